This is an optimization exercise on Yosys and OpenROAD, whose aim is small area, a short achievable clock period and few clock cycles per item, not a production implementation. Only simulation tests tie the RTL to the original design; equivalence was not proved. The runs stand in the order in which they began. Some may have run side by side, so a run need not build on the results above it, and the first need not be the original design. The series may have gaps, and a smaller design here may also do less where the tests do not look. Power figures rest on the tool's default switching activity, not on a simulated workload.

<file path="design/flow/config.mk">
export PLATFORM = sky130hd
export DESIGN_NAME = bark_difference_hash_bits_core
export DESIGN_NICKNAME = bark_difference_hash_bits_core
export VERILOG_FILES = /design/flow/design.v
export SDC_FILE = /design/flow/constraint.sdc
export NUM_CORES = 4
export LEC_CHECK = 0
export CAP_MARGIN = 20
export CORE_MARGIN = 2
export CORE_UTILIZATION = 45
export SLEW_MARGIN = 20
</file>
<file path="design/flow/design.v">
package bdh_pkg;
    localparam int CFG_IDX_W = 2;
    typedef logic [CFG_IDX_W-1:0] cfg_idx_t;
    localparam cfg_idx_t CFG_ENERGY_THR = 2'd0;
    localparam cfg_idx_t CFG_DIFF_THR   = 2'd1;
    localparam cfg_idx_t CFG_TOGGLE_CNT = 2'd2;
    localparam int CFG_DATA_W   = 32;
    localparam int TOGGLE_CNT_W = 6;
    localparam int MAX_TOGGLES  = 32;
    localparam int BAND_W     = 32;
    localparam int HASH_W     = 32;
    localparam int RANK_W     = 5;
    localparam int S_TDATA_W  = 32;
    localparam int M_TDATA_W  = 48;
    localparam int ST_W = 3;
    typedef logic [ST_W-1:0] state_t;
    localparam state_t ST_BAND  = 3'd0;
    localparam state_t ST_CALC  = 3'd1;
    localparam state_t ST_WRITE = 3'd2;
    localparam state_t ST_SCAN  = 3'd3;
    localparam state_t ST_DRAIN = 3'd4;
    localparam state_t ST_EMIT  = 3'd5;
    localparam state_t ST_EMIT0 = 3'd6;
endpackage
module bdh_ram #(
    parameter int WIDTH  = 8,
    parameter int DEPTH  = 32,
    parameter int ADDR_W = (DEPTH > 1) ? $clog2(DEPTH) : 1
) (
    input  logic              aclk,
    input  logic              we,
    input  logic [ADDR_W-1:0] waddr,
    input  logic [WIDTH-1:0]  wdata,
    input  logic              re,
    input  logic [ADDR_W-1:0] raddr,
    output logic [WIDTH-1:0]  rdata
);
    logic [WIDTH-1:0] mem [DEPTH];
    logic [WIDTH-1:0] rdata_reg;
    always_ff @(posedge aclk) begin
        if (we) begin
            mem[waddr] <= wdata;
        end
        if (re) begin
            rdata_reg <= mem[raddr];
        end
    end
    assign rdata = rdata_reg;
endmodule
import bdh_pkg::*;
module bark_difference_hash_bits_core #(
    parameter int NUM_BANDS    = 33,
    parameter int ENERGY_WIDTH = 32
) (
    input  logic                          aclk,
    input  logic                          aresetn,
    input  logic                          cfg_valid,
    output logic                          cfg_ready,
    input  bdh_pkg::cfg_idx_t             cfg_index,
    input  logic [bdh_pkg::CFG_DATA_W-1:0] cfg_data,
    input  logic                          s_tvalid,
    output logic                          s_tready,
    input  logic [bdh_pkg::S_TDATA_W-1:0] s_tdata,    
    input  logic [0:0]                    s_tuser,    
    output logic                          m_tvalid,
    input  logic                          m_tready,
    output logic [bdh_pkg::M_TDATA_W-1:0] m_tdata,
    output logic [0:0]                    m_tuser,    
    output logic                          m_tlast     
);
    localparam int PAIRS = NUM_BANDS - 1;
    localparam int IW    = (PAIRS > 1) ? $clog2(PAIRS) : 1;   
    localparam int CNTW  = $clog2(NUM_BANDS);
    localparam int EW    = ENERGY_WIDTH;
    localparam int DW    = EW + 1;                   
    localparam int HW    = EW + 3;                   
    localparam int CW    = (HW > 33) ? HW : 33;      
    localparam int EXW   = (EW > 32) ? EW : 32;      
    localparam int MAXP  = (PAIRS < MAX_TOGGLES) ? PAIRS : MAX_TOGGLES;
    localparam int CURW  = HW + IW;                  
    bdh_pkg::state_t                    state_reg, state_next;
    logic [31:0]               energy_thr_reg, energy_thr_next;
    logic [31:0]               diff_thr_reg, diff_thr_next;
    logic [TOGGLE_CNT_W-1:0]   toggle_cnt_reg, toggle_cnt_next;
    logic [CNTW-1:0]           band_cnt_reg, band_cnt_next;
    logic                      first_reg, first_next;
    logic [EW-1:0]             prev_e_reg, prev_e_next;
    logic [HASH_W-1:0]         hash_reg, hash_next;
    logic signed [DW-1:0]      d_reg, d_next;
    logic                      strong_reg, strong_next;
    logic [IW-1:0]             m_reg, m_next;
    logic signed [HW-1:0]      h_reg, h_next;
    logic [TOGGLE_CNT_W-1:0]   count_reg, count_next;
    logic [IW-1:0]             i_reg, i_next;
    logic [IW-1:0]             j_reg, j_next;
    logic                      rv_reg, rv_next;
    logic [IW-1:0]             rpos_reg, rpos_next;
    logic signed [HW-1:0]      best_h_reg, best_h_next;
    logic [IW-1:0]             best_idx_reg, best_idx_next;
    logic [IW-1:0]             best_pos_reg, best_pos_next;
    logic [CURW-1:0]           vali_reg, vali_next;
    logic                      m_valid_reg, m_valid_next;
    logic [HASH_W-1:0]         m_hash_reg, m_hash_next;
    logic                      m_tv_reg, m_tv_next;
    logic [RANK_W-1:0]         m_rank_reg, m_rank_next;
    logic [RANK_W-1:0]         m_idx_reg, m_idx_next;
    logic                      m_last_reg, m_last_next;
    logic              prev_we, prev_re;
    logic [IW-1:0]     prev_raddr;
    logic [DW-1:0]     prev_rd;
    logic              cur_we, cur_re;
    logic [IW-1:0]     cur_waddr, cur_raddr;
    logic [CURW-1:0]   cur_wdata, cur_rd;
    bdh_ram #(.WIDTH(DW), .DEPTH(PAIRS), .ADDR_W(IW)) u_prev_ram (
        .aclk  (aclk),
        .we    (prev_we),
        .waddr (m_reg),
        .wdata (d_reg),
        .re    (prev_re),
        .raddr (prev_raddr),
        .rdata (prev_rd)
    );
    bdh_ram #(.WIDTH(CURW), .DEPTH(PAIRS), .ADDR_W(IW)) u_cur_ram (
        .aclk  (aclk),
        .we    (cur_we),
        .waddr (cur_waddr),
        .wdata (cur_wdata),
        .re    (cur_re),
        .raddr (cur_raddr),
        .rdata (cur_rd)
    );
    logic                  s_xfer;
    logic                  out_free;
    logic [EW+31:0]        e_wide;
    logic [EW-1:0]         e_in;
    logic signed [HW-1:0]  h_calc;
    logic                  h_bit;
    logic signed [HW-1:0]  rd_h;
    logic [IW-1:0]         rd_idx;
    logic                  rd_less;
    logic [TOGGLE_CNT_W-1:0] count_calc;
    logic                  is_last_rank;
    logic [IW+RANK_W-1:0]  rank_wide, idx_wide;
    assign s_tready  = (state_reg == ST_BAND);
    assign s_xfer    = s_tvalid && s_tready;
    assign cfg_ready = 1'b1;
    assign out_free  = !m_valid_reg || m_tready;
    assign e_wide = {{EW{1'b0}}, s_tdata[BAND_W-1:0]};
    assign e_in   = e_wide[EW-1:0];
    assign h_calc = first_reg ? HW'(d_reg) : (HW'(d_reg) - HW'($signed(prev_rd)));
    assign h_bit  = strong_reg && (CW'(h_reg) > CW'($signed({1'b0, diff_thr_reg})));
    assign rd_h    = $signed(cur_rd[HW-1:0]);
    assign rd_idx  = cur_rd[CURW-1:HW];
    assign rd_less = rd_h < best_h_reg;
    assign count_calc = (toggle_cnt_reg > TOGGLE_CNT_W'(MAXP)) ?
                        TOGGLE_CNT_W'(MAXP) : toggle_cnt_reg;
    assign is_last_rank = ((TOGGLE_CNT_W+1)'(i_reg) + 1'b1) == (TOGGLE_CNT_W+1)'(count_reg);
    assign rank_wide = {{RANK_W{1'b0}}, i_reg};
    assign idx_wide  = {{RANK_W{1'b0}}, best_idx_reg};
    assign prev_re    = s_xfer && (band_cnt_reg != '0);
    assign prev_raddr = IW'(band_cnt_reg - 1'b1);
    assign prev_we    = (state_reg == ST_CALC);
    always_comb begin
        state_next      = state_reg;
        energy_thr_next = energy_thr_reg;
        diff_thr_next   = diff_thr_reg;
        toggle_cnt_next = toggle_cnt_reg;
        band_cnt_next   = band_cnt_reg;
        first_next      = first_reg;
        prev_e_next     = prev_e_reg;
        hash_next       = hash_reg;
        d_next          = d_reg;
        strong_next     = strong_reg;
        m_next          = m_reg;
        h_next          = h_reg;
        count_next      = count_reg;
        i_next          = i_reg;
        j_next          = j_reg;
        rv_next         = 1'b0;
        rpos_next       = rpos_reg;
        best_h_next     = best_h_reg;
        best_idx_next   = best_idx_reg;
        best_pos_next   = best_pos_reg;
        vali_next       = vali_reg;
        m_valid_next    = m_valid_reg;
        m_hash_next     = m_hash_reg;
        m_tv_next       = m_tv_reg;
        m_rank_next     = m_rank_reg;
        m_idx_next      = m_idx_reg;
        m_last_next     = m_last_reg;
        cur_we    = 1'b0;
        cur_waddr = m_reg;
        cur_wdata = {m_reg, h_reg};
        cur_re    = 1'b0;
        cur_raddr = j_reg;
        if (m_valid_reg && m_tready) begin
            m_valid_next = 1'b0;
        end
        if (cfg_valid) begin
            case (cfg_index)
                CFG_ENERGY_THR: energy_thr_next = cfg_data;
                CFG_DIFF_THR:   diff_thr_next   = cfg_data;
                CFG_TOGGLE_CNT: toggle_cnt_next = cfg_data[TOGGLE_CNT_W-1:0];
                default: ;
            endcase
        end
        if (rv_reg) begin
            if (rpos_reg == i_reg) begin
                best_h_next   = rd_h;
                best_idx_next = rd_idx;
                best_pos_next = i_reg;
                vali_next     = cur_rd;
            end else if (rd_less) begin
                best_h_next   = rd_h;
                best_idx_next = rd_idx;
                best_pos_next = rpos_reg;
            end
        end
        case (state_reg)
            ST_BAND: begin
                if (s_xfer) begin
                    prev_e_next = e_in;
                    if (band_cnt_reg == '0) begin
                        if (s_tuser[0]) begin
                            first_next = 1'b1;
                        end
                        hash_next     = '0;
                        band_cnt_next = CNTW'(1);
                    end else begin
                        d_next      = $signed({1'b0, prev_e_reg} - {1'b0, e_in});
                        strong_next = (EXW'(prev_e_reg) > EXW'(energy_thr_reg)) ||
                                      (EXW'(e_in) > EXW'(energy_thr_reg));
                        m_next      = prev_raddr;
                        state_next  = ST_CALC;
                    end
                end
            end
            ST_CALC: begin
                h_next     = h_calc;
                state_next = ST_WRITE;
            end
            ST_WRITE: begin
                cur_we    = 1'b1;
                hash_next = {hash_reg[HASH_W-2:0], h_bit};
                if (band_cnt_reg == CNTW'(NUM_BANDS - 1)) begin
                    band_cnt_next = '0;
                    first_next    = 1'b0;
                    count_next    = count_calc;
                    i_next        = '0;
                    j_next        = '0;
                    state_next    = (count_calc == '0) ? ST_EMIT0 : ST_SCAN;
                end else begin
                    band_cnt_next = band_cnt_reg + 1'b1;
                    state_next    = ST_BAND;
                end
            end
            ST_SCAN: begin
                cur_re    = 1'b1;
                rv_next   = 1'b1;
                rpos_next = j_reg;
                if (j_reg == IW'(PAIRS - 1)) begin
                    state_next = ST_DRAIN;
                end else begin
                    j_next = j_reg + 1'b1;
                end
            end
            ST_DRAIN: begin
                state_next = ST_EMIT;
            end
            ST_EMIT: begin
                if (out_free) begin
                    m_valid_next = 1'b1;
                    m_hash_next  = hash_reg;
                    m_tv_next    = 1'b1;
                    m_rank_next  = rank_wide[RANK_W-1:0];
                    m_idx_next   = idx_wide[RANK_W-1:0];
                    m_last_next  = is_last_rank;
                    if (best_pos_reg != i_reg) begin
                        cur_we    = 1'b1;
                        cur_waddr = best_pos_reg;
                        cur_wdata = vali_reg;
                    end
                    if (is_last_rank) begin
                        state_next = ST_BAND;
                    end else begin
                        i_next     = i_reg + 1'b1;
                        j_next     = i_reg + 1'b1;
                        state_next = ST_SCAN;
                    end
                end
            end
            ST_EMIT0: begin
                if (out_free) begin
                    m_valid_next = 1'b1;
                    m_hash_next  = hash_reg;
                    m_tv_next    = 1'b0;
                    m_rank_next  = '0;
                    m_idx_next   = '0;
                    m_last_next  = 1'b1;
                    state_next   = ST_BAND;
                end
            end
            default: begin
                state_next = ST_BAND;
            end
        endcase
    end
    always_ff @(posedge aclk) begin
        if (!aresetn) begin
            state_reg      <= ST_BAND;
            energy_thr_reg <= 32'd25600;
            diff_thr_reg   <= 32'd2560;
            toggle_cnt_reg <= '0;
            band_cnt_reg   <= '0;
            first_reg      <= 1'b1;
            prev_e_reg     <= '0;
            hash_reg       <= '0;
            rv_reg         <= 1'b0;
            m_valid_reg    <= 1'b0;
        end else begin
            state_reg      <= state_next;
            energy_thr_reg <= energy_thr_next;
            diff_thr_reg   <= diff_thr_next;
            toggle_cnt_reg <= toggle_cnt_next;
            band_cnt_reg   <= band_cnt_next;
            first_reg      <= first_next;
            prev_e_reg     <= prev_e_next;
            hash_reg       <= hash_next;
            rv_reg         <= rv_next;
            m_valid_reg    <= m_valid_next;
        end
        d_reg        <= d_next;
        strong_reg   <= strong_next;
        m_reg        <= m_next;
        h_reg        <= h_next;
        count_reg    <= count_next;
        i_reg        <= i_next;
        j_reg        <= j_next;
        rpos_reg     <= rpos_next;
        best_h_reg   <= best_h_next;
        best_idx_reg <= best_idx_next;
        best_pos_reg <= best_pos_next;
        vali_reg     <= vali_next;
        m_hash_reg   <= m_hash_next;
        m_tv_reg     <= m_tv_next;
        m_rank_reg   <= m_rank_next;
        m_idx_reg    <= m_idx_next;
        m_last_reg   <= m_last_next;
    end
    assign m_tvalid = m_valid_reg;
    assign m_tdata  = {{(M_TDATA_W - HASH_W - 2*RANK_W){1'b0}},
                       m_idx_reg, m_rank_reg, m_hash_reg};
    assign m_tuser  = m_tv_reg;
    assign m_tlast  = m_last_reg;
endmodule
</file>
<file path="design/flow/constraint.sdc">
create_clock -name core_clock -period 9.0 [get_ports {aclk}]
set_input_delay 1.8000 -clock core_clock [delete_from_list [all_inputs] [get_ports {aclk}]]
set_output_delay 1.8000 -clock core_clock [all_outputs]
set_load 0.01 [all_outputs]
</file>
<file path="design/flow/run.sh">
#!/bin/bash
# synth_recipe.tcl (not shown) runs the flow's synth.tcl, then flattens the netlist and writes it again
# the make line also repeats each setting of config.mk as NAME=value (left out here)
make -C /OpenROAD-flow-scripts/flow DESIGN_CONFIG=/design/flow/config.mk WORK_HOME=/design/flow/orfs CLKGATE_MAP_FILE= SYNTH_SCRIPT=/design/flow/synth_recipe.tcl finish
</file>
==> flow_metrics.env, run 1 <==
export IMPL_status="complete, no violations"
export IMPL_final_antenna_net_count=0
export IMPL_most_common_layout_cells="edfxtp_1 (2632), nand2_1 (558), mux4_2 (490)"
export IMPL_grt_usage_pct=22.5
export IMPL_cts_clk_slew_worst_paths_ns=0.06
export IMPL_async_flop_share_pct=0
export IMPL_dieArea_um2=253000
export IMPL_fin_ws_ns=4.31
export IMPL_cts_path_max_buffers=4
export IMPL_htreeDepth=5
export IMPL_cts_hold_buf=0
export IMPL_cts_tree="done"
export IMPL_num_rows=183
export IMPL_path_common_cell="buf_4"
export IMPL_drt_total_wl_um=287000
export IMPL_finalSetupViolations=0
export IMPL_wl_per_cell_um=28.5
export IMPL_hold_path_class="register to register"
export IMPL_die_h_um=503
export IMPL_layout_commonest_cell="edfxtp_1"
export IMPL_p_leak_uw=0.0430
export IMPL_cts_resized=0
export IMPL_finalCritPeriodShare_pct=52.1
export IMPL_ys_seq_area_share_pct=73.0
export IMPL_largestRegisters="u_cur_ram.mem (1280), u_prev_ram.mem (1056)"
export IMPL_yosysWarningCount=3
export IMPL_skew_ns=0.0570
export IMPL_nets=6807
export IMPL_cp_data_arrival_time_ns=5.24
export IMPL_max_stage_delay_ns=0.61
export IMPL_finalHoldViolations=0
export IMPL_synth_ff_type="edfxtp_1"
export IMPL_ys_types=92
export IMPL_core_um2=248000
export IMPL_synth_seq_cells=2778
export IMPL_root_buffer="clkbuf_16"
export IMPL_synth_area_leader_cell="edfxtp_1"
export IMPL_dr_pass1_iters=6
export IMPL_syn_avg_cell_area_um2=17.9
export IMPL_cap_violations=0
export IMPL_start_kind="input pin"
export IMPL_crit_chain="clkdlybuf4s50_1 > nand2b_1 > o311ai_4 > buf_4 > nor2_1 > a22oi_1 > buf_4 > nor2_4 > buf_4"
export IMPL_critPathKind="input pin to register"
export IMPL_io_pins=125
export IMPL_cts_num_sinks=2778
export IMPL_fin_tns_setup_ns=0
export IMPL_viasPerCell=5.87
export IMPL_r2r_start="band_cnt_reg[0]$_SDFFE_PN0P_"
export IMPL_dp_hpwl_um=164000
export IMPL_post_cts_buffers=0
export IMPL_regMostFlops="u_cur_ram.mem"
export IMPL_grt_pass1_vias=58500
export IMPL_pre_cts_ws_ns=3.48
export IMPL_drt_iter0_drc=6300
export IMPL_drive_above_1_share_pct=18.7
export IMPL_worstReg2RegEnd="u_prev_ram.rdata_reg[32]$_DFFE_PP_"
export IMPL_min_delay_start="u_cur_ram.rdata_reg[37]$_DFFE_PP_"
export IMPL_hold_depth=0
export IMPL_crit_path_end_kind="register"
export IMPL_grt_max_degree=140
export IMPL_hold_path_end="vali_reg[37]$_DFFE_PP_"
export IMPL_finalMaxSlewViolations=0
export IMPL_largest_reg_flops=1280
export IMPL_netlist_instances=6261
export IMPL_antenna_found_initial=14
export IMPL_synth_edf_count=2632
export IMPL_power_density_nw_per_um2=217
export IMPL_critPathMaxFanout=39
export IMPL_io_buffers=117
export IMPL_initial_core_util_pct=45.2
export IMPL_reg2regPathDepth=8
export IMPL_crit_slowest_cell="nor2_4"
export IMPL_num_vias=59100
export IMPL_ff2ff_setup_slack_ns=4.67
export IMPL_vdd_drop_max_uv=188
export IMPL_max_freq_ghz=0.213
export IMPL_syn_area_um2=112000
export IMPL_worstPathRequired_ns=9.55
export IMPL_yosysTopAreaCellShare_pct=70.4
export IMPL_drc=0
export IMPL_die_x_um=503
export IMPL_rsz0062_at_grt="false"
export IMPL_grt_pass1_wl_um=412000
export IMPL_numCtsBuffers=299
export IMPL_area_growth_pct=13.3
export IMPL_slew_headroom_pct=25.6
export IMPL_globalplace_congestion=0.853
export IMPL_fin_crit_ns=4.69
export IMPL_clock_latency_ns=0.94
export IMPL_overflow=0
export IMPL_synthTopCellsByArea="edfxtp_1 (70%), mux4_2 (9.8%), dfxtp_1 (2.6%)"
export IMPL_tightest_slew_ns=1.11
worst max path at each step:
stage / from / end
after floorplan: state_reg[0]$_SDFFE_PN0P_ / u_prev_ram.mem[30][0]$_DFFE_PP_
after global placement: m_tready / u_cur_ram.mem[6][18]$_DFFE_PP_
after detailed placement: m_tready / u_cur_ram.mem[6][25]$_DFFE_PP_
after CTS: m_tready / u_cur_ram.mem[6][24]$_DFFE_PP_
after global routing: m_tready / u_cur_ram.mem[6][26]$_DFFE_PP_
final: m_tready / u_cur_ram.mem[6][2]$_DFFE_PP_
through the flow:
| step | hold slack (ns) | total power, uW | std cells | utilization [%] | cell area (um^2) |
|---|---|---|---|---|---|
| floorplan | 0.409 | 15800 | 6266 | - | 112000 |
| global placement | 0.423 | 16400 | 9556 | 47.6 | 118000 |
| detailed placement | 0.424 | 16400 | 9556 | 47.6 | 118000 |
| CTS | 0.447 | 27800 | 10100 | 51.2 | 127000 |
| global route | 0.463 | 28400 | 10100 | 51.2 | 127000 |
| finish | 0.447 | 27500 | 10100 | 51.2 | 127000 |
worst max-delay path, delay by kind of cell:
kind,cells,cell delay (ns)
AND/OR/NAND/NOR,3,1.16
buffers and inverters,4,1.76
AO/OA/AOI/OAI,2,0.45
per-layer routing:
metal	GRT usage [%]	vias to the layer above	routed length [um]
met4	6.78	4	7820
met5	0	-	21
met3	3.96	412	21300
li1	-	25500	-
met1	32.8	30900	125000
met2	34.7	2286	132000
where the power goes:
group | total (uW) | switching, uW | internal, uW
Sequential | 14300 | 85.5 | 14300
Combinational | 1830 | 1090 | 734
Clock | 11400 | 4810 | 6560
Total | 27500 | 5990 | 21600
cell usage after synthesis (5+ instances only):
cell,count
a21boi_0,96
o22ai_1,46
clkbuf_1,177
mux2_2,119
o211ai_1,13
a221oi_1,5
mux4_2,490
a31oi_1,8
and3_1,11
buf_2,86
nor4_1,7
o221ai_1,121
nand2_1,559
nor2b_1,71
mux2i_1,248
a22oi_1,37
nand3_1,31
o21bai_1,6
nand4_1,29
nand3b_1,7
or3_1,5
nor2_1,135
edfxtp_1,2632
a211oi_1,9
buf_4,11
o21a_1,29
nor3b_1,5
nand2b_1,20
and2_1,18
a21oi_1,198
a21o_1,68
dfxtp_1,146
o21ai_0,192
inv_1,203
o21ai_1,5
nor3_1,24
buf_1,29
xor2_1,30
xnor2_1,39
ha_1,201
o31ai_1,11
area by class of cell:
cell class	instances	area, um^2
clock inverter	127	935
multi-input combinational	2976	28800
antenna	13	32.5
clock buffer	373	7940
fill	20000	121000
tap	3330	4170
inverter	204	767
timing repair buffer	273	2480
sequential	2778	82000
cells by family after synthesis:
| logic type | Yosys count | synth area share, % |
|---|---|---|
| other | 2 | 0.00669 |
| AOI/OAI and AO/OA | 896 | 5.32 |
| and+or+nand+nor | 944 | 3.72 |
| adders and majority gates | 203 | 2.28 |
| xor gates and xnor gates | 69 | 0.539 |
| DFF | 2778 | 73.0 |
| muxes | 857 | 13.2 |
| buffers and inverters | 512 | 1.86 |
Testbench counts, summed over its fixed seeds: cycles 102,397, frames 192.
==> run 2, diff against run 1 <==
==> design/flow/design.v (replaced) <==
package bdh_pkg;
    localparam int CFG_IDX_W = 2;
    typedef logic [CFG_IDX_W-1:0] cfg_idx_t;
    localparam cfg_idx_t CFG_ENERGY_THR = 2'd0;
    localparam cfg_idx_t CFG_DIFF_THR   = 2'd1;
    localparam cfg_idx_t CFG_TOGGLE_CNT = 2'd2;
    localparam int CFG_DATA_W   = 32;
    localparam int TOGGLE_CNT_W = 6;
    localparam int MAX_TOGGLES  = 32;
    localparam int BAND_W     = 32;
    localparam int HASH_W     = 32;
    localparam int RANK_W     = 5;
    localparam int S_TDATA_W  = 32;
    localparam int M_TDATA_W  = 48;
    localparam int ST_W = 3;
    typedef logic [ST_W-1:0] state_t;
    localparam state_t ST_BAND  = 3'd0;
    localparam state_t ST_CALC  = 3'd1;
    localparam state_t ST_WRITE = 3'd2;
    localparam state_t ST_SCAN  = 3'd3;
    localparam state_t ST_DRAIN = 3'd4;
    localparam state_t ST_EMIT  = 3'd5;
    localparam state_t ST_EMIT0 = 3'd6;
endpackage
module bdh_ram #(
    parameter int WIDTH  = 8,
    parameter int DEPTH  = 32,
    parameter int ADDR_W = (DEPTH > 1) ? $clog2(DEPTH) : 1
) (
    input  logic              aclk,
    input  logic              we,
    input  logic [ADDR_W-1:0] waddr,
    input  logic [WIDTH-1:0]  wdata,
    input  logic              re,
    input  logic [ADDR_W-1:0] raddr,
    output logic [WIDTH-1:0]  rdata
);
    logic [WIDTH-1:0] mem [DEPTH];
    logic [WIDTH-1:0] rdata_reg;
    always_ff @(posedge aclk) begin
        if (we) begin
            mem[waddr] <= wdata;
        end
        if (re) begin
            rdata_reg <= mem[raddr];
        end
    end
    assign rdata = rdata_reg;
endmodule
import bdh_pkg::*;
module bark_difference_hash_bits_core #(
    parameter int NUM_BANDS    = 33,
    parameter int ENERGY_WIDTH = 32
) (
    input  logic                          aclk,
    input  logic                          aresetn,
    input  logic                          cfg_valid,
    output logic                          cfg_ready,
    input  bdh_pkg::cfg_idx_t             cfg_index,
    input  logic [bdh_pkg::CFG_DATA_W-1:0] cfg_data,
    input  logic                          s_tvalid,
    output logic                          s_tready,
    input  logic [bdh_pkg::S_TDATA_W-1:0] s_tdata,    
    input  logic [0:0]                    s_tuser,    
    output logic                          m_tvalid,
    input  logic                          m_tready,
    output logic [bdh_pkg::M_TDATA_W-1:0] m_tdata,
    output logic [0:0]                    m_tuser,    
    output logic                          m_tlast     
);
    localparam int NP = 32;      
    localparam int HW = 34;      
    logic [31:0] energy_thr_reg, diff_thr_reg;
    logic [5:0]  toggle_cnt_reg;
    logic [5:0]  band_cnt_reg;           
    logic        first_reg;
    logic [31:0] prev_e_reg;
    logic [NP-1:0][32:0] dq;             
    logic          st_v_reg;
    logic [HW-1:0] st_h_reg;             
    logic          st_loud_reg;
    logic [4:0]    st_idx_reg;
    logic [31:0]   hash_acc_reg;
    logic [NP-1:0][HW-1:0] sh;           
    logic [NP-1:0][4:0]    sk;           
    logic [NP-1:0][4:0]    sx;           
    logic [NP-1:0]         mask_reg;     
    logic [NP-1:0]         lm_reg;       
    logic [NP-1:0]         pl_reg;       
    logic        fc_reg;                 
    logic        active_reg;             
    logic        zero_reg;               
    logic [4:0]  rank_reg;
    logic [5:0]  left_reg;               
    logic [31:0] sort_hash_reg;
    logic        m_valid_reg;
    logic [4:0]  m_rank_reg, m_idx_reg;
    logic        m_tv_reg, m_last_reg;
    logic out_ok, step, ins_ok, ins, band0, s_xfer;
    assign cfg_ready = 1'b1;
    assign out_ok    = !m_valid_reg || m_tready;
    assign step      = active_reg && out_ok;
    assign ins_ok    = !fc_reg && (!active_reg || out_ok);
    assign ins       = st_v_reg && ins_ok;
    assign band0     = (band_cnt_reg == 6'd0);
    assign s_tready  = band0 || !st_v_reg || ins_ok;
    assign s_xfer    = s_tvalid && s_tready;
    logic [32:0]   d_new;
    logic [HW-1:0] a_part, h_new;
    logic          loud;
    assign d_new  = {1'b0, prev_e_reg} - {1'b0, s_tdata};
    assign a_part = {2'b00, prev_e_reg} - (first_reg ? {HW{1'b0}} : {dq[0][32], dq[0]});
    assign h_new  = a_part - {2'b00, s_tdata};
    assign loud   = (prev_e_reg > energy_thr_reg) || (s_tdata > energy_thr_reg);
    logic h_bit;
    assign h_bit = st_loud_reg && (st_h_reg > {1'b1, 1'b0, diff_thr_reg});
    logic [NP-1:0] lt, gt;               
    genvar gn;
    generate
        for (gn = 0; gn < NP; gn++) begin : g_cmp
            assign lt[gn] = lm_reg[gn] && (sh[gn] < st_h_reg);
            assign gt[gn] = lm_reg[gn] && (st_h_reg < sh[gn]);
        end
    endgenerate
    logic [5:0] pc;
    always_comb begin
        pc = '0;
        for (int j = 0; j < NP; j++) pc = pc + {5'd0, pl_reg[j]};
    end
    logic [NP-1:0] cand, win;
    logic [NP-1:0] below;                
    always_comb begin
        for (int j = 0; j < NP; j++) cand[j] = mask_reg[j] && (sk[j] <= rank_reg);
        below[0] = 1'b0;
        for (int j = 1; j < NP; j++) below[j] = below[j-1] || cand[j-1];
        win = cand & ~below;
    end
    logic [4:0] win_idx;
    always_comb begin
        win_idx = '0;
        for (int j = 0; j < NP; j++) win_idx = win_idx | (win[j] ? sx[j] : 5'd0);
    end
    logic mv;                            
    assign mv = step && !zero_reg;
    always_ff @(posedge aclk) begin
        if (s_xfer && !band0) begin
            for (int j = 0; j < NP - 1; j++) dq[j] <= dq[j+1];
            dq[NP-1]    <= d_new;
            st_h_reg    <= {~h_new[HW-1], h_new[HW-2:0]};
            st_loud_reg <= loud;
            st_idx_reg  <= band_cnt_reg[4:0] - 5'd1;
        end
        if (s_xfer) begin
            prev_e_reg <= s_tdata;
        end
        for (int j = 0; j < NP - 1; j++) begin
            if (ins || (mv && mask_reg[j])) begin
                sh[j] <= sh[j+1];
                if (mv && win[j+1]) begin
                    sk[j] <= sk[0];
                    sx[j] <= sx[0];
                end else begin
                    sk[j] <= sk[j+1] + {4'd0, ins && gt[j+1]}
                                     + ((j == NP - 2) ? pc[4:0] : 5'd0);
                    sx[j] <= sx[j+1];
                end
            end
        end
        if (ins) begin
            sh[NP-1] <= st_h_reg;
            sk[NP-1] <= 5'd0;
            sx[NP-1] <= st_idx_reg;
        end else begin
            sk[NP-1] <= sk[NP-1] + pc[4:0];
        end
        pl_reg <= ins ? lt : '0;
        if (ins) begin
            hash_acc_reg <= {hash_acc_reg[30:0], h_bit};
        end
        if (step && rank_reg == 5'd0) begin
            sort_hash_reg <= hash_acc_reg;
        end
        if (step) begin
            m_rank_reg <= rank_reg;
            m_idx_reg  <= zero_reg ? 5'd0 : win_idx;
            m_tv_reg   <= !zero_reg;
            m_last_reg <= zero_reg || (left_reg == 6'd1);
            rank_reg   <= rank_reg + 5'd1;
            left_reg   <= left_reg - 6'd1;
            mask_reg   <= {1'b0, mask_reg[NP-1:1]};
        end
        if (fc_reg) begin
            rank_reg <= 5'd0;
            left_reg <= (toggle_cnt_reg > 6'd32) ? 6'd32 : toggle_cnt_reg;
            zero_reg <= (toggle_cnt_reg == 6'd0);
            mask_reg <= '1;
        end
        if (!aresetn) begin
            energy_thr_reg <= 32'd25600;
            diff_thr_reg   <= 32'd2560;
            toggle_cnt_reg <= '0;
            band_cnt_reg   <= '0;
            first_reg      <= 1'b1;
            st_v_reg       <= 1'b0;
            lm_reg         <= '0;
            fc_reg         <= 1'b0;
            active_reg     <= 1'b0;
            m_valid_reg    <= 1'b0;
        end else begin
            if (cfg_valid) begin
                case (cfg_index)
                    CFG_ENERGY_THR: energy_thr_reg <= cfg_data;
                    CFG_DIFF_THR:   diff_thr_reg   <= cfg_data;
                    CFG_TOGGLE_CNT: toggle_cnt_reg <= cfg_data[TOGGLE_CNT_W-1:0];
                    default: ;
                endcase
            end
            if (s_xfer) begin
                if (band0) begin
                    band_cnt_reg <= 6'd1;
                    if (s_tuser[0]) first_reg <= 1'b1;
                end else if (band_cnt_reg == 6'd32) begin
                    band_cnt_reg <= 6'd0;
                    first_reg    <= 1'b0;
                end else begin
                    band_cnt_reg <= band_cnt_reg + 6'd1;
                end
            end
            if (s_xfer && !band0) begin
                st_v_reg <= 1'b1;
            end else if (ins) begin
                st_v_reg <= 1'b0;
            end
            if (ins) begin
                lm_reg <= (st_idx_reg == 5'd31) ? '0 : {1'b1, lm_reg[NP-1:1]};
            end
            fc_reg <= ins && (st_idx_reg == 5'd31);
            if (out_ok) begin
                m_valid_reg <= step;
            end
            if (step && (zero_reg || left_reg == 6'd1)) begin
                active_reg <= 1'b0;
            end
            if (fc_reg) begin
                active_reg <= 1'b1;
            end
        end
    end
    assign m_tvalid = m_valid_reg;
    assign m_tdata  = {6'd0, m_idx_reg, m_rank_reg, sort_hash_reg};
    assign m_tuser  = m_tv_reg;
    assign m_tlast  = m_last_reg;
endmodule
==> flow_metrics.env, run 2 <==
export IMPL_status="complete, no violations"
export IMPL_hold_depth=0
export IMPL_pwr_share_comb_pct=12.6
export IMPL_most_common_layout_cells="edfxtp_1 (2614), ha_1 (1488), inv_1 (1296)"
export IMPL_reg2regPathDepth=11
export IMPL_rsz0062_at_grt="false"
export IMPL_num_vias=76200
export IMPL_grt_pass1_vias=80300
export IMPL_globalplace_congestion=0.901
export IMPL_viasPerCell=5.40
export IMPL_nets=11600
export IMPL_cts_num_sinks=2801
export IMPL_layout_commonest_cell="edfxtp_1"
export IMPL_critPathKind="input pin to register"
export IMPL_drt_iter0_drc=5499
export IMPL_syn_area_um2=131000
export IMPL_crit_family="compound AO/OA/AOI/OAI gates"
export IMPL_vdd_drop_max_uv=186
export IMPL_final_antenna_net_count=0
export IMPL_drive_above_1_share_pct=8.22
export IMPL_ys_types=99
export IMPL_slew_headroom_pct=13.9
export IMPL_p_sw_uw=7940
export IMPL_finalSetupViolations=0
export IMPL_top_layer_used="met4"
export IMPL_clock_latency_ns=0.93
export IMPL_worstPathBufferInverterCount=3
export IMPL_final_cells=14100
export IMPL_post_cts_buffers=0
export IMPL_synth_most_common_cell="edfxtp_1"
export IMPL_netlist_instances=9546
export IMPL_antenna_found_initial=9
export IMPL_p_sw_share_pct=25.3
export IMPL_dr_pass1_iters=6
export IMPL_path_depth=16
export IMPL_drc=0
export IMPL_cts_tree="done"
export IMPL_synth_seq_cells=2801
export IMPL_largestRegisters="sh (1088), dq (1056)"
export IMPL_dr_wl_met3_um=14700
export IMPL_core_um2=291000
export IMPL_fin_tns_setup_ns=0
export IMPL_finalHoldViolations=0
export IMPL_dp_hpwl_um=214000
export IMPL_skew_ns=0.0949
export IMPL_wl_met2_um=139000
export IMPL_drt_total_wl_um=291000
export IMPL_die_h_um=544
export IMPL_max_freq_ghz=0.163
export IMPL_p_int_uw=23400
export IMPL_overflow=0
export IMPL_cp_data_arrival_time_ns=6.76
export IMPL_crit_slowest_cell="a221oi_1"
export IMPL_seq_power_share_pct=49.3
export IMPL_async_flop_share_pct=0
export IMPL_cts_hold_buf=0
export IMPL_grt_pass1_wl_um=451000
export IMPL_die_x_um=544
export IMPL_cap_violations=0
export IMPL_dieArea_um2=296000
export IMPL_grt_usage_pct=19.6
export IMPL_cts_path_max_buffers=4
export IMPL_syn_avg_cell_area_um2=13.8
export IMPL_yosysWarningCount=1
export IMPL_area_growth_pct=12.5
export IMPL_root_buffer="clkbuf_16"
export IMPL_synth_common_cells="edfxtp_1 (2614), ha_1 (1488), inv_1 (1298)"
export IMPL_synthTopCellsByArea="edfxtp_1 (60%), ha_1 (14%), inv_1 (3.7%)"
export IMPL_cts_clk_slew_worst_paths_ns=0.06
export IMPL_dpl_cell_count=13600
export IMPL_critPathMaxFanout=4
export IMPL_synth_ff_type="edfxtp_1"
export IMPL_hold_path_class="register to register"
export IMPL_htreeDepth=5
export IMPL_cts_resized=0
export IMPL_initial_core_util_pct=45.2
export IMPL_num_rows=198
export IMPL_worstPathRequired_ns=9.63
export IMPL_io_buffers=117
export IMPL_io_pins=125
export IMPL_total_power_uw=31300
export IMPL_ys_seq_area_share_pct=62.6
export IMPL_fin_crit_ns=6.13
export IMPL_clkPwrFrac_pct=38.1
export IMPL_wl_per_cell_um=20.6
export IMPL_power_density_nw_per_um2=212
export IMPL_regMostFlops="sh"
export IMPL_synth_edf_count=2614
export IMPL_fillers=24400
export IMPL_finalCritPeriodShare_pct=68.1
export IMPL_numCtsBuffers=305
export IMPL_start_kind="input pin"
export IMPL_grt_max_degree=146
export IMPL_p_leak_uw=0.0599
export IMPL_yosysTopAreaCellShare_pct=59.8
export IMPL_crit_chain="clkdlybuf4s50_1 > inv_1 > fa_1 > inv_1 > ha_1 > or2_2 > fa_1 > a21o_1 > a221oi_1 > a21boi_0 > o21ai_0 > nand3_1 > nand3_1 > a21o_1 > a21oi_1 > or3b_2"
export IMPL_synth_area_leader_cell="edfxtp_1"
export IMPL_max_stage_delay_ns=0.67
export IMPL_largest_reg_flops=1088
export IMPL_wl_met1_um=128000
export IMPL_crit_path_end_kind="register"
export IMPL_finalMaxSlewViolations=0
export IMPL_tightest_slew_ns=1.29
run 2: cell types whose count changed after synthesis, sizes merged, moves of 238 or more:
cell / before / now
inv: 203 / 1299
mux4: 490 / 0
ha: 201 / 1488
a21oi: 200 / 485
a21o: 69 / 554
mux2i: 248 / 10
run 2: cell type report:
| cell class | count | area [um^2] | share of cell area (%) |
|---|---|---|---|
| Tap cell | 3900 | 4880 | 3.30 |
| Clock buffer | 401 | 8270 | 5.60 |
| Timing Repair Buffer | 255 | 2350 | 1.59 |
| Inverter | 1301 | 4890 | 3.31 |
| Multi-Input combinational cell | 5299 | 43800 | 29.7 |
| Clock inverter | 144 | 1230 | 0.830 |
| Antenna cell | 5 | 12.5 | 0.00847 |
| Sequential cell | 2801 | 82200 | 55.7 |
run 2: path summary, 6_finish.rpt:
path	from	to	slack (ns)
worst min-delay path	dq[756]$_DFFE_PP_	dq[723]$_DFFE_PP_	0.37
worst max-delay path	s_tdata[0]	st_h_reg[32]$_DFFE_PP_	2.87
worst max register to register	rank_reg[2]$_SDFFE_PP0P_	sk[146]$_DFFE_PP_	3.07
worst min register to register	dq[756]$_DFFE_PP_	dq[723]$_DFFE_PP_	0.37
run 2: cells by family after synthesis:
logic type,synth area share [%]
flops,62.6
compound gates,8.40
xor+xnor,1.09
buf+inv,4.24
simple gates,6.67
other cells,0.00572
mux,1.88
fa+ha+maj,15.1
run 2: layer usage:
| metal | vias to the layer above | track usage [%] |
|---|---|---|
| li1 | 36100 | - |
| met1 | 37800 | 26.0 |
| met2 | 1798 | 33.0 |
| met3 | 504 | 2.85 |
| met4 | 0 | 6.69 |
| met5 | - | 0 |
run 2: power by group through the flow:
stage | registers [uW] | logic, uW | clock network (uW)
6_report | 15400 | 3950 | 11900
5_1_grt | 15500 | 4430 | 12800
4_1_cts | 15400 | 3960 | 12200
3_5_place_dp | 15700 | 3930 | 0
3_3_place_gp | 15700 | 3740 | 0
2_1_floorplan | 16000 | 2480 | 0
run 2: through the flow:
stage | utilization, % | hold WS [ns] | area (um^2) | setup WS (ns)
floorplan | - | 0.400 | 131000 | -10.03
global placement | 47.5 | 0.400 | 138000 | 1.94
detailed placement | 47.5 | 0.405 | 138000 | 2.00
CTS | 50.8 | 0.355 | 148000 | 2.97
global route | 50.8 | 0.373 | 148000 | 2.64
finish | 50.8 | 0.366 | 148000 | 2.87
Testbench counts for the RTL of run 2, summed over its fixed seeds: cycles 7,756, frames 192.
==> run 3, diff against run 2 <==
--- a/design/flow/design.v
+++ b/design/flow/design.v
@@ -74,2 +74,5 @@
     logic [5:0]  toggle_cnt_reg;
+    logic        in_v_reg;               
+    logic [31:0] in_e_reg;
+    logic        in_u_reg;
     logic [5:0]  band_cnt_reg;           
@@ -98,11 +101,13 @@
     logic        m_tv_reg, m_last_reg;
-    logic out_ok, step, ins_ok, ins, band0, s_xfer;
+    logic        q_valid_reg;            
+    logic [4:0]  q_rank_reg, q_idx_reg;
+    logic        q_tv_reg, q_last_reg;
+    logic step, ins_ok, ins, band0, in_take;
     assign cfg_ready = 1'b1;
-    assign out_ok    = !m_valid_reg || m_tready;
-    assign step      = active_reg && out_ok;
-    assign ins_ok    = !fc_reg && (!active_reg || out_ok);
+    assign step      = active_reg && !q_valid_reg && (rank_reg != 5'd0 || !m_valid_reg);
+    assign ins_ok    = !fc_reg && (!active_reg || step);
     assign ins       = st_v_reg && ins_ok;
     assign band0     = (band_cnt_reg == 6'd0);
-    assign s_tready  = band0 || !st_v_reg || ins_ok;
-    assign s_xfer    = s_tvalid && s_tready;
+    assign in_take   = in_v_reg && (band0 || !st_v_reg || ins_ok);
+    assign s_tready  = !in_v_reg || in_take;
     logic [32:0]   d_new;
@@ -110,6 +115,6 @@
     logic          loud;
-    assign d_new  = {1'b0, prev_e_reg} - {1'b0, s_tdata};
+    assign d_new  = {1'b0, prev_e_reg} - {1'b0, in_e_reg};
     assign a_part = {2'b00, prev_e_reg} - (first_reg ? {HW{1'b0}} : {dq[0][32], dq[0]});
-    assign h_new  = a_part - {2'b00, s_tdata};
-    assign loud   = (prev_e_reg > energy_thr_reg) || (s_tdata > energy_thr_reg);
+    assign h_new  = a_part - {2'b00, in_e_reg};
+    assign loud   = (prev_e_reg > energy_thr_reg) || (in_e_reg > energy_thr_reg);
     logic h_bit;
@@ -124,14 +129,24 @@
     endgenerate
-    logic [5:0] pc;
+    logic [7:0][2:0] pc4;
+    logic [3:0][3:0] pc8;
+    logic [1:0][4:0] pc16;
+    logic [5:0]      pc;
     always_comb begin
-        pc = '0;
-        for (int j = 0; j < NP; j++) pc = pc + {5'd0, pl_reg[j]};
+        for (int g = 0; g < 8; g++)
+            pc4[g] = {2'd0, pl_reg[4*g]} + {2'd0, pl_reg[4*g+1]}
+                   + {2'd0, pl_reg[4*g+2]} + {2'd0, pl_reg[4*g+3]};
+        for (int g = 0; g < 4; g++) pc8[g] = {1'b0, pc4[2*g]} + {1'b0, pc4[2*g+1]};
+        for (int g = 0; g < 2; g++) pc16[g] = {1'b0, pc8[2*g]} + {1'b0, pc8[2*g+1]};
+        pc = {1'b0, pc16[0]} + {1'b0, pc16[1]};
     end
     logic [NP-1:0] cand, win;
-    logic [NP-1:0] below;                
+    logic [NP-1:0] incl;                 
     always_comb begin
         for (int j = 0; j < NP; j++) cand[j] = mask_reg[j] && (sk[j] <= rank_reg);
-        below[0] = 1'b0;
-        for (int j = 1; j < NP; j++) below[j] = below[j-1] || cand[j-1];
-        win = cand & ~below;
+        incl = cand;
+        for (int l = 0; l < 5; l++)
+            for (int j = 0; j < NP; j++)
+                if ((j >> l) & 1) incl[j] = incl[j] | incl[((j >> l) << l) - 1];
+        win[0] = cand[0];
+        for (int j = 1; j < NP; j++) win[j] = cand[j] && !incl[j-1];
     end
@@ -145,3 +160,7 @@
     always_ff @(posedge aclk) begin
-        if (s_xfer && !band0) begin
+        if (s_tvalid && s_tready) begin
+            in_e_reg <= s_tdata;
+            in_u_reg <= s_tuser[0];
+        end
+        if (in_take && !band0) begin
             for (int j = 0; j < NP - 1; j++) dq[j] <= dq[j+1];
@@ -152,4 +171,4 @@
         end
-        if (s_xfer) begin
-            prev_e_reg <= s_tdata;
+        if (in_take) begin
+            prev_e_reg <= in_e_reg;
         end
@@ -182,7 +201,22 @@
         end
+        if (!m_valid_reg || m_tready) begin
+            if (q_valid_reg) begin
+                m_rank_reg <= q_rank_reg;
+                m_idx_reg  <= q_idx_reg;
+                m_tv_reg   <= q_tv_reg;
+                m_last_reg <= q_last_reg;
+            end else begin
+                m_rank_reg <= rank_reg;
+                m_idx_reg  <= zero_reg ? 5'd0 : win_idx;
+                m_tv_reg   <= !zero_reg;
+                m_last_reg <= zero_reg || (left_reg == 6'd1);
+            end
+        end
+        if (!q_valid_reg) begin
+            q_rank_reg <= rank_reg;
+            q_idx_reg  <= zero_reg ? 5'd0 : win_idx;
+            q_tv_reg   <= !zero_reg;
+            q_last_reg <= zero_reg || (left_reg == 6'd1);
+        end
         if (step) begin
-            m_rank_reg <= rank_reg;
-            m_idx_reg  <= zero_reg ? 5'd0 : win_idx;
-            m_tv_reg   <= !zero_reg;
-            m_last_reg <= zero_reg || (left_reg == 6'd1);
             rank_reg   <= rank_reg + 5'd1;
@@ -203,2 +237,3 @@
             first_reg      <= 1'b1;
+            in_v_reg       <= 1'b0;
             st_v_reg       <= 1'b0;
@@ -208,2 +243,3 @@
             m_valid_reg    <= 1'b0;
+            q_valid_reg    <= 1'b0;
         end else begin
@@ -217,6 +253,11 @@
             end
-            if (s_xfer) begin
+            if (s_tvalid && s_tready) begin
+                in_v_reg <= 1'b1;
+            end else if (in_take) begin
+                in_v_reg <= 1'b0;
+            end
+            if (in_take) begin
                 if (band0) begin
                     band_cnt_reg <= 6'd1;
-                    if (s_tuser[0]) first_reg <= 1'b1;
+                    if (in_u_reg) first_reg <= 1'b1;
                 end else if (band_cnt_reg == 6'd32) begin
@@ -228,3 +269,3 @@
             end
-            if (s_xfer && !band0) begin
+            if (in_take && !band0) begin
                 st_v_reg <= 1'b1;
@@ -237,4 +278,7 @@
             fc_reg <= ins && (st_idx_reg == 5'd31);
-            if (out_ok) begin
-                m_valid_reg <= step;
+            if (!m_valid_reg || m_tready) begin
+                m_valid_reg <= q_valid_reg || step;
+                q_valid_reg <= 1'b0;
+            end else if (step) begin
+                q_valid_reg <= 1'b1;
             end
--- a/design/flow/config.mk
+++ b/design/flow/config.mk
@@ -10,2 +10,3 @@
 export CORE_UTILIZATION = 45
+export SETUP_SLACK_MARGIN = 4.5
 export SLEW_MARGIN = 20
==> flow_metrics.env, run 3 <==
export IMPL_yosys_area_share_simple_pct=6.84
export IMPL_cts_path_max_buffers=4
export IMPL_critPathKind="register to register"
export IMPL_start_kind="register"
export IMPL_largestRegisters="sh (1088), dq (1056)"
export IMPL_p_leak_uw=0.0608
export IMPL_die_x_um=547
export IMPL_yosysWarningCount=1
export IMPL_cts_num_sinks=2848
export IMPL_tightest_slew_ns=1.21
export IMPL_crit_path_end_kind="register"
export IMPL_grt_usage_pct=20.0
export IMPL_antenna_found_initial=9
export IMPL_fin_tns_setup_ns=0
export IMPL_grt_pass1_vias=80500
export IMPL_register_area_um2=83500
export IMPL_vdd_drop_max_uv=182
export IMPL_regMostFlops="sh"
export IMPL_cts_tree="done"
export IMPL_fillers=24300
export IMPL_drt_total_wl_um=304000
export IMPL_layout_commonest_cell="edfxtp_1"
export IMPL_numCtsBuffers=309
export IMPL_ys_types=92
export IMPL_cap_violations=0
export IMPL_syn_area_um2=133000
export IMPL_synth_comb_area_leader="adder cells"
export IMPL_synth_seq_cells=2848
export IMPL_num_rows=199
export IMPL_synthMuxAreaShare_pct=1.71
export IMPL_drc=0
export IMPL_syn_avg_cell_area_um2=13.7
export IMPL_area_growth_pct=14.0
export IMPL_most_common_layout_cells="edfxtp_1 (2647), ha_1 (1481), inv_1 (1301)"
export IMPL_cp_data_arrival_time_ns=6.19
export IMPL_synth_area_leader_cell="edfxtp_1"
export IMPL_synth_most_common_cell="edfxtp_1"
export IMPL_overflow=0
export IMPL_grt_pass1_wl_um=464000
export IMPL_dp_hpwl_um=219000
export IMPL_finalMaxSlewViolations=0
export IMPL_largest_reg_flops=1088
export IMPL_htreeDepth=5
export IMPL_power_density_nw_per_um2=200
export IMPL_root_buffer="clkbuf_16"
export IMPL_skew_ns=0.0851
export IMPL_core_um2=294000
export IMPL_max_freq_ghz=0.180
export IMPL_finalCritPeriodShare_pct=61.8
export IMPL_async_flop_share_pct=0
export IMPL_yosysTopAreaCellShare_pct=60.0
export IMPL_num_vias=77500
export IMPL_dpl_cell_count=13700
export IMPL_slew_headroom_pct=19.0
export IMPL_viasPerCell=5.41
export IMPL_synth_xor_area_share_pct=1.08
export IMPL_netlist_instances=9672
export IMPL_wl_per_cell_um=21.2
export IMPL_reg2regPathDepth=19
export IMPL_initial_core_util_pct=45.1
export IMPL_drt_iter0_drc=5073
export IMPL_critPathMaxFanout=2
export IMPL_nets=11800
export IMPL_status="complete, no violations"
export IMPL_rsz0062_at_grt="true"
export IMPL_drive_above_1_share_pct=9.90
export IMPL_globalplace_congestion=0.892
export IMPL_dr_pass1_iters=6
export IMPL_final_antenna_net_count=0
export IMPL_synth_edf_count=2647
export IMPL_worstPathRequired_ns=9.63
export IMPL_synthTopCellsByArea="edfxtp_1 (60%), ha_1 (14%), inv_1 (3.7%)"
export IMPL_clock_latency_ns=0.94
export IMPL_multi_input_area_um2=44500
export IMPL_synth_compound_area_share_pct=8.18
export IMPL_cts_clk_slew_worst_paths_ns=0.06
export IMPL_final_cells=14300
export IMPL_ys_seq_area_share_pct=63.0
export IMPL_synth_ff_type="edfxtp_1"
export IMPL_hold_path_class="register to register"
export IMPL_io_buffers=117
export IMPL_io_pins=125
export IMPL_finalSetupViolations=0
export IMPL_dieArea_um2=299000
export IMPL_die_h_um=547
export IMPL_synth_common_cells="edfxtp_1 (2647), ha_1 (1488), inv_1 (1313)"
export IMPL_hold_depth=0
export IMPL_fin_crit_ns=5.56
export IMPL_finalHoldViolations=0
export IMPL_synthAdderAreaFrac_pct=15.0
export IMPL_grt_max_degree=159
## run 3: cell types whose count changed in the layout (fill, tap and decap cells not counted), sizes merged, moves of 33 or more
cell / previous run / this run
a21o: 554 / 491
a21oi: 485 / 520
buf: 138 / 192
edfxtp: 2614 / 2647
mux2: 209 / 175
nand2b: 79 / 112
nor2b: 73 / 131
nor3: 101 / 59
o21ai: 249 / 292
## run 3: metrics by stage
step | instance area (um^2) | total power, uW | hold WS [ns] | setup WS, ns | utilization, %
2_1_floorplan | 133000 | 16800 | 0.400 | -10.03 | -
3_3_place_gp | 139000 | 17500 | 0.400 | 3.10 | 47.4
3_5_place_dp | 139000 | 17600 | 0.405 | 3.19 | 47.5
4_1_cts | 150000 | 30400 | 0.396 | 3.41 | 51.2
5_1_grt | 151000 | 31300 | 0.414 | 3.29 | 51.5
6_report | 151000 | 30200 | 0.404 | 3.44 | 51.5
## run 3: cell type report
cell class	instances	share of cell area (%)
Clock buffer	404	5.64
Inverter	1315	3.28
Clock inverter	152	1.09
Multi-Input combinational cell	5361	29.4
Sequential cell	2848	55.3
Antenna cell	6	0.00993
Tap cell	3919	3.24
Timing Repair inverter	2	0.00662
Timing Repair Buffer	310	2.04
## run 3: final timing paths
kind,startpoint,endpoint,slack [ns]
worst max-delay path,pl_reg[15]$_SDFF_PN0_,sk[154]$_DFFE_PP_,3.44
worst min-delay path,sh[921]$_DFFE_PP_,sh[887]$_DFFE_PP_,0.40
worst max register to register,pl_reg[15]$_SDFF_PN0_,sk[154]$_DFFE_PP_,3.44
worst min register to register,sh[921]$_DFFE_PP_,sh[887]$_DFFE_PP_,0.40
## run 3: what timing repair did
action | 4_1_cts | 5_1_grt
gates cloned | 4 | 2
gates resized for setup | 111 | 123
hold buffers | 0 | 0
endpoints found under the setup margin | 1986 | 514
pin swaps | 14 | 35
setup buffers | 23 | 39
## run 3: metal layers
metal | GRT usage (%) | vias to the layer above | share of wire [%]
met3 | 2.65 | 624 | 4.5
met4 | 7.85 | 2 | 3.9
met2 | 34.5 | 1782 | 49
met1 | 25.5 | 38500 | 43
met5 | 0 | - | 0.0043
li1 | - | 36600 | -
## run 3: cell families after synthesis
family,after synthesis
flip-flops,2848
AND/OR/NAND/NOR,1752
AO/OA/AOI/OAI,1684
adder cells (fa/ha/maj),1548
buffers and inverters,1471
multiplexers,203
XOR/XNOR,164
other,2
## run 3: power by group
group	switching [uW]	leakage, uW	internal [uW]
Sequential	198	0.0257	14800
Combinational	1560	0.0302	988
Clock	5280	0.00496	7390
## run 3: critical path: stages, from the launching register on
cell and delay (ns):
dfxtp_2 0.32, fa_1 0.56, inv_1 0.06, fa_1 0.49
inv_2 0.04, fa_1 0.50, fa_1 0.43, fa_1 0.52
inv_2 0.05, fa_1 0.50, inv_2 0.05, ha_4 0.16
fa_2 0.57, inv_2 0.05, fa_2 0.35, inv_2 0.06
a21o_1 0.12, a21oi_2 0.06, xor2_1 0.15, mux2_4 0.28
Testbench counts for the RTL of run 3, summed over its fixed seeds: cycles 7,800, frames 192.
==> run 4, diff against run 3 <==
--- a/design/flow/design.v
+++ b/design/flow/design.v
@@ -78,4 +78,6 @@
     logic [5:0]  band_cnt_reg;           
+    logic        band0_reg;              
     logic        first_reg;
     logic [31:0] prev_e_reg;
+    logic [HW-1:0] a_reg;                
     logic [NP-1:0][32:0] dq;             
@@ -89,9 +91,15 @@
     logic [NP-1:0][4:0]    sx;           
+    logic [NP-1:0]         sc;           
     logic [NP-1:0]         mask_reg;     
     logic [NP-1:0]         lm_reg;       
-    logic [NP-1:0]         pl_reg;       
+    logic [NP-1:0] pl_reg;               
+    logic [4:0]    h0_reg, h1_reg;       
+    logic          moved_reg;            
+    logic          z_reg, one_reg;       
     logic        fc_reg;                 
+    logic        pend_reg;               
     logic        active_reg;             
     logic        zero_reg;               
-    logic [4:0]  rank_reg;
+    logic        rank0_reg;              
+    logic [4:0]  rank_reg, rank1_reg;    
     logic [5:0]  left_reg;               
@@ -104,17 +112,20 @@
     logic        q_tv_reg, q_last_reg;
-    logic step, ins_ok, ins, band0, in_take;
+    logic step, mv, ins_ok, ins, in_take;
     assign cfg_ready = 1'b1;
-    assign step      = active_reg && !q_valid_reg && (rank_reg != 5'd0 || !m_valid_reg);
+    assign step      = active_reg && !q_valid_reg && (!rank0_reg || !m_valid_reg);
+    assign mv        = step && !zero_reg;
     assign ins_ok    = !fc_reg && (!active_reg || step);
     assign ins       = st_v_reg && ins_ok;
-    assign band0     = (band_cnt_reg == 6'd0);
-    assign in_take   = in_v_reg && (band0 || !st_v_reg || ins_ok);
+    assign in_take   = in_v_reg && (band0_reg || !st_v_reg || ins_ok);
     assign s_tready  = !in_v_reg || in_take;
     logic [32:0]   d_new;
-    logic [HW-1:0] a_part, h_new;
-    logic          loud;
+    logic [HW-1:0] h_new, a_next;
+    logic          loud, first_next;
     assign d_new  = {1'b0, prev_e_reg} - {1'b0, in_e_reg};
-    assign a_part = {2'b00, prev_e_reg} - (first_reg ? {HW{1'b0}} : {dq[0][32], dq[0]});
-    assign h_new  = a_part - {2'b00, in_e_reg};
+    assign h_new  = a_reg - {2'b00, in_e_reg};
     assign loud   = (prev_e_reg > energy_thr_reg) || (in_e_reg > energy_thr_reg);
+    assign first_next = band0_reg ? (first_reg || in_u_reg) : first_reg;
+    assign a_next = {2'b00, in_e_reg}
+                  - (first_next ? {HW{1'b0}}
+                                : (band0_reg ? {dq[0][32], dq[0]} : {dq[1][32], dq[1]}));
     logic h_bit;
@@ -129,18 +140,22 @@
     endgenerate
-    logic [7:0][2:0] pc4;
-    logic [3:0][3:0] pc8;
-    logic [1:0][4:0] pc16;
-    logic [5:0]      pc;
+    logic [4:0] h0, h1;
     always_comb begin
-        for (int g = 0; g < 8; g++)
-            pc4[g] = {2'd0, pl_reg[4*g]} + {2'd0, pl_reg[4*g+1]}
-                   + {2'd0, pl_reg[4*g+2]} + {2'd0, pl_reg[4*g+3]};
-        for (int g = 0; g < 4; g++) pc8[g] = {1'b0, pc4[2*g]} + {1'b0, pc4[2*g+1]};
-        for (int g = 0; g < 2; g++) pc16[g] = {1'b0, pc8[2*g]} + {1'b0, pc8[2*g+1]};
-        pc = {1'b0, pc16[0]} + {1'b0, pc16[1]};
+        h0 = '0;
+        h1 = '0;
+        for (int j = 0; j < 16; j++) begin
+            h0 = h0 + {4'd0, pl_reg[j]};
+            h1 = h1 + {4'd0, pl_reg[16+j]};
+        end
+    end
+    logic [4:0] ksum;                    
+    assign ksum = h0_reg + h1_reg;
+    logic [NP-1:0] add_at;               
+    always_comb begin
+        add_at = '0;
+        add_at[NP-1] = !moved_reg;
+        add_at[NP-2] = moved_reg;
     end
-    logic [NP-1:0] cand, win;
-    logic [NP-1:0] incl;                 
+    logic [NP-1:0] cand, win, incl;
     always_comb begin
-        for (int j = 0; j < NP; j++) cand[j] = mask_reg[j] && (sk[j] <= rank_reg);
+        cand = sc & mask_reg;
         incl = cand;
@@ -157,4 +172,7 @@
     end
-    logic mv;                            
-    assign mv = step && !zero_reg;
+    logic [NP-1:0] cnext;
+    always_comb begin
+        for (int j = 0; j < NP; j++) cnext[j] = (sk[j] <= rank1_reg);
+        if (pend_reg) cnext[NP-1] = z_reg || one_reg;
+    end
     always_ff @(posedge aclk) begin
@@ -164,3 +182,7 @@
         end
-        if (in_take && !band0) begin
+        if (in_take) begin
+            prev_e_reg <= in_e_reg;
+            a_reg      <= a_next;
+        end
+        if (in_take && !band0_reg) begin
             for (int j = 0; j < NP - 1; j++) dq[j] <= dq[j+1];
@@ -171,16 +193,18 @@
         end
-        if (in_take) begin
-            prev_e_reg <= in_e_reg;
+        if (ins) begin
+            for (int j = 0; j < NP - 1; j++) sh[j] <= sh[j+1];
+            sh[NP-1] <= st_h_reg;
         end
         for (int j = 0; j < NP - 1; j++) begin
-            if (ins || (mv && mask_reg[j])) begin
-                sh[j] <= sh[j+1];
-                if (mv && win[j+1]) begin
-                    sk[j] <= sk[0];
-                    sx[j] <= sx[0];
-                end else begin
-                    sk[j] <= sk[j+1] + {4'd0, ins && gt[j+1]}
-                                     + ((j == NP - 2) ? pc[4:0] : 5'd0);
-                    sx[j] <= sx[j+1];
-                end
+            if (mv && win[j+1]) begin
+                sk[j] <= sk[0];
+                sx[j] <= sx[0];
+                sc[j] <= cnext[0];
+            end else if (ins || (mv && mask_reg[j])) begin
+                sk[j] <= sk[j+1] + {4'd0, ins && gt[j+1]} + (add_at[j+1] ? ksum : 5'd0);
+                sx[j] <= sx[j+1];
+                sc[j] <= cnext[j+1];
+            end else begin
+                if (add_at[j]) sk[j] <= sk[j] + ksum;
+                if (fc_reg) sc[j] <= (sk[j] == 5'd0) && (!add_at[j] || ksum == 5'd0);
             end
@@ -188,3 +212,2 @@
         if (ins) begin
-            sh[NP-1] <= st_h_reg;
             sk[NP-1] <= 5'd0;
@@ -192,5 +215,13 @@
         end else begin
-            sk[NP-1] <= sk[NP-1] + pc[4:0];
+            sk[NP-1] <= sk[NP-1] + (add_at[NP-1] ? ksum : 5'd0);
+        end
+        if (fc_reg) sc[NP-1] <= (pl_reg == '0);
+        pl_reg    <= ins ? lt : '0;
+        h0_reg    <= h0;
+        h1_reg    <= h1;
+        moved_reg <= ins;
+        if (fc_reg) begin
+            z_reg   <= (pl_reg == '0);
+            one_reg <= (h0 + h1 == 5'd1);
         end
-        pl_reg <= ins ? lt : '0;
         if (ins) begin
@@ -198,3 +229,3 @@
         end
-        if (step && rank_reg == 5'd0) begin
+        if (step && rank0_reg) begin
             sort_hash_reg <= hash_acc_reg;
@@ -221,3 +252,5 @@
         if (step) begin
-            rank_reg   <= rank_reg + 5'd1;
+            rank_reg   <= rank1_reg;
+            rank1_reg  <= rank1_reg + 5'd1;
+            rank0_reg  <= 1'b0;
             left_reg   <= left_reg - 6'd1;
@@ -225,7 +258,10 @@
         end
+        pend_reg <= fc_reg;
         if (fc_reg) begin
-            rank_reg <= 5'd0;
-            left_reg <= (toggle_cnt_reg > 6'd32) ? 6'd32 : toggle_cnt_reg;
-            zero_reg <= (toggle_cnt_reg == 6'd0);
-            mask_reg <= '1;
+            rank_reg  <= 5'd0;
+            rank1_reg <= 5'd1;
+            rank0_reg <= 1'b1;
+            left_reg  <= (toggle_cnt_reg > 6'd32) ? 6'd32 : toggle_cnt_reg;
+            zero_reg  <= (toggle_cnt_reg == 6'd0);
+            mask_reg  <= '1;
         end
@@ -235,5 +271,6 @@
             toggle_cnt_reg <= '0;
+            in_v_reg       <= 1'b0;
             band_cnt_reg   <= '0;
+            band0_reg      <= 1'b1;
             first_reg      <= 1'b1;
-            in_v_reg       <= 1'b0;
             st_v_reg       <= 1'b0;
@@ -259,7 +296,9 @@
             if (in_take) begin
-                if (band0) begin
+                first_reg <= first_next;
+                if (band0_reg) begin
                     band_cnt_reg <= 6'd1;
-                    if (in_u_reg) first_reg <= 1'b1;
+                    band0_reg    <= 1'b0;
                 end else if (band_cnt_reg == 6'd32) begin
                     band_cnt_reg <= 6'd0;
+                    band0_reg    <= 1'b1;
                     first_reg    <= 1'b0;
@@ -269,3 +308,3 @@
             end
-            if (in_take && !band0) begin
+            if (in_take && !band0_reg) begin
                 st_v_reg <= 1'b1;
--- a/design/flow/config.mk
+++ b/design/flow/config.mk
@@ -10,3 +10,3 @@
 export CORE_UTILIZATION = 45
-export SETUP_SLACK_MARGIN = 4.5
+export SETUP_SLACK_MARGIN = 5
 export SLEW_MARGIN = 20
==> flow_metrics.env, run 4 <==
export IMPL_cts_clk_slew_worst_paths_ns=0.06
export IMPL_netlist_instances=10300
export IMPL_yosysTopAreaCellShare_pct=59.1
export IMPL_critPathKind="register to register"
export IMPL_crit_path_end_kind="register"
export IMPL_whs_ns=0.401
export IMPL_drc=0
export IMPL_dr_pass1_iters=9
export IMPL_crit_slowest_cell="fa_1"
export IMPL_dp_hpwl_um=245000
export IMPL_status="complete, no violations"
export IMPL_ys_seq_area_share_pct=62.3
export IMPL_num_rows=203
export IMPL_final_area_um2=160000
export IMPL_slew_headroom_pct=16.9
export IMPL_numCtsBuffers=317
export IMPL_synth_edf_count=2714
export IMPL_dieArea_um2=311000
export IMPL_start_kind="register"
export IMPL_cts_path_max_buffers=4
export IMPL_die_h_um=557
export IMPL_fin_crit_ns=4.30
export IMPL_r2r_start="pl_reg[9]$_SDFF_PN0_"
export IMPL_finalCritPeriodShare_pct=47.8
export IMPL_worstPathRequired_ns=9.61
export IMPL_num_vias=84600
export IMPL_path_common_cell="fa_1"
export IMPL_rsz0062_at_grt="true"
export IMPL_power_density_nw_per_um2=187
export IMPL_layout_commonest_cell="edfxtp_1"
export IMPL_synth_area_leader_cell="edfxtp_1"
export IMPL_crit_start="pl_reg[9]$_SDFF_PN0_"
export IMPL_ys_types=88
export IMPL_root_buffer="clkbuf_16"
export IMPL_critPathMaxFanout=3
export IMPL_final_antenna_net_count=0
export IMPL_drt_iter0_drc=6858
export IMPL_min_delay_start="dq[299]$_DFFE_PP_"
export IMPL_cts_tree="done"
export IMPL_finalSetupViolations=0
export IMPL_syn_avg_cell_area_um2=13.3
export IMPL_crit_chain="inv_1 > fa_1 > fa_1 > fa_1 > fa_1 > inv_1 > ha_2 > inv_2 > fa_2 > inv_2 > fa_2 > a21o_1 > a21oi_2 > xor2_1 > nor2_1"
export IMPL_globalplace_congestion=0.900
export IMPL_finalHoldViolations=0
export IMPL_synthTopCellsByArea="edfxtp_1 (59%), ha_1 (14%), inv_1 (3.6%)"
export IMPL_async_flop_share_pct=0
export IMPL_cp_data_arrival_time_ns=4.91
export IMPL_synth_ff_type="edfxtp_1"
export IMPL_viasPerCell=5.55
export IMPL_yosysWarningCount=1
export IMPL_largestRegisters="sh (1088), dq (1056)"
export IMPL_p_leak_uw=0.0633
export IMPL_max_freq_ghz=0.233
export IMPL_antenna_found_initial=15
export IMPL_fillers=25600
export IMPL_cap_violations=0
export IMPL_core_um2=305000
export IMPL_die_x_um=557
export IMPL_grt_max_degree=205
export IMPL_drt_total_wl_um=358000
export IMPL_grt_pass1_wl_um=528000
export IMPL_syn_area_um2=138000
export IMPL_largest_reg_flops=1088
export IMPL_grt_pass1_vias=86400
export IMPL_synth_most_common_cell="edfxtp_1"
export IMPL_overflow=0
export IMPL_drive_above_1_share_pct=12.3
export IMPL_area_growth_pct=15.9
export IMPL_initial_core_util_pct=45.1
export IMPL_io_pins=125
export IMPL_nets=12500
export IMPL_synth_seq_cells=2933
export IMPL_most_common_layout_cells="edfxtp_1 (2714), ha_1 (1436), inv_1 (1315)"
export IMPL_place_area_um2=145000
export IMPL_grt_usage_pct=22.6
export IMPL_skew_ns=0.0723
export IMPL_regMostFlops="sh"
export IMPL_tightest_slew_ns=1.24
export IMPL_clock_latency_ns=0.89
export IMPL_finalMaxSlewViolations=0
export IMPL_synth_common_cells="edfxtp_1 (2714), ha_1 (1533), inv_1 (1322)"
export IMPL_vdd_drop_max_uv=190
export IMPL_cts_num_sinks=2933
export IMPL_htreeDepth=5
export IMPL_max_stage_delay_ns=0.56
export IMPL_hold_path_class="register to register"
export IMPL_io_buffers=117
export IMPL_wl_per_cell_um=23.5
[run 4: cell count changes after synthesis, sizes merged, moves of 35 or more]
cell    change
edfxtp     +67
nand2b     -35
xnor2      +35
o21ai      +65
nor2       +46
a21o       -53
ha         +45
nand2     +186
a21oi     +132
or4        +37
[run 4: power by group]
group / total, uW / switching [uW] / internal [uW]
sequential: 15200 / 154 / 15000
combinational: 1790 / 1110 / 679
clock: 12900 / 5430 / 7500
total: 29900 / 6690 / 23200
[run 4: stage by stage]
stage / setup TNS [ns] / power (uW) / std cells / worst slack (ns) / utilization, %
3_3_place_gp: 0 / 17100 / 14500 / 3.47 / 47.4
6_report: 0 / 29900 / 15200 / 4.70 / 52.3
4_1_cts: 0 / 30100 / 15200 / 4.70 / 51.6
3_5_place_dp: 0 / 17100 / 14500 / 3.74 / 47.4
2_1_floorplan: -9621.68 / 16500 / 10300 / -9.14 / -
5_1_grt: 0 / 30900 / 15200 / 4.51 / 52.3
[run 4: final cells by class]
class / instances / area (um^2) / share of cell area [%]
flip-flops and latches: 2933 / 85900 / 53.8
inverters: 1325 / 4990 / 3.13
well taps: 4100 / 5130 / 3.21
repair buffers: 404 / 4340 / 2.72
clock buffers: 414 / 8650 / 5.42
multi-input cells: 5891 / 49000 / 30.7
clock inverters: 159 / 1600 / 1.00
diodes: 9 / 22.5 / 0.0141
repair inverters: 1 / 8.76 / 0.00549
[run 4: final timing paths]
check | cells past startpoint | slack, ns | to
max | 15 | 4.70 | one_reg$_DFFE_PP_
min | 0 | 0.40 | dq[266]$_DFFE_PP_
max reg2reg | 15 | 4.70 | one_reg$_DFFE_PP_
min reg2reg | 0 | 0.40 | dq[266]$_DFFE_PP_
[run 4: what timing repair did]
action | CTS | global route
setup buffers | 74 | 61
hold buffers | 0 | 0
gates cloned | 10 | 5
setup endpoints to repair | 774 | 201
pin swaps | 129 | 223
gates resized for setup | 389 | 292
[run 4: logic make-up after synthesis]
family	after synthesis	share of synthesized area [%]
DFF	2933	62.3
and+or+nand+nor	2012	7.31
AOI/OAI and AO/OA	1880	8.62
adders and majority gates	1564	14.4
buffers and inverters	1522	4.23
muxes	219	1.80
xor gates and xnor gates	209	1.33
other	2	0.00545
[run 4: worst max-delay path: cells and delay by family (launching register included)]
family	cells	cell delay, ns
simple gates	1	0.07
xor+xnor	1	0.15
fa+ha+maj	7	2.95
compound gates	2	0.33
buf+inv	4	0.21
flops	1	0.32
[run 4: routing by layer]
metal,track usage [%],part of all wire [%],up-vias
li1,-,-,39300
met1,28.5,41,42300
met2,38.2,48,2285
met3,2.59,4.6,693
met4,11.9,5.7,2
met5,0,0.0028,-
Testbench counts for the RTL of run 4, summed over its fixed seeds: cycles 7,800, frames 192.
==> run 5, diff against run 4 <==
--- a/design/flow/design.v
+++ b/design/flow/design.v
@@ -91,2 +91,3 @@
     logic [NP-1:0][4:0]    sx;           
+    logic [NP-1:0]         si;           
     logic [NP-1:0]         sc;           
@@ -112,10 +113,34 @@
     logic        q_tv_reg, q_last_reg;
-    logic step, mv, ins_ok, ins, in_take;
+    logic step_reg, mv_reg, ins_reg, in_take_reg;
+    logic step, mv, ins, in_take;
+    assign step    = step_reg;
+    assign mv      = mv_reg;
+    assign ins     = ins_reg;
+    assign in_take = in_take_reg;
     assign cfg_ready = 1'b1;
-    assign step      = active_reg && !q_valid_reg && (!rank0_reg || !m_valid_reg);
-    assign mv        = step && !zero_reg;
-    assign ins_ok    = !fc_reg && (!active_reg || step);
-    assign ins       = st_v_reg && ins_ok;
-    assign in_take   = in_v_reg && (band0_reg || !st_v_reg || ins_ok);
     assign s_tready  = !in_v_reg || in_take;
+    logic in_v_n, st_v_n, fc_n, active_n, m_valid_n, q_valid_n, rank0_n, zero_n, band0_n;
+    logic step_n, ins_ok_n;
+    always_comb begin
+        in_v_n    = (s_tvalid && s_tready) || (in_v_reg && !in_take);
+        st_v_n    = (in_take && !band0_reg) || (st_v_reg && !ins);
+        fc_n      = ins && (st_idx_reg == 5'd31);
+        active_n  = fc_reg || (active_reg && !(step && (zero_reg || left_reg == 6'd1)));
+        if (!m_valid_reg || m_tready) begin
+            m_valid_n = q_valid_reg || step;
+            q_valid_n = 1'b0;
+        end else begin
+            m_valid_n = m_valid_reg;
+            q_valid_n = q_valid_reg || step;
+        end
+        rank0_n   = fc_reg || (rank0_reg && !step);
+        zero_n    = fc_reg ? (toggle_cnt_reg == 6'd0) : zero_reg;
+        band0_n   = in_take ? (!band0_reg && band_cnt_reg == 6'd32) : band0_reg;
+        if (!aresetn) begin
+            in_v_n = 1'b0; st_v_n = 1'b0; fc_n = 1'b0; active_n = 1'b0;
+            m_valid_n = 1'b0; q_valid_n = 1'b0; band0_n = 1'b1;
+        end
+        step_n   = active_n && !q_valid_n && (!rank0_n || !m_valid_n);
+        ins_ok_n = !fc_n && (!active_n || step_n);
+    end
     logic [32:0]   d_new;
@@ -149,2 +174,14 @@
     end
+    logic [NP-1:0] ob_any, ob_many;
+    logic          pl_one;
+    always_comb begin
+        ob_any  = pl_reg;
+        ob_many = '0;
+        for (int l = 0; l < 5; l++)
+            for (int j = 0; j < (NP >> (l + 1)); j++) begin
+                ob_many[j] = ob_many[2*j] || ob_many[2*j+1] || (ob_any[2*j] && ob_any[2*j+1]);
+                ob_any[j]  = ob_any[2*j] || ob_any[2*j+1];
+            end
+        pl_one = ob_any[0] && !ob_many[0];
+    end
     logic [4:0] ksum;                    
@@ -174,3 +211,4 @@
     always_comb begin
-        for (int j = 0; j < NP; j++) cnext[j] = (sk[j] <= rank1_reg);
+        for (int j = 0; j < NP; j++)
+            cnext[j] = si[j] ? (sk[j] <= rank_reg) : (sk[j] <= rank1_reg);
         if (pend_reg) cnext[NP-1] = z_reg || one_reg;
@@ -200,2 +238,3 @@
                 sk[j] <= sk[0];
+                si[j] <= si[0];
                 sx[j] <= sx[0];
@@ -203,3 +242,4 @@
             end else if (ins || (mv && mask_reg[j])) begin
-                sk[j] <= sk[j+1] + {4'd0, ins && gt[j+1]} + (add_at[j+1] ? ksum : 5'd0);
+                sk[j] <= sk[j+1] + {4'd0, si[j+1]} + (add_at[j+1] ? ksum : 5'd0);
+                si[j] <= ins && gt[j+1];
                 sx[j] <= sx[j+1];
@@ -207,4 +247,7 @@
             end else begin
-                if (add_at[j]) sk[j] <= sk[j] + ksum;
-                if (fc_reg) sc[j] <= (sk[j] == 5'd0) && (!add_at[j] || ksum == 5'd0);
+                if (add_at[j]) begin
+                    sk[j] <= sk[j] + {4'd0, si[j]} + ksum;
+                    si[j] <= 1'b0;
+                end
+                if (fc_reg) sc[j] <= (sk[j] == 5'd0) && !si[j] && (!add_at[j] || ksum == 5'd0);
             end
@@ -217,2 +260,3 @@
         end
+        si[NP-1] <= 1'b0;
         if (fc_reg) sc[NP-1] <= (pl_reg == '0);
@@ -224,3 +268,3 @@
             z_reg   <= (pl_reg == '0);
-            one_reg <= (h0 + h1 == 5'd1);
+            one_reg <= pl_one;
         end
@@ -259,2 +303,6 @@
         pend_reg <= fc_reg;
+        step_reg    <= step_n;
+        mv_reg      <= step_n && !zero_n;
+        ins_reg     <= st_v_n && ins_ok_n;
+        in_take_reg <= in_v_n && (band0_n || !st_v_n || ins_ok_n);
         if (fc_reg) begin
==> flow_metrics.env, run 5 <==
export IMPL_critPathMaxFanout=9
export IMPL_fillers=26600
export IMPL_min_delay_start="dq[969]$_DFFE_PP_"
export IMPL_area_growth_pct=12.6
export IMPL_dr_pass1_iters=9
export IMPL_worstPathRequired_ns=9.60
export IMPL_r2r_start="mask_reg[0]$_SDFFE_PP1P_"
export IMPL_yosysWarningCount=1
export IMPL_cts_tree="done"
export IMPL_final_antenna_net_count=0
export IMPL_layout_commonest_cell="edfxtp_1"
export IMPL_regMostFlops="sh"
export IMPL_final_cells=15500
export IMPL_synth_area_leader_cell="edfxtp_1"
export IMPL_finalHoldViolations=0
export IMPL_grt_max_degree=181
export IMPL_worstReg2RegEnd="m_idx_reg[3]$_DFFE_PN_"
export IMPL_ff2ff_setup_slack_ns=5.02
export IMPL_ys_types=85
export IMPL_io_buffers=117
export IMPL_cts_clk_slew_worst_paths_ns=0.06
export IMPL_fin_crit_ns=3.98
export IMPL_synth_common_cells="edfxtp_1 (2744), ha_1 (1690), inv_1 (1357)"
export IMPL_final_core_util_pct=50.9
export IMPL_crit_path_end_kind="register"
export IMPL_synth_edf_count=2744
export IMPL_nets=12900
export IMPL_max_stage_delay_ns=0.52
export IMPL_core_um2=315000
export IMPL_netlist_instances=10700
export IMPL_drt_iter0_drc=7542
export IMPL_tightest_slew_ns=1.18
export IMPL_root_buffer="clkbuf_16"
export IMPL_crit_family="compound AO/OA/AOI/OAI gates"
export IMPL_die_x_um=567
export IMPL_synth_seq_cells=2968
export IMPL_finalCritPeriodShare_pct=44.2
export IMPL_antenna_found_initial=23
export IMPL_pre_cts_ws_ns=4.55
export IMPL_initial_core_util_pct=45.2
export IMPL_die_h_um=567
export IMPL_status="complete, no violations"
export IMPL_numCtsBuffers=322
export IMPL_dp_hpwl_um=253000
export IMPL_skew_ns=0.116
export IMPL_yosysTopAreaCellShare_pct=57.8
export IMPL_largest_reg_flops=1088
export IMPL_finalMaxSlewViolations=0
export IMPL_power_density_nw_per_um2=193
export IMPL_largestRegisters="sh (1088), dq (1056)"
export IMPL_synth_ff_type="edfxtp_1"
export IMPL_hold_path_end="dq[936]$_DFFE_PP_"
export IMPL_hold_path_class="register to register"
export IMPL_globalplace_congestion=0.927
export IMPL_crit_slowest_cell="a221oi_1"
export IMPL_cp_data_arrival_time_ns=4.58
export IMPL_cts_num_sinks=2968
export IMPL_drt_total_wl_um=353000
export IMPL_dieArea_um2=321000
export IMPL_crit_start="mask_reg[0]$_SDFFE_PP1P_"
export IMPL_htreeDepth=5
export IMPL_drive_above_1_share_pct=8.44
export IMPL_io_pins=125
export IMPL_slew_headroom_pct=21.0
export IMPL_grt_usage_pct=21.6
export IMPL_wl_per_cell_um=22.8
export IMPL_viasPerCell=5.58
export IMPL_syn_area_um2=143000
export IMPL_place_area_um2=150000
export IMPL_ys_seq_area_share_pct=60.9
export IMPL_start_kind="register"
export IMPL_async_flop_share_pct=0
export IMPL_finalSetupViolations=0
export IMPL_drc=0
export IMPL_num_rows=206
export IMPL_syn_avg_cell_area_um2=13.4
export IMPL_cts_hold_buf=0
export IMPL_cts_path_max_buffers=4
export IMPL_synth_most_common_cell="edfxtp_1"
export IMPL_most_common_layout_cells="edfxtp_1 (2744), ha_1 (1690), inv_1 (1357)"
export IMPL_fin_ws_ns=5.02
export IMPL_final_area_um2=161000
export IMPL_clock_latency_ns=0.98
export IMPL_crit_chain="and2_1 > nor2_1 > a221o_1 > a221oi_1 > o211ai_1 > a221o_1 > a221oi_2 > nand4_1 > a221oi_1 > a21oi_1"
export IMPL_worstPathBufferInverterCount=0
export IMPL_critPathKind="register to register"
export IMPL_vdd_drop_max_uv=235
export IMPL_overflow=0
export IMPL_rsz0062_at_grt="true"
export IMPL_hold_depth=0
export IMPL_dpl_cell_count=14900
export IMPL_max_freq_ghz=0.252
export IMPL_grt_pass1_vias=88800
export IMPL_grt_pass1_wl_um=535000
export IMPL_num_vias=86600
export IMPL_p_leak_uw=0.0653
export IMPL_cap_violations=0
export IMPL_synthTopCellsByArea="edfxtp_1 (58%), ha_1 (15%), inv_1 (3.6%)"
export IMPL_reg2regPathDepth=10
-- run 5: cell types whose count changed in the layout (fill, tap and decap cells not counted), sizes merged, moves of 42 or more --
cell	delta
nor2	-65
ha	+157
a31oi	+54
a21o	+52
nand2	-182
a21oi	-97
a21boi	+58
o22ai	+42
nor2b	+101
buf	-120
nand3	-59
and2	+48
nand2b	+47
-- run 5: timing repair --
item                                    in CTS  in global routing
gates resized for setup                     15                 32
endpoints found under the setup margin     179                 91
setup buffers                               10                  5
gates cloned                                 1                  2
endpoints found under the hold margin        0                  0
pin swaps                                    2                  4
-- run 5: kinds of logic after synthesis --
logic type               synth area share (%)
XOR/XNOR                                 1.25
multiplexers                             1.94
adder cells (fa/ha/maj)                  15.2
buffers and inverters                    4.05
AND/OR/NAND/NOR                          7.10
flip-flops                               60.9
other                                 0.00527
AO/OA/AOI/OAI                            9.52
-- run 5: routing by layer --
metal / routed length (um) / GRT usage [%] / vias up
met5: 38 / 0 / -
met4: 10600 / 6.61 / 4
met3: 19700 / 2.72 / 588
met2: 162000 / 34.6 / 2417
met1: 161000 / 30.8 / 43100
li1: - / - / 40500
-- run 5: where the power goes --
| part | switching (uW) | total [uW] | internal (uW) |
|---|---|---|---|
| Clock | 5600 | 13000 | 7370 |
| Sequential | 227 | 15700 | 15500 |
| Combinational | 1420 | 2260 | 842 |
-- run 5: area by class of cell --
cell class / count / area (um^2) / share of cell area, %
Inverter: 1358 / 5100 / 3.17
Clock buffer: 412 / 8550 / 5.32
Sequential cell: 2968 / 86900 / 54.1
Tap cell: 4160 / 5200 / 3.24
Antenna cell: 3 / 7.51 / 0.00468
Clock inverter: 178 / 1850 / 1.15
Timing Repair Buffer: 276 / 2690 / 1.67
Multi-Input combinational cell: 6174 / 50300 / 31.3
-- run 5: through the flow --
| step | power [uW] | setup TNS, ns | hold slack [ns] |
|---|---|---|---|
| after detailed placement | 18200 | 0 | 0.405 |
| after global placement | 18100 | 0 | 0.400 |
| after global routing | 32000 | 0 | 0.375 |
| final | 30900 | 0 | 0.387 |
| after CTS | 31200 | 0 | 0.374 |
| after floorplan | 17400 | -37.28 | 0.385 |
-- run 5: how the worst max path moves through the flow --
stage / end / slack (ns) / cells after the start
finish: m_idx_reg[3]$_DFFE_PN_ / 5.02 / 10
global route: st_h_reg[32]$_DFFE_PP_ / 4.89 / 12
CTS: a_reg[32]$_DFFE_PP_ / 5.00 / 15
detailed placement: sc[26]$_DFFE_PP_ / 4.55 / 9
global placement: si[8]$_DFFE_PP_ / 4.35 / 13
floorplan: si[1]$_DFFE_PP_ / -0.25 / 4
Testbench counts for the RTL of run 5, summed over its fixed seeds: cycles 7,800, frames 192.
==> run 6, diff against run 5 <==
==> design/flow/flow/run.sh (new file) <==
#!/bin/bash
set -euo pipefail
sed -e 's/SETUP_SLACK_MARGIN=[0-9.]*/SETUP_SLACK_MARGIN=5.8/' standard.sh > standard_margin.sh
grep -q 'SETUP_SLACK_MARGIN=5.8' standard_margin.sh
bash standard_margin.sh > standard_flow.log 2>&1
==> design/flow/standard.sh (new file) <==
#!/bin/bash
# synth_recipe.tcl (not shown) runs the flow's synth.tcl, then flattens the netlist and writes it again
# the make line also repeats each setting of config.mk as NAME=value (left out here)
make -C /OpenROAD-flow-scripts/flow DESIGN_CONFIG=/design/flow/config.mk WORK_HOME=/design/flow/orfs CLKGATE_MAP_FILE= SYNTH_SCRIPT=/design/flow/synth_recipe.tcl "${@:-finish}"
removed: design/flow/run.sh
==> flow_metrics.env, run 6 <==
export IMPL_status="complete, no violations"
export IMPL_tightest_slew_ns=1.12
export IMPL_area_growth_pct=16.5
export IMPL_overflow=0
export IMPL_wl_per_cell_um=23.3
export IMPL_yosysTopAreaCellShare_pct=57.8
export IMPL_ff2ff_setup_slack_ns=5.48
export IMPL_cap_violations=0
export IMPL_netlist_instances=10700
export IMPL_io_pins=125
export IMPL_finalHoldViolations=0
export IMPL_globalplace_congestion=0.927
export IMPL_reg2regPathDepth=14
export IMPL_fin_ws_ns=5.48
export IMPL_yosysWarningCount=1
export IMPL_total_power_uw=31200
export IMPL_drt_total_wl_um=367000
export IMPL_final_cells=15800
export IMPL_clock_latency_ns=0.98
export IMPL_synth_common_cells="edfxtp_1 (2744), ha_1 (1690), inv_1 (1357)"
export IMPL_cp_data_arrival_time_ns=4.16
export IMPL_slew_headroom_pct=25.1
export IMPL_dieArea_um2=321000
export IMPL_rsz0062_at_grt="true"
export IMPL_finalMaxSlewViolations=0
export IMPL_synth_edf_count=2744
export IMPL_most_common_layout_cells="edfxtp_1 (2744), ha_1 (1612), inv_1 (1330)"
export IMPL_layout_commonest_cell="edfxtp_1"
export IMPL_final_antenna_net_count=0
export IMPL_largestRegisters="sh (1088), dq (1056)"
export IMPL_whs_ns=0.389
export IMPL_initial_core_util_pct=45.2
export IMPL_root_buffer="clkbuf_16"
export IMPL_grt_usage_pct=22.1
export IMPL_regMostFlops="sh"
export IMPL_grt_pass1_wl_um=545000
export IMPL_ys_types=85
export IMPL_critPathMaxFanout=7
export IMPL_synth_seq_cells=2968
export IMPL_cts_num_sinks=2968
export IMPL_critPathKind="register to register"
export IMPL_async_flop_share_pct=0
export IMPL_grt_max_degree=174
export IMPL_io_buffers=117
export IMPL_largest_reg_flops=1088
export IMPL_finalCritPeriodShare_pct=39.2
export IMPL_viasPerCell=5.62
export IMPL_cts_tree="done"
export IMPL_cts_clk_slew_worst_paths_ns=0.06
export IMPL_grt_pass1_vias=90100
export IMPL_power_density_nw_per_um2=188
export IMPL_htreeDepth=5
export IMPL_syn_avg_cell_area_um2=13.4
export IMPL_die_h_um=567
export IMPL_skew_ns=0.122
export IMPL_antenna_found_initial=23
export IMPL_num_vias=88600
export IMPL_r2r_start="band0_reg$_SDFFE_PN1P_"
export IMPL_synth_ff_type="edfxtp_1"
export IMPL_finalSetupViolations=0
export IMPL_vdd_drop_max_uv=236
export IMPL_ys_seq_area_share_pct=60.9
export IMPL_fillers=26100
export IMPL_worstReg2RegEnd="a_reg[31]$_DFFE_PP_"
export IMPL_synthTopCellsByArea="edfxtp_1 (58%), ha_1 (15%), inv_1 (3.6%)"
export IMPL_crit_path_end_kind="register"
export IMPL_numCtsBuffers=322
export IMPL_dpl_cell_count=14900
export IMPL_hold_path_class="register to register"
export IMPL_pre_cts_ws_ns=4.55
export IMPL_num_rows=206
export IMPL_dp_hpwl_um=253000
export IMPL_hold_depth=0
export IMPL_min_delay_start="dq[969]$_DFFE_PP_"
export IMPL_drc=0
export IMPL_syn_area_um2=143000
export IMPL_synth_area_leader_cell="edfxtp_1"
export IMPL_cts_path_max_buffers=4
export IMPL_core_um2=315000
export IMPL_dr_pass1_iters=6
export IMPL_max_freq_ghz=0.284
export IMPL_drive_above_1_share_pct=14.5
export IMPL_hold_path_end="dq[936]$_DFFE_PP_"
export IMPL_final_core_util_pct=52.7
export IMPL_die_x_um=567
export IMPL_worstPathRequired_ns=9.64
export IMPL_synth_most_common_cell="edfxtp_1"
export IMPL_fin_crit_ns=3.52
export IMPL_nets=13100
export IMPL_start_kind="register"
export IMPL_p_leak_uw=0.0673
export IMPL_drt_iter0_drc=8010
==> run 6: routing by layer <==
layer	vias up	global-route usage [%]	routed length, um
li1	41000	-	-
met1	44400	31.5	165000
met2	2555	35.4	168000
met3	642	2.77	22200
met4	10	6.82	11700
met5	-	0	84
==> run 6: per-stage QoR <==
step / TNS, ns / instance area [um^2]
floorplan: -37.28 / 143000
finish: 0 / 166000
global route: 0 / 166000
global placement: 0 / 150000
detailed placement: 0 / 150000
CTS: 0 / 163000
==> run 6: how the worst max path moves through the flow <==
stage,slack (ns),start,cells past startpoint,end
CTS,5.39,band0_reg$_SDFFE_PN1P_,16,a_reg[32]$_DFFE_PP_
finish,5.48,band0_reg$_SDFFE_PN1P_,14,a_reg[31]$_DFFE_PP_
global route,5.39,band0_reg$_SDFFE_PN1P_,16,a_reg[32]$_DFFE_PP_
global placement,4.35,st_h_reg[8]$_DFFE_PP_,13,si[8]$_DFFE_PP_
floorplan,-0.25,ins_reg$_DFF_P_,4,si[1]$_DFFE_PP_
detailed placement,4.55,sc[1]$_DFFE_PP_,9,sc[26]$_DFFE_PP_
==> run 6: final cells by class <==
| type | instances | area (um^2) | share of cell area (%) |
|---|---|---|---|
| antenna | 6 | 15.0 | 0.00903 |
| clock buffer | 412 | 8550 | 5.14 |
| clock inverter | 178 | 1850 | 1.12 |
| inverter | 1358 | 5110 | 3.07 |
| multi-input combinational | 6182 | 53200 | 32.0 |
| sequential | 2968 | 87000 | 52.3 |
| tap | 4160 | 5200 | 3.13 |
| timing repair buffer | 510 | 5230 | 3.15 |
==> run 6: critical path, stage by stage, from the launching register on <==
cell and delay (ns):
dfxtp_4 0.39, buf_12 0.15, mux2_4 0.32, nand2_4 0.07
ha_4 0.19, nor2b_4 0.12, o31a_1 0.26, o21ai_2 0.19
a21oi_2 0.11, o31a_1 0.38, o31ai_4 0.24, a31oi_2 0.14
a2111o_1 0.44, a21oi_2 0.17, xnor2_1 0.08
==> run 6: kinds of logic (layout without fill, tap and decap cells) <==
| group | Yosys count | in the layout | share of synthesized area (%) |
|---|---|---|---|
| other | 2 | 13 | 0.00527 |
| flip-flops | 2968 | 2968 | 60.9 |
| buffers and inverters | 1528 | 2458 | 4.05 |
| multiplexers | 247 | 247 | 1.94 |
| adder cells (fa/ha/maj) | 1717 | 1717 | 15.2 |
| AND/OR/NAND/NOR | 1918 | 1926 | 7.10 |
| XOR/XNOR | 204 | 204 | 1.25 |
| AO/OA/AOI/OAI | 2081 | 2081 | 9.52 |
==> run 6: timing repair <==
action                                  in CTS  in global routing
endpoints found under the setup margin    1909                618
gates resized for setup                    632                424
endpoints found under the hold margin        0                  0
gates cloned                                10                 12
setup buffers                              137                101
pin swaps                                  145                242
hold buffers                                 0                  0
==> run 6: report_power, final <==
group | leakage, uW | switching, uW | internal, uW
logic | 0.0355 | 1560 | 1020
registers | 0.0269 | 227 | 15400
clock network | 0.00500 | 5610 | 7370
total | 0.0673 | 7390 | 23800
==> run 7, diff against run 6 <==
==> design/flow/flow/run.sh (replaced) <==
#!/bin/bash
set -euo pipefail
sed -e 's/SETUP_SLACK_MARGIN=[0-9.]*/SETUP_SLACK_MARGIN=6.5/' standard.sh > standard_margin.sh
grep -q 'SETUP_SLACK_MARGIN=6.5' standard_margin.sh
bash standard_margin.sh > standard_flow.log 2>&1
==> flow_metrics.env, run 7 <==
export IMPL_whs_ns=0.390
export IMPL_synth_seq_cells=2968
export IMPL_viasPerCell=5.66
export IMPL_drt_total_wl_um=387000
export IMPL_most_common_layout_cells="edfxtp_1 (2744), ha_1 (1565), inv_1 (1325)"
export IMPL_syn_avg_cell_area_um2=13.4
export IMPL_reg2regPathDepth=15
export IMPL_fin_tns_setup_ns=0
export IMPL_synth_area_leader_cell="edfxtp_1"
export IMPL_cp_data_arrival_time_ns=4.27
export IMPL_cts_tree="done"
export IMPL_final_antenna_net_count=0
export IMPL_crit_path_end_kind="register"
export IMPL_critPathMaxFanout=20
export IMPL_layout_commonest_cell="edfxtp_1"
export IMPL_power_density_nw_per_um2=183
export IMPL_finalCritPeriodShare_pct=40.4
export IMPL_p_leak_uw=0.0703
export IMPL_finalSetupViolations=0
export IMPL_dp_hpwl_um=253000
export IMPL_tightest_slew_ns=1.01
export IMPL_pre_cts_ws_ns=4.55
export IMPL_globalplace_congestion=0.927
export IMPL_hold_depth=0
export IMPL_hold_path_class="register to register"
export IMPL_finalMaxSlewViolations=0
export IMPL_root_buffer="clkbuf_16"
export IMPL_drc=0
export IMPL_netlist_instances=10700
export IMPL_place_area_um2=150000
export IMPL_clock_latency_ns=0.98
export IMPL_grt_max_degree=91
export IMPL_max_freq_ghz=0.275
export IMPL_cap_violations=0
export IMPL_core_um2=315000
export IMPL_synth_most_common_cell="edfxtp_1"
export IMPL_dieArea_um2=321000
export IMPL_drive_above_1_share_pct=19.9
export IMPL_fin_ws_ns=5.36
export IMPL_largest_reg_flops=1088
export IMPL_largestRegisters="sh (1088), dq (1056)"
export IMPL_synth_ff_type="edfxtp_1"
export IMPL_overflow=0
export IMPL_initial_core_util_pct=45.2
export IMPL_drt_iter0_drc=8356
export IMPL_finalHoldViolations=0
export IMPL_regMostFlops="sh"
export IMPL_synth_edf_count=2744
export IMPL_grt_usage_pct=23.1
export IMPL_final_area_um2=174000
export IMPL_grt_pass1_wl_um=567000
export IMPL_ys_seq_area_share_pct=60.9
export IMPL_start_kind="register"
export IMPL_syn_area_um2=143000
export IMPL_fin_crit_ns=3.64
export IMPL_io_pins=125
export IMPL_htreeDepth=5
export IMPL_critPathKind="register to register"
export IMPL_cts_path_max_buffers=4
export IMPL_synth_common_cells="edfxtp_1 (2744), ha_1 (1690), inv_1 (1357)"
export IMPL_ys_types=85
export IMPL_skew_ns=0.122
export IMPL_register_area_um2=87000
export IMPL_cts_clk_slew_worst_paths_ns=0.06
export IMPL_slew_headroom_pct=32.1
export IMPL_rsz0062_at_grt="true"
export IMPL_cts_num_sinks=2968
export IMPL_numCtsBuffers=322
export IMPL_area_growth_pct=22.1
export IMPL_die_h_um=567
export IMPL_yosysTopAreaCellShare_pct=57.8
export IMPL_num_rows=206
export IMPL_yosysWarningCount=1
export IMPL_grt_pass1_vias=92300
export IMPL_vdd_drop_max_uv=235
export IMPL_async_flop_share_pct=0
export IMPL_fillers=25300
export IMPL_antenna_found_initial=30
export IMPL_die_x_um=567
export IMPL_dr_pass1_iters=6
export IMPL_nets=13500
export IMPL_status="complete, no violations"
export IMPL_final_core_util_pct=55.2
export IMPL_worstPathRequired_ns=9.64
export IMPL_multi_input_area_um2=56500
export IMPL_wl_per_cell_um=24.0
export IMPL_synthTopCellsByArea="edfxtp_1 (58%), ha_1 (15%), inv_1 (3.6%)"
export IMPL_num_vias=91200
export IMPL_io_buffers=117
==> run 7: changes by cell type in the layout (fill, tap and decap cells not counted), moves of 52 or more <==
cell	change
a21oi_1	-82
a21oi_2	+76
buf_12	+52
buf_6	+173
ha_4	+54
o21ai_0	-53
==> run 7: cells by family after synthesis <==
| family | count (synthesis) | share of synthesized area, % |
|---|---|---|
| flops | 2968 | 60.9 |
| compound gates | 2081 | 9.52 |
| simple gates | 1918 | 7.10 |
| fa+ha+maj | 1717 | 15.2 |
| buf+inv | 1528 | 4.05 |
| mux | 247 | 1.94 |
| xor+xnor | 204 | 1.25 |
| other cells | 2 | 0.00527 |
==> run 7: worst paths after layout <==
check                              start                   to  slack (ns)
setup / recovery  band0_reg$_SDFFE_PN1P_  a_reg[31]$_DFFE_PP_        5.36
hold / removal         dq[969]$_DFFE_PP_    dq[936]$_DFFE_PP_        0.39
setup reg to reg  band0_reg$_SDFFE_PN1P_  a_reg[31]$_DFFE_PP_        5.36
hold reg to reg        dq[969]$_DFFE_PP_    dq[936]$_DFFE_PP_        0.39
==> run 7: power by group <==
part           internal [uW]  switching (uW)
Combinational           1340            1750
Sequential             15400             232
Clock                   7370            5630
Total                  24200            7610
==> run 7: area by class of cell <==
class,instances,area share [%]
inverter,1358,2.96
tap,4160,2.99
clock buffer,412,4.91
antenna,9,0.0129
clock inverter,178,1.07
timing repair buffer,838,5.64
multi-input combinational,6205,32.4
sequential,2968,50.0
==> run 7: timing repair <==
action | 4_1_cts | 5_1_grt
setup buffers | 351 | 190
setup endpoints to repair | 3001 | 1271
hold buffers | 0 | 0
cloned | 41 | 28
pin swaps | 406 | 440
gates resized for setup | 1295 | 677
==> run 7: per-layer routing <==
layer	GRT usage (%)	wire length, um
met5	0	32
met2	36.9	177000
met1	32.7	172000
met3	3.31	25700
met4	7.15	12400
==> run 7: critical path: stages (launching register included) <==
cell,delay [ns]
dfxtp_4,0.39
buf_12,0.13
bufbuf_16,0.33
mux2_2,0.42
nand2_1,0.09
ha_1,0.30
nor2_1,0.19
nor2_2,0.09
nor2_1,0.18
o21bai_2,0.12
and3_1,0.21
o31ai_4,0.07
a31oi_2,0.14
a2111o_1,0.44
a21oi_2,0.17
xnor2_1,0.08
==> run 7: stage by stage <==
step                total power [uW]  std cells
floorplan                      17400      10700
global placement               18100      14900
detailed placement             18200      14900
CTS                            31700      15900
global route                   32800      16100
finish                         31800      16100
==> run 8, diff against run 7 <==
--- a/design/flow/design.v
+++ b/design/flow/design.v
@@ -162,3 +162,3 @@
             assign lt[gn] = lm_reg[gn] && (sh[gn] < st_h_reg);
-            assign gt[gn] = lm_reg[gn] && (st_h_reg < sh[gn]);
+            assign gt[gn] = lm_reg[gn] && !(sh[gn] < st_h_reg) && !(sh[gn] == st_h_reg);
         end
==> design/flow/flow/run.sh (replaced) <==
#!/bin/bash
set -euo pipefail
sed -e 's/SETUP_SLACK_MARGIN=[0-9.]*/SETUP_SLACK_MARGIN=5.8/' standard.sh > standard_margin.sh
grep -q 'SETUP_SLACK_MARGIN=5.8' standard_margin.sh
bash standard_margin.sh > standard_flow.log 2>&1
--- a/design/flow/config.mk
+++ b/design/flow/config.mk
@@ -10,2 +10,5 @@
 export CORE_UTILIZATION = 45
+export CTS_BUF_LIST = sky130_fd_sc_hd__clkbuf_8
+export CTS_CLUSTER_DIAMETER = 50
+export CTS_CLUSTER_SIZE = 16
 export SETUP_SLACK_MARGIN = 5
==> flow_metrics.env, run 8 <==
export IMPL_status="complete, no violations"
export IMPL_initial_core_util_pct=45.1
export IMPL_p_leak_uw=0.0619
export IMPL_root_buffer="clkbuf_8"
export IMPL_drc=0
export IMPL_drt_total_wl_um=344000
export IMPL_fillers=25500
export IMPL_cts_tree="done"
export IMPL_finalMaxSlewViolations=0
export IMPL_reg2regPathDepth=15
export IMPL_antenna_found_initial=6
export IMPL_most_common_layout_cells="edfxtp_1 (2744), ha_1 (1590), a21o_1 (517)"
export IMPL_hold_path_class="register to register"
export IMPL_final_core_util_pct=52.4
export IMPL_synth_ff_type="edfxtp_1"
export IMPL_cts_path_max_buffers=4
export IMPL_finalSetupViolations=0
export IMPL_cts_num_sinks=2968
export IMPL_synth_area_leader_cell="edfxtp_1"
export IMPL_power_density_nw_per_um2=177
export IMPL_wl_per_cell_um=23.2
export IMPL_io_pins=125
export IMPL_grtUsageMet3_pct=2.72
export IMPL_finalHoldViolations=0
export IMPL_num_vias=84500
export IMPL_clock_latency_ns=1.10
export IMPL_syn_avg_cell_area_um2=14.4
export IMPL_max_freq_ghz=0.282
export IMPL_yosysWarningCount=1
export IMPL_critPathMaxFanout=8
export IMPL_fin_tns_setup_ns=0
export IMPL_dr_pass1_iters=9
export IMPL_viasPerCell=5.70
export IMPL_r2r_start="band0_reg$_SDFFE_PN1P_"
export IMPL_area_growth_pct=16.1
export IMPL_crit_path_end_kind="register"
export IMPL_synth_most_common_cell="edfxtp_1"
export IMPL_vdd_drop_max_uv=155
export IMPL_slew_headroom_pct=25.5
export IMPL_largest_reg_flops=1088
export IMPL_overflow=0
export IMPL_cap_violations=0
export IMPL_ys_types=83
export IMPL_grtUsageMet2_pct=35.4
export IMPL_start_kind="register"
export IMPL_drive_above_1_share_pct=18.2
export IMPL_min_delay_start="dq[106]$_DFFE_PP_"
export IMPL_largestRegisters="sh (1088), dq (1056)"
export IMPL_htreeDepth=5
export IMPL_yosysTopAreaCellShare_pct=59.2
export IMPL_synth_edf_count=2744
export IMPL_dieArea_um2=314000
export IMPL_hold_path_end="dq[73]$_DFFE_PP_"
export IMPL_syn_area_um2=139000
export IMPL_rsz0062_at_grt="true"
export IMPL_numCtsBuffers=340
export IMPL_synthTopCellsByArea="edfxtp_1 (59%), ha_1 (15%), dfxtp_1 (3.2%)"
export IMPL_ys_seq_area_share_pct=62.4
export IMPL_grt_usage_pct=21.1
export IMPL_regMostFlops="sh"
export IMPL_globalplace_congestion=0.900
export IMPL_fin_crit_ns=3.54
export IMPL_ff2ff_setup_slack_ns=5.46
export IMPL_die_h_um=560
export IMPL_busiest_layer="met2"
export IMPL_finalCritPeriodShare_pct=39.4
export IMPL_layout_commonest_cell="edfxtp_1"
export IMPL_core_um2=308000
export IMPL_drt_iter0_drc=6407
export IMPL_synth_common_cells="edfxtp_1 (2744), ha_1 (1690), a21o_1 (517)"
export IMPL_netlist_instances=9687
export IMPL_skew_ns=0.122
export IMPL_cts_hold_buf=0
export IMPL_worstReg2RegEnd="a_reg[33]$_DFFE_PP_"
export IMPL_die_x_um=560
export IMPL_cp_data_arrival_time_ns=4.28
export IMPL_async_flop_share_pct=0
export IMPL_critPathKind="register to register"
export IMPL_synth_seq_cells=2968
export IMPL_grt_pass1_vias=87400
export IMPL_worstPathRequired_ns=9.74
export IMPL_final_antenna_net_count=0
export IMPL_grt_util_met1_pct=27.0
export IMPL_num_rows=204
export IMPL_grt_pass1_wl_um=510000
export IMPL_cts_clk_slew_worst_paths_ns=0.09
export IMPL_hold_depth=0
export IMPL_tightest_slew_ns=1.12
export IMPL_dp_hpwl_um=228000
export IMPL_io_buffers=117
export IMPL_grt_max_degree=203
export IMPL_nets=12200
run 8: changes by cell type in the layout (fill, tap and decap cells not counted), sizes merged, moves of 29 or more:
cell / change
inv: -928
buf: -260
o21a: +65
clkbuf: -64
a21oi: -54
and3: +31
nor2b: -29
run 8: how the worst max path moves through the flow:
stage                                 startpoint             endpoint  cells past startpoint
after CTS                    in_take_reg$_DFF_P_             s_tready                      3
after global routing      band0_reg$_SDFFE_PN1P_  a_reg[33]$_DFFE_PP_                     17
final                     band0_reg$_SDFFE_PN1P_  a_reg[33]$_DFFE_PP_                     15
after detailed placement         sc[0]$_DFFE_PP_     sc[28]$_DFFE_PP_                     10
after floorplan                  ins_reg$_DFF_P_      si[3]$_DFFE_PP_                      5
after global placement    band0_reg$_SDFFE_PN1P_  a_reg[32]$_DFFE_PP_                     16
run 8: area by class of cell:
class	count	area (um^2)	area share (%)
multi-input combinational	6208	54500	33.7
antenna	4	10.0	0.00619
clock buffer	352	4840	3.00
inverter	347	1350	0.834
sequential	2968	87000	53.8
tap	4120	5150	3.19
clock inverter	266	2870	1.77
timing repair buffer	564	5920	3.67
run 8: report_power, final:
part	internal (uW)	total, uW	switching, uW
Sequential	15400	15700	245
Clock	4880	10400	5500
Combinational	1080	2580	1500
Total	21400	28600	7240
run 8: per-stage QoR:
stage	instances	setup WS (ns)	hold WS (ns)	instance area, um^2	power [uW]
6_report	14800	5.46	0.377	162000	28600
5_1_grt	14800	5.35	0.389	162000	29700
4_1_cts	14700	5.36	0.369	158000	28700
3_5_place_dp	13800	4.04	0.405	146000	18100
3_3_place_gp	13800	4.18	0.400	146000	18000
2_1_floorplan	9692	-0.267	0.373	139000	17400
run 8: cell families after synthesis:
group | share of synthesized area [%]
flip-flops | 62.4
adder cells (fa/ha/maj) | 15.6
other | 0.00540
buffers and inverters | 1.47
AND/OR/NAND/NOR | 7.24
AO/OA/AOI/OAI | 10.0
multiplexers | 1.99
XOR/XNOR | 1.28
run 8: critical path, stage by stage (launching register included):
cell	delay (ns)
dfxtp_4	0.36
buf_12	0.14
a21oi_4	0.18
buf_12	0.17
nand2_2	0.07
ha_4	0.28
o21a_1	0.17
o21ai_2	0.08
and2_4	0.15
a2111oi_4	0.47
o2111ai_4	0.21
a211o_1	0.39
a31oi_1	0.24
o21ai_1	0.09
nand2b_1	0.12
a211oi_1	0.09
run 8: layer usage:
metal / wire length (um) / vias up
li1: - / 39200
met1: 145000 / 42200
met2: 163000 / 2261
met3: 16600 / 772
met4: 19200 / 0
met5: 0 / -
run 8: timing repair:
item,CTS,global route
gates resized for setup,794,465
pin swaps,199,283
setup endpoints to repair,979,692
cloned,18,15
setup buffers,172,153
Testbench counts for the RTL of run 8, summed over its fixed seeds: cycles 7,800, frames 192.
==> run 9, diff against run 8 <==
--- a/design/flow/design.v
+++ b/design/flow/design.v
@@ -82,2 +82,3 @@
     logic [HW-1:0] a_reg;                
+    logic [32:0]   dsel_reg;             
     logic [NP-1:0][32:0] dq;             
@@ -114,7 +115,8 @@
     logic step_reg, mv_reg, ins_reg, in_take_reg;
+    logic rst_d_reg;                     
     logic step, mv, ins, in_take;
-    assign step    = step_reg;
-    assign mv      = mv_reg;
-    assign ins     = ins_reg;
-    assign in_take = in_take_reg;
+    assign step    = step_reg && !rst_d_reg;
+    assign mv      = mv_reg && !rst_d_reg;
+    assign ins     = ins_reg && !rst_d_reg;
+    assign in_take = in_take_reg && !rst_d_reg;
     assign cfg_ready = 1'b1;
@@ -138,6 +140,2 @@
         band0_n   = in_take ? (!band0_reg && band_cnt_reg == 6'd32) : band0_reg;
-        if (!aresetn) begin
-            in_v_n = 1'b0; st_v_n = 1'b0; fc_n = 1'b0; active_n = 1'b0;
-            m_valid_n = 1'b0; q_valid_n = 1'b0; band0_n = 1'b1;
-        end
         step_n   = active_n && !q_valid_n && (!rank0_n || !m_valid_n);
@@ -152,5 +150,9 @@
     assign first_next = band0_reg ? (first_reg || in_u_reg) : first_reg;
-    assign a_next = {2'b00, in_e_reg}
-                  - (first_next ? {HW{1'b0}}
-                                : (band0_reg ? {dq[0][32], dq[0]} : {dq[1][32], dq[1]}));
+    assign a_next = first_next ? {2'b00, in_e_reg}
+                               : {2'b00, in_e_reg} - {dsel_reg[32], dsel_reg};
+    logic [32:0] dsel_n;
+    always_comb begin
+        if (in_take && !band0_reg) dsel_n = band0_n ? dq[1] : dq[2];
+        else                       dsel_n = band0_n ? dq[0] : dq[1];
+    end
     logic h_bit;
@@ -303,2 +305,4 @@
         pend_reg <= fc_reg;
+        dsel_reg <= dsel_n;
+        rst_d_reg <= !aresetn;
         step_reg    <= step_n;
--- a/design/flow/config.mk
+++ b/design/flow/config.mk
@@ -10,5 +10,2 @@
 export CORE_UTILIZATION = 45
-export CTS_BUF_LIST = sky130_fd_sc_hd__clkbuf_8
-export CTS_CLUSTER_DIAMETER = 50
-export CTS_CLUSTER_SIZE = 16
 export SETUP_SLACK_MARGIN = 5
==> flow_metrics.env, run 9 <==
export IMPL_status="complete, no violations"
export IMPL_die_x_um=563
export IMPL_die_h_um=563
export IMPL_total_power_uw=31800
export IMPL_largestRegisters="sh (1088), dq (1056)"
export IMPL_skew_ns=0.0924
export IMPL_overflow=0
export IMPL_largest_reg_flops=1088
export IMPL_p_leak_uw=0.0630
export IMPL_critPathKind="register to output port"
export IMPL_root_buffer="clkbuf_16"
export IMPL_finalHoldViolations=0
export IMPL_dp_hpwl_um=238000
export IMPL_r2r_start="sc[2]$_DFFE_PP_"
export IMPL_grt_usage_pct=21.6
export IMPL_most_common_layout_cells="edfxtp_1 (2744), ha_1 (1617), nand2_1 (647)"
export IMPL_cts_num_sinks=3002
export IMPL_drt_total_wl_um=351000
export IMPL_vdd_drop_max_uv=179
export IMPL_crit_start="m_idx_reg[3]$_DFFE_PN_"
export IMPL_cts_path_max_buffers=4
export IMPL_yosysTopAreaCellShare_pct=58.7
export IMPL_hold_path_end="dq[982]$_DFFE_PP_"
export IMPL_register_area_um2=87600
export IMPL_critPathMaxFanout=1
export IMPL_crit_chain="buf_6"
export IMPL_crit_slowest_cell="edfxtp_1"
export IMPL_syn_avg_cell_area_um2=14.0
export IMPL_finalSetupViolations=0
export IMPL_max_stage_delay_ns=0.83
export IMPL_final_cells=15100
export IMPL_hold_path_class="register to register"
export IMPL_synth_seq_cells=3002
export IMPL_worstPathRequired_ns=7.20
export IMPL_multi_input_area_um2=54600
export IMPL_nets=12500
export IMPL_rsz0062_at_grt="true"
export IMPL_synth_most_common_cell="edfxtp_1"
export IMPL_syn_area_um2=140000
export IMPL_clock_latency_ns=0.95
export IMPL_drive_above_1_share_pct=16.0
export IMPL_ys_seq_area_share_pct=62.4
export IMPL_crit_path_end_kind="output port"
export IMPL_cts_tree="done"
export IMPL_reg2regPathDepth=11
export IMPL_initial_core_util_pct=45.1
export IMPL_final_antenna_net_count=0
export IMPL_worstReg2RegEnd="sk[141]$_DFFE_PP_"
export IMPL_hold_depth=0
export IMPL_grt_max_degree=191
export IMPL_layout_commonest_cell="edfxtp_1"
export IMPL_globalplace_congestion=0.909
export IMPL_wl_per_cell_um=23.2
export IMPL_synthTopCellsByArea="edfxtp_1 (59%), ha_1 (15%), dfxtp_1 (3.7%)"
export IMPL_min_delay_start="dq[1015]$_DFFE_PP_"
export IMPL_core_um2=311000
export IMPL_drt_iter0_drc=7120
export IMPL_worstPathBufferInverterCount=1
export IMPL_htreeDepth=5
export IMPL_ys_types=83
export IMPL_grt_pass1_wl_um=523000
export IMPL_max_freq_ghz=0.267
export IMPL_pre_cts_ws_ns=3.44
export IMPL_cp_data_arrival_time_ns=1.94
export IMPL_finalCritPeriodShare_pct=41.6
export IMPL_async_flop_share_pct=0
export IMPL_viasPerCell=5.71
export IMPL_dieArea_um2=316000
export IMPL_grt_pass1_vias=88000
export IMPL_synth_area_leader_cell="edfxtp_1"
export IMPL_fillers=25200
export IMPL_tightest_slew_ns=1.07
export IMPL_num_rows=205
export IMPL_synth_common_cells="edfxtp_1 (2744), ha_1 (1690), nand2_1 (694)"
export IMPL_power_density_nw_per_um2=193
export IMPL_final_core_util_pct=53.1
export IMPL_fin_crit_ns=3.74
export IMPL_finalMaxSlewViolations=0
export IMPL_area_growth_pct=17.6
export IMPL_yosysWarningCount=1
export IMPL_cts_hold_buf=0
export IMPL_antenna_found_initial=12
export IMPL_num_vias=86400
export IMPL_cap_violations=0
export IMPL_synth_edf_count=2744
export IMPL_dr_pass1_iters=10
export IMPL_netlist_instances=9999
export IMPL_drc=0
export IMPL_numCtsBuffers=323
export IMPL_ff2ff_setup_slack_ns=5.40
export IMPL_start_kind="register"
export IMPL_slew_headroom_pct=28.5
export IMPL_io_buffers=117
export IMPL_crit_family="flip-flops"
export IMPL_io_pins=125
export IMPL_cts_clk_slew_worst_paths_ns=0.06
export IMPL_fin_ws_ns=5.26
export IMPL_regMostFlops="sh"
export IMPL_synth_ff_type="edfxtp_1"
export IMPL_dpl_cell_count=14200
run 9: cell types whose count changed after synthesis, moves of 27 or more:
cell,previous run,this run
dfxtp_1,224,258
a21oi_1,501,625
a21boi_0,72,4
o22ai_1,51,13
and2_1,56,21
nand3b_1,9,42
nand2_1,497,694
a211o_1,43,9
o21ai_0,323,350
clkbuf_1,137,176
nand3_1,128,169
mux2_2,216,183
run 9: repair_timing:
item / 4_1_cts / 5_1_grt
cloned: 17 / 15
setup endpoints to repair: 1837 / 1183
resized for setup: 826 / 429
pin swaps: 221 / 252
setup buffers: 188 / 118
run 9: final cells by class:
| cell class | instances | area share (%) |
|---|---|---|
| flip-flops and latches | 3002 | 53.1 |
| multi-input cells | 6481 | 33.1 |
| clock buffers | 409 | 5.17 |
| repair buffers | 579 | 3.70 |
| well taps | 4140 | 3.14 |
| clock inverters | 180 | 1.05 |
| inverters | 331 | 0.787 |
| diodes | 2 | 0.00303 |
run 9: cells by family after synthesis:
logic type | synth area share (%)
AO/OA/AOI/OAI | 9.71
flip-flops | 62.4
multiplexers | 1.62
AND/OR/NAND/NOR | 8.12
buffers and inverters | 1.48
adder cells (fa/ha/maj) | 15.5
XOR/XNOR | 1.24
other | 0.00535
run 9: report_power, final:
part / internal (uW) / switching [uW]
clock: 7360 / 5580
combinational: 1160 / 1750
sequential: 15700 / 307
total: 24200 / 7630
run 9: routing by layer:
layer	track usage [%]	up-vias	part of all wire (%)
li1	-	40200	-
met1	28.8	43000	43
met2	35.2	2502	47
met3	3.83	670	6.4
met4	8.20	6	4.0
met5	0	-	0.017
run 9: worst max path at each step:
stage / cells past startpoint / to
global placement: 9 / sc[28]$_DFFE_PP_
global route: 1 / m_tdata[40]
CTS: 1 / m_tdata[40]
detailed placement: 9 / sc[28]$_DFFE_PP_
floorplan: 6 / band_cnt_reg[3]$_SDFFE_PN0P_
finish: 1 / m_tdata[40]
run 9: metrics by stage:
step	hold slack, ns	TNS [ns]	cell area (um^2)
after floorplan	0.400	-9069.72	140000
after global placement	0.400	0	147000
after detailed placement	0.405	0	147000
after CTS	0.362	0	162000
after global routing	0.374	0	165000
final	0.355	0	165000
Testbench counts for the RTL of run 9, summed over its fixed seeds: cycles 7,800, frames 192.
==> run 10, diff against run 9 <==
--- a/design/flow/config.mk
+++ b/design/flow/config.mk
@@ -10,2 +10,5 @@
 export CORE_UTILIZATION = 45
+export CTS_BUF_LIST = sky130_fd_sc_hd__clkbuf_8
+export CTS_CLUSTER_DIAMETER = 50
+export CTS_CLUSTER_SIZE = 16
 export SETUP_SLACK_MARGIN = 5
==> flow_metrics.env, run 10 <==
export IMPL_root_buffer="clkbuf_8"
export IMPL_drc=0
export IMPL_final_core_util_pct=51.8
export IMPL_synthMuxAreaShare_pct=1.62
export IMPL_clock_latency_ns=1.08
export IMPL_dr_pass1_iters=7
export IMPL_pwr_share_comb_pct=10.0
export IMPL_tightest_slew_ns=1.08
export IMPL_status="complete, no violations"
export IMPL_netlist_instances=9999
export IMPL_viasPerCell=5.70
export IMPL_cp_data_arrival_time_ns=2.02
export IMPL_p_leak_uw=0.0615
export IMPL_largest_reg_flops=1088
export IMPL_syn_avg_cell_area_um2=14.0
export IMPL_critPathKind="register to output port"
export IMPL_num_vias=86200
export IMPL_area_growth_pct=14.9
export IMPL_start_kind="register"
export IMPL_io_buffers=117
export IMPL_slew_headroom_pct=27.7
export IMPL_yosysWarningCount=1
export IMPL_skew_ns=0.129
export IMPL_synth_seq_cells=3002
export IMPL_cts_num_sinks=3002
export IMPL_drt_iter0_drc=7028
export IMPL_synth_most_common_cell="edfxtp_1"
export IMPL_worstPathRequired_ns=7.20
export IMPL_final_antenna_net_count=0
export IMPL_syn_area_um2=140000
export IMPL_crit_slowest_cell="edfxtp_1"
export IMPL_critPathMaxFanout=1
export IMPL_finalCritPeriodShare_pct=42.4
export IMPL_cts_path_max_buffers=4
export IMPL_overflow=0
export IMPL_cap_violations=0
export IMPL_power_density_nw_per_um2=179
export IMPL_hold_path_class="register to register"
export IMPL_synthTopCellsByArea="edfxtp_1 (59%), ha_1 (15%), dfxtp_1 (3.7%)"
export IMPL_p_int_uw=21400
export IMPL_initial_core_util_pct=45.1
export IMPL_dieArea_um2=316000
export IMPL_grt_max_degree=191
export IMPL_finalHoldViolations=0
export IMPL_numCtsBuffers=337
export IMPL_htreeDepth=5
export IMPL_crit_chain="buf_6"
export IMPL_async_flop_share_pct=0
export IMPL_ys_seq_area_share_pct=62.4
export IMPL_synth_common_cells="edfxtp_1 (2744), ha_1 (1690), nand2_1 (694)"
export IMPL_final_cells=15100
export IMPL_globalplace_congestion=0.909
export IMPL_finalMaxSlewViolations=0
export IMPL_grt_pass1_vias=87900
export IMPL_largestRegisters="sh (1088), dq (1056)"
export IMPL_die_x_um=563
export IMPL_max_stage_delay_ns=0.76
export IMPL_dpl_cell_count=14200
export IMPL_synthAdderAreaFrac_pct=15.5
export IMPL_worstPathBufferInverterCount=1
export IMPL_layout_commonest_cell="edfxtp_1"
export IMPL_drt_total_wl_um=350000
export IMPL_core_um2=311000
export IMPL_fin_ws_ns=5.18
export IMPL_clkPwrFrac_pct=35.0
export IMPL_vdd_drop_max_uv=175
export IMPL_io_pins=125
export IMPL_seq_power_share_pct=55.0
export IMPL_most_common_layout_cells="edfxtp_1 (2744), ha_1 (1625), nand2_1 (647)"
export IMPL_synth_comb_area_leader="adder cells"
export IMPL_p_sw_share_pct=26.1
export IMPL_cts_clk_slew_worst_paths_ns=0.09
export IMPL_synth_area_leader_cell="edfxtp_1"
export IMPL_drive_above_1_share_pct=16.4
export IMPL_die_h_um=563
export IMPL_p_sw_uw=7560
export IMPL_fin_tns_setup_ns=0
export IMPL_wl_per_cell_um=23.1
export IMPL_ys_types=83
export IMPL_grt_usage_pct=21.6
export IMPL_dp_hpwl_um=238000
export IMPL_synth_ff_type="edfxtp_1"
export IMPL_pre_cts_ws_ns=3.44
export IMPL_num_rows=205
export IMPL_antenna_found_initial=13
export IMPL_rsz0062_at_grt="true"
export IMPL_synth_compound_area_share_pct=9.71
export IMPL_synth_edf_count=2744
export IMPL_fin_crit_ns=3.82
export IMPL_yosys_area_share_simple_pct=8.12
export IMPL_regMostFlops="sh"
export IMPL_synth_xor_area_share_pct=1.24
export IMPL_finalSetupViolations=0
export IMPL_crit_path_end_kind="output port"
export IMPL_cts_tree="done"
export IMPL_grt_pass1_wl_um=522000
export IMPL_nets=12500
export IMPL_yosysTopAreaCellShare_pct=58.7
export IMPL_crit_family="flip-flops"
export IMPL_max_freq_ghz=0.262
-- run 10: cell types whose count changed in the layout (fill, tap and decap cells not counted), sizes merged, moves of 7 or more --
cell | previous run | this run
diode | 2 | 9
buf | 501 | 465
clkinv | 135 | 90
inv | 338 | 435
clkinvlp | 18 | 40
clkbuf | 414 | 349
-- run 10: final cells by class --
class	instances	area [um^2]
Clock buffer	345	4750
Timing Repair Buffer	544	5690
Inverter	331	1310
Clock inverter	260	2630
Antenna cell	9	22.5
Multi-Input combinational cell	6474	54100
Tap cell	4140	5180
Fill cell	25700	150000
Sequential cell	3002	87600
-- run 10: path summary, 6_finish.rpt --
check,from,end,slack (ns),cells past startpoint
worst max-delay path,m_idx_reg[4]$_DFFE_PN_,m_tdata[41],5.18,1
worst min-delay path,sh[445]$_DFFE_PP_,sh[411]$_DFFE_PP_,0.35,0
worst max register to register,sc[2]$_DFFE_PP_,sk[137]$_DFFE_PP_,5.34,16
worst min register to register,sh[445]$_DFFE_PP_,sh[411]$_DFFE_PP_,0.35,0
-- run 10: through the flow --
stage / power, uW / instance area [um^2] / hold slack [ns]
finish: 28900 / 161000 / 0.346
global route: 30100 / 161000 / 0.354
CTS: 29100 / 159000 / 0.338
detailed placement: 18800 / 147000 / 0.405
global placement: 18600 / 147000 / 0.400
floorplan: 17900 / 140000 / 0.400
-- run 10: logic make-up after synthesis --
| group | Yosys count |
|---|---|
| buffers and inverters | 537 |
| adder cells (fa/ha/maj) | 1718 |
| AND/OR/NAND/NOR | 2216 |
| XOR/XNOR | 198 |
| AO/OA/AOI/OAI | 2122 |
| other | 2 |
| flip-flops | 3002 |
| multiplexers | 204 |
-- run 10: repair_timing --
| item | in CTS | in global routing |
|---|---|---|
| setup buffers | 186 | 86 |
| setup endpoints to repair | 1826 | 1159 |
| pin swaps | 177 | 222 |
| cloned | 18 | 6 |
| gates resized for setup | 804 | 358 |
| hold buffers | 0 | 0 |
-- run 10: power groups by stage --
stage,clock [uW],sequential (uW),combinational [uW]
6_report,10100,15900,2890
2_1_floorplan,0,16200,1690
3_3_place_gp,0,16200,2420
5_1_grt,10900,16000,3190
4_1_cts,10400,15900,2770
3_5_place_dp,0,16200,2540
-- run 10: per-layer routing --
layer / up-vias / routed length (um) / global-route usage [%]
li1: 40100 / - / -
met1: 42900 / 151000 / 28.8
met2: 2575 / 163000 / 35.2
met3: 647 / 22400 / 3.95
met4: 0 / 13200 / 7.77
met5: - / 0 / 0
==> run 11, diff against run 10 <==
--- a/design/flow/design.v
+++ b/design/flow/design.v
@@ -198,3 +198,3 @@
     always_comb begin
-        cand = sc & mask_reg;
+        cand = sc;
         incl = cand;
@@ -216,2 +216,3 @@
         if (pend_reg) cnext[NP-1] = z_reg || one_reg;
+        cnext = cnext & mask_reg;
     end
@@ -264,2 +265,3 @@
         if (fc_reg) sc[NP-1] <= (pl_reg == '0);
+        else if (ins || mv) sc[NP-1] <= 1'b0;
         pl_reg    <= ins ? lt : '0;
==> flow_metrics.env, run 11 <==
export IMPL_largestRegisters="sh (1088), dq (1056)"
export IMPL_reg2regPathDepth=14
export IMPL_ff2ff_setup_slack_ns=5.51
export IMPL_cts_hold_buf=0
export IMPL_fin_tns_setup_ns=0
export IMPL_syn_avg_cell_area_um2=14.0
export IMPL_crit_slowest_cell="edfxtp_1"
export IMPL_fin_ws_ns=5.10
export IMPL_synth_area_leader_cell="edfxtp_1"
export IMPL_critPathKind="register to output port"
export IMPL_max_freq_ghz=0.256
export IMPL_worstPathBufferInverterCount=1
export IMPL_fillers=25600
export IMPL_synth_common_cells="edfxtp_1 (2745), ha_1 (1690), nand2_1 (687)"
export IMPL_wl_per_cell_um=23.1
export IMPL_clock_latency_ns=1.14
export IMPL_yosysWarningCount=1
export IMPL_pre_cts_ws_ns=4.42
export IMPL_dieArea_um2=316000
export IMPL_cap_violations=0
export IMPL_die_x_um=562
export IMPL_tightest_slew_ns=1.10
export IMPL_synthTopCellsByArea="edfxtp_1 (59%), ha_1 (15%), dfxtp_1 (3.7%)"
export IMPL_largest_reg_flops=1088
export IMPL_yosysTopAreaCellShare_pct=58.7
export IMPL_num_rows=205
export IMPL_min_delay_start="dq[478]$_DFFE_PP_"
export IMPL_cts_num_sinks=3003
export IMPL_hold_depth=0
export IMPL_finalCritPeriodShare_pct=43.3
export IMPL_crit_chain="buf_6"
export IMPL_antenna_found_initial=13
export IMPL_viasPerCell=5.69
export IMPL_syn_area_um2=140000
export IMPL_p_leak_uw=0.0615
export IMPL_finalMaxSlewViolations=0
export IMPL_multi_input_area_um2=54600
export IMPL_ys_types=86
export IMPL_most_common_layout_cells="edfxtp_1 (2745), ha_1 (1598), nand2_1 (642)"
export IMPL_netlist_instances=10100
export IMPL_slew_headroom_pct=26.4
export IMPL_dp_hpwl_um=235000
export IMPL_htreeDepth=5
export IMPL_grt_pass1_wl_um=523000
export IMPL_status="complete, no violations"
export IMPL_worstPathRequired_ns=7.20
export IMPL_overflow=0
export IMPL_start_kind="register"
export IMPL_numCtsBuffers=349
export IMPL_drive_above_1_share_pct=17.1
export IMPL_num_vias=86500
export IMPL_hold_path_class="register to register"
export IMPL_finalSetupViolations=0
export IMPL_dr_pass1_iters=6
export IMPL_final_core_util_pct=52.3
export IMPL_rsz0062_at_grt="true"
export IMPL_register_area_um2=87700
export IMPL_nets=12600
export IMPL_die_h_um=562
export IMPL_grt_usage_pct=21.6
export IMPL_synth_seq_cells=3003
export IMPL_root_buffer="clkbuf_8"
export IMPL_max_stage_delay_ns=0.82
export IMPL_regMostFlops="sh"
export IMPL_ys_seq_area_share_pct=62.4
export IMPL_final_antenna_net_count=0
export IMPL_cts_clk_slew_worst_paths_ns=0.10
export IMPL_async_flop_share_pct=0
export IMPL_worstReg2RegEnd="si[3]$_DFFE_PP_"
export IMPL_layout_commonest_cell="edfxtp_1"
export IMPL_synth_most_common_cell="edfxtp_1"
export IMPL_drt_total_wl_um=351000
export IMPL_io_pins=125
export IMPL_crit_path_end_kind="output port"
export IMPL_skew_ns=0.141
export IMPL_cts_tree="done"
export IMPL_critPathMaxFanout=1
export IMPL_hold_path_end="dq[445]$_DFFE_PP_"
export IMPL_globalplace_congestion=0.887
export IMPL_drc=0
export IMPL_drt_iter0_drc=7404
export IMPL_power_density_nw_per_um2=182
export IMPL_synth_edf_count=2745
export IMPL_vdd_drop_max_uv=140
export IMPL_cts_path_max_buffers=4
export IMPL_finalHoldViolations=0
export IMPL_initial_core_util_pct=45.1
export IMPL_fin_crit_ns=3.90
export IMPL_grt_max_degree=206
export IMPL_synth_ff_type="edfxtp_1"
export IMPL_io_buffers=117
export IMPL_core_um2=311000
export IMPL_r2r_start="st_h_reg[3]$_DFFE_PP_"
export IMPL_grt_pass1_vias=88800
export IMPL_area_growth_pct=15.9
export IMPL_cp_data_arrival_time_ns=2.10
export IMPL_crit_family="flip-flops"
run 11: cell count changes in the layout (fill, tap and decap cells not counted), sizes merged, moves of 28 or more:
| cell | delta |
|---|---|
| a31oi | -49 |
| a221oi | +28 |
| a211oi | -31 |
| nor2 | +47 |
| and3 | -33 |
| a21oi | +38 |
| o21ai | +72 |
| o21a | -57 |
| nand3 | +53 |
| a21o | -46 |
run 11: worst register-to-register path, stage by stage, from the launching register on:
cell and delay, ns:
edfxtp_1 0.43, clkinvlp_4 0.15, buf_12 0.16, buf_12 0.15
buf_6 0.13, ha_4 0.21, a21o_1 0.15, a21o_1 0.16
a221oi_2 0.30, o21ai_1 0.09, a221o_1 0.41, a221oi_2 0.36
o21ai_1 0.14, a21oi_2 0.21, o22ai_1 0.10
run 11: repair_timing:
item	4_1_cts	5_1_grt
setup buffers	161	157
resized for setup	765	436
gates cloned	15	13
setup endpoints to repair	1046	1533
endpoints found under the hold margin	0	0
pin swaps	177	352
run 11: metal layers:
metal | wire length (um) | part of all wire [%] | up-vias | track usage [%]
met1 | 151000 | 43 | 43000 | 28.7
met2 | 164000 | 47 | 2439 | 35.3
met5 | 71 | 0.020 | - | 0
met3 | 21300 | 6.1 | 703 | 3.51
met4 | 15300 | 4.3 | 8 | 8.80
li1 | - | - | 40300 | -
run 11: worst max path at each step:
stage                                start                           end  slack (ns)  depth (start not counted)
floorplan                rst_d_reg$_DFF_P_  band_cnt_reg[3]$_SDFFE_PN0P_      -10.17                          6
global placement     st_h_reg[7]$_DFFE_PP_              si[21]$_DFFE_PP_        4.44                         12
detailed placement   st_h_reg[7]$_DFFE_PP_              si[21]$_DFFE_PP_        4.42                         12
CTS                 m_idx_reg[4]$_DFFE_PN_                   m_tdata[41]        5.02                          1
global route        m_idx_reg[4]$_DFFE_PN_                   m_tdata[41]        4.97                          1
finish              m_idx_reg[4]$_DFFE_PN_                   m_tdata[41]        5.10                          1
run 11: per-stage QoR:
| stage | hold WS [ns] | instance area [um^2] | cells | total power [uW] |
|---|---|---|---|---|
| 6_report | 0.344 | 163000 | 15200 | 29600 |
| 5_1_grt | 0.378 | 163000 | 15200 | 30700 |
| 4_1_cts | 0.357 | 159000 | 15000 | 29700 |
| 3_5_place_dp | 0.405 | 147000 | 14200 | 18700 |
| 3_3_place_gp | 0.400 | 147000 | 14200 | 18500 |
| 2_1_floorplan | 0.373 | 140000 | 10100 | 17800 |
run 11: area by class of cell:
cell class / instances / area share, %
multi-input combinational: 6518 / 33.5
timing repair buffer: 561 / 3.61
antenna: 2 / 0.00308
inverter: 341 / 0.835
tap: 4140 / 3.18
clock buffer: 361 / 3.05
sequential: 3003 / 53.9
clock inverter: 286 / 1.91
run 11: logic make-up after synthesis:
logic type	synth area share, %
buffers and inverters	1.52
flip-flops	62.4
AO/OA/AOI/OAI	9.53
AND/OR/NAND/NOR	8.33
other	0.00535
XOR/XNOR	1.29
adder cells (fa/ha/maj)	15.5
multiplexers	1.45
run 11: where the power goes:
part | switching (uW) | internal [uW] | total, uW
logic | 1670 | 1150 | 2820
registers | 320 | 15600 | 15900
clock network | 5690 | 5100 | 10800
Testbench counts for the RTL of run 11, summed over its fixed seeds: cycles 7,800, frames 192.
==> run 12, diff against run 11 <==
--- a/design/flow/config.mk
+++ b/design/flow/config.mk
@@ -9,3 +9,3 @@
 export CORE_MARGIN = 2
-export CORE_UTILIZATION = 45
+export CORE_UTILIZATION = 55
 export CTS_BUF_LIST = sky130_fd_sc_hd__clkbuf_8
==> flow_metrics.env, run 12 <==
export IMPL_yosysTopAreaCellShare_pct=58.7
export IMPL_grt_usage_pct=26.8
export IMPL_htreeDepth=5
export IMPL_cts_hold_buf=0
export IMPL_final_area_um2=160000
export IMPL_io_pins=125
export IMPL_finalMaxSlewViolations=0
export IMPL_viasPerCell=5.98
export IMPL_grt_pass1_vias=87700
export IMPL_worstPathRequired_ns=7.20
export IMPL_path_depth=1
export IMPL_cts_num_sinks=3003
export IMPL_p_sw_share_pct=25.6
export IMPL_area_growth_pct=14.0
export IMPL_ff2ff_setup_slack_ns=5.51
export IMPL_synth_area_leader_cell="edfxtp_1"
export IMPL_dr_pass1_iters=6
export IMPL_syn_avg_cell_area_um2=14.0
export IMPL_nets=12500
export IMPL_finalHoldViolations=0
export IMPL_p_leak_uw=0.0607
export IMPL_wl_per_cell_um=24.6
export IMPL_fin_crit_ns=3.83
export IMPL_final_antenna_net_count=0
export IMPL_root_buffer="clkbuf_8"
export IMPL_cts_path_max_buffers=4
export IMPL_crit_path_end_kind="output port"
export IMPL_max_freq_ghz=0.261
export IMPL_crit_family="flip-flops"
export IMPL_place_area_um2=146000
export IMPL_critPathKind="register to output port"
export IMPL_largest_reg_flops=1088
export IMPL_dp_hpwl_um=236000
export IMPL_netlist_instances=10100
export IMPL_largestRegisters="sh (1088), dq (1056)"
export IMPL_most_common_layout_cells="edfxtp_1 (2745), ha_1 (1624), nand2_1 (643)"
export IMPL_slew_headroom_pct=25.5
export IMPL_clock_latency_ns=1.12
export IMPL_drt_iter0_drc=6777
export IMPL_total_power_uw=28700
export IMPL_num_vias=85800
export IMPL_r2r_start="in_e_reg[1]$_DFFE_PP_"
export IMPL_yosysWarningCount=1
export IMPL_synthTopCellsByArea="edfxtp_1 (59%), ha_1 (15%), dfxtp_1 (3.7%)"
export IMPL_numCtsBuffers=343
export IMPL_drc=0
export IMPL_crit_slowest_cell="edfxtp_1"
export IMPL_worstReg2RegEnd="dq[1054]$_DFFE_PP_"
export IMPL_pwr_share_comb_pct=9.6
export IMPL_drt_total_wl_um=352000
export IMPL_finalCritPeriodShare_pct=42.6
export IMPL_drive_above_1_share_pct=15.9
export IMPL_skew_ns=0.0862
export IMPL_initial_core_util_pct=55.3
export IMPL_die_x_um=509
export IMPL_p_sw_uw=7360
export IMPL_finalSetupViolations=0
export IMPL_status="complete, no violations"
export IMPL_worstPathBufferInverterCount=1
export IMPL_tightest_slew_ns=1.12
export IMPL_fillers=18900
export IMPL_rsz0062_at_grt="true"
export IMPL_num_rows=185
export IMPL_hold_depth=0
export IMPL_async_flop_share_pct=0
export IMPL_grt_max_degree=202
export IMPL_critPathMaxFanout=1
export IMPL_p_int_uw=21400
export IMPL_seq_power_share_pct=55.5
export IMPL_synth_common_cells="edfxtp_1 (2745), ha_1 (1690), nand2_1 (687)"
export IMPL_io_buffers=117
export IMPL_min_delay_start="dq[517]$_DFFE_PP_"
export IMPL_synth_edf_count=2745
export IMPL_syn_area_um2=140000
export IMPL_crit_start="m_idx_reg[4]$_DFFE_PN_"
export IMPL_cts_clk_slew_worst_paths_ns=0.10
export IMPL_cp_data_arrival_time_ns=2.03
export IMPL_vdd_drop_max_uv=167
export IMPL_hold_path_end="dq[484]$_DFFE_PP_"
export IMPL_crit_chain="buf_2"
export IMPL_start_kind="register"
export IMPL_reg2regPathDepth=16
export IMPL_synth_seq_cells=3003
export IMPL_max_stage_delay_ns=0.69
export IMPL_antenna_found_initial=7
export IMPL_overflow=0
export IMPL_cts_tree="done"
export IMPL_synth_most_common_cell="edfxtp_1"
export IMPL_dieArea_um2=259000
export IMPL_grt_pass1_wl_um=525000
export IMPL_core_um2=254000
export IMPL_layout_commonest_cell="edfxtp_1"
export IMPL_clkPwrFrac_pct=35.0
export IMPL_globalplace_congestion=0.887
export IMPL_ys_seq_area_share_pct=62.4
export IMPL_ys_types=86
export IMPL_hold_path_class="register to register"
export IMPL_power_density_nw_per_um2=180
export IMPL_cap_violations=0
export IMPL_synth_ff_type="edfxtp_1"
export IMPL_die_h_um=509
export IMPL_regMostFlops="sh"
run 12: cells by family after synthesis:
| group | after synthesis | synth area share, % |
|---|---|---|
| flip-flops | 3003 | 62.4 |
| multiplexers | 181 | 1.45 |
| XOR/XNOR | 206 | 1.29 |
| adder cells (fa/ha/maj) | 1718 | 15.5 |
| AO/OA/AOI/OAI | 2114 | 9.53 |
| buffers and inverters | 551 | 1.52 |
| AND/OR/NAND/NOR | 2284 | 8.33 |
| other | 2 | 0.00535 |
run 12: final cells by class:
cell class,count,area [um^2],area share (%)
well taps,3366,4210,2.63
multi-input cells,6520,54300,33.9
flip-flops and latches,3003,87700,54.8
inverters,341,1350,0.843
repair buffers,491,5120,3.20
repair inverters,2,17.5,0.0109
diodes,7,17.5,0.0109
clock buffers,353,4860,3.04
clock inverters,246,2460,1.54
run 12: worst max path at each step:
| stage | end |
|---|---|
| floorplan | band_cnt_reg[3]$_SDFFE_PN0P_ |
| global placement | si[15]$_DFFE_PP_ |
| detailed placement | si[4]$_DFFE_PP_ |
| CTS | m_tdata[41] |
| global route | m_tdata[38] |
| finish | m_tdata[41] |
run 12: repair_timing:
action | in CTS | in global routing
hold endpoints to repair | 0 | 0
cloned | 15 | 16
gates resized for setup | 720 | 395
setup buffers | 121 | 109
endpoints found under the setup margin | 1757 | 818
pin swaps | 187 | 330
run 12: per-layer routing:
layer	routed length, um	track usage [%]	vias up
li1	-	-	40200
met1	144000	34.0	42800
met2	177000	46.9	2144
met3	15900	3.29	687
met4	14800	10.3	2
met5	12	0	-
run 12: through the flow:
step / util (%) / worst slack [ns] / TNS, ns / hold slack (ns) / std cells
floorplan: - / -10.17 / -9069.72 / 0.373 / 10100
global placement: 57.5 / 4.18 / 0 / 0.400 / 13500
detailed placement: 57.5 / 4.29 / 0 / 0.405 / 13500
CTS: 61.8 / 5.09 / 0 / 0.364 / 14200
global route: 63.0 / 5.07 / 0 / 0.376 / 14300
finish: 63.0 / 5.17 / 0 / 0.386 / 14300
run 12: power by group through the flow:
stage | logic [uW] | registers [uW] | clock network (uW)
global route | 3050 | 16000 | 10800
detailed placement | 2410 | 16300 | 0
global placement | 2300 | 16200 | 0
floorplan | 1630 | 16200 | 0
finish | 2750 | 15900 | 10100
CTS | 2630 | 15900 | 10300
==> run 13, diff against run 12 <==
--- a/design/flow/design.v
+++ b/design/flow/design.v
@@ -82,3 +82,2 @@
     logic [HW-1:0] a_reg;                
-    logic [32:0]   dsel_reg;             
     logic [NP-1:0][32:0] dq;             
@@ -115,8 +114,7 @@
     logic step_reg, mv_reg, ins_reg, in_take_reg;
-    logic rst_d_reg;                     
     logic step, mv, ins, in_take;
-    assign step    = step_reg && !rst_d_reg;
-    assign mv      = mv_reg && !rst_d_reg;
-    assign ins     = ins_reg && !rst_d_reg;
-    assign in_take = in_take_reg && !rst_d_reg;
+    assign step    = step_reg;
+    assign mv      = mv_reg;
+    assign ins     = ins_reg;
+    assign in_take = in_take_reg;
     assign cfg_ready = 1'b1;
@@ -140,2 +138,6 @@
         band0_n   = in_take ? (!band0_reg && band_cnt_reg == 6'd32) : band0_reg;
+        if (!aresetn) begin
+            in_v_n = 1'b0; st_v_n = 1'b0; fc_n = 1'b0; active_n = 1'b0;
+            m_valid_n = 1'b0; q_valid_n = 1'b0; band0_n = 1'b1;
+        end
         step_n   = active_n && !q_valid_n && (!rank0_n || !m_valid_n);
@@ -150,9 +152,5 @@
     assign first_next = band0_reg ? (first_reg || in_u_reg) : first_reg;
-    assign a_next = first_next ? {2'b00, in_e_reg}
-                               : {2'b00, in_e_reg} - {dsel_reg[32], dsel_reg};
-    logic [32:0] dsel_n;
-    always_comb begin
-        if (in_take && !band0_reg) dsel_n = band0_n ? dq[1] : dq[2];
-        else                       dsel_n = band0_n ? dq[0] : dq[1];
-    end
+    assign a_next = {2'b00, in_e_reg}
+                  - (first_next ? {HW{1'b0}}
+                                : (band0_reg ? {dq[0][32], dq[0]} : {dq[1][32], dq[1]}));
     logic h_bit;
@@ -198,3 +196,3 @@
     always_comb begin
-        cand = sc;
+        cand = sc & mask_reg;
         incl = cand;
@@ -216,3 +214,2 @@
         if (pend_reg) cnext[NP-1] = z_reg || one_reg;
-        cnext = cnext & mask_reg;
     end
@@ -265,3 +262,2 @@
         if (fc_reg) sc[NP-1] <= (pl_reg == '0);
-        else if (ins || mv) sc[NP-1] <= 1'b0;
         pl_reg    <= ins ? lt : '0;
@@ -307,4 +303,2 @@
         pend_reg <= fc_reg;
-        dsel_reg <= dsel_n;
-        rst_d_reg <= !aresetn;
         step_reg    <= step_n;
==> design/flow/flow/run.sh (replaced) <==
#!/bin/bash
set -euo pipefail
sed -e 's/SETUP_SLACK_MARGIN=[0-9.]*/SETUP_SLACK_MARGIN=5.5/' standard.sh > standard_margin.sh
grep -q 'SETUP_SLACK_MARGIN=5.5' standard_margin.sh
bash standard_margin.sh > standard_flow.log 2>&1
--- a/design/flow/config.mk
+++ b/design/flow/config.mk
@@ -9,3 +9,3 @@
 export CORE_MARGIN = 2
-export CORE_UTILIZATION = 55
+export CORE_UTILIZATION = 45
 export CTS_BUF_LIST = sky130_fd_sc_hd__clkbuf_8
==> flow_metrics.env, run 13 <==
export IMPL_syn_area_um2=139000
export IMPL_cts_clk_slew_worst_paths_ns=0.09
export IMPL_core_um2=308000
export IMPL_pre_cts_ws_ns=4.04
export IMPL_numCtsBuffers=340
export IMPL_synth_ff_type="edfxtp_1"
export IMPL_grt_max_degree=203
export IMPL_io_buffers=117
export IMPL_rsz0062_at_grt="true"
export IMPL_max_stage_delay_ns=0.49
export IMPL_finalHoldViolations=0
export IMPL_ff2ff_setup_slack_ns=5.37
export IMPL_cp_data_arrival_time_ns=4.36
export IMPL_final_cells=14600
export IMPL_largest_reg_flops=1088
export IMPL_synth_most_common_cell="edfxtp_1"
export IMPL_area_growth_pct=12.2
export IMPL_layout_commonest_cell="edfxtp_1"
export IMPL_min_delay_start="dq[106]$_DFFE_PP_"
export IMPL_finalCritPeriodShare_pct=40.3
export IMPL_htreeDepth=5
export IMPL_final_core_util_pct=50.6
export IMPL_final_area_um2=156000
export IMPL_vdd_drop_max_uv=155
export IMPL_drt_iter0_drc=6309
export IMPL_finalMaxSlewViolations=0
export IMPL_initial_core_util_pct=45.1
export IMPL_ys_seq_area_share_pct=62.4
export IMPL_crit_chain="buf_12 > buf_4 > mux2_2 > nand2_2 > ha_4 > o21a_1 > o21ai_2 > and2_4 > a2111oi_4 > o2111ai_4 > a211o_1 > a31oi_1 > o21ai_1 > nand2b_1 > a211oi_1"
export IMPL_drt_total_wl_um=332000
export IMPL_top_layer_used="met4"
export IMPL_power_density_nw_per_um2=181
export IMPL_cap_violations=0
export IMPL_final_antenna_net_count=0
export IMPL_worstReg2RegEnd="a_reg[33]$_DFFE_PP_"
export IMPL_crit_slowest_cell="a2111oi_4"
export IMPL_tightest_slew_ns=1.14
export IMPL_critPathMaxFanout=5
export IMPL_finalSetupViolations=0
export IMPL_overflow=0
export IMPL_whs_ns=0.371
export IMPL_dp_hpwl_um=228000
export IMPL_cts_num_sinks=2968
export IMPL_dieArea_um2=314000
export IMPL_skew_ns=0.117
export IMPL_regMostFlops="sh"
export IMPL_viasPerCell=5.68
export IMPL_synth_area_leader_cell="edfxtp_1"
export IMPL_grt_pass1_wl_um=498000
export IMPL_hold_path_class="register to register"
export IMPL_fin_ws_ns=5.37
export IMPL_die_x_um=560
export IMPL_clock_latency_ns=1.08
export IMPL_largestRegisters="sh (1088), dq (1056)"
export IMPL_yosysTopAreaCellShare_pct=59.2
export IMPL_cts_path_max_buffers=4
export IMPL_dpl_cell_count=13800
export IMPL_synth_edf_count=2744
export IMPL_globalplace_congestion=0.900
export IMPL_yosysWarningCount=1
export IMPL_hold_depth=0
export IMPL_async_flop_share_pct=0
export IMPL_dr_wl_met3_um=15900
export IMPL_grt_usage_pct=20.5
export IMPL_wl_met2_um=162000
export IMPL_synthTopCellsByArea="edfxtp_1 (59%), ha_1 (15%), dfxtp_1 (3.2%)"
export IMPL_fin_crit_ns=3.63
export IMPL_reg2regPathDepth=15
export IMPL_slew_headroom_pct=24.3
export IMPL_num_vias=83000
export IMPL_nets=12000
export IMPL_p_leak_uw=0.0601
export IMPL_synth_common_cells="edfxtp_1 (2744), ha_1 (1690), a21o_1 (517)"
export IMPL_root_buffer="clkbuf_8"
export IMPL_most_common_layout_cells="edfxtp_1 (2744), ha_1 (1666), a21o_1 (517)"
export IMPL_netlist_instances=9687
export IMPL_synth_seq_cells=2968
export IMPL_drc=0
export IMPL_num_rows=204
export IMPL_critPathKind="register to register"
export IMPL_ys_types=83
export IMPL_io_pins=125
export IMPL_fillers=26000
export IMPL_syn_avg_cell_area_um2=14.4
export IMPL_cts_tree="done"
export IMPL_drive_above_1_share_pct=13.1
export IMPL_crit_path_end_kind="register"
export IMPL_max_freq_ghz=0.276
export IMPL_worstPathRequired_ns=9.73
export IMPL_r2r_start="band0_reg$_SDFFE_PN1P_"
export IMPL_status="complete, no violations"
export IMPL_hold_path_end="dq[73]$_DFFE_PP_"
export IMPL_die_h_um=560
export IMPL_grt_pass1_vias=86300
export IMPL_place_area_um2=146000
export IMPL_dr_pass1_iters=6
export IMPL_antenna_found_initial=9
export IMPL_wl_per_cell_um=22.7
export IMPL_wl_met1_um=139000
export IMPL_start_kind="register"
-- run 13: cell types whose count changed after synthesis, sizes merged, moves of 33 or more --
cell / change
a21boi: +67
clkbuf: -38
o21ai: -97
and2: +36
dfxtp: -34
a21oi: -162
o21a: +42
mux2: +42
nand3: -94
nor2: -58
nand2: -188
a21o: +64
and3: +40
nand3b: -33
-- run 13: final cells by class --
| cell class | instances | area (um^2) | area share [%] |
|---|---|---|---|
| Sequential cell | 2968 | 86900 | 55.7 |
| Inverter | 347 | 1320 | 0.848 |
| Antenna cell | 4 | 10.0 | 0.00641 |
| Timing Repair Buffer | 348 | 3390 | 2.17 |
| Tap cell | 4120 | 5150 | 3.30 |
| Clock buffer | 352 | 4840 | 3.10 |
| Clock inverter | 266 | 2870 | 1.84 |
| Multi-Input combinational cell | 6196 | 51600 | 33.1 |
-- run 13: through the flow --
step	setup TNS, ns	total power (uW)
floorplan	-37.56	17400
global placement	0	18000
detailed placement	0	18100
CTS	0	28600
global route	0	29400
finish	0	28300
-- run 13: power by group --
group	switching [uW]	internal (uW)	leakage, uW
Sequential	243	15400	0.0268
Clock	5480	4880	0.00393
Combinational	1370	906	0.0293
-- run 13: cell families after synthesis --
logic type                 share of synthesized area [%]
other                                            0.00540
adders and majority gates                           15.6
AOI/OAI and AO/OA                                   10.0
buffers and inverters                               1.47
and+or+nand+nor                                     7.24
muxes                                               1.99
xor gates and xnor gates                            1.28
DFF                                                 62.4
-- run 13: worst max-delay path by stage --
stage                                 from                   to  cells after the start
finish              band0_reg$_SDFFE_PN1P_  a_reg[33]$_DFFE_PP_                     15
global route               sc[2]$_DFFE_PP_     sc[19]$_DFFE_PP_                     10
CTS                    in_take_reg$_DFF_P_             s_tready                      3
detailed placement         sc[0]$_DFFE_PP_     sc[28]$_DFFE_PP_                     10
global placement    band0_reg$_SDFFE_PN1P_  a_reg[32]$_DFFE_PP_                     16
floorplan                  ins_reg$_DFF_P_      si[3]$_DFFE_PP_                      5
-- run 13: layer usage --
layer | GRT usage, % | vias up
li1 | - | 38800
met1 | 25.7 | 41400
met2 | 35.3 | 2098
met3 | 2.81 | 684
met4 | 9.58 | 0
met5 | 0 | -
-- run 13: what timing repair did --
action,4_1_cts,5_1_grt
setup endpoints to repair,690,605
resized for setup,406,159
gates cloned,7,5
setup buffers,59,59
pin swaps,44,70
hold buffers,0,0
-- run 13: worst max-delay path: cells and delay by family (launching register included) --
| family | cells | cell delay [ns] |
|---|---|---|
| AO/OA/AOI/OAI | 8 | 1.76 |
| flip-flops | 1 | 0.37 |
| AND/OR/NAND/NOR | 3 | 0.36 |
| adder cells (fa/ha/maj) | 1 | 0.28 |
| multiplexers | 1 | 0.23 |
| buffers and inverters | 2 | 0.30 |
Testbench counts for the RTL of run 13, summed over its fixed seeds: cycles 7,800, frames 192.
==> run 14, diff against run 13 <==
--- a/design/flow/design.v
+++ b/design/flow/design.v
@@ -82,2 +82,3 @@
     logic [HW-1:0] a_reg;                
+    logic [32:0]   dsel_reg;             
     logic [NP-1:0][32:0] dq;             
@@ -114,9 +115,11 @@
     logic step_reg, mv_reg, ins_reg, in_take_reg;
+    logic rst_d_reg;                     
     logic step, mv, ins, in_take;
-    assign step    = step_reg;
-    assign mv      = mv_reg;
-    assign ins     = ins_reg;
-    assign in_take = in_take_reg;
+    assign step    = step_reg && !rst_d_reg;
+    assign mv      = mv_reg && !rst_d_reg;
+    assign ins     = ins_reg && !rst_d_reg;
+    assign in_take = in_take_reg && !rst_d_reg;
     assign cfg_ready = 1'b1;
-    assign s_tready  = !in_v_reg || in_take;
+    logic s_tready_reg;                  
+    assign s_tready  = s_tready_reg;
     logic in_v_n, st_v_n, fc_n, active_n, m_valid_n, q_valid_n, rank0_n, zero_n, band0_n;
@@ -138,6 +141,2 @@
         band0_n   = in_take ? (!band0_reg && band_cnt_reg == 6'd32) : band0_reg;
-        if (!aresetn) begin
-            in_v_n = 1'b0; st_v_n = 1'b0; fc_n = 1'b0; active_n = 1'b0;
-            m_valid_n = 1'b0; q_valid_n = 1'b0; band0_n = 1'b1;
-        end
         step_n   = active_n && !q_valid_n && (!rank0_n || !m_valid_n);
@@ -152,5 +151,9 @@
     assign first_next = band0_reg ? (first_reg || in_u_reg) : first_reg;
-    assign a_next = {2'b00, in_e_reg}
-                  - (first_next ? {HW{1'b0}}
-                                : (band0_reg ? {dq[0][32], dq[0]} : {dq[1][32], dq[1]}));
+    assign a_next = first_next ? {2'b00, in_e_reg}
+                               : {2'b00, in_e_reg} - {dsel_reg[32], dsel_reg};
+    logic [32:0] dsel_n;
+    always_comb begin
+        if (in_take && !band0_reg) dsel_n = band0_n ? dq[1] : dq[2];
+        else                       dsel_n = band0_n ? dq[0] : dq[1];
+    end
     logic h_bit;
@@ -196,3 +199,3 @@
     always_comb begin
-        cand = sc & mask_reg;
+        cand = sc;
         incl = cand;
@@ -214,2 +217,3 @@
         if (pend_reg) cnext[NP-1] = z_reg || one_reg;
+        cnext = cnext & mask_reg;
     end
@@ -262,2 +266,3 @@
         if (fc_reg) sc[NP-1] <= (pl_reg == '0);
+        else if (ins || mv) sc[NP-1] <= 1'b0;
         pl_reg    <= ins ? lt : '0;
@@ -303,2 +308,4 @@
         pend_reg <= fc_reg;
+        dsel_reg <= dsel_n;
+        rst_d_reg <= !aresetn;
         step_reg    <= step_n;
@@ -307,2 +314,3 @@
         in_take_reg <= in_v_n && (band0_n || !st_v_n || ins_ok_n);
+        s_tready_reg <= !aresetn || !in_v_n || (band0_n || !st_v_n || ins_ok_n);
         if (fc_reg) begin
==> design/flow/flow/run.sh (replaced) <==
#!/bin/bash
set -euo pipefail
sed -e 's/SETUP_SLACK_MARGIN=[0-9.]*/SETUP_SLACK_MARGIN=5.8/' standard.sh > standard_margin.sh
grep -q 'SETUP_SLACK_MARGIN=5.8' standard_margin.sh
bash standard_margin.sh > standard_flow.log 2>&1
==> flow_metrics.env, run 14 <==
export IMPL_fin_tns_setup_ns=0
export IMPL_overflow=0
export IMPL_r2r_start="in_e_reg[0]$_DFFE_PP_"
export IMPL_cap_violations=0
export IMPL_syn_avg_cell_area_um2=13.9
export IMPL_numCtsBuffers=354
export IMPL_drt_iter0_drc=7621
export IMPL_grt_usage_pct=22.2
export IMPL_io_pins=125
export IMPL_dp_hpwl_um=243000
export IMPL_die_x_um=563
export IMPL_fin_crit_ns=3.64
export IMPL_whs_ns=0.354
export IMPL_busiest_layer="met2"
export IMPL_largest_reg_flops=1088
export IMPL_status="complete, no violations"
export IMPL_worstPathRequired_ns=7.20
export IMPL_crit_slowest_cell="edfxtp_1"
export IMPL_finalMaxSlewViolations=0
export IMPL_vdd_drop_max_uv=163
export IMPL_place_area_um2=147000
export IMPL_die_h_um=563
export IMPL_rsz0062_at_grt="true"
export IMPL_grt_max_degree=199
export IMPL_dpl_cell_count=14300
export IMPL_register_area_um2=87700
export IMPL_nets=12600
export IMPL_tightest_slew_ns=1.13
export IMPL_worstPathBufferInverterCount=1
export IMPL_synth_ff_type="edfxtp_1"
export IMPL_syn_area_um2=141000
export IMPL_drive_above_1_share_pct=16.9
export IMPL_grt_pass1_wl_um=537000
export IMPL_finalCritPeriodShare_pct=40.4
export IMPL_critPathMaxFanout=1
export IMPL_final_cells=15300
export IMPL_clock_latency_ns=1.11
export IMPL_synth_area_leader_cell="edfxtp_1"
export IMPL_num_rows=205
export IMPL_min_delay_start="dq[559]$_DFFE_PP_"
export IMPL_synthTopCellsByArea="edfxtp_1 (59%), ha_1 (15%), dfxtp_1 (3.7%)"
export IMPL_core_um2=311000
export IMPL_regMostFlops="sh"
export IMPL_ys_types=92
export IMPL_crit_path_end_kind="output port"
export IMPL_drc=0
export IMPL_cts_clk_slew_worst_paths_ns=0.10
export IMPL_cts_path_max_buffers=4
export IMPL_p_leak_uw=0.0615
export IMPL_num_vias=87600
export IMPL_synth_edf_count=2745
export IMPL_grtUsageMet2_pct=36.0
export IMPL_grt_pass1_vias=89600
export IMPL_crit_chain="buf_6"
export IMPL_finalSetupViolations=0
export IMPL_crit_start="m_idx_reg[4]$_DFFE_PN_"
export IMPL_max_stage_delay_ns=0.53
export IMPL_async_flop_share_pct=0
export IMPL_initial_core_util_pct=45.2
export IMPL_grtUsageMet3_pct=3.91
export IMPL_crit_family="flip-flops"
export IMPL_globalplace_congestion=0.905
export IMPL_finalHoldViolations=0
export IMPL_power_density_nw_per_um2=180
export IMPL_viasPerCell=5.73
export IMPL_final_area_um2=163000
export IMPL_wl_per_cell_um=23.6
export IMPL_yosysTopAreaCellShare_pct=58.6
export IMPL_area_growth_pct=15.8
export IMPL_yosysWarningCount=1
export IMPL_fillers=26000
export IMPL_grt_util_met1_pct=30.3
export IMPL_hold_path_class="register to register"
export IMPL_multi_input_area_um2=54800
export IMPL_pre_cts_ws_ns=4.54
export IMPL_slew_headroom_pct=24.9
export IMPL_layout_commonest_cell="edfxtp_1"
export IMPL_critPathKind="register to output port"
export IMPL_htreeDepth=5
export IMPL_cts_hold_buf=0
export IMPL_most_common_layout_cells="edfxtp_1 (2745), ha_1 (1589), nand2_1 (647)"
export IMPL_ys_seq_area_share_pct=62.3
export IMPL_io_buffers=117
export IMPL_max_freq_ghz=0.275
export IMPL_final_antenna_net_count=0
export IMPL_dr_pass1_iters=8
export IMPL_largestRegisters="sh (1088), dq (1056)"
export IMPL_netlist_instances=10100
export IMPL_root_buffer="clkbuf_8"
export IMPL_synth_common_cells="edfxtp_1 (2745), ha_1 (1690), a21oi_1 (683)"
export IMPL_drt_total_wl_um=361000
export IMPL_fin_ws_ns=5.36
export IMPL_cp_data_arrival_time_ns=1.84
export IMPL_cts_num_sinks=3004
export IMPL_synth_seq_cells=3004
export IMPL_cts_tree="done"
export IMPL_antenna_found_initial=11
export IMPL_dieArea_um2=317000
export IMPL_skew_ns=0.122
export IMPL_synth_most_common_cell="edfxtp_1"
export IMPL_start_kind="register"
run 14: cell types whose count changed after synthesis, moves of 39 or more:
cell and change:
nor2_1 +93, and3_1 -49, o21a_1 -58, o21ai_0 +73, mux2_1 +39, a21o_1 -62
mux2_2 -87, nand3_1 +80, nand2_1 +172, a21boi_0 -68, a21oi_1 +182
run 14: worst register-to-register path, cell delays in order (launching register included):
cell      delay, ns
edfxtp_1       0.40
buf_6          0.12
ha_4           0.13
fa_2           0.23
nor2b_4        0.05
o31a_1         0.26
or4b_4         0.51
a21oi_4        0.21
buf_12         0.13
and3b_2        0.23
o31a_1         0.32
a22o_1         0.25
o21a_1         0.18
nor2_2         0.12
xnor2_1        0.09
run 14: path summary, 6_finish.rpt:
path                                      endpoint  slack [ns]  cells after the start
worst min-delay path             dq[526]$_DFFE_PP_        0.35                      0
worst min register to register   dq[526]$_DFFE_PP_        0.35                      0
worst max register to register  dq[1053]$_DFFE_PP_        5.50                     14
worst max-delay path                   m_tdata[41]        5.36                      1
run 14: where the power goes:
part	internal, uW	leakage [uW]	switching (uW)	total, uW
sequential	15600	0.0272	346	16000
clock	4820	0.00405	5680	10500
combinational	1120	0.0303	1650	2770
run 14: routing by layer:
metal / part of all wire (%) / wire [um]
met5: 0.0036 / 13
met4: 3.4 / 12100
met3: 6.7 / 24200
met2: 46 / 167000
met1: 44 / 158000
run 14: area by class of cell:
cell class | instances | area share [%]
diodes | 2 | 0.00308
clock buffers | 364 | 3.08
clock inverters | 283 | 1.75
inverters | 340 | 0.839
multi-input cells | 6565 | 33.7
flip-flops and latches | 3004 | 53.9
well taps | 4140 | 3.18
repair buffers | 580 | 3.59
repair inverters | 2 | 0.00999
run 14: metrics by stage:
stage / power, uW / utilization [%]
2_1_floorplan: 17800 / -
3_3_place_gp: 18500 / 47.3
3_5_place_dp: 18700 / 47.3
4_1_cts: 29400 / 51.3
5_1_grt: 30400 / 52.3
6_report: 29200 / 52.3
run 14: logic make-up after synthesis:
| group | count (synthesis) | synth area share, % |
|---|---|---|
| compound gates | 2137 | 9.59 |
| other cells | 2 | 0.00534 |
| flops | 3004 | 62.3 |
| xor+xnor | 198 | 1.23 |
| simple gates | 2316 | 8.47 |
| fa+ha+maj | 1718 | 15.4 |
| mux | 184 | 1.46 |
| buf+inv | 548 | 1.49 |
run 14: timing repair:
item,in CTS,in global routing
setup buffers,181,135
gates cloned,18,6
endpoints found under the setup margin,1627,398
resized for setup,787,387
pin swaps,201,286
Testbench counts for the RTL of run 14, summed over its fixed seeds: cycles 7,800, frames 192.
==> run 15, diff against run 14 <==
==> design/flow/flow/run.sh (replaced) <==
#!/bin/bash
set -euo pipefail
sed -e 's/SETUP_SLACK_MARGIN=[0-9.]*/SETUP_SLACK_MARGIN=5.5/' standard.sh > standard_margin.sh
grep -q 'SETUP_SLACK_MARGIN=5.5' standard_margin.sh
bash standard_margin.sh > standard_flow.log 2>&1
==> flow_metrics.env, run 15 <==
export IMPL_ys_seq_area_share_pct=62.3
export IMPL_numCtsBuffers=354
export IMPL_cts_tree="done"
export IMPL_synth_common_cells="edfxtp_1 (2745), ha_1 (1690), a21oi_1 (683)"
export IMPL_cap_violations=0
export IMPL_drt_total_wl_um=348000
export IMPL_synth_xor_area_share_pct=1.23
export IMPL_synth_compound_area_share_pct=9.59
export IMPL_critPathMaxFanout=1
export IMPL_globalplace_congestion=0.905
export IMPL_p_leak_uw=0.0597
export IMPL_worstPathBufferInverterCount=1
export IMPL_status="complete, no violations"
export IMPL_nets=12400
export IMPL_synth_edf_count=2745
export IMPL_initial_core_util_pct=45.2
export IMPL_slew_headroom_pct=20.4
export IMPL_num_rows=205
export IMPL_fin_tns_setup_ns=0
export IMPL_htreeDepth=5
export IMPL_largest_reg_flops=1088
export IMPL_overflow=0
export IMPL_io_buffers=117
export IMPL_vdd_drop_max_uv=162
export IMPL_pre_cts_ws_ns=4.54
export IMPL_cts_clk_slew_worst_paths_ns=0.09
export IMPL_root_buffer="clkbuf_8"
export IMPL_power_density_nw_per_um2=184
export IMPL_finalMaxSlewViolations=0
export IMPL_synth_area_leader_cell="edfxtp_1"
export IMPL_antenna_found_initial=13
export IMPL_cts_path_max_buffers=4
export IMPL_yosys_area_share_simple_pct=8.47
export IMPL_synthTopCellsByArea="edfxtp_1 (59%), ha_1 (15%), dfxtp_1 (3.7%)"
export IMPL_ys_types=92
export IMPL_crit_chain="buf_6"
export IMPL_grt_max_degree=199
export IMPL_crit_path_end_kind="output port"
export IMPL_netlist_instances=10100
export IMPL_finalSetupViolations=0
export IMPL_max_freq_ghz=0.275
export IMPL_core_um2=311000
export IMPL_viasPerCell=5.71
export IMPL_final_antenna_net_count=0
export IMPL_largestRegisters="sh (1088), dq (1056)"
export IMPL_dp_hpwl_um=243000
export IMPL_drc=0
export IMPL_dr_pass1_iters=7
export IMPL_grt_pass1_vias=88300
export IMPL_tightest_slew_ns=1.19
export IMPL_drt_iter0_drc=7207
export IMPL_most_common_layout_cells="edfxtp_1 (2745), ha_1 (1673), a21oi_1 (670)"
export IMPL_cts_num_sinks=3004
export IMPL_worstPathRequired_ns=7.20
export IMPL_synthMuxAreaShare_pct=1.46
export IMPL_finalHoldViolations=0
export IMPL_syn_avg_cell_area_um2=13.9
export IMPL_synth_comb_area_leader="adder cells"
export IMPL_synth_most_common_cell="edfxtp_1"
export IMPL_final_cells=15000
export IMPL_grt_pass1_wl_um=524000
export IMPL_area_growth_pct=12.0
export IMPL_fillers=26500
export IMPL_dieArea_um2=317000
export IMPL_critPathKind="register to output port"
export IMPL_clock_latency_ns=1.10
export IMPL_regMostFlops="sh"
export IMPL_syn_area_um2=141000
export IMPL_synthAdderAreaFrac_pct=15.4
export IMPL_skew_ns=0.116
export IMPL_die_x_um=563
export IMPL_yosysTopAreaCellShare_pct=58.6
export IMPL_cts_hold_buf=0
export IMPL_synth_seq_cells=3004
export IMPL_wl_per_cell_um=23.1
export IMPL_crit_family="flip-flops"
export IMPL_rsz0062_at_grt="true"
export IMPL_cp_data_arrival_time_ns=1.83
export IMPL_layout_commonest_cell="edfxtp_1"
export IMPL_grt_usage_pct=21.6
export IMPL_hold_path_class="register to register"
export IMPL_synth_ff_type="edfxtp_1"
export IMPL_fin_ws_ns=5.37
export IMPL_dpl_cell_count=14300
export IMPL_fin_crit_ns=3.63
export IMPL_yosysWarningCount=1
export IMPL_num_vias=85800
export IMPL_crit_slowest_cell="edfxtp_1"
export IMPL_max_stage_delay_ns=0.53
export IMPL_finalCritPeriodShare_pct=40.4
export IMPL_die_h_um=563
export IMPL_io_pins=125
export IMPL_drive_above_1_share_pct=12.0
export IMPL_async_flop_share_pct=0
export IMPL_start_kind="register"
export IMPL_final_core_util_pct=50.6
==> run 15: cell type report <==
type / instances / area (um^2) / area share [%]
Clock inverter: 283 / 2850 / 1.81
Clock buffer: 364 / 5010 / 3.18
Multi-Input combinational cell: 6560 / 52200 / 33.1
Timing Repair Buffer: 345 / 3230 / 2.05
Sequential cell: 3004 / 87700 / 55.7
Inverter: 340 / 1330 / 0.842
Antenna cell: 3 / 7.51 / 0.00477
Tap cell: 4140 / 5180 / 3.29
==> run 15: logic make-up after synthesis <==
kind of cell | after synthesis
buffers and inverters | 548
DFF | 3004
and+or+nand+nor | 2316
muxes | 184
xor gates and xnor gates | 198
AOI/OAI and AO/OA | 2137
other | 2
adders and majority gates | 1718
==> run 15: path summary, 6_finish.rpt <==
path	start	end	slack, ns	cells past startpoint
hold reg to reg	dq[559]$_DFFE_PP_	dq[526]$_DFFE_PP_	0.36	0
hold / removal	dq[559]$_DFFE_PP_	dq[526]$_DFFE_PP_	0.36	0
setup reg to reg	sc[19]$_DFFE_PP_	m_idx_reg[2]$_DFFE_PN_	5.43	10
setup / recovery	m_idx_reg[4]$_DFFE_PN_	m_tdata[41]	5.37	1
==> run 15: power breakdown <==
| part | internal [uW] | switching, uW |
|---|---|---|
| Combinational | 969 | 1550 |
| Sequential | 15600 | 341 |
| Clock | 4820 | 5670 |
==> run 15: timing repair <==
item | 4_1_cts | 5_1_grt
setup buffers | 45 | 48
gates cloned | 2 | 3
gates resized for setup | 397 | 160
setup endpoints to repair | 1160 | 653
pin swaps | 27 | 48
==> run 15: routing by layer <==
metal,vias to the layer above,GRT usage (%),share of wire (%)
li1,40100,-,-
met1,42700,29.1,43
met2,2428,35.4,47
met3,590,3.77,6.5
met4,4,7.01,3.3
met5,-,0,0.0075
==> run 15: metrics by stage <==
step | power (uW) | hold WS [ns] | instance area [um^2]
global placement | 18500 | 0.400 | 147000
detailed placement | 18700 | 0.405 | 147000
global route | 30200 | 0.382 | 157000
floorplan | 17800 | 0.400 | 141000
CTS | 29200 | 0.361 | 156000
finish | 29000 | 0.359 | 157000
==> run 16, diff against run 15 <==
==> design/flow/design.v: back to that of run 8 <==
==> design/flow/flow/run.sh (replaced) <==
#!/bin/bash
set -euo pipefail
sed -e 's/SETUP_SLACK_MARGIN=[0-9.]*/SETUP_SLACK_MARGIN=5.3/' standard.sh > standard_margin.sh
grep -q 'SETUP_SLACK_MARGIN=5.3' standard_margin.sh
bash standard_margin.sh > standard_flow.log 2>&1
==> flow_metrics.env, run 16 <==
export IMPL_skew_ns=0.120
export IMPL_fillers=26100
export IMPL_regMostFlops="sh"
export IMPL_final_antenna_net_count=0
export IMPL_cp_data_arrival_time_ns=4.39
export IMPL_slew_headroom_pct=23.3
export IMPL_dieArea_um2=314000
export IMPL_finalSetupViolations=0
export IMPL_ys_types=83
export IMPL_drc=0
export IMPL_die_h_um=560
export IMPL_start_kind="register"
export IMPL_most_common_layout_cells="edfxtp_1 (2744), ha_1 (1685), a21o_1 (517)"
export IMPL_pre_cts_ws_ns=4.04
export IMPL_syn_avg_cell_area_um2=14.4
export IMPL_finalCritPeriodShare_pct=40.8
export IMPL_cts_num_sinks=2968
export IMPL_grt_pass1_vias=86100
export IMPL_syn_area_um2=139000
export IMPL_finalHoldViolations=0
export IMPL_grt_max_degree=203
export IMPL_fin_ws_ns=5.33
export IMPL_core_um2=308000
export IMPL_dpl_cell_count=13800
export IMPL_largestRegisters="sh (1088), dq (1056)"
export IMPL_drt_total_wl_um=327000
export IMPL_synth_most_common_cell="edfxtp_1"
export IMPL_cts_path_max_buffers=4
export IMPL_critPathMaxFanout=15
export IMPL_max_stage_delay_ns=0.50
export IMPL_status="complete, no violations"
export IMPL_register_area_um2=86900
export IMPL_root_buffer="clkbuf_8"
export IMPL_finalMaxSlewViolations=0
export IMPL_area_growth_pct=11.2
export IMPL_synth_common_cells="edfxtp_1 (2744), ha_1 (1690), a21o_1 (517)"
export IMPL_synth_edf_count=2744
export IMPL_wl_per_cell_um=22.5
export IMPL_rsz0062_at_grt="true"
export IMPL_htreeDepth=5
export IMPL_multi_input_area_um2=51000
export IMPL_dr_pass1_iters=8
export IMPL_initial_core_util_pct=45.1
export IMPL_largest_reg_flops=1088
export IMPL_cap_violations=0
export IMPL_grt_usage_pct=20.3
export IMPL_overflow=0
export IMPL_crit_path_end_kind="register"
export IMPL_yosysWarningCount=1
export IMPL_cts_clk_slew_worst_paths_ns=0.09
export IMPL_ys_seq_area_share_pct=62.4
export IMPL_cts_hold_buf=0
export IMPL_drt_iter0_drc=6007
export IMPL_clock_latency_ns=1.08
export IMPL_netlist_instances=9687
export IMPL_critPathKind="register to register"
export IMPL_crit_chain="buf_12 > a21oi_4 > buf_6 > bufbuf_16 > nand2_1 > ha_4 > nand3_2 > a2111oi_4 > o2111ai_4 > a211o_1 > a31oi_1 > o21ai_0 > nand2b_1 > a211oi_1"
export IMPL_max_freq_ghz=0.273
export IMPL_worstPathBufferInverterCount=3
export IMPL_synth_ff_type="edfxtp_1"
export IMPL_io_buffers=117
export IMPL_num_vias=82400
export IMPL_fin_crit_ns=3.67
export IMPL_layout_commonest_cell="edfxtp_1"
export IMPL_viasPerCell=5.68
export IMPL_synth_area_leader_cell="edfxtp_1"
export IMPL_power_density_nw_per_um2=182
export IMPL_vdd_drop_max_uv=154
export IMPL_final_cells=14500
export IMPL_hold_path_class="register to register"
export IMPL_crit_family="compound AO/OA/AOI/OAI gates"
export IMPL_yosysTopAreaCellShare_pct=59.2
export IMPL_worstPathRequired_ns=9.73
export IMPL_die_x_um=560
export IMPL_nets=11900
export IMPL_numCtsBuffers=340
export IMPL_tightest_slew_ns=1.15
export IMPL_drive_above_1_share_pct=10.8
export IMPL_crit_slowest_cell="a2111oi_4"
export IMPL_cts_tree="done"
export IMPL_globalplace_congestion=0.900
export IMPL_antenna_found_initial=8
export IMPL_dp_hpwl_um=228000
export IMPL_synthTopCellsByArea="edfxtp_1 (59%), ha_1 (15%), dfxtp_1 (3.2%)"
export IMPL_synth_seq_cells=2968
export IMPL_io_pins=125
export IMPL_async_flop_share_pct=0
export IMPL_num_rows=204
export IMPL_p_leak_uw=0.0595
export IMPL_grt_pass1_wl_um=494000
-- run 16: cell count changes after synthesis, sizes merged, moves of 37 or more --
cell	previous run	this run
o21ai	418	326
nor2	360	266
a21oi	684	501
nand3	210	129
mux2	168	216
o21a	113	171
a21o	455	517
a21boi	4	72
and3	63	112
nand2	671	501
and2	19	56
-- run 16: kinds of logic (layout without fill, tap and decap cells) --
family	Yosys count	in the layout	synth area share, %
AOI/OAI and AO/OA	2101	2101	10.0
xor gates and xnor gates	203	203	1.28
adders and majority gates	1717	1717	15.6
buffers and inverters	529	1225	1.47
DFF	2968	2968	62.4
muxes	249	249	1.99
other	2	10	0.00540
and+or+nand+nor	1918	1919	7.24
-- run 16: worst reg2reg max path, cell delays in order (launching register included) --
cell       delay (ns)
dfxtp_4          0.36
buf_12           0.15
a21oi_4          0.21
buf_6            0.15
bufbuf_16        0.29
nand2_1          0.10
ha_4             0.32
nand3_2          0.12
a2111oi_4        0.50
o2111ai_4        0.21
a211o_1          0.40
a31oi_1          0.24
o21ai_0          0.11
nand2b_1         0.12
a211oi_1         0.09
-- run 16: through the flow --
stage | setup TNS (ns) | util, % | hold slack [ns] | total power, uW | area [um^2]
after floorplan | -37.56 | - | 0.373 | 17400 | 139000
after global placement | 0 | 47.3 | 0.400 | 18000 | 146000
after detailed placement | 0 | 47.3 | 0.405 | 18100 | 146000
after CTS | 0 | 50.0 | 0.369 | 28500 | 154000
after global routing | 0 | 50.2 | 0.386 | 29300 | 155000
final | 0 | 50.2 | 0.371 | 28200 | 155000
-- run 16: timing repair --
item                                   CTS  global route
gates cloned                             4             2
gates resized for setup                168            73
endpoints found under the hold margin    0             0
pin swaps                               20            27
setup buffers                           19            17
setup endpoints to repair              518           257
-- run 16: power breakdown --
part	switching, uW	internal [uW]	leakage, uW	total [uW]
Combinational	1330	846	0.0287	2180
Clock	5490	4880	0.00393	10400
Sequential	242	15400	0.0268	15700
Total	7060	21200	0.0595	28200
-- run 16: area by class of cell --
class / count / area share, %
flip-flops and latches: 2968 / 56.2
multi-input cells: 6196 / 33.0
inverters: 347 / 0.849
clock inverters: 266 / 1.85
diodes: 3 / 0.00485
well taps: 4120 / 3.33
clock buffers: 352 / 3.13
repair buffers: 260 / 1.68
-- run 16: metal layers --
| metal | routed length, um | part of all wire, % | global-route usage [%] |
|---|---|---|---|
| met4 | 16000 | 4.9 | 9.62 |
| met5 | 13 | 0.0040 | 0 |
| met1 | 136000 | 42 | 25.3 |
| met2 | 160000 | 49 | 35.1 |
| met3 | 15200 | 4.6 | 2.70 |
-- run 16: final timing paths --
path	start	cells after the start	to	slack, ns
max	band0_reg$_SDFFE_PN1P_	14	a_reg[33]$_DFFE_PP_	5.33
min	dq[106]$_DFFE_PP_	0	dq[73]$_DFFE_PP_	0.37
max reg2reg	band0_reg$_SDFFE_PN1P_	14	a_reg[33]$_DFFE_PP_	5.33
min reg2reg	dq[106]$_DFFE_PP_	0	dq[73]$_DFFE_PP_	0.37
Testbench counts for the RTL of run 16, summed over its fixed seeds: cycles 7,800, frames 192.
==> run 17, diff against run 16 <==
==> design/flow/design.v: back to that of run 14 <==
==> design/flow/flow/run.sh (replaced) <==
#!/bin/bash
set -euo pipefail
sed -e 's/SETUP_SLACK_MARGIN=[0-9.]*/SETUP_SLACK_MARGIN=5.5/' standard.sh > standard_margin.sh
grep -q 'SETUP_SLACK_MARGIN=5.5' standard_margin.sh
bash standard_margin.sh > standard_flow.log 2>&1
--- a/design/flow/config.mk
+++ b/design/flow/config.mk
@@ -9,3 +9,3 @@
 export CORE_MARGIN = 2
-export CORE_UTILIZATION = 45
+export CORE_UTILIZATION = 50
 export CTS_BUF_LIST = sky130_fd_sc_hd__clkbuf_8
==> flow_metrics.env, run 17 <==
export IMPL_initial_core_util_pct=50.3
export IMPL_final_core_util_pct=56.0
export IMPL_cp_data_arrival_time_ns=1.85
export IMPL_dp_hpwl_um=243000
export IMPL_seq_power_share_pct=55.0
export IMPL_async_flop_share_pct=0
export IMPL_numCtsBuffers=351
export IMPL_clkPwrFrac_pct=36.2
export IMPL_num_vias=85200
export IMPL_syn_avg_cell_area_um2=13.9
export IMPL_start_kind="register"
export IMPL_r2r_start="in_e_reg[1]$_DFFE_PP_"
export IMPL_die_h_um=534
export IMPL_fillers=22300
export IMPL_p_sw_uw=7510
export IMPL_finalHoldViolations=0
export IMPL_drt_iter0_drc=6549
export IMPL_synth_ff_type="edfxtp_1"
export IMPL_power_density_nw_per_um2=185
export IMPL_cts_clk_slew_worst_paths_ns=0.10
export IMPL_vdd_drop_max_uv=221
export IMPL_core_um2=280000
export IMPL_cts_tree="done"
export IMPL_yosysWarningCount=1
export IMPL_ys_types=92
export IMPL_grt_max_degree=189
export IMPL_fin_crit_ns=3.65
export IMPL_cts_path_max_buffers=4
export IMPL_ff2ff_setup_slack_ns=5.53
export IMPL_layout_commonest_cell="edfxtp_1"
export IMPL_drc=0
export IMPL_drt_total_wl_um=346000
export IMPL_worstPathRequired_ns=7.20
export IMPL_max_stage_delay_ns=0.57
export IMPL_grt_pass1_vias=86900
export IMPL_crit_slowest_cell="edfxtp_1"
export IMPL_total_power_uw=29000
export IMPL_syn_area_um2=141000
export IMPL_htreeDepth=5
export IMPL_final_antenna_net_count=0
export IMPL_largestRegisters="sh (1088), dq (1056)"
export IMPL_crit_family="flip-flops"
export IMPL_antenna_found_initial=20
export IMPL_p_leak_uw=0.0596
export IMPL_pre_cts_ws_ns=4.33
export IMPL_skew_ns=0.0871
export IMPL_finalSetupViolations=0
export IMPL_max_freq_ghz=0.274
export IMPL_num_rows=194
export IMPL_rsz0062_at_grt="true"
export IMPL_regMostFlops="sh"
export IMPL_critPathMaxFanout=1
export IMPL_synth_common_cells="edfxtp_1 (2745), ha_1 (1690), a21oi_1 (683)"
export IMPL_synth_edf_count=2745
export IMPL_die_x_um=534
export IMPL_synth_seq_cells=3004
export IMPL_grt_usage_pct=23.9
export IMPL_critPathKind="register to output port"
export IMPL_hold_path_class="register to register"
export IMPL_finalMaxSlewViolations=0
export IMPL_clock_latency_ns=1.07
export IMPL_yosysTopAreaCellShare_pct=58.6
export IMPL_min_delay_start="dq[820]$_DFFE_PP_"
export IMPL_io_buffers=117
export IMPL_drive_above_1_share_pct=11.8
export IMPL_area_growth_pct=11.4
export IMPL_worstPathBufferInverterCount=1
export IMPL_synthTopCellsByArea="edfxtp_1 (59%), ha_1 (15%), dfxtp_1 (3.7%)"
export IMPL_pwr_share_comb_pct=8.8
export IMPL_crit_path_end_kind="output port"
export IMPL_fin_ws_ns=5.35
export IMPL_ys_seq_area_share_pct=62.3
export IMPL_crit_chain="buf_6"
export IMPL_finalCritPeriodShare_pct=40.6
export IMPL_most_common_layout_cells="edfxtp_1 (2745), ha_1 (1674), a21oi_1 (671)"
export IMPL_cts_num_sinks=3004
export IMPL_io_pins=125
export IMPL_synth_area_leader_cell="edfxtp_1"
export IMPL_hold_depth=0
export IMPL_cap_violations=0
export IMPL_dieArea_um2=285000
export IMPL_worstReg2RegEnd="a_reg[25]$_DFFE_PP_"
export IMPL_slew_headroom_pct=23.9
export IMPL_cts_hold_buf=0
export IMPL_grt_pass1_wl_um=520000
export IMPL_status="complete, no violations"
export IMPL_nets=12400
export IMPL_root_buffer="clkbuf_8"
export IMPL_globalplace_congestion=0.915
export IMPL_reg2regPathDepth=14
export IMPL_tightest_slew_ns=1.14
export IMPL_largest_reg_flops=1088
export IMPL_wl_per_cell_um=23.6
export IMPL_dr_pass1_iters=6
export IMPL_hold_path_end="dq[787]$_DFFE_PP_"
export IMPL_netlist_instances=10100
export IMPL_overflow=0
export IMPL_synth_most_common_cell="edfxtp_1"
export IMPL_p_int_uw=21500
export IMPL_viasPerCell=5.83
export IMPL_p_sw_share_pct=25.9
## run 17: cell count changes in the layout (fill, tap and decap cells not counted), sizes merged, moves of 81 or more
cell   delta
nand3    +81
a21oi   +183
buf     +130
o21ai    +92
nand2   +170
nor2     +94
## run 17: per-layer routing
layer  vias to the layer above  GRT usage [%]  wire, um
met1                     42300           32.0    148000
met4                         2           8.70     13000
met3                       522           3.66     21500
li1                      40100              -         -
met2                      2323           39.4    164000
met5                         -              0        13
## run 17: cell type report
| type | count | area [um^2] | share of cell area [%] |
|---|---|---|---|
| clock buffer | 361 | 4970 | 3.17 |
| antenna | 14 | 35.0 | 0.0224 |
| clock inverter | 279 | 2820 | 1.80 |
| sequential | 3004 | 87600 | 55.9 |
| timing repair buffer | 347 | 3190 | 2.04 |
| multi-input combinational | 6560 | 52000 | 33.2 |
| inverter | 340 | 1320 | 0.843 |
| tap | 3724 | 4660 | 2.97 |
## run 17: worst max path at each step
stage,from,endpoint,slack [ns],cells past startpoint
2_1_floorplan,rst_d_reg$_DFF_P_,band_cnt_reg[3]$_SDFFE_PN0P_,-10.07,5
3_3_place_gp,aresetn,in_v_reg$_SDFFE_PN0P_,4.34,4
3_5_place_dp,aresetn,s_tready_reg$_DFF_P_,4.33,5
4_1_cts,m_idx_reg[3]$_DFFE_PN_,m_tdata[40],5.30,1
5_1_grt,m_idx_reg[0]$_DFFE_PN_,m_tdata[37],5.35,1
6_report,m_idx_reg[1]$_DFFE_PN_,m_tdata[38],5.35,1
## run 17: power by group through the flow
stage	Sequential (uW)	Combinational (uW)	Clock, uW
floorplan	16200	1600	0
global placement	16200	2300	0
detailed placement	16300	2410	0
CTS	15900	2490	10800
global route	16000	2840	11300
finish	15900	2550	10500
## run 17: kinds of logic after synthesis
logic type               synth area share, %
flip-flops                              62.3
AND/OR/NAND/NOR                         8.47
AO/OA/AOI/OAI                           9.59
adder cells (fa/ha/maj)                 15.4
buffers and inverters                   1.49
XOR/XNOR                                1.23
multiplexers                            1.46
other                                0.00534
## run 17: what timing repair did
item	in CTS	in global routing
endpoints found under the setup margin	947	602
setup buffers	28	70
pin swaps	20	37
resized for setup	352	145
cloned	4	2
## run 17: per-stage QoR
step / hold slack (ns) / instances / setup TNS, ns / instance area [um^2]
after detailed placement: 0.405 / 13900 / 0 / 147000
final: 0.399 / 14600 / 0 / 157000
after global placement: 0.401 / 13900 / 0 / 147000
after CTS: 0.392 / 14500 / 0 / 155000
after global routing: 0.400 / 14600 / 0 / 157000
after floorplan: 0.400 / 10100 / -8957.02 / 141000
Testbench counts for the RTL of run 17, summed over its fixed seeds: cycles 7,800, frames 192.
==> run 18, diff against run 17 <==
--- a/design/flow/config.mk
+++ b/design/flow/config.mk
@@ -9,4 +9,4 @@
 export CORE_MARGIN = 2
-export CORE_UTILIZATION = 50
-export CTS_BUF_LIST = sky130_fd_sc_hd__clkbuf_8
+export CORE_UTILIZATION = 45
+export CTS_BUF_LIST = sky130_fd_sc_hd__clkbuf_8 sky130_fd_sc_hd__clkbuf_16
 export CTS_CLUSTER_DIAMETER = 50
==> flow_metrics.env, run 18 <==
export IMPL_p_leak_uw=0.0617
export IMPL_synth_area_leader_cell="edfxtp_1"
export IMPL_pwr_share_comb_pct=7.6
export IMPL_power_density_nw_per_um2=204
export IMPL_cp_data_arrival_time_ns=4.13
export IMPL_dp_hpwl_um=243000
export IMPL_syn_area_um2=141000
export IMPL_netlist_instances=10100
export IMPL_clock_latency_ns=0.95
export IMPL_p_int_uw=24800
export IMPL_final_antenna_net_count=0
export IMPL_max_stage_delay_ns=0.50
export IMPL_crit_family="compound AO/OA/AOI/OAI gates"
export IMPL_die_x_um=563
export IMPL_finalSetupViolations=0
export IMPL_worstPathRequired_ns=9.62
export IMPL_finalHoldViolations=0
export IMPL_largest_reg_flops=1088
export IMPL_regMostFlops="sh"
export IMPL_skew_ns=0.0850
export IMPL_layout_commonest_cell="edfxtp_1"
export IMPL_nets=12400
export IMPL_worstPathBufferInverterCount=3
export IMPL_ys_types=92
export IMPL_drc=0
export IMPL_place_area_um2=147000
export IMPL_drive_above_1_share_pct=11.7
export IMPL_fillers=26000
export IMPL_syn_avg_cell_area_um2=13.9
export IMPL_initial_core_util_pct=45.2
export IMPL_pre_cts_ws_ns=4.54
export IMPL_drt_iter0_drc=7112
export IMPL_synth_ff_type="edfxtp_1"
export IMPL_core_um2=311000
export IMPL_io_pins=125
export IMPL_yosysWarningCount=1
export IMPL_p_sw_share_pct=24.8
export IMPL_num_vias=86200
export IMPL_worstReg2RegEnd="si[24]$_DFFE_PP_"
export IMPL_antenna_found_initial=15
export IMPL_crit_start="st_h_reg[5]$_DFFE_PP_"
export IMPL_cts_path_max_buffers=4
export IMPL_viasPerCell=5.72
export IMPL_total_power_uw=33000
export IMPL_grt_max_degree=199
export IMPL_cts_num_sinks=3004
export IMPL_status="complete, no violations"
export IMPL_path_common_cell="buf_4"
export IMPL_synthTopCellsByArea="edfxtp_1 (59%), ha_1 (15%), dfxtp_1 (3.7%)"
export IMPL_max_freq_ghz=0.285
export IMPL_cts_clk_slew_worst_paths_ns=0.07
export IMPL_crit_chain="clkinvlp_4 > buf_4 > ha_1 > nand4_1 > nor2_1 > a211oi_4 > o221ai_1 > a221o_1 > a21oi_2 > o21ai_0 > buf_4 > nand3_1 > o21ai_1"
export IMPL_globalplace_congestion=0.905
export IMPL_final_area_um2=162000
export IMPL_fin_ws_ns=5.49
export IMPL_slew_headroom_pct=24.0
export IMPL_p_sw_uw=8200
export IMPL_rsz0062_at_grt="true"
export IMPL_grt_usage_pct=21.7
export IMPL_dieArea_um2=317000
export IMPL_synth_common_cells="edfxtp_1 (2745), ha_1 (1690), a21oi_1 (683)"
export IMPL_reg2regPathDepth=13
export IMPL_tightest_slew_ns=1.14
export IMPL_overflow=0
export IMPL_yosysTopAreaCellShare_pct=58.6
export IMPL_seq_power_share_pct=48.4
export IMPL_async_flop_share_pct=0
export IMPL_grt_pass1_wl_um=526000
export IMPL_ff2ff_setup_slack_ns=5.49
export IMPL_crit_path_end_kind="register"
export IMPL_path_depth=13
export IMPL_fin_crit_ns=3.51
export IMPL_finalMaxSlewViolations=0
export IMPL_hold_path_class="register to register"
export IMPL_root_buffer="clkbuf_16"
export IMPL_io_buffers=117
export IMPL_dr_pass1_iters=7
export IMPL_htreeDepth=5
export IMPL_final_core_util_pct=51.9
export IMPL_clkPwrFrac_pct=44.0
export IMPL_fin_tns_setup_ns=0
export IMPL_r2r_start="st_h_reg[5]$_DFFE_PP_"
export IMPL_cts_hold_buf=0
export IMPL_finalCritPeriodShare_pct=39.0
export IMPL_wl_per_cell_um=23.1
export IMPL_start_kind="register"
export IMPL_grt_pass1_vias=88300
export IMPL_endpoint="si[24]$_DFFE_PP_"
export IMPL_synth_most_common_cell="edfxtp_1"
export IMPL_synth_edf_count=2745
export IMPL_synth_seq_cells=3004
export IMPL_die_h_um=563
export IMPL_num_rows=205
export IMPL_critPathMaxFanout=5
export IMPL_vdd_drop_max_uv=168
export IMPL_drt_total_wl_um=348000
export IMPL_largestRegisters="sh (1088), dq (1056)"
export IMPL_area_growth_pct=15.0
export IMPL_cap_violations=0
export IMPL_cts_tree="done"
export IMPL_numCtsBuffers=354
export IMPL_most_common_layout_cells="edfxtp_1 (2745), ha_1 (1673), a21oi_1 (666)"
export IMPL_ys_seq_area_share_pct=62.3
export IMPL_critPathKind="register to register"
export IMPL_crit_slowest_cell="edfxtp_1"
[run 18: cells by family (layout without fill, tap and decap cells)]
group / count (synthesis) / after routing / synth area share, %
simple gates: 2316 / 2316 / 8.47
mux: 184 / 184 / 1.46
buf+inv: 548 / 1347 / 1.49
xor+xnor: 198 / 198 / 1.23
other cells: 2 / 12 / 0.00534
fa+ha+maj: 1718 / 1718 / 15.4
flops: 3004 / 3004 / 62.3
compound gates: 2137 / 2137 / 9.59
[run 18: layout make-up]
type	instances	area (um^2)	share of cell area [%]
inverter	340	1320	0.815
antenna	5	12.5	0.00774
clock inverter	278	2930	1.81
tap	4140	5180	3.20
multi-input combinational	6560	52100	32.2
clock buffer	369	9130	5.65
sequential	3004	87700	54.2
timing repair buffer	358	3370	2.08
timing repair inverter	2	15.0	0.00928
[run 18: worst register-to-register path: stages, from the launching register on]
cell and delay, ns:
edfxtp_1 0.50, clkinvlp_4 0.24, buf_4 0.18, ha_1 0.33, nand4_1 0.16, nor2_1 0.10
a211oi_4 0.26, o221ai_1 0.18, a221o_1 0.44, a21oi_2 0.23, o21ai_0 0.12, buf_4 0.18
nand3_1 0.10, o21ai_1 0.15
[run 18: repair_timing]
| item | 4_1_cts | 5_1_grt |
|---|---|---|
| pin swaps | 15 | 63 |
| resized for setup | 240 | 168 |
| cloned | 3 | 2 |
| setup endpoints to repair | 1241 | 726 |
| setup buffers | 46 | 62 |
[run 18: power groups by stage]
stage	Combinational, uW	Sequential (uW)	Clock (uW)
global placement	2270	16300	0
finish	2520	16000	14500
detailed placement	2380	16300	0
global route	2810	16000	15400
CTS	2460	16000	14800
floorplan	1600	16200	0
[run 18: layer usage]
| layer | vias up | routed length [um] | global-route usage [%] |
|---|---|---|---|
| met5 | - | 0 | 0 |
| met4 | 0 | 11600 | 6.97 |
| met2 | 2452 | 163000 | 35.6 |
| li1 | 40200 | - | - |
| met3 | 564 | 21600 | 3.76 |
| met1 | 43000 | 152000 | 29.2 |
[run 18: per-stage QoR]
step | hold slack, ns | cells
6_report | 0.365 | 15100
2_1_floorplan | 0.400 | 10100
3_3_place_gp | 0.400 | 14300
3_5_place_dp | 0.405 | 14300
5_1_grt | 0.390 | 15100
4_1_cts | 0.368 | 15000
[run 18: worst min-delay path by stage]
| stage | from | end | depth (start not counted) |
|---|---|---|---|
| after CTS | dq[559]$_DFFE_PP_ | dq[526]$_DFFE_PP_ | 0 |
| after global placement | dq[681]$_DFFE_PP_ | dq[648]$_DFFE_PP_ | 0 |
| after global routing | dq[559]$_DFFE_PP_ | dq[526]$_DFFE_PP_ | 0 |
| final | dq[559]$_DFFE_PP_ | dq[526]$_DFFE_PP_ | 0 |
| after floorplan | dq[1033]$_DFFE_PP_ | dq[1000]$_DFFE_PP_ | 0 |
| after detailed placement | dq[1034]$_DFFE_PP_ | dq[1001]$_DFFE_PP_ | 0 |

-- port drivers added, routing unchanged --
Ports are ideal in the flow. The routed layouts listed here were re-timed in OpenROAD.
Step 1 assumes that a clkbuf_16 drives the clock port and a buf_2 every other input.
Step 2 adds t to the input delays and takes it off the output delays; t is the mean of the earliest and latest rising clock arrival at the registers after step 1. Input paths then give back, and output paths get back, about the clock's delay inside the block.
a / b / c = ideal ports / drivers / drivers and shift; a / b = the first two.
| run | t (ns) | slack for setup (ns) | worst setup path after step 2 | slew at the worst register clock pin (ns) |
|---|---|---|---|---|
| run 1 | 0.997 | 4.312 / 4.361 / 3.364 | input to register | 0.07 / 0.07 |
| run 2 | 0.983 | 2.871 / 2.942 / 1.959 | input to register | 0.07 / 0.07 |
| run 3 | 0.996 | 3.441 / 3.441 / 3.441 | register to register | 0.06 / 0.06 |
| run 4 | 0.964 | 4.699 / 4.699 / 4.698 | input to register | 0.07 / 0.07 |
| run 5 | 1.011 | 5.024 / 5.024 / 5.011 | input to register | 0.07 / 0.07 |
| run 6 | 1.009 | 5.476 / 5.476 / 4.971 | input to register | 0.07 / 0.07 |
| run 7 | 1.012 | 5.362 / 5.362 / 5.362 | register to register | 0.07 / 0.07 |
| run 8 | 1.129 | 5.455 / 5.379 / 5.054 | input to register | 0.10 / 0.10 |
| run 9 | 1.001 | 5.258 / 5.159 / 5.075 | input to register | 0.07 / 0.07 |
| run 10 | 1.129 | 5.185 / 5.087 / 5.191 | input to register | 0.10 / 0.10 |
| run 11 | 1.165 | 5.099 / 4.994 / 4.985 | input to register | 0.11 / 0.11 |
| run 12 | 1.165 | 5.166 / 5.071 / 4.973 | input to register | 0.10 / 0.10 |
| run 13 | 1.115 | 5.371 / 5.371 / 5.045 | input to register | 0.10 / 0.10 |
| run 14 | 1.157 | 5.361 / 5.266 / 4.849 | input to register | 0.10 / 0.10 |
| run 15 | 1.147 | 5.368 / 5.275 / 4.874 | input to register | 0.10 / 0.10 |
| run 16 | 1.117 | 5.331 / 5.330 / 5.055 | input to register | 0.10 / 0.10 |
| run 17 | 1.126 | 5.348 / 5.252 / 4.517 | input to register | 0.10 / 0.10 |
| run 18 | 1.012 | 5.492 / 5.439 / 4.836 | input to register | 0.07 / 0.07 |
After both steps every run listed still meets setup and hold. For run 1, which loses most, drivers alone change the setup slack by +0.049 ns; drivers and shift together by -0.948 ns.
